Context: an optimization exercise on an open-source flow, tuned for small area, a short achievable clock period and few clock cycles per item. The choices shown serve that exercise and are no tape-out recipe.
Where RTL was checked, it was by simulation tests only, not by an equivalence proof against the original.
Order is by start time. A run may have started before the one above it ended, and the first run may already hold edits.
Some runs may be left out. An edit can pass the tests and still lose a function that they never use.
For runs 2, 4 and 6, only the layout was checked, not whether the RTL still works.
Power figures rest on the tool's default switching activity, not on a simulated workload.

==> flow/design.v <==
package tbc_pkg;
   localparam int DataWidth   = 8;
   localparam int AddrWidth   = 8;
   localparam int MemDepth    = 1 << AddrWidth;
   localparam int NumRegs     = 5;
   localparam int RegIdxWidth = $clog2(NumRegs);
   localparam logic [DataWidth-1:0] PcRegIndex = DataWidth'(NumRegs);
   localparam logic [AddrWidth-1:0] HaltPc     = '1;
   localparam logic ReqWrite = 1'b0;
   localparam logic ReqExec  = 1'b1;
   localparam logic [DataWidth-1:0] OpNop = 8'h00;
   localparam logic [DataWidth-1:0] OpAdd = 8'h01;
   localparam logic [DataWidth-1:0] OpSub = 8'h02;
   localparam logic [DataWidth-1:0] OpJmp = 8'h03;
   localparam logic [DataWidth-1:0] OpBlt = 8'h04;
   localparam logic [DataWidth-1:0] OpLd  = 8'h05;
   localparam logic [DataWidth-1:0] OpSt  = 8'h06;
   typedef logic [NumRegs*DataWidth-1:0] regfile_type;
   typedef struct packed {
      logic                 en;
      logic                 we;
      logic [AddrWidth-1:0] addr;
      logic [DataWidth-1:0] wdata;
   } mem_cmd_type;
   typedef struct packed {
      logic [AddrWidth-1:0] pc;
      regfile_type          regs;
      logic                 err;
   } arch_type;
endpackage
import tbc_pkg::*;
module tbc_mem (
   input  logic                            clock,
   input  logic                            reset,
   input  tbc_pkg::mem_cmd_type            cmd,
   output logic [tbc_pkg::DataWidth-1:0]   rdata
);
   logic [DataWidth-1:0] mem_ff [MemDepth];
   logic [MemDepth-1:0]  valid_ff;
   logic [DataWidth-1:0] rdata_ff;
   always_ff @(posedge clock) begin
      if (reset) begin
         valid_ff <= '0;
      end else if (cmd.en && cmd.we) begin
         valid_ff[cmd.addr] <= 1'b1;
      end
   end
   always_ff @(posedge clock) begin
      if (cmd.en && cmd.we) begin
         mem_ff[cmd.addr] <= cmd.wdata;
      end
      if (cmd.en && !cmd.we) begin
         rdata_ff <= valid_ff[cmd.addr] ? mem_ff[cmd.addr] : '0;
      end
   end
   assign rdata = rdata_ff;
endmodule
import tbc_pkg::*;
module tbc_exec (
   input  logic                            clock,
   input  logic                            reset,
   input  logic                            req_valid,
   output logic                            req_ready,
   input  logic                            req_type,
   input  logic [tbc_pkg::AddrWidth-1:0]   req_mem_addr,
   input  logic [tbc_pkg::DataWidth-1:0]   req_mem_data,
   input  logic                            out_free,
   output logic                            done,
   output tbc_pkg::arch_type               arch,
   output tbc_pkg::mem_cmd_type            mem_cmd,
   input  logic [tbc_pkg::DataWidth-1:0]   mem_rdata
);
   typedef enum logic [2:0] {
      S_IDLE, S_F1, S_F2, S_F3, S_F4, S_EXEC, S_LOAD, S_DONE
   } state_type;
   state_type            state_ff;
   logic [AddrWidth-1:0] pc_ff;
   tbc_pkg::regfile_type          regs_ff;
   logic                 err_ff;
   logic [DataWidth-1:0] op_ff;
   logic [DataWidth-1:0] b0_ff;
   logic [DataWidth-1:0] b1_ff;
   logic [DataWidth-1:0] b2_ff;
   logic                 accept;
   logic [DataWidth-1:0] ra;
   logic [DataWidth-1:0] rb;
   logic [DataWidth-1:0] sum;
   logic [DataWidth-1:0] diff;
   function automatic logic [DataWidth-1:0] read_reg(input logic [DataWidth-1:0] idx,
                                                     input tbc_pkg::regfile_type r,
                                                     input logic [AddrWidth-1:0] pc);
      logic [DataWidth-1:0] val;
      val = '0;
      if (idx < DataWidth'(NumRegs)) begin
         val = r[DataWidth*idx[RegIdxWidth-1:0] +: DataWidth];
      end else if (idx == PcRegIndex) begin
         val = DataWidth'(pc);
      end
      read_reg = val;
   endfunction
   assign req_ready = (state_ff == S_IDLE);
   assign accept    = req_valid && req_ready;
   assign done      = (state_ff == S_DONE) && out_free;
   assign ra        = read_reg(b0_ff, regs_ff, pc_ff);
   assign rb        = read_reg(b1_ff, regs_ff, pc_ff);
   assign sum       = ra + rb;
   assign diff      = ra - rb;
   assign arch.pc   = pc_ff;
   assign arch.regs = regs_ff;
   assign arch.err  = err_ff;
   always_comb begin
      mem_cmd = '0;
      case (state_ff)
         S_IDLE: begin
            if (accept && req_type == ReqWrite) begin
               mem_cmd.en    = 1'b1;
               mem_cmd.we    = 1'b1;
               mem_cmd.addr  = req_mem_addr;
               mem_cmd.wdata = req_mem_data;
            end else if (accept && pc_ff != HaltPc) begin
               mem_cmd.en   = 1'b1;
               mem_cmd.addr = pc_ff;
            end
         end
         S_F1: begin
            mem_cmd.en   = 1'b1;
            mem_cmd.addr = pc_ff + AddrWidth'(1);
         end
         S_F2: begin
            mem_cmd.en   = 1'b1;
            mem_cmd.addr = pc_ff + AddrWidth'(2);
         end
         S_F3: begin
            mem_cmd.en   = 1'b1;
            mem_cmd.addr = pc_ff + AddrWidth'(3);
         end
         S_EXEC: begin
            if (op_ff == OpLd) begin
               mem_cmd.en   = 1'b1;
               mem_cmd.addr = AddrWidth'(b1_ff);
            end else if (op_ff == OpSt) begin
               mem_cmd.en    = 1'b1;
               mem_cmd.we    = 1'b1;
               mem_cmd.addr  = AddrWidth'(b1_ff);
               mem_cmd.wdata = ra;
            end
         end
         default: begin
            mem_cmd = '0;
         end
      endcase
   end
   always_ff @(posedge clock) begin
      if (reset) begin
         state_ff <= S_IDLE;
         pc_ff    <= '0;
         regs_ff  <= '0;
         err_ff   <= 1'b0;
      end else begin
         case (state_ff)
            S_IDLE: begin
               if (accept) begin
                  if (req_type == ReqExec && pc_ff != HaltPc) begin
                     state_ff <= S_F1;
                  end else begin
                     state_ff <= S_DONE;
                  end
               end
            end
            S_F1: begin
               op_ff    <= mem_rdata;
               state_ff <= S_F2;
            end
            S_F2: begin
               b0_ff    <= mem_rdata;
               state_ff <= S_F3;
            end
            S_F3: begin
               b1_ff    <= mem_rdata;
               state_ff <= S_F4;
            end
            S_F4: begin
               b2_ff    <= mem_rdata;
               state_ff <= S_EXEC;
            end
            S_EXEC: begin
               state_ff <= S_DONE;
               case (op_ff)
                  OpNop: begin
                     pc_ff <= pc_ff + AddrWidth'(1);
                  end
                  OpAdd: begin
                     if (b2_ff < DataWidth'(NumRegs)) begin
                        regs_ff[DataWidth*b2_ff[RegIdxWidth-1:0] +: DataWidth] <= sum;
                     end
                     pc_ff <= pc_ff + AddrWidth'(4);
                  end
                  OpSub: begin
                     if (b2_ff < DataWidth'(NumRegs)) begin
                        regs_ff[DataWidth*b2_ff[RegIdxWidth-1:0] +: DataWidth] <= diff;
                     end
                     pc_ff <= pc_ff + AddrWidth'(4);
                  end
                  OpJmp: begin
                     pc_ff <= AddrWidth'(b0_ff);
                  end
                  OpBlt: begin
                     pc_ff <= (ra < rb) ? AddrWidth'(b2_ff) : pc_ff + AddrWidth'(4);
                  end
                  OpLd: begin
                     state_ff <= S_LOAD;
                  end
                  OpSt: begin
                     pc_ff <= pc_ff + AddrWidth'(3);
                  end
                  default: begin
                     err_ff <= 1'b1;
                     pc_ff  <= HaltPc;
                  end
               endcase
            end
            S_LOAD: begin
               if (b0_ff < DataWidth'(NumRegs)) begin
                  regs_ff[DataWidth*b0_ff[RegIdxWidth-1:0] +: DataWidth] <= mem_rdata;
               end
               pc_ff    <= pc_ff + AddrWidth'(3);
               state_ff <= S_DONE;
            end
            S_DONE: begin
               if (out_free) begin
                  state_ff <= S_IDLE;
               end
            end
            default: begin
               state_ff <= S_IDLE;
            end
         endcase
      end
   end
endmodule
import tbc_pkg::*;
module tiny_byte_cpu_step (
   input  logic                            clock,
   input  logic                            reset,
   input  logic                            req_valid,
   output logic                            req_stall,
   input  logic                            req_type,
   input  logic [tbc_pkg::AddrWidth-1:0]   req_mem_addr,
   input  logic [tbc_pkg::DataWidth-1:0]   req_mem_data,
   output logic                            rsp_valid,
   input  logic                            rsp_stall,
   output logic [tbc_pkg::AddrWidth-1:0]   rsp_pc,
   output logic [tbc_pkg::DataWidth-1:0]   rsp_reg_a,
   output logic [tbc_pkg::DataWidth-1:0]   rsp_reg_b,
   output logic [tbc_pkg::DataWidth-1:0]   rsp_reg_c,
   output logic [tbc_pkg::DataWidth-1:0]   rsp_reg_d,
   output logic [tbc_pkg::DataWidth-1:0]   rsp_reg_e,
   output logic                            rsp_halted,
   output logic                            rsp_illegal_opcode
);
   tbc_pkg::mem_cmd_type          mem_cmd;
   logic [DataWidth-1:0] mem_rdata;
   tbc_pkg::arch_type             arch;
   logic                 req_ready;
   logic                 done;
   logic                 out_free;
   logic                 rsp_valid_ff;
   tbc_pkg::arch_type             rsp_ff;
   tbc_mem u_mem (
      .clock (clock),
      .reset (reset),
      .cmd   (mem_cmd),
      .rdata (mem_rdata)
   );
   tbc_exec u_exec (
      .clock        (clock),
      .reset        (reset),
      .req_valid    (req_valid),
      .req_ready    (req_ready),
      .req_type     (req_type),
      .req_mem_addr (req_mem_addr),
      .req_mem_data (req_mem_data),
      .out_free     (out_free),
      .done         (done),
      .arch         (arch),
      .mem_cmd      (mem_cmd),
      .mem_rdata    (mem_rdata)
   );
   assign out_free  = !rsp_valid_ff || !rsp_stall;
   assign req_stall = !req_ready;
   always_ff @(posedge clock) begin
      if (reset) begin
         rsp_valid_ff <= 1'b0;
      end else if (done) begin
         rsp_valid_ff <= 1'b1;
      end else if (!rsp_stall) begin
         rsp_valid_ff <= 1'b0;
      end
   end
   always_ff @(posedge clock) begin
      if (done) begin
         rsp_ff <= arch;
      end
   end
   assign rsp_valid          = rsp_valid_ff;
   assign rsp_pc             = rsp_ff.pc;
   assign rsp_reg_a          = rsp_ff.regs[0*DataWidth +: DataWidth];
   assign rsp_reg_b          = rsp_ff.regs[1*DataWidth +: DataWidth];
   assign rsp_reg_c          = rsp_ff.regs[2*DataWidth +: DataWidth];
   assign rsp_reg_d          = rsp_ff.regs[3*DataWidth +: DataWidth];
   assign rsp_reg_e          = rsp_ff.regs[4*DataWidth +: DataWidth];
   assign rsp_halted         = (rsp_ff.pc == HaltPc);
   assign rsp_illegal_opcode = rsp_ff.err;
endmodule
==> flow/run.sh <==
#!/bin/bash
# synth_recipe.tcl (not shown) runs the flow's synth.tcl, then flattens the netlist and writes it again
# the make line also repeats each setting of config.mk as NAME=value (left out here)
make -C /OpenROAD-flow-scripts/flow DESIGN_CONFIG=/design/flow/config.mk WORK_HOME=/design/flow/orfs CLKGATE_MAP_FILE= SYNTH_SCRIPT=/design/flow/synth_recipe.tcl finish
==> flow/config.mk <==
export PLATFORM = sky130hd
export DESIGN_NAME = tiny_byte_cpu_step
export DESIGN_NICKNAME = tiny_byte_cpu_step
export VERILOG_FILES = /design/flow/design.v
export SDC_FILE = /design/flow/constraint.sdc
export NUM_CORES = 4
export LEC_CHECK = 0
export CAP_MARGIN = 20
export CORE_MARGIN = 2
export CORE_UTILIZATION = 40
export SLEW_MARGIN = 20
==> flow/constraint.sdc <==
create_clock -name core_clock -period 6.5 [get_ports {clock}]
set_input_delay 1.3000 -clock core_clock [delete_from_list [all_inputs] [get_ports {clock}]]
set_output_delay 1.3000 -clock core_clock [all_outputs]
set_load 0.01 [all_outputs]
==> results of run 1 <==
stage by stage:
step	hold slack, ns	cell area, µm²	TNS [ns]	worst slack (ns)	instances
after floorplan	0.4064	97380	0	0.05999	7330
after global placement	0.4246	103500	-0.4801	-0.4801	10400
after detailed placement	0.4246	103500	-0.1598	-0.1598	10400
after CTS	0.4435	111800	0	0.08850	10850
after global routing	0.4524	111800	0	0.1088	10850
final	0.4360	111800	0	0.3180	10860
cell usage after synthesis (all sizes together) (98+ instances only):
library cell	instances	share of area
edfxtp	2137	0.66
mux2i	104	0.011
and3	124	0.0080
a31oi	285	0.018
nand2	961	0.037
o22ai	130	0.0084
clkbuf	397	0.015
o221ai	494	0.044
a21oi	549	0.028
o21ai	98	0.0050
dfxtp	309	0.064
buf	173	0.0086
nor2	722	0.028
worst max path at each step:
| stage | start | to | depth (start not counted) |
|---|---|---|---|
| after global routing | u_exec.state_ff[0] | u_mem.rdata_ff[1] | 16 |
| final | u_exec.state_ff[0] | u_mem.rdata_ff[1] | 16 |
| after floorplan | req_type | u_mem.mem_ff[0][0] | 5 |
| after global placement | req_valid | u_mem.rdata_ff[1] | 16 |
| after detailed placement | req_valid | u_mem.rdata_ff[1] | 16 |
| after CTS | u_exec.state_ff[1] | u_mem.rdata_ff[1] | 16 |
cell families after synthesis:
kind of cell / after synthesis / share of synthesized area
flip-flops: 2446 / 0.7225
AND/OR/NAND/NOR: 2146 / 0.09352
AO/OA/AOI/OAI: 1901 / 0.1339
buffers and inverters: 638 / 0.02651
multiplexers: 124 / 0.01485
adder cells (fa/ha/maj): 47 / 0.006193
XOR/XNOR: 28 / 0.002518
worst max-delay path: stages, from the launching register on:
cell and delay, ns:
dfxtp_1 0.38, inv_1 0.17, ha_1 0.55, nor2b_1 0.11
a211oi_1 0.52, nor2_1 0.37, a21oi_4 0.51, inv_4 0.24
buf_12 0.24, buf_4 0.28, a21oi_1 0.21, a21oi_1 0.12
o31ai_1 0.61, buf_4 0.24, o21ai_0 0.35, a2111oi_2 0.76
a41oi_1 0.20
where the power goes:
group	leakage [nW]	internal, mW	switching, mW
combinational	10.4	4.53	12.3
sequential	21.7	17.5	0.206
clock	4.01	8.47	6.07
total	36.1	30.5	18.6
metal layers:
layer	routed length, µm	track usage
met1	124200	0.3343
met2	142600	0.3752
met3	31500	0.05191
met4	12570	0.09610
met5	27	0
registers in the layout (all words and copies together) (netlist names):
register         flops
u_mem.mem_ff      2048
u_exec.op_ff         8
u_exec.state_ff      3
rsp_valid_ff         1
u_mem.rdata_ff       8
rsp_ff              49
u_exec.b1_ff         8
u_exec.b0_ff         8
u_exec.b2_ff         8
u_mem.valid_ff     256
u_exec.err_ff        1
u_exec.pc_ff         8
u_exec.regs_ff      40
cell type report:
| type | instances | area, µm² | share of cell area |
|---|---|---|---|
| Antenna cell | 2 | 5.005 | 0.00004476 |
| Clock buffer | 348 | 7311 | 0.06538 |
| Clock inverter | 107 | 905.9 | 0.008102 |
| Inverter | 68 | 265.3 | 0.002372 |
| Multi-Input combinational cell | 4246 | 24770 | 0.2215 |
| Sequential cell | 2446 | 70360 | 0.6293 |
| Tap cell | 3202 | 4006 | 0.03583 |
| Timing Repair Buffer | 436 | 4192 | 0.03749 |
repair_timing:
| item | in CTS | in global routing |
|---|---|---|
| gates resized for setup | 0 | 1 |
| hold buffers | 0 | 0 |
| setup endpoints to repair | 0 | 1 |
==> run_results.csv, run 1 <==
group,metric,value,unit
worst_setup_path,rrSetupSlack,0.32,ns
floorplan,io_pins,73,
clocking,cts-buffers-inserted,274,
finish,final_core_util,0.4606,
timing,post-route-period-util,0.9511,
logic_synthesis,syn-num-nets,7398,
placement,hpwl,189.5,mm
run_status,status,"no timing/DRC/antenna violations",
worst_setup_path,cp.arrival,6.79,ns
floorplan,core_area,242800,µm²
clocking,postCtsSetupBuffers,0,
clocking,clkLatencyLatePin,0.91,ns
clocking,clock-sinks,2446,
clocking,htreeDepth,5,
finish,area_growth,14.81,%
finish,drive_above_1_share,0.1050,
global_route,grt_usage,0.2427,
clocking,clkTransAtPathRegs,0.06,ns
worst_setup_path,crit_type,"flip-flop to flip-flop",
power,finalPower,49.08,mW
logic_synthesis,syn_area,97380,µm²
timing,worst_pin_slew,1.191,ns
power,power_per_cell_area,439.0,nW/µm²
logic_synthesis,yosys_warnings,3,
clocking,cts_tree,"built",
global_route,grt_max_degree,259,
routing,ant_nets,0,
logic_synthesis,synth-seq-cells,2446,
worst_setup_path,r2r-start,"u_exec.state_ff[0]",
placement,port_buffers,72,
floorplan,die_h,497.4,µm
global_route,grt-ovfl-total,0,
logic_synthesis,syn_area_per_cell,13.29,µm²
job,maxCapViolations,0,
power,p_leak,36.15,nW
placement,place.gp.congestion,0.9193,
global_route,grt_pass1_vias,63220,
floorplan,start_util,0.4011,
finish,nNetsFinal,7540,
worst_setup_path,endpoint_kind,"flip-flop",
worst_setup_path,cp_max_fo,24,
timing,final-hold-violation-count,0,
finish,final_cell_mix,"2137 x edfxtp_1, 961 x nand2_1, 714 x nor2_1",
floorplan,dieArea,247400,µm²
logic_synthesis,synthCells,7330,
clocking,cts_root_buf,"clkbuf_16",
routing,num_vias,66760,
routing,remaining_drc_errors,0,
timing,slew_headroom,0.2000,
floorplan,rows,181,
worst_setup_path,r2r-end,"u_mem.rdata_ff[1]",
logic_synthesis,async_flop_share,0,
logic_synthesis,seq_area_frac_synth,0.7225,
worst_hold_path,hold_path.class,"flip-flop to flip-flop",
worst_hold_path,hold_end,"rsp_ff[0]",
timing,finalCriticalPeriod,6.182,ns
timing,fmax,161.8,MHz
worst_hold_path,holdPathStages,0,
global_route,antenna_found_initial,9,
finish,fillers,21310,
routing,drt-initial-drc-count,9298,
worst_setup_path,r2r_cells,16,
routing,dr.pass1.iters,9,
timing,finClkSkew,0.05666,ns
clocking,cts_buffer_depth,4,
power,vdd_drop_max,0.4451,mV
routing,wl,310.9,mm
floorplan,die_w,497.4,µm
logic_synthesis,synth_edf_count,2137,
timing,maxSlewViolCount,0,
logic_synthesis,ys_types,84,
worst_setup_path,worst_ep_required_time,7.11,ns
logic_synthesis,synth_ff_type,"edfxtp_1",
timing,rsz0062_at_grt,"no",
worst_hold_path,worstHoldStart,"u_exec.err_ff",
timing,setup_viol,0,
global_route,grt_first_pass_wirelength,448.2,mm
routing,vias_per_cell,6.150,
routing,wl_per_cell,28.64,µm
worst_setup_path,start_kind,"flip-flop",
finish,final_common_cell,"edfxtp_1",
Testbench counts, summed over its fixed seeds: cycles 50,059, items 8,603.
==> run 2, diff against run 1 <==
==> flow/design.v (replaced) <==
package tbc_pkg;
   localparam int DataWidth   = 8;
   localparam int AddrWidth   = 8;
   localparam int MemDepth    = 1 << AddrWidth;
   localparam int NumRegs     = 5;
   localparam logic [AddrWidth-1:0] HaltPc = '1;
   localparam logic ReqWrite = 1'b0;
   localparam logic ReqExec  = 1'b1;
   localparam logic [DataWidth-1:0] OpNop = 8'h00;
   localparam logic [DataWidth-1:0] OpAdd = 8'h01;
   localparam logic [DataWidth-1:0] OpSub = 8'h02;
   localparam logic [DataWidth-1:0] OpJmp = 8'h03;
   localparam logic [DataWidth-1:0] OpBlt = 8'h04;
   localparam logic [DataWidth-1:0] OpLd  = 8'h05;
   localparam logic [DataWidth-1:0] OpSt  = 8'h06;
endpackage
module tbc_mem (
   input  logic        clock,
   input  logic        reset,
   input  logic        we,
   input  logic [7:0]  waddr,
   input  logic [7:0]  wdata,
   input  logic [23:0] row,
   input  logic [1:0]  rot,
   output logic [31:0] rdata
);
   logic [7:0]  mem_ff [256];
   logic [7:0]  wd;
   logic [15:0] wsel_hi;
   logic [15:0] wsel_lo;
   logic [7:0]  bank_q [4];
   assign wd = reset ? 8'h00 : wdata;
   always_comb begin
      wsel_hi = '0;
      wsel_lo = '0;
      wsel_hi[waddr[7:4]] = 1'b1;
      wsel_lo[waddr[3:0]] = we;
   end
   for (genvar i = 0; i < 256; i++) begin : g_byte
      always_ff @(posedge clock) begin
         if (reset || (wsel_hi[i / 16] && wsel_lo[i % 16])) begin
            mem_ff[i] <= wd;
         end
      end
   end
   for (genvar k = 0; k < 4; k++) begin : g_bank
      logic [63:0] rsel;
      always_comb begin
         rsel = '0;
         rsel[row[6*k +: 6]] = 1'b1;
      end
      for (genvar b = 0; b < 8; b++) begin : g_bit
         logic [63:0] col;
         for (genvar r = 0; r < 64; r++) begin : g_row
            assign col[r] = mem_ff[4*r + k][b];
         end
         assign bank_q[k][b] = |(col & rsel);
      end
   end
   for (genvar j = 0; j < 4; j++) begin : g_rot
      assign rdata[8*j +: 8] = bank_q[2'(rot + 2'(j))];
   end
endmodule
import tbc_pkg::*;
module tbc_exec (
   input  logic        clock,
   input  logic        reset,
   input  logic        req_valid,
   output logic        req_stall,
   input  logic        req_type,
   input  logic [7:0]  req_mem_addr,
   input  logic [7:0]  req_mem_data,
   output logic        rsp_valid,
   input  logic        rsp_stall,
   output logic [7:0]  pc,
   output logic [39:0] regs,
   output logic        err,
   output logic        mem_we,
   output logic [7:0]  mem_waddr,
   output logic [7:0]  mem_wdata,
   output logic [23:0] mem_row,
   output logic [1:0]  mem_rot,
   input  logic [31:0] mem_rdata
);
   logic [7:0]  pc_ff;
   logic [7:0]  reg_ff [5];
   logic        err_ff;
   logic        rsp_valid_ff;
   logic [31:0] ib_ff;
   logic        ib_valid_ff;
   logic        ld_ff;         
   logic        ld_wr_ff;      
   logic [2:0]  ld_dst_ff;
   logic        back;          
   logic        accept;
   logic        exec_go;
   logic        wr_go;
   logic        halted;
   logic [7:0]  op, b0, b1, b2;
   logic [7:0]  ra, rb;
   logic [7:0]  sum, diff;
   logic        lt;
   logic [7:0]  pc_inc1, pc_inc3, pc_inc4;
   logic        is_nop, is_add, is_sub, is_jmp, is_blt, is_ld, is_st, is_ill;
   logic        w_hit;
   logic        st_hit;
   logic [7:0]  w_off;
   logic [7:0]  st_off;
   function automatic logic [7:0] read_reg(input logic [7:0] idx,
                                           input logic [7:0] r0, input logic [7:0] r1,
                                           input logic [7:0] r2, input logic [7:0] r3,
                                           input logic [7:0] r4, input logic [7:0] p);
      logic [7:0] val;
      case (idx[2:0])
         3'd0:    val = r0;
         3'd1:    val = r1;
         3'd2:    val = r2;
         3'd3:    val = r3;
         3'd4:    val = r4;
         3'd5:    val = p;
         default: val = 8'h00;
      endcase
      read_reg = (idx[7:3] == 5'd0) ? val : 8'h00;
   endfunction
   assign halted    = (pc_ff == HaltPc);
   assign req_stall = ld_ff || (rsp_valid_ff && rsp_stall) || (req_type == ReqExec && !ib_valid_ff);
   assign accept    = req_valid && !req_stall;
   assign exec_go   = accept && (req_type == ReqExec) && !halted;
   assign wr_go     = accept && (req_type == ReqWrite);
   assign op = ib_ff[7:0];
   assign b0 = ib_ff[15:8];
   assign b1 = ib_ff[23:16];
   assign b2 = ib_ff[31:24];
   assign is_nop = (op == OpNop);
   assign is_add = (op == OpAdd);
   assign is_sub = (op == OpSub);
   assign is_jmp = (op == OpJmp);
   assign is_blt = (op == OpBlt);
   assign is_ld  = (op == OpLd);
   assign is_st  = (op == OpSt);
   assign is_ill = (op > OpSt);
   assign pc_inc1 = pc_ff + 8'd1;
   assign pc_inc3 = pc_ff + 8'd3;
   assign pc_inc4 = pc_ff + 8'd4;
   assign ra   = read_reg(b0, reg_ff[0], reg_ff[1], reg_ff[2], reg_ff[3], reg_ff[4], pc_ff);
   assign rb   = read_reg(b1, reg_ff[0], reg_ff[1], reg_ff[2], reg_ff[3], reg_ff[4], pc_ff);
   assign sum  = ra + rb;
   assign diff = ra - rb;
   assign lt   = (ra < rb);
   assign back = (b2 <= pc_ff);
   logic [6:0]  fsel;
   logic [23:0] f_rows [7];
   logic [1:0]  f_rot  [7];
   logic [7:0]  f_addr [7];
   assign f_addr[0] = pc_ff;
   assign f_addr[1] = pc_inc1;
   assign f_addr[2] = pc_inc3;
   assign f_addr[3] = pc_inc4;
   assign f_addr[4] = b0;
   assign f_addr[5] = b1;
   assign f_addr[6] = b2;
   for (genvar c = 0; c < 7; c++) begin : g_cand
      logic [5:0] r;
      logic [5:0] r1;
      assign r  = f_addr[c][7:2];
      assign r1 = f_addr[c][7:2] + 6'd1;
      assign f_rows[c] = {r,
                          (f_addr[c][1:0] == 2'd3) ? r1 : r,
                          (f_addr[c][1:0] >= 2'd2) ? r1 : r,
                          (f_addr[c][1:0] != 2'd0) ? r1 : r};
      assign f_rot[c]  = f_addr[c][1:0];
   end
   always_comb begin
      fsel = '0;
      if (!ib_valid_ff) begin
         fsel[0] = 1'b1;
      end else begin
         case (op[2:0])
            3'd0:    fsel[1] = 1'b1;    
            3'd6:    fsel[2] = 1'b1;    
            3'd3:    fsel[4] = 1'b1;    
            3'd5:    fsel[5] = 1'b1;    
            3'd4: begin                 
               fsel[6] = back;
               fsel[3] = !back;
            end
            default: fsel[3] = 1'b1;    
         endcase
      end
   end
   always_comb begin
      mem_row = '0;
      mem_rot = '0;
      for (int c = 0; c < 7; c++) begin
         mem_row = mem_row | ({24{fsel[c]}} & f_rows[c]);
         mem_rot = mem_rot | ({2{fsel[c]}} & f_rot[c]);
      end
   end
   always_comb begin
      if (wr_go) begin
         mem_we    = 1'b1;
         mem_waddr = req_mem_addr;
         mem_wdata = req_mem_data;
      end else begin
         mem_we    = exec_go && is_st;
         mem_waddr = b1;
         mem_wdata = ra;
      end
   end
   assign w_off  = req_mem_addr - pc_ff;
   assign w_hit  = (w_off < 8'd4);
   assign st_off = b1 - pc_inc3;
   assign st_hit = (st_off < 8'd4);
   always_ff @(posedge clock) begin
      if (reset) begin
         pc_ff        <= '0;
         for (int i = 0; i < 5; i++) reg_ff[i] <= '0;
         err_ff       <= 1'b0;
         rsp_valid_ff <= 1'b0;
         ib_valid_ff  <= 1'b0;
         ld_ff        <= 1'b0;
      end else begin
         ld_ff <= exec_go && is_ld;
         if (ld_ff && ld_wr_ff) begin
            reg_ff[ld_dst_ff] <= ib_ff[7:0];
         end
         if (accept) begin
            rsp_valid_ff <= !(exec_go && is_ld);
         end else if (ld_ff) begin
            rsp_valid_ff <= 1'b1;
         end else if (!rsp_stall) begin
            rsp_valid_ff <= 1'b0;
         end
         if (exec_go) begin
            ib_valid_ff <= !(is_ld || (is_blt && (lt != back)) || (is_st && st_hit));
         end else begin
            ib_valid_ff <= !(wr_go && w_hit);
         end
         if (exec_go) begin
            if ((is_add || is_sub) && b2 < 8'd5) begin
               reg_ff[b2[2:0]] <= is_add ? sum : diff;
            end
            if (is_ill) begin
               err_ff <= 1'b1;
            end
            if (is_nop) begin
               pc_ff <= pc_inc1;
            end else if (is_add || is_sub) begin
               pc_ff <= pc_inc4;
            end else if (is_jmp) begin
               pc_ff <= b0;
            end else if (is_blt) begin
               pc_ff <= lt ? b2 : pc_inc4;
            end else if (is_ld || is_st) begin
               pc_ff <= pc_inc3;
            end else begin
               pc_ff <= HaltPc;
            end
         end
      end
   end
   always_ff @(posedge clock) begin
      if (exec_go) begin
         ld_wr_ff  <= (b0 < 8'd5);
         ld_dst_ff <= b0[2:0];
      end
   end
   always_ff @(posedge clock) begin
      if (exec_go || !ib_valid_ff) begin
         ib_ff <= mem_rdata;
      end
   end
   assign rsp_valid = rsp_valid_ff;
   assign pc        = pc_ff;
   assign regs      = {reg_ff[4], reg_ff[3], reg_ff[2], reg_ff[1], reg_ff[0]};
   assign err       = err_ff;
endmodule
import tbc_pkg::*;
module tiny_byte_cpu_step (
   input  logic                            clock,
   input  logic                            reset,
   input  logic                            req_valid,
   output logic                            req_stall,
   input  logic                            req_type,
   input  logic [tbc_pkg::AddrWidth-1:0]   req_mem_addr,
   input  logic [tbc_pkg::DataWidth-1:0]   req_mem_data,
   output logic                            rsp_valid,
   input  logic                            rsp_stall,
   output logic [tbc_pkg::AddrWidth-1:0]   rsp_pc,
   output logic [tbc_pkg::DataWidth-1:0]   rsp_reg_a,
   output logic [tbc_pkg::DataWidth-1:0]   rsp_reg_b,
   output logic [tbc_pkg::DataWidth-1:0]   rsp_reg_c,
   output logic [tbc_pkg::DataWidth-1:0]   rsp_reg_d,
   output logic [tbc_pkg::DataWidth-1:0]   rsp_reg_e,
   output logic                            rsp_halted,
   output logic                            rsp_illegal_opcode
);
   logic        mem_we;
   logic [7:0]  mem_waddr;
   logic [7:0]  mem_wdata;
   logic [23:0] mem_row;
   logic [1:0]  mem_rot;
   logic [31:0] mem_rdata;
   logic [7:0]  pc;
   logic [39:0] regs;
   logic        err;
   tbc_mem u_mem (
      .clock (clock),
      .reset (reset),
      .we    (mem_we),
      .waddr (mem_waddr),
      .wdata (mem_wdata),
      .row   (mem_row),
      .rot   (mem_rot),
      .rdata (mem_rdata)
   );
   tbc_exec u_exec (
      .clock        (clock),
      .reset        (reset),
      .req_valid    (req_valid),
      .req_stall    (req_stall),
      .req_type     (req_type),
      .req_mem_addr (req_mem_addr),
      .req_mem_data (req_mem_data),
      .rsp_valid    (rsp_valid),
      .rsp_stall    (rsp_stall),
      .pc           (pc),
      .regs         (regs),
      .err          (err),
      .mem_we       (mem_we),
      .mem_waddr    (mem_waddr),
      .mem_wdata    (mem_wdata),
      .mem_row      (mem_row),
      .mem_rot      (mem_rot),
      .mem_rdata    (mem_rdata)
   );
   assign rsp_pc             = pc;
   assign rsp_reg_a          = regs[7:0];
   assign rsp_reg_b          = regs[15:8];
   assign rsp_reg_c          = regs[23:16];
   assign rsp_reg_d          = regs[31:24];
   assign rsp_reg_e          = regs[39:32];
   assign rsp_halted         = (pc == HaltPc);
   assign rsp_illegal_opcode = err;
endmodule
==> run 2 against run 1 <==
  * Now fails the layout checks on setup timing
  * Synthesized cell count is 8.6% lower
  * Setup slack worse by 0.36 ns
  * First-iteration DRC count is 38% higher
  * Count of clock-buffer cells in the layout is 78 lower
  * Core utilization is 2.6 points higher
  * Via count is 6.8% higher
  * Fmax is 5.4% lower
  * Largest cell class unchanged
  * Largest power group is now combinational logic
==> run_results.csv, run 2 <==
group,metric,value,unit
run_status,status,"failed layout checks",
run_status,so_faults,"setup timing",
floorplan,start_util,0.4022,
logic_synthesis,async_flop_share,0,
timing,final-hold-violation-count,0,
logic_synthesis,synth_area_leaders,"edfxtp_1 68%, a21o_1 2.3%, nand2_1 1.9%",
logic_synthesis,seq_area_frac_synth,0.6839,
power,power.switching,30.98,mW
finish,nNetsFinal,7614,
floorplan,dieArea,237900,µm²
logic_synthesis,netlist.area_leader.share,0.6813,
worst_setup_path,rrSetupSlack,-0.04,ns
global_route,grt-ovfl-total,0,
logic_synthesis,yosysTopAreaCell,"edfxtp_1",
floorplan,io_pins,73,
finish,multiInputGateArea,28410,µm²
floorplan,die_w,487.8,µm
power,power_per_cell_area,597.3,nW/µm²
routing,vias_per_cell,6.565,
routing,drt-initial-drc-count,12800,
clocking,cts-hold-fix-buffers,0,
logic_synthesis,syn_area_per_cell,13.98,µm²
finish,regMostFlops,"u_mem.mem_ff",
global_route,grt_max_degree,141,
logic_synthesis,synth_edf_count,2124,
clocking,htreeDepth,4,
timing,fin_ws,-0.03810,ns
placement,pre_cts_ws,-0.8989,ns
placement,place_inst,10420,
floorplan,rows,177,
finish,final_cell_mix,"2124 x edfxtp_1, 904 x buf_4, 468 x nand2_1",
finish,fillers,20100,
placement,port_buffers,72,
clocking,clock-sinks,2136,
logic_synthesis,synth_compound_area_frac,0.1537,
power,combinationalPowerShare,0.557,
global_route,grt_usage,0.3340,
clocking,cts-buffers-inserted,221,
worst_setup_path,critPathMaxStageDelay,0.56,ns
global_route,antenna_found_initial,16,
timing,setup_viol,6,
logic_synthesis,synth_common_cells,"2124 x edfxtp_1, 471 x nand2_1, 315 x clkbuf_1",
timing,slew_headroom,0.1622,
clocking,clkTransAtPathRegs,0.06,ns
logic_synthesis,yosys_warnings,7,
finish,regArea,64020,µm²
finish,final_common_cell,"edfxtp_1",
clocking,cts_tree,"built",
routing,wl_per_cell,37.47,µm
finish,top_regs,"u_mem.mem_ff x2048, u_exec.reg_ff x40, u_exec.ib_ff x32",
worst_setup_path,worst_ep_required_time,7.16,ns
routing,dr.pass1.iters,10,
worst_setup_path,start_kind,"flip-flop",
timing,maxSlewViolCount,0,
global_route,grt_pass1_vias,67040,
finish,drive_above_1_share,0.2106,
logic_synthesis,synth-simple-area-share,0.08828,
power,p_clk_frac,0.190,
power,seq_power_share,0.254,
logic_synthesis,synth_adder_area_share,0.009383,
logic_synthesis,syn-num-nets,6787,
power,vdd_drop_max,0.4596,mV
logic_synthesis,syn_area,93610,µm²
routing,ant_nets,0,
placement,hpwl,280.9,mm
logic_synthesis,synth-seq-cells,2136,
worst_setup_path,worst-path-buf-inv,5,
logic_synthesis,synth_ff_type,"edfxtp_1",
routing,remaining_drc_errors,0,
placement,place.gp.congestion,1.015,
logic_synthesis,synth-xor-area-share,0.01307,
worst_setup_path,cp.arrival,7.20,ns
timing,timing.hold.ws,0.5942,ns
worst_setup_path,cp_slowest_cell,"edfxtp_1",
worst_setup_path,cp_common_cell,"buf_4",
global_route,grt_first_pass_wirelength,555.1,mm
logic_synthesis,synthCells,6697,
worst_setup_path,cp_max_fo,6,
worst_setup_path,crit_family,"compound AO/OA/AOI/OAI gates",
timing,post-route-period-util,1.006,
clocking,cts_buffer_depth,3,
logic_synthesis,synth_comb_area_leader,"compound AO/OA/AOI/OAI gates",
clocking,clkLatencyLatePin,0.92,ns
timing,worst_pin_slew,1.257,ns
logic_synthesis,synthMuxAreaShare,0.02805,
floorplan,die_h,487.8,µm
power,power.internal,36.61,mW
worst_setup_path,endpoint_kind,"flip-flop",
timing,fmax,153.0,MHz
timing,finClkSkew,0.05638,ns
logic_synthesis,yosysMostFrequentCell,"edfxtp_1",
finish,largest_reg_flops,2048,
worst_setup_path,crit_type,"flip-flop to flip-flop",
worst_setup_path,path_cells,"nand2_1 -> inv_1 -> ha_1 -> nor3b_1 -> a21oi_1 -> o221a_2 -> nand3_1 -> inv_1 -> ha_2 -> nand2_2 -> nor4_4 -> a211o_1 -> buf_4 -> nor3_2 -> buf_4 -> o2bb2ai_1 -> a32o_1 -> a221o_1 -> a2111oi_4 -> nand4_1 -> nor4_4 -> buf_4 -> a22oi_1 -> mux2_2",
timing,finalCriticalPeriod,6.538,ns
routing,num_vias,71270,
finish,stdcell_count,10860,
floorplan,core_area,232800,µm²
routing,wl,406.8,mm
job,maxCapViolations,0,
power,switching_share,0.4583,
finish,area_growth,20.87,%
clocking,cts_root_buf,"clkbuf_16",
logic_synthesis,ys_types,122,
power,p_leak,41.40,nW
power,finalPower,67.59,mW
worst_hold_path,hold_path.class,"flip-flop to flip-flop",
[run 2: cell count changes in the layout (fill, tap and decap cells not counted), sizes merged, moves of 175 or more]
cell | before | now
a21oi | 549 | 238
o221ai | 494 | 19
a31oi | 285 | 110
nand2 | 961 | 472
buf | 365 | 995
a21o | 9 | 288
nand3 | 73 | 303
dfxtp | 309 | 12
nor2 | 722 | 301
a22oi | 29 | 229
[run 2: layout make-up]
type / instances / area share
multi-input cells: 4020 / 0.2511
well taps: 3132 / 0.03463
flip-flops and latches: 2136 / 0.5658
inverters: 79 / 0.002621
diodes: 8 / 0.0001769
repair buffers: 1066 / 0.08208
clock buffers: 270 / 0.05088
clock inverters: 144 / 0.01268
[run 2: metrics by stage]
step	area, µm²	setup TNS, ns	util
6_report	113200	-0.1649	0.4861
5_1_grt	113100	-0.1086	0.4861
4_1_cts	112700	0	0.4842
3_5_place_dp	105400	-17.20	0.4527
3_3_place_gp	105400	-17.86	0.4527
2_1_floorplan	93700	-1.307	-
[run 2: power groups by stage]
stage          sequential, mW  combinational (mW)  clock (mW)
6_report                 17.1                37.6        12.8
2_1_floorplan            17.1                15.3           0
3_3_place_gp             17.4                35.6           0
3_5_place_dp             17.4                35.6           0
5_1_grt                  17.2                38.2        13.3
4_1_cts                  17.1                35.9        12.8
[run 2: timing repair]
action	CTS	global route
endpoints found under the setup margin	32	32
resized for setup	22	77
setup buffers	2	7
pin swaps	1	19
[run 2: kinds of logic after synthesis]
| logic type | after synthesis |
|---|---|
| multiplexers | 249 |
| AO/OA/AOI/OAI | 1912 |
| buffers and inverters | 541 |
| flip-flops | 2136 |
| XOR/XNOR | 130 |
| adder cells (fa/ha/maj) | 69 |
| AND/OR/NAND/NOR | 1660 |
[run 2: path summary, 6_finish.rpt]
| check | start | cells past startpoint | endpoint |
|---|---|---|---|
| worst min-delay path | u_exec.err_ff | 2 | u_exec.err_ff |
| worst max-delay path | u_exec.ib_ff[9] | 24 | u_exec.ib_ff[8] |
| worst min register to register | u_exec.err_ff | 2 | u_exec.err_ff |
| worst max register to register | u_exec.ib_ff[9] | 24 | u_exec.ib_ff[8] |
[run 2: worst register-to-register path: cells and delay by family, from the launching register on]
| family | cells | cell delay [ns] |
|---|---|---|
| AO/OA/AOI/OAI | 8 | 2.35 |
| adder cells (fa/ha/maj) | 2 | 0.48 |
| buffers and inverters | 5 | 0.78 |
| flip-flops | 1 | 0.56 |
| multiplexers | 1 | 0.32 |
| AND/OR/NAND/NOR | 8 | 1.80 |
[run 2: layer usage]
metal	global-route usage	wire length, µm
met5	0	94
met4	0.1461	20050
met3	0.08015	49260
met2	0.4917	176200
met1	0.4695	161200
==> run 3, diff against run 2 <==
--- a/flow/design.v
+++ b/flow/design.v
@@ -44,23 +44,45 @@
       end
    end
    for (genvar k = 0; k < 4; k++) begin : g_bank
-      logic [63:0] rsel;
+      logic [7:0] slo;
+      logic [7:0] shi;
       always_comb begin
-         rsel = '0;
-         rsel[row[6*k +: 6]] = 1'b1;
+         slo = '0;
+         shi = '0;
+         slo[row[6*k +: 3]] = 1'b1;
+         shi[row[6*k + 3 +: 3]] = 1'b1;
       end
       for (genvar b = 0; b < 8; b++) begin : g_bit
-         logic [63:0] col;
-         for (genvar r = 0; r < 64; r++) begin : g_row
-            assign col[r] = mem_ff[4*r + k][b];
+         logic [7:0] grp;
+         for (genvar g = 0; g < 8; g++) begin : g_grp
+            logic [7:0] col;
+            for (genvar r = 0; r < 8; r++) begin : g_row
+               assign col[r] = mem_ff[4*(8*g + r) + k][b];
+            end
+            tbc_sel8 u_sel (
+               .d (col),
+               .s (slo),
+               .y (grp[g])
+            );
          end
-         assign bank_q[k][b] = |(col & rsel);
+         tbc_sel8 u_selh (
+            .d (grp),
+            .s (shi),
+            .y (bank_q[k][b])
+         );
       end
    end
    for (genvar j = 0; j < 4; j++) begin : g_rot
       assign rdata[8*j +: 8] = bank_q[2'(rot + 2'(j))];
    end
 endmodule
+module tbc_sel8 (
+   input  logic [7:0] d,
+   input  logic [7:0] s,
+   output logic       y
+);
+   assign y = |(d & s);
+endmodule
 import tbc_pkg::*;
 module tbc_exec (
    input  logic        clock,
@@ -148,27 +170,49 @@
    assign diff = ra - rb;
    assign lt   = (ra < rb);
    assign back = (b2 <= pc_ff);
-   logic [6:0]  fsel;
-   logic [23:0] f_rows [7];
-   logic [1:0]  f_rot  [7];
-   logic [7:0]  f_addr [7];
-   assign f_addr[0] = pc_ff;
-   assign f_addr[1] = pc_inc1;
-   assign f_addr[2] = pc_inc3;
-   assign f_addr[3] = pc_inc4;
-   assign f_addr[4] = b0;
-   assign f_addr[5] = b1;
-   assign f_addr[6] = b2;
-   for (genvar c = 0; c < 7; c++) begin : g_cand
-      logic [5:0] r;
-      logic [5:0] r1;
-      assign r  = f_addr[c][7:2];
-      assign r1 = f_addr[c][7:2] + 6'd1;
-      assign f_rows[c] = {r,
-                          (f_addr[c][1:0] == 2'd3) ? r1 : r,
-                          (f_addr[c][1:0] >= 2'd2) ? r1 : r,
-                          (f_addr[c][1:0] != 2'd0) ? r1 : r};
-      assign f_rot[c]  = f_addr[c][1:0];
+   logic [6:0]  fsel;        
+   logic [5:0]  row_opt [9];  
+   logic [2:0]  pc_add [4];
+   assign row_opt[0] = pc_ff[7:2];
+   assign row_opt[1] = pc_ff[7:2] + 6'd1;
+   assign row_opt[2] = pc_ff[7:2] + 6'd2;
+   assign row_opt[3] = b0[7:2];
+   assign row_opt[4] = b0[7:2] + 6'd1;
+   assign row_opt[5] = b1[7:2];
+   assign row_opt[6] = b1[7:2] + 6'd1;
+   assign row_opt[7] = b2[7:2];
+   assign row_opt[8] = b2[7:2] + 6'd1;
+   assign pc_add[0] = {1'b0, pc_ff[1:0]};
+   assign pc_add[1] = {1'b0, pc_ff[1:0]} + 3'd1;
+   assign pc_add[2] = {1'b0, pc_ff[1:0]} + 3'd3;
+   assign pc_add[3] = {1'b0, pc_ff[1:0]} + 3'd4;
+   for (genvar k = 0; k < 4; k++) begin : g_row
+      logic [8:0] osel;
+      always_comb begin
+         osel = '0;
+         for (int c = 0; c < 4; c++) begin
+            if (fsel[c]) begin
+               osel[2'(pc_add[c][2]) + ((2'(k) < pc_add[c][1:0]) ? 2'd1 : 2'd0)] = 1'b1;
+            end
+         end
+         if (fsel[4]) osel[(2'(k) < b0[1:0]) ? 4 : 3] = 1'b1;
+         if (fsel[5]) osel[(2'(k) < b1[1:0]) ? 6 : 5] = 1'b1;
+         if (fsel[6]) osel[(2'(k) < b2[1:0]) ? 8 : 7] = 1'b1;
+      end
+      always_comb begin
+         mem_row[6*k +: 6] = '0;
+         for (int o = 0; o < 9; o++) begin
+            mem_row[6*k +: 6] = mem_row[6*k +: 6] | ({6{osel[o]}} & row_opt[o]);
+         end
+      end
+   end
+   always_comb begin
+      mem_rot = '0;
+      for (int c = 0; c < 4; c++) begin
+         mem_rot = mem_rot | ({2{fsel[c]}} & pc_add[c][1:0]);
+      end
+      mem_rot = mem_rot | ({2{fsel[4]}} & b0[1:0]) | ({2{fsel[5]}} & b1[1:0])
+                        | ({2{fsel[6]}} & b2[1:0]);
    end
    always_comb begin
       fsel = '0;
@@ -189,14 +233,6 @@
       end
    end
    always_comb begin
-      mem_row = '0;
-      mem_rot = '0;
-      for (int c = 0; c < 7; c++) begin
-         mem_row = mem_row | ({24{fsel[c]}} & f_rows[c]);
-         mem_rot = mem_rot | ({2{fsel[c]}} & f_rot[c]);
-      end
-   end
-   always_comb begin
       if (wr_go) begin
          mem_we    = 1'b1;
          mem_waddr = req_mem_addr;
--- a/flow/config.mk
+++ b/flow/config.mk
@@ -7,5 +7,7 @@
 export LEC_CHECK = 0
 export CAP_MARGIN = 20
 export CORE_MARGIN = 2
-export CORE_UTILIZATION = 40
+export CORE_UTILIZATION = 55
+export SETUP_SLACK_MARGIN = 1.5
 export SLEW_MARGIN = 20
+export SYNTH_HIERARCHICAL = 1
==> run 3 against run 2 <==
  * The run now finishes clean
  * Setup slack gained 1.0 ns
  * Non-clock buffer count shrank 584
  * Fmax grew 19%
  * Area after synthesis shrank 8.5%
  * Synthesized cell count shrank 22%
  * Hold slack lost 0.10 ns
  * Clock power shrank 9%
  * Cell count shrank 27%
  * Die area shrank 33%
  * Cell area shrank 11%
  * Core utilization grew 17 points
  * Register-to-register slack gained 1.0 ns
  * Highest routed layer is now met4
==> run_results.csv, run 3 <==
group,metric,value,unit
power,vdd_drop_max,0.3291,mV
routing,ant_nets,0,
timing,final.setup.tns,0,ns
timing,finalCriticalPeriod,5.508,ns
global_route,grt_first_pass_wirelength,373.6,mm
global_route,grt_pass1_vias,51820,
finish,drive_above_1_share,0.1942,
worst_setup_path,crit_type,"flip-flop to flip-flop",
finish,final_cell_area,101100,µm²
logic_synthesis,synth-seq-cells,2136,
logic_synthesis,netlist.area_leader.share,0.7447,
logic_synthesis,synth_common_cells,"2124 x edfxtp_1, 1161 x a22oi_1, 299 x nand4_1",
worst_hold_path,hold_path.class,"flip-flop to flip-flop",
clocking,cts_root_buf,"clkbuf_16",
placement,place_inst,7451,
logic_synthesis,synth_edf_count,2124,
clocking,clock-sinks,2136,
placement,hpwl,159.4,mm
worst_hold_path,holdPathStages,2,
clocking,cts-buffers-inserted,210,
clocking,cts_tree,"built",
timing,setup_viol,0,
worst_setup_path,worst-path-buf-inv,6,
run_status,status,"no timing/DRC/antenna violations",
floorplan,die_h,398.6,µm
finish,final_common_cell,"edfxtp_1",
timing,final-hold-violation-count,0,
worst_setup_path,critPathMaxStageDelay,0.54,ns
logic_synthesis,synth_ff_type,"edfxtp_1",
logic_synthesis,ys_types,86,
placement,place.gp.congestion,0.9924,
routing,remaining_drc_errors,0,
floorplan,dieArea,158900,µm²
routing,num_vias,54620,
floorplan,start_util,0.5547,
worst_setup_path,path_cells,"buf_8 -> ha_4 -> ha_4 -> inv_4 -> nor2_4 -> a221o_1 -> buf_6 -> a222oi_1 -> o211ai_1 -> a221o_2 -> buf_6 -> nand2b_4 -> nand2_4 -> and2_4 -> buf_12 -> a22oi_2 -> nand4_1 -> a22oi_2 -> nand4_1 -> buf_4 -> mux4_2",
timing,rsz0062_at_grt,"yes",
global_route,grt_usage,0.3258,
power,power_per_cell_area,474.6,nW/µm²
global_route,antenna_found_initial,6,
global_route,grt-ovfl-total,0,
clocking,clkTransAtPathRegs,0.07,ns
logic_synthesis,async_flop_share,0,
logic_synthesis,synthCells,5198,
power,p_leak,34.14,nW
clocking,clkLatencyLatePin,0.86,ns
timing,worst_pin_slew,1.178,ns
timing,slew_headroom,0.2144,
worst_setup_path,cp.arrival,6.08,ns
finish,top_regs,"u_mem.mem_ff x2048, u_exec.reg_ff x40, u_exec.ib_ff x32",
timing,maxSlewViolCount,0,
global_route,grt_max_degree,153,
floorplan,rows,144,
worst_setup_path,cp_slowest_cell,"nand4_1",
worst_setup_path,start_kind,"flip-flop",
worst_setup_path,worst_ep_required_time,7.08,ns
logic_synthesis,syn-num-nets,5313,
finish,regMostFlops,"u_mem.mem_ff",
logic_synthesis,yosysMostFrequentCell,"edfxtp_1",
clocking,htreeDepth,4,
logic_synthesis,yosys_warnings,13,
floorplan,core_area,154400,µm²
power,finalPower,47.97,mW
floorplan,io_pins,73,
finish,area_growth,18.03,%
worst_setup_path,crit_cells,21,
timing,finClkSkew,0.06833,ns
timing,post-route-period-util,0.8473,
finish,largest_reg_flops,2048,
finish,fillers,10740,
routing,dr.pass1.iters,6,
floorplan,die_w,398.6,µm
clocking,cts_buffer_depth,3,
logic_synthesis,seq_area_frac_synth,0.7475,
logic_synthesis,synth_area_leaders,"edfxtp_1 74%, a22oi_1 10%, nand4_1 2.2%",
clocking,cts-hold-fix-buffers,0,
logic_synthesis,syn_area,85650,µm²
worst_setup_path,crit_family,"compound AO/OA/AOI/OAI gates",
job,maxCapViolations,0,
finish,stdcell_count,7960,
finish,nNetsFinal,5862,
finish,final_cell_mix,"2124 x edfxtp_1, 998 x a22oi_1, 312 x buf_4",
timing,timing.hold.ws,0.4938,ns
worst_setup_path,r2r_cells,21,
timing,fmax,181.6,MHz
placement,dpl_cell_area,91310,µm²
worst_setup_path,endpoint_kind,"flip-flop",
routing,vias_per_cell,6.862,
routing,wl_per_cell,33.34,µm
worst_setup_path,cp_max_fo,8,
logic_synthesis,syn_area_per_cell,16.48,µm²
routing,wl,265.4,mm
placement,port_buffers,72,
logic_synthesis,yosysTopAreaCell,"edfxtp_1",
routing,drt-initial-drc-count,6654,
## run 3: cell count changes in the layout (fill, tap and decap cells not counted), sizes merged, moves of 101 or more
cell,change
and3,-142
buf,-597
nand3,-268
mux2i,-148
nor2,-144
a21o,-283
a21oi,-140
a22oi,+932
nand4,+218
a31oi,-101
nand2,-360
o21bai,+229
## run 3: worst reg2reg max path: stages, from the launching register on
cell      delay [ns]
dfxtp_4         0.37
buf_8           0.14
ha_4            0.17
ha_4            0.16
inv_4           0.05
nor2_4          0.04
a221o_1         0.31
buf_6           0.14
a222oi_1        0.52
o211ai_1        0.22
a221o_2         0.42
buf_6           0.15
nand2b_4        0.09
nand2_4         0.05
and2_4          0.22
buf_12          0.17
a22oi_2         0.22
nand4_1         0.14
a22oi_2         0.30
nand4_1         0.54
buf_4           0.36
mux4_2          0.46
## run 3: cell type report
type	instances	area, µm²	area share
Antenna cell	5	12.51	0.0001238
Clock inverter	107	1039	0.01027
Timing Repair Buffer	482	5012	0.04958
Multi-Input combinational cell	2841	22600	0.2236
Clock buffer	269	5540	0.05481
Sequential cell	2136	64030	0.6334
Inverter	76	297.8	0.002946
Tap cell	2044	2557	0.02530
## run 3: kinds of logic (layout without fill, tap and decap cells)
logic type | Yosys count | after routing | share of synthesized area
flops | 2136 | 2136 | 0.7475
simple gates | 802 | 808 | 0.05078
fa+ha+maj | 94 | 94 | 0.01391
mux | 86 | 86 | 0.01573
buf+inv | 228 | 934 | 0.01088
other cells | 0 | 5 | 0
compound gates | 1782 | 1783 | 0.1540
xor+xnor | 70 | 70 | 0.007158
## run 3: per-stage QoR
step | worst slack, ns | utilization
5_1_grt | 1.002 | 0.6546
3_3_place_gp | 0.2561 | 0.5913
4_1_cts | 1.105 | 0.6452
3_5_place_dp | 0.2648 | 0.5913
2_1_floorplan | -0.2831 | -
6_report | 0.9923 | 0.6547
## run 3: per-layer routing
layer	vias to the layer above	track usage	share of wire
met4	0	0.09420	0.029
li1	23160	-	-
met5	-	0	0
met2	2808	0.5038	0.46
met3	430	0.05298	0.087
met1	28220	0.4819	0.42
## run 3: timing repair
item,4_1_cts,5_1_grt
setup buffers,59,45
gates cloned,12,12
endpoints found under the setup margin,170,1050
pin swaps,82,77
gates resized for setup,221,189
endpoints found under the hold margin,0,0
## run 3: worst paths after layout
path,start,to,slack (ns)
hold / removal,u_exec.err_ff,u_exec.err_ff,0.49
setup reg to reg,u_exec.pc_ff[0],u_exec.ib_ff[26],0.99
hold reg to reg,u_exec.err_ff,u_exec.err_ff,0.49
setup / recovery,u_exec.pc_ff[0],u_exec.ib_ff[26],0.99
## run 3: report_power, final
group          switching (mW)  total, mW  internal [mW]
sequential              0.633       17.6           17.0
clock                    5.13       11.6           6.51
combinational            12.2       18.7           6.48
## run 3: per-module statistics from Yosys, one instance, submodules excluded
module / flops+latches / cells inside / times used / cell area [µm²]
tbc_exec: 88 / 1070 / 1 / 8811
tbc_mem: 2048 / 2685 / 1 / 66370
tbc_sel8: 0 / 5 / 288 / 36.28
tiny_byte_cpu_step: 0 / 3 / 1 / 16.27
Testbench counts for the RTL of run 3, summed over its fixed seeds: cycles 9,829, items 8,603.
==> run 4, diff against run 3 <==
--- a/flow/design.v
+++ b/flow/design.v
@@ -20,8 +20,9 @@
    input  logic        we,
    input  logic [7:0]  waddr,
    input  logic [7:0]  wdata,
-   input  logic [23:0] row,
-   input  logic [1:0]  rot,
+   input  logic [31:0] slo,
+   input  logic [31:0] shi,
+   input  logic [3:0]  rot,
    output logic [31:0] rdata
 );
    logic [7:0]  mem_ff [256];
@@ -44,14 +45,6 @@
       end
    end
    for (genvar k = 0; k < 4; k++) begin : g_bank
-      logic [7:0] slo;
-      logic [7:0] shi;
-      always_comb begin
-         slo = '0;
-         shi = '0;
-         slo[row[6*k +: 3]] = 1'b1;
-         shi[row[6*k + 3 +: 3]] = 1'b1;
-      end
       for (genvar b = 0; b < 8; b++) begin : g_bit
          logic [7:0] grp;
          for (genvar g = 0; g < 8; g++) begin : g_grp
@@ -61,19 +54,26 @@
             end
             tbc_sel8 u_sel (
                .d (col),
-               .s (slo),
+               .s (slo[8*k +: 8]),
                .y (grp[g])
             );
          end
          tbc_sel8 u_selh (
             .d (grp),
-            .s (shi),
+            .s (shi[8*k +: 8]),
             .y (bank_q[k][b])
          );
       end
    end
    for (genvar j = 0; j < 4; j++) begin : g_rot
-      assign rdata[8*j +: 8] = bank_q[2'(rot + 2'(j))];
+      for (genvar b = 0; b < 8; b++) begin : g_bit
+         tbc_sel4 u_rot (
+            .d ({bank_q[(j + 3) % 4][b], bank_q[(j + 2) % 4][b],
+                 bank_q[(j + 1) % 4][b], bank_q[j][b]}),
+            .s (rot),
+            .y (rdata[8*j + b])
+         );
+      end
    end
 endmodule
 module tbc_sel8 (
@@ -83,6 +83,13 @@
 );
    assign y = |(d & s);
 endmodule
+module tbc_sel4 (
+   input  logic [3:0] d,
+   input  logic [3:0] s,
+   output logic       y
+);
+   assign y = |(d & s);
+endmodule
 import tbc_pkg::*;
 module tbc_exec (
    input  logic        clock,
@@ -100,8 +107,9 @@
    output logic        mem_we,
    output logic [7:0]  mem_waddr,
    output logic [7:0]  mem_wdata,
-   output logic [23:0] mem_row,
-   output logic [1:0]  mem_rot,
+   output logic [31:0] mem_slo,
+   output logic [31:0] mem_shi,
+   output logic [3:0]  mem_rot,
    input  logic [31:0] mem_rdata
 );
    logic [7:0]  pc_ff;
@@ -171,17 +179,39 @@
    assign lt   = (ra < rb);
    assign back = (b2 <= pc_ff);
    logic [6:0]  fsel;        
-   logic [5:0]  row_opt [9];  
+   logic [7:0]  lo_opt [9];   
+   logic [7:0]  hi_opt [9];   
    logic [2:0]  pc_add [4];
-   assign row_opt[0] = pc_ff[7:2];
-   assign row_opt[1] = pc_ff[7:2] + 6'd1;
-   assign row_opt[2] = pc_ff[7:2] + 6'd2;
-   assign row_opt[3] = b0[7:2];
-   assign row_opt[4] = b0[7:2] + 6'd1;
-   assign row_opt[5] = b1[7:2];
-   assign row_opt[6] = b1[7:2] + 6'd1;
-   assign row_opt[7] = b2[7:2];
-   assign row_opt[8] = b2[7:2] + 6'd1;
+   function automatic logic [7:0] onehot3(input logic [2:0] v);
+      onehot3 = 8'd1 << v;
+   endfunction
+   function automatic logic [31:0] rows_oh(input logic [5:0] r);
+      logic [7:0] lo;
+      logic [7:0] hi;
+      lo = onehot3(r[2:0]);
+      hi = onehot3(r[5:3]);
+      rows_oh[7:0]   = lo;
+      rows_oh[15:8]  = hi;
+      rows_oh[23:16] = {lo[6:0], lo[7]};
+      rows_oh[31:24] = lo[7] ? {hi[6:0], hi[7]} : hi;
+   endfunction
+   logic [31:0] p_oh, b0_oh, b1_oh, b2_oh;
+   logic [7:0]  p2_lo, p2_hi;
+   assign p_oh  = rows_oh(pc_ff[7:2]);
+   assign b0_oh = rows_oh(b0[7:2]);
+   assign b1_oh = rows_oh(b1[7:2]);
+   assign b2_oh = rows_oh(b2[7:2]);
+   assign p2_lo = {p_oh[5:0], p_oh[7:6]};
+   assign p2_hi = (p_oh[6] || p_oh[7]) ? {p_oh[14:8], p_oh[15]} : p_oh[15:8];
+   assign lo_opt[0] = p_oh[7:0];    assign hi_opt[0] = p_oh[15:8];
+   assign lo_opt[1] = p_oh[23:16];  assign hi_opt[1] = p_oh[31:24];
+   assign lo_opt[2] = p2_lo;        assign hi_opt[2] = p2_hi;
+   assign lo_opt[3] = b0_oh[7:0];   assign hi_opt[3] = b0_oh[15:8];
+   assign lo_opt[4] = b0_oh[23:16]; assign hi_opt[4] = b0_oh[31:24];
+   assign lo_opt[5] = b1_oh[7:0];   assign hi_opt[5] = b1_oh[15:8];
+   assign lo_opt[6] = b1_oh[23:16]; assign hi_opt[6] = b1_oh[31:24];
+   assign lo_opt[7] = b2_oh[7:0];   assign hi_opt[7] = b2_oh[15:8];
+   assign lo_opt[8] = b2_oh[23:16]; assign hi_opt[8] = b2_oh[31:24];
    assign pc_add[0] = {1'b0, pc_ff[1:0]};
    assign pc_add[1] = {1'b0, pc_ff[1:0]} + 3'd1;
    assign pc_add[2] = {1'b0, pc_ff[1:0]} + 3'd3;
@@ -200,20 +230,23 @@
          if (fsel[6]) osel[(2'(k) < b2[1:0]) ? 8 : 7] = 1'b1;
       end
       always_comb begin
-         mem_row[6*k +: 6] = '0;
+         mem_slo[8*k +: 8] = '0;
+         mem_shi[8*k +: 8] = '0;
          for (int o = 0; o < 9; o++) begin
-            mem_row[6*k +: 6] = mem_row[6*k +: 6] | ({6{osel[o]}} & row_opt[o]);
+            mem_slo[8*k +: 8] = mem_slo[8*k +: 8] | ({8{osel[o]}} & lo_opt[o]);
+            mem_shi[8*k +: 8] = mem_shi[8*k +: 8] | ({8{osel[o]}} & hi_opt[o]);
          end
       end
    end
+   logic [1:0] f_lo;
    always_comb begin
-      mem_rot = '0;
+      f_lo = '0;
       for (int c = 0; c < 4; c++) begin
-         mem_rot = mem_rot | ({2{fsel[c]}} & pc_add[c][1:0]);
+         f_lo = f_lo | ({2{fsel[c]}} & pc_add[c][1:0]);
       end
-      mem_rot = mem_rot | ({2{fsel[4]}} & b0[1:0]) | ({2{fsel[5]}} & b1[1:0])
-                        | ({2{fsel[6]}} & b2[1:0]);
+      f_lo = f_lo | ({2{fsel[4]}} & b0[1:0]) | ({2{fsel[5]}} & b1[1:0]) | ({2{fsel[6]}} & b2[1:0]);
    end
+   assign mem_rot = 4'd1 << f_lo;
    always_comb begin
       fsel = '0;
       if (!ib_valid_ff) begin
@@ -334,8 +367,9 @@
    logic        mem_we;
    logic [7:0]  mem_waddr;
    logic [7:0]  mem_wdata;
-   logic [23:0] mem_row;
-   logic [1:0]  mem_rot;
+   logic [31:0] mem_slo;
+   logic [31:0] mem_shi;
+   logic [3:0]  mem_rot;
    logic [31:0] mem_rdata;
    logic [7:0]  pc;
    logic [39:0] regs;
@@ -346,7 +380,8 @@
       .we    (mem_we),
       .waddr (mem_waddr),
       .wdata (mem_wdata),
-      .row   (mem_row),
+      .slo   (mem_slo),
+      .shi   (mem_shi),
       .rot   (mem_rot),
       .rdata (mem_rdata)
    );
@@ -366,7 +401,8 @@
       .mem_we       (mem_we),
       .mem_waddr    (mem_waddr),
       .mem_wdata    (mem_wdata),
-      .mem_row      (mem_row),
+      .mem_slo      (mem_slo),
+      .mem_shi      (mem_shi),
       .mem_rot      (mem_rot),
       .mem_rdata    (mem_rdata)
    );
--- a/flow/config.mk
+++ b/flow/config.mk
@@ -8,6 +8,8 @@
 export CAP_MARGIN = 20
 export CORE_MARGIN = 2
 export CORE_UTILIZATION = 55
+export CTS_CLUSTER_DIAMETER = 80
+export CTS_CLUSTER_SIZE = 24
 export SETUP_SLACK_MARGIN = 1.5
 export SLEW_MARGIN = 20
 export SYNTH_HIERARCHICAL = 1
==> run 4 against run 3 <==
  * Area after synthesis grew 1.6%
  * Sequential share of layout area grew 1.9 points
  * Via count grew 5.4%
  * Still clean on timing, DRC and antenna
  * Cell count grew 1.1%
  * Non-clock buffer count shrank 10
  * Clock skew shrank 0.017 ns
  * Largest power group is now sequential cells
  * Critical path depth shrank 4
  * Critical path type unchanged
  * Power shrank 20%
  * First-iteration DRC count grew 31%
==> run_results.csv, run 4 <==
group,metric,value,unit
run_status,status,"no timing/DRC/antenna violations",
placement,port_buffers,72,
logic_synthesis,ys_types,104,
clocking,cts_buffer_depth,3,
timing,final-hold-violation-count,0,
global_route,grt_max_degree,181,
routing,remaining_drc_errors,0,
logic_synthesis,synthMuxAreaShare,0.007293,
timing,final.setup.tns,0,ns
logic_synthesis,synth_adder_area_share,0.009466,
clocking,cts-hold-fix-buffers,0,
timing,worst_pin_slew,1.299,ns
logic_synthesis,seq_area_frac_synth,0.7361,
global_route,grt_usage,0.3429,
floorplan,start_util,0.5555,
power,seq_power_share,0.454,
power,p_leak,33.10,nW
global_route,antenna_found_initial,12,
job,maxCapViolations,0,
clocking,cts_root_buf,"clkbuf_16",
worst_setup_path,cp_max_fo,16,
power,finalPower,38.27,mW
worst_setup_path,crit_type,"flip-flop to flip-flop",
routing,drt-initial-drc-count,8717,
power,power.internal,24.11,mW
clocking,clkTransAtPathRegs,0.09,ns
floorplan,io_pins,73,
timing,fmax,197.5,MHz
finish,final_core_util,0.6268,
placement,dpl_cell_area,92770,µm²
logic_synthesis,synth-xor-area-share,0.004186,
global_route,grt-ovfl-total,0,
power,power.switching,14.17,mW
power,switching_share,0.3702,
logic_synthesis,syn_area,86980,µm²
finish,nNetsFinal,6019,
floorplan,core_area,156600,µm²
logic_synthesis,yosysMostFrequentCell,"edfxtp_1",
worst_setup_path,endpoint_kind,"flip-flop",
logic_synthesis,synth_ff_type,"edfxtp_1",
clocking,cts-buffers-inserted,109,
worst_hold_path,hold_path.class,"flip-flop to flip-flop",
finish,top_regs,"u_mem.mem_ff x2048, u_exec.reg_ff x40, u_exec.ib_ff x32",
routing,wl_per_cell,35.64,µm
power,p_clk_frac,0.206,
power,combinationalPowerShare,0.340,
finish,drive_above_1_share,0.1447,
placement,pre_cts_ws,0.2976,ns
logic_synthesis,async_flop_share,0,
logic_synthesis,synth-seq-cells,2136,
finish,stdcell_count,8048,
timing,timing.hold.ws,0.5394,ns
routing,ant_nets,0,
finish,final_cell_area,98140,µm²
worst_setup_path,start_kind,"flip-flop",
logic_synthesis,yosys_warnings,14,
clocking,cts_tree,"built",
timing,fin_ws,1.438,ns
finish,largest_reg_flops,2048,
logic_synthesis,synth_edf_count,2124,
logic_synthesis,syn-num-nets,5601,
global_route,grt_first_pass_wirelength,396.3,mm
finish,area_growth,12.83,%
global_route,grt_pass1_vias,53440,
timing,post-route-period-util,0.7788,
logic_synthesis,synth_common_cells,"2124 x edfxtp_1, 1246 x a22oi_1, 301 x nand4_1",
routing,vias_per_cell,7.154,
worst_setup_path,cp_slowest_cell,"a221o_4",
logic_synthesis,syn_area_per_cell,15.77,µm²
clocking,htreeDepth,3,
power,vdd_drop_max,0.2972,mV
placement,place_inst,7776,
placement,place.gp.congestion,1.001,
timing,finClkSkew,0.05172,ns
power,power_per_cell_area,390.0,nW/µm²
timing,maxSlewViolCount,0,
worst_setup_path,cp_common_cell,"buf_4",
finish,final_common_cell,"edfxtp_1",
logic_synthesis,synth-simple-area-share,0.05992,
timing,setup_viol,0,
worst_setup_path,worst_ep_required_time,7.03,ns
logic_synthesis,netlist.area_leader.share,0.7333,
clocking,clock-sinks,2136,
logic_synthesis,synthCells,5517,
logic_synthesis,synth_compound_area_frac,0.1714,
timing,rsz0062_at_grt,"yes",
timing,slew_headroom,0.1329,
routing,num_vias,57580,
floorplan,dieArea,161300,µm²
routing,dr.pass1.iters,6,
floorplan,die_w,401.7,µm
routing,wl,286.8,mm
logic_synthesis,yosysTopAreaCell,"edfxtp_1",
clocking,clkLatencyLatePin,0.80,ns
timing,finalCriticalPeriod,5.062,ns
finish,final_cell_mix,"2124 x edfxtp_1, 1197 x a22oi_1, 338 x buf_4",
worst_setup_path,worst-path-buf-inv,4,
finish,regMostFlops,"u_mem.mem_ff",
worst_setup_path,cp.arrival,5.59,ns
logic_synthesis,synth_comb_area_leader,"compound AO/OA/AOI/OAI gates",
placement,hpwl,184.0,mm
floorplan,rows,145,
floorplan,die_h,401.7,µm
worst_setup_path,critPathMaxStageDelay,0.54,ns
logic_synthesis,synth_area_leaders,"edfxtp_1 73%, a22oi_1 11%, nand4_1 2.2%",
worst_setup_path,path_cells,"ha_1 -> o211ai_1 -> a21oi_1 -> o211ai_1 -> buf_4 -> buf_4 -> nand3_1 -> o221ai_4 -> a221o_4 -> buf_4 -> a22oi_1 -> nand4_1 -> a22oi_1 -> nand4_1 -> buf_4 -> a22oi_1 -> nand2_1",
worst_setup_path,crit_family,"compound AO/OA/AOI/OAI gates",
==> run 4: logic make-up after synthesis <==
family          after synthesis
buf+inv                     240
xor+xnor                     40
fa+ha+maj                    65
flops                      2136
mux                          56
compound gates             1977
simple gates               1003
==> run 4: timing repair <==
item,in CTS,in global routing
resized for setup,76,117
setup buffers,57,33
gates cloned,7,6
hold endpoints to repair,0,0
pin swaps,33,31
setup endpoints to repair,793,428
==> run 4: per-module statistics from Yosys (local to each module, per instance) <==
module | flip-flops and latches | cell area (µm²) | times used
tbc_sel4 | 0 | 18.77 | 32
tbc_mem | 2048 | 64810 | 1
tbc_exec | 88 | 11100 | 1
tiny_byte_cpu_step | 0 | 16.27 | 1
tbc_sel8 | 0 | 36.28 | 288
==> run 4: layout make-up <==
class | count | area (µm²)
antenna | 6 | 15.01
clock buffer | 116 | 2785
clock inverter | 44 | 660.6
fill | 11520 | 58430
inverter | 62 | 251.5
multi-input combinational | 3154 | 23330
sequential | 2136 | 64030
tap | 2058 | 2575
timing repair buffer | 472 | 4486
==> run 4: power groups by stage <==
stage                     registers [mW]  logic (mW)  clock network (mW)
final                               17.4        13.0                7.90
after global routing                17.5        13.4                8.39
after CTS                           17.4        12.1                7.95
after detailed placement            17.8        11.5                   0
after global placement              17.7        11.4                   0
after floorplan                     17.4        6.30                   0
==> run 4: worst paths after layout <==
check | startpoint | to | slack (ns) | depth (start not counted)
max | u_exec.ib_ff[28] | u_exec.ib_ff[6] | 1.44 | 17
min | u_exec.err_ff | u_exec.err_ff | 0.54 | 2
max reg2reg | u_exec.ib_ff[28] | u_exec.ib_ff[6] | 1.44 | 17
min reg2reg | u_exec.err_ff | u_exec.err_ff | 0.54 | 2
==> run 4: worst reg2reg max path, stage by stage, from the launching register on <==
cell and delay, ns:
edfxtp_1 0.53, ha_1 0.39, o211ai_1 0.10, a21oi_1 0.18
o211ai_1 0.19, buf_4 0.20, buf_4 0.16, nand3_1 0.33
o221ai_4 0.35, a221o_4 0.54, buf_4 0.25, a22oi_1 0.36
nand4_1 0.22, a22oi_1 0.41, nand4_1 0.14, buf_4 0.18
a22oi_1 0.18, nand2_1 0.11
==> run 4: per-layer routing <==
layer / up-vias / wire [µm] / part of all wire / track usage
li1: 24140 / - / - / -
met1: 29270 / 115600 / 0.40 / 0.5030
met2: 3595 / 128200 / 0.45 / 0.5199
met3: 558 / 32220 / 0.11 / 0.06732
met4: 12 / 10750 / 0.037 / 0.1104
met5: - / 72 / 0.00025 / 0
==> run 5, diff against run 4 <==
--- a/flow/design.v
+++ b/flow/design.v
@@ -17,9 +17,13 @@
 module tbc_mem (
    input  logic        clock,
    input  logic        reset,
-   input  logic        we,
-   input  logic [7:0]  waddr,
-   input  logic [7:0]  wdata,
+   input  logic        req_we,     
+   input  logic [7:0]  req_addr,
+   input  logic [7:0]  req_data,
+   input  logic        st_we,      
+   input  logic [7:0]  st_addr,
+   input  logic [7:0]  st_data,
+   input  logic        use_st,     
    input  logic [31:0] slo,
    input  logic [31:0] shi,
    input  logic [3:0]  rot,
@@ -30,16 +34,17 @@
    logic [15:0] wsel_hi;
    logic [15:0] wsel_lo;
    logic [7:0]  bank_q [4];
-   assign wd = reset ? 8'h00 : wdata;
+   assign wd = reset ? 8'h00 : (use_st ? st_data : req_data);
    always_comb begin
-      wsel_hi = '0;
-      wsel_lo = '0;
-      wsel_hi[waddr[7:4]] = 1'b1;
-      wsel_lo[waddr[3:0]] = we;
+      for (int j = 0; j < 16; j++) begin
+         wsel_lo[j] = reset || (req_we && req_addr[3:0] == 4'(j))
+                            || (st_we && st_addr[3:0] == 4'(j));
+         wsel_hi[j] = reset || (use_st ? (st_addr[7:4] == 4'(j)) : (req_addr[7:4] == 4'(j)));
+      end
    end
    for (genvar i = 0; i < 256; i++) begin : g_byte
       always_ff @(posedge clock) begin
-         if (reset || (wsel_hi[i / 16] && wsel_lo[i % 16])) begin
+         if (wsel_hi[i / 16] && wsel_lo[i % 16]) begin
             mem_ff[i] <= wd;
          end
       end
@@ -104,9 +109,10 @@
    output logic [7:0]  pc,
    output logic [39:0] regs,
    output logic        err,
-   output logic        mem_we,
-   output logic [7:0]  mem_waddr,
-   output logic [7:0]  mem_wdata,
+   output logic        mem_req_we,
+   output logic        mem_st_we,
+   output logic [7:0]  mem_st_addr,
+   output logic [7:0]  mem_st_data,
    output logic [31:0] mem_slo,
    output logic [31:0] mem_shi,
    output logic [3:0]  mem_rot,
@@ -178,7 +184,9 @@
    assign diff = ra - rb;
    assign lt   = (ra < rb);
    assign back = (b2 <= pc_ff);
-   logic [6:0]  fsel;        
+   assign take = ib_valid_ff && op[2:0] == 3'd4 && back;
+   logic [5:0]  fsel;        
+   logic        take;        
    logic [7:0]  lo_opt [9];   
    logic [7:0]  hi_opt [9];   
    logic [2:0]  pc_add [4];
@@ -217,7 +225,7 @@
    assign pc_add[2] = {1'b0, pc_ff[1:0]} + 3'd3;
    assign pc_add[3] = {1'b0, pc_ff[1:0]} + 3'd4;
    for (genvar k = 0; k < 4; k++) begin : g_row
-      logic [8:0] osel;
+      logic [6:0] osel;
       always_comb begin
          osel = '0;
          for (int c = 0; c < 4; c++) begin
@@ -227,16 +235,18 @@
          end
          if (fsel[4]) osel[(2'(k) < b0[1:0]) ? 4 : 3] = 1'b1;
          if (fsel[5]) osel[(2'(k) < b1[1:0]) ? 6 : 5] = 1'b1;
-         if (fsel[6]) osel[(2'(k) < b2[1:0]) ? 8 : 7] = 1'b1;
       end
+      logic [7:0] slo_n, shi_n;
       always_comb begin
-         mem_slo[8*k +: 8] = '0;
-         mem_shi[8*k +: 8] = '0;
-         for (int o = 0; o < 9; o++) begin
-            mem_slo[8*k +: 8] = mem_slo[8*k +: 8] | ({8{osel[o]}} & lo_opt[o]);
-            mem_shi[8*k +: 8] = mem_shi[8*k +: 8] | ({8{osel[o]}} & hi_opt[o]);
+         slo_n = '0;
+         shi_n = '0;
+         for (int o = 0; o < 7; o++) begin
+            slo_n = slo_n | ({8{osel[o]}} & lo_opt[o]);
+            shi_n = shi_n | ({8{osel[o]}} & hi_opt[o]);
          end
       end
+      assign mem_slo[8*k +: 8] = take ? ((2'(k) < b2[1:0]) ? lo_opt[8] : lo_opt[7]) : slo_n;
+      assign mem_shi[8*k +: 8] = take ? ((2'(k) < b2[1:0]) ? hi_opt[8] : hi_opt[7]) : shi_n;
    end
    logic [1:0] f_lo;
    always_comb begin
@@ -244,9 +254,9 @@
       for (int c = 0; c < 4; c++) begin
          f_lo = f_lo | ({2{fsel[c]}} & pc_add[c][1:0]);
       end
-      f_lo = f_lo | ({2{fsel[4]}} & b0[1:0]) | ({2{fsel[5]}} & b1[1:0]) | ({2{fsel[6]}} & b2[1:0]);
+      f_lo = f_lo | ({2{fsel[4]}} & b0[1:0]) | ({2{fsel[5]}} & b1[1:0]);
    end
-   assign mem_rot = 4'd1 << f_lo;
+   assign mem_rot = 4'd1 << (take ? b2[1:0] : f_lo);
    always_comb begin
       fsel = '0;
       if (!ib_valid_ff) begin
@@ -257,25 +267,14 @@
             3'd6:    fsel[2] = 1'b1;    
             3'd3:    fsel[4] = 1'b1;    
             3'd5:    fsel[5] = 1'b1;    
-            3'd4: begin                 
-               fsel[6] = back;
-               fsel[3] = !back;
-            end
             default: fsel[3] = 1'b1;    
          endcase
       end
    end
-   always_comb begin
-      if (wr_go) begin
-         mem_we    = 1'b1;
-         mem_waddr = req_mem_addr;
-         mem_wdata = req_mem_data;
-      end else begin
-         mem_we    = exec_go && is_st;
-         mem_waddr = b1;
-         mem_wdata = ra;
-      end
-   end
+   assign mem_req_we = wr_go;
+   assign mem_st_we  = exec_go && is_st;
+   assign mem_st_addr = b1;
+   assign mem_st_data = ra;
    assign w_off  = req_mem_addr - pc_ff;
    assign w_hit  = (w_off < 8'd4);
    assign st_off = b1 - pc_inc3;
@@ -364,9 +363,10 @@
    output logic                            rsp_halted,
    output logic                            rsp_illegal_opcode
 );
-   logic        mem_we;
-   logic [7:0]  mem_waddr;
-   logic [7:0]  mem_wdata;
+   logic        mem_req_we;
+   logic        mem_st_we;
+   logic [7:0]  mem_st_addr;
+   logic [7:0]  mem_st_data;
    logic [31:0] mem_slo;
    logic [31:0] mem_shi;
    logic [3:0]  mem_rot;
@@ -377,9 +377,13 @@
    tbc_mem u_mem (
       .clock (clock),
       .reset (reset),
-      .we    (mem_we),
-      .waddr (mem_waddr),
-      .wdata (mem_wdata),
+      .req_we   (mem_req_we),
+      .req_addr (req_mem_addr),
+      .req_data (req_mem_data),
+      .st_we    (mem_st_we),
+      .st_addr  (mem_st_addr),
+      .st_data  (mem_st_data),
+      .use_st   (req_type),
       .slo   (mem_slo),
       .shi   (mem_shi),
       .rot   (mem_rot),
@@ -398,9 +402,10 @@
       .pc           (pc),
       .regs         (regs),
       .err          (err),
-      .mem_we       (mem_we),
-      .mem_waddr    (mem_waddr),
-      .mem_wdata    (mem_wdata),
+      .mem_req_we   (mem_req_we),
+      .mem_st_we    (mem_st_we),
+      .mem_st_addr  (mem_st_addr),
+      .mem_st_data  (mem_st_data),
       .mem_slo      (mem_slo),
       .mem_shi      (mem_shi),
       .mem_rot      (mem_rot),
--- a/flow/config.mk
+++ b/flow/config.mk
@@ -10,6 +10,6 @@
 export CORE_UTILIZATION = 55
 export CTS_CLUSTER_DIAMETER = 80
 export CTS_CLUSTER_SIZE = 24
-export SETUP_SLACK_MARGIN = 1.5
+export SETUP_SLACK_MARGIN = 2.5
 export SLEW_MARGIN = 20
 export SYNTH_HIERARCHICAL = 1
==> run 5 against run 4 <==
  * Still clean on timing, DRC and antenna
  * Via count increased by 0.84%
  * Cell count increased by 1.8%
  * Sequential share of layout area decreased by 2.1 points
  * Synthesized cell count decreased by 0.92%
  * Clock power decreased by 5.9%
  * Power increased by 5.3%
  * Routed wire length increased by 0.19%
  * Fmax increased by 7.0%
  * First-iteration DRC count increased by 0.80%
  * Global-route usage increased by 0.40 points
==> run_results.csv, run 5 <==
group,metric,value,unit
run_status,status,"no timing/DRC/antenna violations",
placement,place.gp.congestion,1.027,
worst_setup_path,cp_max_fo,12,
logic_synthesis,netlist.area_leader.share,0.7404,
finish,drive_above_1_share,0.2271,
clocking,clkTransAtPathRegs,0.10,ns
finish,regMostFlops,"u_mem.mem_ff",
floorplan,rows,145,
logic_synthesis,syn_area,86140,µm²
timing,worst_pin_slew,1.237,ns
logic_synthesis,seq_area_frac_synth,0.7432,
routing,num_vias,58060,
placement,dpl_cell_area,93060,µm²
logic_synthesis,synth_ff_type,"edfxtp_1",
finish,area_growth,17.80,%
floorplan,start_util,0.5528,
clocking,cts-buffers-inserted,105,
finish,final_cell_area,101500,µm²
job,maxCapViolations,0,
worst_setup_path,worst_ep_required_time,6.99,ns
logic_synthesis,syn-num-nets,5545,
power,combinationalPowerShare,0.394,
power,seq_power_share,0.421,
floorplan,io_pins,73,
logic_synthesis,yosysTopAreaCell,"edfxtp_1",
timing,finalCriticalPeriod,4.730,ns
logic_synthesis,synth_area_leaders,"edfxtp_1 74%, a22oi_1 11%, nand4_1 2.1%",
clocking,cts_tree,"built",
finish,top_regs,"u_mem.mem_ff x2048, u_exec.reg_ff x40, u_exec.ib_ff x32",
placement,place_inst,7840,
global_route,grt_pass1_vias,54150,
floorplan,die_h,399.8,µm
worst_setup_path,endpoint_kind,"flip-flop",
worst_setup_path,cp.arrival,5.22,ns
timing,final-hold-violation-count,0,
routing,vias_per_cell,7.084,
worst_setup_path,startpoint,"u_exec.pc_ff[1]",
clocking,cts_root_buf,"clkbuf_16",
worst_hold_path,hold_path.class,"flip-flop to flip-flop",
routing,ant_nets,0,
logic_synthesis,syn_area_per_cell,15.76,µm²
power,p_leak,33.26,nW
timing,final.setup.tns,0,ns
logic_synthesis,synth_edf_count,2124,
timing,maxSlewViolCount,0,
timing,setup_viol,0,
logic_synthesis,synth-seq-cells,2136,
power,power.internal,24.94,mW
floorplan,die_w,399.8,µm
power,p_clk_frac,0.185,
placement,hpwl,173.7,mm
power,switching_share,0.3809,
timing,rsz0062_at_grt,"yes",
routing,wl,287.3,mm
power,power.switching,15.35,mW
logic_synthesis,synthCells,5466,
routing,drt-initial-drc-count,8787,
finish,stdcell_count,8196,
logic_synthesis,async_flop_share,0,
timing,finClkSkew,0.05516,ns
global_route,grt-ovfl-total,0,
floorplan,dieArea,159800,µm²
global_route,grt_first_pass_wirelength,398.0,mm
timing,post-route-period-util,0.7276,
clocking,clock-sinks,2136,
logic_synthesis,ys_types,92,
logic_synthesis,synth_common_cells,"2124 x edfxtp_1, 1260 x a22oi_1, 296 x nand4_1",
clocking,htreeDepth,3,
worst_hold_path,worstHoldStart,"u_exec.err_ff",
timing,slew_headroom,0.1755,
timing,fmax,211.4,MHz
clocking,clkLatencyLatePin,0.79,ns
global_route,grt_usage,0.3469,
global_route,antenna_found_initial,8,
global_route,grt_max_degree,157,
routing,wl_per_cell,35.06,µm
power,power_per_cell_area,397.0,nW/µm²
worst_setup_path,crit_type,"flip-flop to flip-flop",
finish,final_cell_mix,"2124 x edfxtp_1, 1001 x a22oi_1, 452 x buf_4",
routing,dr.pass1.iters,7,
power,finalPower,40.29,mW
finish,largest_reg_flops,2048,
worst_setup_path,r2r-start,"u_exec.pc_ff[1]",
finish,final_common_cell,"edfxtp_1",
routing,remaining_drc_errors,0,
floorplan,core_area,155800,µm²
logic_synthesis,yosys_warnings,14,
finish,nNetsFinal,6168,
clocking,cts_buffer_depth,3,
placement,port_buffers,72,
power,vdd_drop_max,0.2830,mV
worst_setup_path,start_kind,"flip-flop",
logic_synthesis,yosysMostFrequentCell,"edfxtp_1",
run 5: cell types whose count changed in the layout (fill, tap and decap cells not counted), moves of 25 or more:
cell and delta:
a21oi_2 +88, a22oi_2 +214, o21ai_0 +122, nand2_1 -47, a21oi_1 +25, a22oi_1 -196
o21bai_2 -90, buf_4 +114, a21o_1 -83, o21bai_1 -81, buf_6 +60
run 5: layout make-up:
cell class	count	area, µm²
diodes	1	2.502
clock buffers	119	2680
clock inverters	36	444.2
fillers	11030	54370
inverters	53	255.2
multi-input cells	3091	24160
flip-flops and latches	2136	64040
well taps	2058	2575
repair buffers	702	7311
run 5: through the flow:
stage | hold WS, ns | utilization | setup WS [ns]
after global placement | 0.5761 | 0.5967 | 0.5766
after global routing | 0.6278 | 0.6511 | 1.801
after floorplan | 0.4206 | - | 1.893
final | 0.5931 | 0.6511 | 1.770
after detailed placement | 0.5963 | 0.5971 | 0.6712
after CTS | 0.6125 | 0.6390 | 1.937
run 5: modules after synthesis (local to each module, per instance):
| module | flip-flops and latches | copies in the design | cells inside | cell area, µm² |
|---|---|---|---|---|
| tbc_sel4 | 0 | 32 | 3 | 18.77 |
| tbc_mem | 2048 | 1 | 2452 | 64110 |
| tiny_byte_cpu_step | 0 | 1 | 3 | 16.27 |
| tbc_exec | 88 | 1 | 1475 | 10960 |
| tbc_sel8 | 0 | 288 | 5 | 36.28 |
run 5: critical path: stages, from the launching register on:
cell and delay, ns:
dfxtp_4 0.38, buf_6 0.15, buf_6 0.12, ha_4 0.16
ha_4 0.15, nor3b_1 0.12, a31oi_1 0.13, nor2_1 0.06
mux2i_1 0.26, buf_6 0.16, o21ai_1 0.07, a211oi_2 0.19
o221ai_2 0.21, nand2_2 0.13, o31ai_4 0.12, buf_6 0.18
buf_8 0.15, a22oi_2 0.20, nand4_1 0.20, a22oi_2 0.45
nand4_1 0.31, buf_6 0.24, a22oi_2 0.16, nand2_1 0.09
run 5: kinds of logic (layout without fill, tap and decap cells):
family          Yosys count  count (layout)  share of synthesized area
mux                      67              67                   0.008933
other cells               0               1                          0
xor+xnor                 37              37                   0.003849
buf+inv                 243             910                    0.01338
flops                  2136            2136                     0.7432
simple gates            912             913                    0.05575
compound gates         2013            2016                     0.1664
fa+ha+maj                58              58                   0.008511
run 5: worst paths after layout:
path	cells past startpoint	slack [ns]	to
max	23	1.77	u_exec.ib_ff[3]
min	2	0.59	u_exec.err_ff
max reg2reg	23	1.77	u_exec.ib_ff[3]
min reg2reg	2	0.59	u_exec.err_ff
run 5: what timing repair did:
item                                   in CTS  in global routing
hold buffers                                0                  0
gates resized for setup                   389                257
endpoints found under the hold margin       0                  0
setup buffers                             123                 34
cloned                                     22                 16
setup endpoints to repair                2534               1236
pin swaps                                 113                154
run 5: per-layer routing:
metal | track usage | up-vias | part of all wire
li1 | - | 24350 | -
met1 | 0.5145 | 29660 | 0.41
met2 | 0.5200 | 3533 | 0.45
met3 | 0.06643 | 515 | 0.10
met4 | 0.1134 | 8 | 0.039
met5 | 0 | - | 0.00020
run 5: power groups by stage:
| stage | registers, mW | logic (mW) | clock network [mW] |
|---|---|---|---|
| after CTS | 17.0 | 14.3 | 7.50 |
| after floorplan | 17.1 | 6.78 | 0 |
| after global routing | 17.0 | 16.4 | 7.96 |
| after detailed placement | 17.3 | 12.5 | 0 |
| after global placement | 17.3 | 12.5 | 0 |
| final | 17.0 | 15.9 | 7.43 |
Testbench counts for the RTL of run 5, summed over its fixed seeds: cycles 9,829, items 8,603.
==> run 6, diff against run 5 <==
--- a/flow/design.v
+++ b/flow/design.v
@@ -122,12 +122,18 @@
    logic [7:0]  reg_ff [5];
    logic        err_ff;
    logic        rsp_valid_ff;
-   logic [31:0] ib_ff;
-   logic        ib_valid_ff;
+   logic [7:0]  q_ff [7];      
+   logic [6:0]  ql_ff;         
+   logic        have_ff;       
+   logic [7:0]  qn_ff;         
+   logic [7:0]  fp_ff;         
+   logic [31:0] fslo_ff;       
+   logic [31:0] fshi_ff;
+   logic [3:0]  frot_ff;
    logic        ld_ff;         
    logic        ld_wr_ff;      
    logic [2:0]  ld_dst_ff;
-   logic        back;          
+   logic        aim_ff;        
    logic        accept;
    logic        exec_go;
    logic        wr_go;
@@ -136,12 +142,23 @@
    logic [7:0]  ra, rb;
    logic [7:0]  sum, diff;
    logic        lt;
-   logic [7:0]  pc_inc1, pc_inc3, pc_inc4;
    logic        is_nop, is_add, is_sub, is_jmp, is_blt, is_ld, is_st, is_ill;
-   logic        w_hit;
-   logic        st_hit;
+   logic [2:0]  len;
+   logic        f_jmp, f_blt, f_ld;
+   logic        have;
+   logic        app_e;
+   logic        app_n;
+   logic [7:0]  rem;           
+   logic [2:0]  qn_bin;
+   logic [4:0]  len_oh;
+   logic        fetch_ok;
+   logic        append;
+   logic        taken;
+   logic        hazard;
+   logic [7:0]  pc_next;
    logic [7:0]  w_off;
    logic [7:0]  st_off;
+   logic [4:0]  win;
    function automatic logic [7:0] read_reg(input logic [7:0] idx,
                                            input logic [7:0] r0, input logic [7:0] r1,
                                            input logic [7:0] r2, input logic [7:0] r3,
@@ -158,140 +175,189 @@
       endcase
       read_reg = (idx[7:3] == 5'd0) ? val : 8'h00;
    endfunction
+   function automatic logic [67:0] aim(input logic [7:0] a);
+      logic [7:0] lo0, hi0, lo1, hi1;
+      lo0 = 8'd1 << a[4:2];
+      hi0 = 8'd1 << a[7:5];
+      lo1 = {lo0[6:0], lo0[7]};
+      hi1 = lo0[7] ? {hi0[6:0], hi0[7]} : hi0;
+      for (int k = 0; k < 4; k++) begin
+         aim[8*k +: 8]      = (2'(k) < a[1:0]) ? lo1 : lo0;
+         aim[32 + 8*k +: 8] = (2'(k) < a[1:0]) ? hi1 : hi0;
+      end
+      aim[67:64] = 4'd1 << a[1:0];
+   endfunction
    assign halted    = (pc_ff == HaltPc);
-   assign req_stall = ld_ff || (rsp_valid_ff && rsp_stall) || (req_type == ReqExec && !ib_valid_ff);
+   assign op = q_ff[0];
+   assign b0 = q_ff[1];
+   assign b1 = q_ff[2];
+   assign b2 = q_ff[3];
+   assign is_nop = ql_ff[0] && op[2:0] == OpNop[2:0];
+   assign is_add = ql_ff[0] && op[2:0] == OpAdd[2:0];
+   assign is_sub = ql_ff[0] && op[2:0] == OpSub[2:0];
+   assign is_jmp = ql_ff[0] && op[2:0] == OpJmp[2:0];
+   assign is_blt = ql_ff[0] && op[2:0] == OpBlt[2:0];
+   assign is_ld  = ql_ff[0] && op[2:0] == OpLd[2:0];
+   assign is_st  = ql_ff[0] && op[2:0] == OpSt[2:0];
+   assign is_ill = !ql_ff[0] || op[2:0] == 3'd7;
+   assign f_jmp = (op[2:0] == 3'd3);
+   assign f_blt = (op[2:0] == 3'd4);
+   assign f_ld  = (op[2:0] == 3'd5);
+   function automatic logic [2:0] len_of(input logic [2:0] o);
+      case (o)
+         3'd1, 3'd2, 3'd4: len_of = 3'd4;
+         3'd5, 3'd6:       len_of = 3'd3;
+         3'd3:             len_of = 3'd2;
+         default:          len_of = 3'd1;
+      endcase
+   endfunction
+   function automatic logic at_least(input logic [7:0] n_oh, input logic [2:0] l);
+      at_least = |(n_oh >> l);
+   endfunction
+   assign len = len_of(op[2:0]);
+   assign len_oh = 5'd1 << len;
+   assign qn_bin = {|qn_ff[7:4], |{qn_ff[7:6], qn_ff[3:2]}, |{qn_ff[7], qn_ff[5], qn_ff[3], qn_ff[1]}};
+   assign have = have_ff;
+   assign req_stall = ld_ff || (rsp_valid_ff && rsp_stall)
+                   || (req_type == ReqExec && !halted && !have_ff);
    assign accept    = req_valid && !req_stall;
    assign exec_go   = accept && (req_type == ReqExec) && !halted;
    assign wr_go     = accept && (req_type == ReqWrite);
-   assign op = ib_ff[7:0];
-   assign b0 = ib_ff[15:8];
-   assign b1 = ib_ff[23:16];
-   assign b2 = ib_ff[31:24];
-   assign is_nop = (op == OpNop);
-   assign is_add = (op == OpAdd);
-   assign is_sub = (op == OpSub);
-   assign is_jmp = (op == OpJmp);
-   assign is_blt = (op == OpBlt);
-   assign is_ld  = (op == OpLd);
-   assign is_st  = (op == OpSt);
-   assign is_ill = (op > OpSt);
-   assign pc_inc1 = pc_ff + 8'd1;
-   assign pc_inc3 = pc_ff + 8'd3;
-   assign pc_inc4 = pc_ff + 8'd4;
    assign ra   = read_reg(b0, reg_ff[0], reg_ff[1], reg_ff[2], reg_ff[3], reg_ff[4], pc_ff);
    assign rb   = read_reg(b1, reg_ff[0], reg_ff[1], reg_ff[2], reg_ff[3], reg_ff[4], pc_ff);
    assign sum  = ra + rb;
    assign diff = ra - rb;
    assign lt   = (ra < rb);
-   assign back = (b2 <= pc_ff);
-   assign take = ib_valid_ff && op[2:0] == 3'd4 && back;
-   logic [5:0]  fsel;        
-   logic        take;        
-   logic [7:0]  lo_opt [9];   
-   logic [7:0]  hi_opt [9];   
-   logic [2:0]  pc_add [4];
-   function automatic logic [7:0] onehot3(input logic [2:0] v);
-      onehot3 = 8'd1 << v;
-   endfunction
-   function automatic logic [31:0] rows_oh(input logic [5:0] r);
-      logic [7:0] lo;
-      logic [7:0] hi;
-      lo = onehot3(r[2:0]);
-      hi = onehot3(r[5:3]);
-      rows_oh[7:0]   = lo;
-      rows_oh[15:8]  = hi;
-      rows_oh[23:16] = {lo[6:0], lo[7]};
-      rows_oh[31:24] = lo[7] ? {hi[6:0], hi[7]} : hi;
-   endfunction
-   logic [31:0] p_oh, b0_oh, b1_oh, b2_oh;
-   logic [7:0]  p2_lo, p2_hi;
-   assign p_oh  = rows_oh(pc_ff[7:2]);
-   assign b0_oh = rows_oh(b0[7:2]);
-   assign b1_oh = rows_oh(b1[7:2]);
-   assign b2_oh = rows_oh(b2[7:2]);
-   assign p2_lo = {p_oh[5:0], p_oh[7:6]};
-   assign p2_hi = (p_oh[6] || p_oh[7]) ? {p_oh[14:8], p_oh[15]} : p_oh[15:8];
-   assign lo_opt[0] = p_oh[7:0];    assign hi_opt[0] = p_oh[15:8];
-   assign lo_opt[1] = p_oh[23:16];  assign hi_opt[1] = p_oh[31:24];
-   assign lo_opt[2] = p2_lo;        assign hi_opt[2] = p2_hi;
-   assign lo_opt[3] = b0_oh[7:0];   assign hi_opt[3] = b0_oh[15:8];
-   assign lo_opt[4] = b0_oh[23:16]; assign hi_opt[4] = b0_oh[31:24];
-   assign lo_opt[5] = b1_oh[7:0];   assign hi_opt[5] = b1_oh[15:8];
-   assign lo_opt[6] = b1_oh[23:16]; assign hi_opt[6] = b1_oh[31:24];
-   assign lo_opt[7] = b2_oh[7:0];   assign hi_opt[7] = b2_oh[15:8];
-   assign lo_opt[8] = b2_oh[23:16]; assign hi_opt[8] = b2_oh[31:24];
-   assign pc_add[0] = {1'b0, pc_ff[1:0]};
-   assign pc_add[1] = {1'b0, pc_ff[1:0]} + 3'd1;
-   assign pc_add[2] = {1'b0, pc_ff[1:0]} + 3'd3;
-   assign pc_add[3] = {1'b0, pc_ff[1:0]} + 3'd4;
-   for (genvar k = 0; k < 4; k++) begin : g_row
-      logic [6:0] osel;
-      always_comb begin
-         osel = '0;
-         for (int c = 0; c < 4; c++) begin
-            if (fsel[c]) begin
-               osel[2'(pc_add[c][2]) + ((2'(k) < pc_add[c][1:0]) ? 2'd1 : 2'd0)] = 1'b1;
-            end
+   always_comb begin
+      if (is_nop) begin
+         pc_next = pc_ff + 8'd1;
+      end else if (is_add || is_sub) begin
+         pc_next = pc_ff + 8'd4;
+      end else if (is_jmp) begin
+         pc_next = b0;
+      end else if (is_blt) begin
+         pc_next = lt ? b2 : pc_ff + 8'd4;
+      end else if (is_ld || is_st) begin
+         pc_next = pc_ff + 8'd3;
+      end else begin
+         pc_next = HaltPc;
+      end
+   end
+   assign mem_req_we  = wr_go;
+   assign mem_st_we   = exec_go && is_st;
+   assign mem_st_addr = b1;
+   assign mem_st_data = ra;
+   assign win    = {2'b0, qn_bin} + 5'd4;
+   assign w_off  = req_mem_addr - pc_ff;
+   assign st_off = b1 - pc_ff;
+   assign hazard = (wr_go && {3'b0, w_off} < {3'b0, win})
+                || (exec_go && is_st && {3'b0, st_off} < {3'b0, win});
+   assign taken    = exec_go && (f_jmp || (f_blt && lt));
+   assign fetch_ok = !ld_ff && !aim_ff;
+   always_comb begin
+      rem = '0;
+      for (int l = 1; l <= 4; l++) begin
+         if (len_oh[l]) rem = rem | (qn_ff >> l);
+      end
+   end
+   assign app_e    = fetch_ok && (|rem[3:0]);
+   assign app_n    = fetch_ok && (|qn_ff[3:0]);
+   assign append   = exec_go ? app_e : app_n;
+   always_ff @(posedge clock) begin
+      for (int i = 0; i < 7; i++) begin
+         logic [7:0] qe;
+         logic [7:0] qx;
+         qe = 8'h00;
+         for (int c = 1; c <= 4; c++) begin
+            if (len == 3'(c) && i + c < 7) qe = q_ff[(i + c) % 7];
          end
-         if (fsel[4]) osel[(2'(k) < b0[1:0]) ? 4 : 3] = 1'b1;
-         if (fsel[5]) osel[(2'(k) < b1[1:0]) ? 6 : 5] = 1'b1;
+         qx = q_ff[i];
+         for (int j = 0; j < 4; j++) begin
+            if (i >= j && rem[i - j] && fetch_ok) qe = mem_rdata[8*j +: 8];
+            if (i >= j && qn_ff[i - j] && fetch_ok) qx = mem_rdata[8*j +: 8];
+         end
+         q_ff[i] <= exec_go ? qe : qx;
       end
-      logic [7:0] slo_n, shi_n;
-      always_comb begin
-         slo_n = '0;
-         shi_n = '0;
-         for (int o = 0; o < 7; o++) begin
-            slo_n = slo_n | ({8{osel[o]}} & lo_opt[o]);
-            shi_n = shi_n | ({8{osel[o]}} & hi_opt[o]);
+      for (int i = 0; i < 7; i++) begin
+         logic le;
+         logic lx;
+         le = 1'b0;
+         for (int c = 1; c <= 4; c++) begin
+            if (len == 3'(c) && i + c < 7) le = ql_ff[(i + c) % 7];
+         end
+         lx = ql_ff[i];
+         for (int j = 0; j < 4; j++) begin
+            if (i >= j && rem[i - j] && fetch_ok) le = (mem_rdata[8*j + 3 +: 5] == 5'd0);
+            if (i >= j && qn_ff[i - j] && fetch_ok) lx = (mem_rdata[8*j + 3 +: 5] == 5'd0);
          end
+         ql_ff[i] <= exec_go ? le : lx;
       end
-      assign mem_slo[8*k +: 8] = take ? ((2'(k) < b2[1:0]) ? lo_opt[8] : lo_opt[7]) : slo_n;
-      assign mem_shi[8*k +: 8] = take ? ((2'(k) < b2[1:0]) ? hi_opt[8] : hi_opt[7]) : shi_n;
    end
-   logic [1:0] f_lo;
+   logic [2:0] head_e;
+   logic [7:0] qn_e;
+   logic [7:0] qn_x;
+   logic       have_e;
+   logic       have_n;
    always_comb begin
-      f_lo = '0;
-      for (int c = 0; c < 4; c++) begin
-         f_lo = f_lo | ({2{fsel[c]}} & pc_add[c][1:0]);
+      head_e = '0;
+      for (int c = 1; c <= 4; c++) begin
+         if (len == 3'(c)) head_e = q_ff[c][2:0];
       end
-      f_lo = f_lo | ({2{fsel[4]}} & b0[1:0]) | ({2{fsel[5]}} & b1[1:0]);
    end
-   assign mem_rot = 4'd1 << (take ? b2[1:0] : f_lo);
+   assign qn_e   = app_e ? rem << 4 : rem;
+   assign qn_x   = app_n ? qn_ff << 4 : qn_ff;
+   assign have_e = rem[0] ? app_e : at_least(qn_e, len_of(head_e));
+   assign have_n = qn_ff[0] ? app_n : at_least(qn_x, len);
+   logic [7:0]  aim_b;
+   logic [67:0] aim_a_sel;
+   logic [67:0] aim_b_sel;
+   logic [31:0] adv_slo;
+   logic [31:0] adv_shi;
    always_comb begin
-      fsel = '0;
-      if (!ib_valid_ff) begin
-         fsel[0] = 1'b1;
+      if (ld_ff || aim_ff) begin
+         aim_b = fp_ff;
+      end else if (f_jmp) begin
+         aim_b = b0;
       end else begin
-         case (op[2:0])
-            3'd0:    fsel[1] = 1'b1;    
-            3'd6:    fsel[2] = 1'b1;    
-            3'd3:    fsel[4] = 1'b1;    
-            3'd5:    fsel[5] = 1'b1;    
-            default: fsel[3] = 1'b1;    
-         endcase
+         aim_b = b1;
+      end
+   end
+   assign aim_a_sel = aim(b2);
+   assign aim_b_sel = aim(aim_b);
+   for (genvar k = 0; k < 4; k++) begin : g_adv
+      assign adv_slo[8*k +: 8] = {fslo_ff[8*k +: 7], fslo_ff[8*k + 7]};
+      assign adv_shi[8*k +: 8] = fslo_ff[8*k + 7] ? {fshi_ff[8*k +: 7], fshi_ff[8*k + 7]}
+                                                  : fshi_ff[8*k +: 8];
+   end
+   always_ff @(posedge clock) begin
+      if (exec_go && f_blt && lt) begin
+         {frot_ff, fshi_ff, fslo_ff} <= aim_a_sel;
+      end else if (ld_ff || aim_ff || (exec_go && (f_jmp || f_ld))) begin
+         {frot_ff, fshi_ff, fslo_ff} <= aim_b_sel;
+      end else if (append) begin
+         fslo_ff <= adv_slo;
+         fshi_ff <= adv_shi;
       end
    end
-   assign mem_req_we = wr_go;
-   assign mem_st_we  = exec_go && is_st;
-   assign mem_st_addr = b1;
-   assign mem_st_data = ra;
-   assign w_off  = req_mem_addr - pc_ff;
-   assign w_hit  = (w_off < 8'd4);
-   assign st_off = b1 - pc_inc3;
-   assign st_hit = (st_off < 8'd4);
    always_ff @(posedge clock) begin
       if (reset) begin
          pc_ff        <= '0;
          for (int i = 0; i < 5; i++) reg_ff[i] <= '0;
          err_ff       <= 1'b0;
          rsp_valid_ff <= 1'b0;
-         ib_valid_ff  <= 1'b0;
+         qn_ff        <= 8'd1;
+         fp_ff        <= '0;
          ld_ff        <= 1'b0;
+         aim_ff       <= 1'b1;
+         have_ff      <= 1'b0;
       end else begin
-         ld_ff <= exec_go && is_ld;
-         if (ld_ff && ld_wr_ff) begin
-            reg_ff[ld_dst_ff] <= ib_ff[7:0];
+         if (taken || hazard) begin
+            have_ff <= 1'b0;
+         end else begin
+            have_ff <= exec_go ? have_e : have_n;
          end
+         ld_ff  <= exec_go && is_ld;
+         aim_ff <= hazard;
          if (accept) begin
             rsp_valid_ff <= !(exec_go && is_ld);
          end else if (ld_ff) begin
@@ -299,10 +365,21 @@
          end else if (!rsp_stall) begin
             rsp_valid_ff <= 1'b0;
          end
-         if (exec_go) begin
-            ib_valid_ff <= !(is_ld || (is_blt && (lt != back)) || (is_st && st_hit));
+         if (taken || hazard) begin
+            qn_ff <= 8'd1;
+            fp_ff <= exec_go ? pc_next : pc_ff;
          end else begin
-            ib_valid_ff <= !(wr_go && w_hit);
+            if (exec_go) begin
+               qn_ff <= app_e ? rem << 4 : rem;
+            end else begin
+               qn_ff <= app_n ? qn_ff << 4 : qn_ff;
+            end
+            if (append) begin
+               fp_ff <= fp_ff + 8'd4;
+            end
+         end
+         if (ld_ff && ld_wr_ff) begin
+            reg_ff[ld_dst_ff] <= mem_rdata[7:0];
          end
          if (exec_go) begin
             if ((is_add || is_sub) && b2 < 8'd5) begin
@@ -311,19 +388,7 @@
             if (is_ill) begin
                err_ff <= 1'b1;
             end
-            if (is_nop) begin
-               pc_ff <= pc_inc1;
-            end else if (is_add || is_sub) begin
-               pc_ff <= pc_inc4;
-            end else if (is_jmp) begin
-               pc_ff <= b0;
-            end else if (is_blt) begin
-               pc_ff <= lt ? b2 : pc_inc4;
-            end else if (is_ld || is_st) begin
-               pc_ff <= pc_inc3;
-            end else begin
-               pc_ff <= HaltPc;
-            end
+            pc_ff <= pc_next;
          end
       end
    end
@@ -333,11 +398,9 @@
          ld_dst_ff <= b0[2:0];
       end
    end
-   always_ff @(posedge clock) begin
-      if (exec_go || !ib_valid_ff) begin
-         ib_ff <= mem_rdata;
-      end
-   end
+   assign mem_slo = fslo_ff;
+   assign mem_shi = fshi_ff;
+   assign mem_rot = frot_ff;
    assign rsp_valid = rsp_valid_ff;
    assign pc        = pc_ff;
    assign regs      = {reg_ff[4], reg_ff[3], reg_ff[2], reg_ff[1], reg_ff[0]};
--- a/flow/config.mk
+++ b/flow/config.mk
@@ -7,9 +7,9 @@
 export LEC_CHECK = 0
 export CAP_MARGIN = 20
 export CORE_MARGIN = 2
-export CORE_UTILIZATION = 55
+export CORE_UTILIZATION = 62
 export CTS_CLUSTER_DIAMETER = 80
 export CTS_CLUSTER_SIZE = 24
-export SETUP_SLACK_MARGIN = 2.5
+export SETUP_SLACK_MARGIN = 2.7
 export SLEW_MARGIN = 20
 export SYNTH_HIERARCHICAL = 1
==> run 6 against run 5 <==
  * Area after synthesis is 8.1% higher
  * Cell area is 2.9% higher
  * Core utilization is 4.8 points higher
  * Register-to-register slack better by 0.74 ns
  * Count of clock-buffer cells in the layout is 8 higher
  * Combinational power is 66% lower
  * Cell count is 5.7% higher
  * Synthesized cell count is 14% higher
  * Fmax is 18% higher
  * Via count is 8.1% higher
  * Power is 23% lower
==> run_results.csv, run 6 <==
group,metric,value,unit
logic_synthesis,synthCells,6226,
timing,final.setup.tns,0,ns
logic_synthesis,netlist.area_leader.share,0.7153,
finish,final_cell_area,104500,µm²
power,power.switching,8.777,mW
finish,regMostFlops,"u_mem.mem_ff",
logic_synthesis,synth-seq-cells,2247,
worst_setup_path,startpoint,"u_exec.fslo_ff[0]",
placement,dpl_cell_area,97650,µm²
global_route,grt_max_degree,173,
timing,timing.hold.ws,0.5117,ns
routing,ant_nets,0,
logic_synthesis,synth-xor-area-share,0.003857,
finish,fillers,10030,
worst_setup_path,cp.arrival,4.64,ns
routing,remaining_drc_errors,0,
finish,drive_above_1_share,0.1589,
timing,rsz0062_at_grt,"yes",
worst_setup_path,crit_cells,17,
routing,wl,281.1,mm
worst_setup_path,cp_slowest_cell,"or4_4",
timing,setup_viol,0,
timing,worst_pin_slew,1.323,ns
timing,finClkSkew,0.03926,ns
worst_setup_path,rrSetupSlack,2.51,ns
worst_setup_path,start_kind,"flip-flop",
placement,port_buffers,72,
floorplan,start_util,0.6232,
worst_setup_path,path_cells,"buf_12 -> a22oi_1 -> nand4_1 -> a22oi_2 -> nand4_1 -> buf_4 -> a22oi_1 -> nand2_2 -> or4_4 -> nor2_4 -> buf_6 -> buf_4 -> buf_4 -> nor2_1 -> a211oi_1 -> a31oi_1 -> o21ai_1",
floorplan,dieArea,153300,µm²
power,finalPower,30.82,mW
logic_synthesis,synth-simple-area-share,0.06254,
power,power.internal,22.05,mW
placement,hpwl,173.6,mm
power,power_per_cell_area,295.1,nW/µm²
logic_synthesis,yosys_warnings,36,
power,switching_share,0.2848,
floorplan,core_area,149400,µm²
worst_setup_path,r2r-end,"u_exec.ql_ff[2]",
job,maxCapViolations,0,
clocking,clkLatencyLatePin,0.81,ns
logic_synthesis,synthMuxAreaShare,0.01230,
finish,stdcell_count,8660,
clocking,htreeDepth,3,
finish,nNetsFinal,6648,
logic_synthesis,synth_adder_area_share,0.006208,
worst_setup_path,endpoint_kind,"flip-flop",
finish,area_growth,12.19,%
clocking,clkTransAtPathRegs,0.09,ns
routing,dr.pass1.iters,8,
logic_synthesis,synth_comb_area_leader,"compound AO/OA/AOI/OAI gates",
logic_synthesis,async_flop_share,0,
worst_setup_path,critPathMaxStageDelay,0.56,ns
worst_setup_path,r2r-start,"u_exec.fslo_ff[0]",
worst_setup_path,cp_max_fo,65,
timing,slew_headroom,0.1180,
global_route,grt_first_pass_wirelength,399.1,mm
logic_synthesis,seq_area_frac_synth,0.7215,
power,p_leak,34.90,nW
worst_setup_path,worst-path-buf-inv,5,
worst_setup_path,endpoint,"u_exec.ql_ff[2]",
clocking,cts_buffer_depth,3,
logic_synthesis,synth_ff_type,"edfxtp_1",
logic_synthesis,synth_edf_count,2218,
timing,post-route-period-util,0.6145,
floorplan,rows,142,
logic_synthesis,synth_compound_area_frac,0.1775,
logic_synthesis,synth_common_cells,"2218 x edfxtp_1, 1259 x a22oi_1, 334 x nor2_1",
power,vdd_drop_max,0.3448,mV
worst_setup_path,r2r_cells,17,
floorplan,io_pins,73,
finish,top_regs,"u_mem.mem_ff x2048, u_exec.q_ff x48, u_exec.reg_ff x40",
logic_synthesis,syn_area,93110,µm²
logic_synthesis,yosysTopAreaCell,"edfxtp_1",
routing,drt-initial-drc-count,8894,
floorplan,die_h,391.5,µm
timing,maxSlewViolCount,0,
logic_synthesis,synth_area_leaders,"edfxtp_1 72%, a22oi_1 10%, nand4_1 2.0%",
clocking,cts_tree,"built",
routing,num_vias,62750,
worst_hold_path,hold_path.class,"flip-flop to flip-flop",
power,seq_power_share,0.563,
clocking,cts-hold-fix-buffers,0,
timing,fmax,250.4,MHz
global_route,grt-ovfl-total,0,
worst_setup_path,cp_common_cell,"buf_4",
power,combinationalPowerShare,0.175,
clocking,clock-sinks,2247,
routing,wl_per_cell,32.46,µm
worst_setup_path,worst_ep_required_time,7.15,ns
global_route,grt_usage,0.3564,
finish,final_common_cell,"edfxtp_1",
floorplan,die_w,391.5,µm
power,p_clk_frac,0.262,
global_route,antenna_found_initial,17,
placement,place.gp.congestion,0.9919,
routing,vias_per_cell,7.246,
logic_synthesis,syn_area_per_cell,14.96,µm²
finish,final_cell_mix,"2218 x edfxtp_1, 1138 x a22oi_1, 368 x buf_4",
timing,finalCriticalPeriod,3.994,ns
logic_synthesis,ys_types,111,
logic_synthesis,yosysMostFrequentCell,"edfxtp_1",
finish,largest_reg_flops,2048,
clocking,cts_root_buf,"clkbuf_16",
clocking,cts-buffers-inserted,114,
global_route,grt_pass1_vias,57710,
worst_setup_path,crit_type,"flip-flop to flip-flop",
logic_synthesis,syn-num-nets,6290,
worst_setup_path,crit_family,"compound AO/OA/AOI/OAI gates",
timing,final-hold-violation-count,0,
run_status,status,"no timing/DRC/antenna violations",
placement,place_inst,8294,
==> run 6: Yosys stat by module, one instance, submodules excluded <==
module	cells inside	flops+latches	copies in the design	area (µm²)
tbc_exec	2235	199	1	17930
tbc_mem	2452	2048	1	64110
tbc_sel4	3	0	32	18.77
tbc_sel8	5	0	288	36.28
tiny_byte_cpu_step	3	0	1	16.27
==> run 6: logic make-up (layout without fill, tap and decap cells) <==
logic type | count (synthesis) | count (layout)
compound gates | 2347 | 2347
simple gates | 1123 | 1126
flops | 2247 | 2247
mux | 103 | 103
buf+inv | 321 | 725
xor+xnor | 41 | 41
fa+ha+maj | 44 | 44
other cells | 0 | 11
==> run 6: worst min-delay path by stage <==
stage | to | startpoint | slack [ns] | cells after the start
after CTS | u_exec.fp_ff[0] | u_exec.fp_ff[0] | 0.51 | 2
after global placement | u_exec.fp_ff[0] | u_exec.fp_ff[0] | 0.49 | 2
final | u_exec.fp_ff[0] | u_exec.fp_ff[0] | 0.51 | 2
after global routing | u_exec.fp_ff[0] | u_exec.fp_ff[0] | 0.55 | 2
after detailed placement | u_exec.fp_ff[0] | u_exec.fp_ff[0] | 0.50 | 2
after floorplan | u_exec.ld_dst_ff[0] | u_exec.q_ff[1][0] | 0.42 | 0
==> run 6: metal layers <==
metal | vias to the layer above | GRT usage | share of wire | wire length, µm
met5 | - | 0 | 0.000096 | 27
met4 | 4 | 0.1339 | 0.043 | 11960
met3 | 600 | 0.07058 | 0.11 | 32040
met2 | 4054 | 0.5405 | 0.46 | 128500
met1 | 31390 | 0.5161 | 0.39 | 108600
li1 | 26710 | - | - | -
==> run 6: power by group through the flow <==
stage          Combinational [mW]  Clock [mW]  Sequential, mW
3_5_place_dp                 4.70           0            17.7
3_3_place_gp                 4.64           0            17.7
2_1_floorplan                2.43           0            17.8
6_report                     5.40        8.06            17.4
5_1_grt                      5.66        8.57            17.4
4_1_cts                      5.00        8.11            17.3
==> run 6: worst register-to-register path: cells and delay by family (launching register included) <==
kind / cells / cell delay (ns)
AOI/OAI and AO/OA: 6 / 1.39
DFF: 1 / 0.42
and+or+nand+nor: 6 / 1.26
buffers and inverters: 5 / 0.77
==> run 6: layout make-up <==
| class | instances | area (µm²) | area share |
|---|---|---|---|
| flip-flops and latches | 2247 | 67190 | 0.6432 |
| clock inverters | 38 | 520.5 | 0.004983 |
| repair buffers | 520 | 4928 | 0.04718 |
| inverters | 40 | 168.9 | 0.001617 |
| clock buffers | 127 | 2923 | 0.02798 |
| well taps | 2016 | 2522 | 0.02415 |
| multi-input cells | 3661 | 26180 | 0.2506 |
| diodes | 11 | 27.53 | 0.0002635 |
==> run 6: repair_timing <==
action                      CTS  global route
setup buffers                95            80
setup endpoints to repair  2124           630
pin swaps                    53           105
resized for setup           177           249
cloned                        4             8
==> run 6: per-stage QoR <==
| step | utilization | setup slack, ns |
|---|---|---|
| 6_report | 0.6991 | 2.506 |
| 4_1_cts | 0.6865 | 2.471 |
| 2_1_floorplan | - | 2.176 |
| 3_5_place_dp | 0.6535 | 1.083 |
| 5_1_grt | 0.6990 | 2.380 |
| 3_3_place_gp | 0.6533 | 1.057 |
==> run 7, diff against run 6 <==
--- a/flow/design.v
+++ b/flow/design.v
@@ -123,8 +123,6 @@
    logic        err_ff;
    logic        rsp_valid_ff;
    logic [7:0]  q_ff [7];      
-   logic [6:0]  ql_ff;         
-   logic        have_ff;       
    logic [7:0]  qn_ff;         
    logic [7:0]  fp_ff;         
    logic [31:0] fslo_ff;       
@@ -192,34 +190,37 @@
    assign b0 = q_ff[1];
    assign b1 = q_ff[2];
    assign b2 = q_ff[3];
-   assign is_nop = ql_ff[0] && op[2:0] == OpNop[2:0];
-   assign is_add = ql_ff[0] && op[2:0] == OpAdd[2:0];
-   assign is_sub = ql_ff[0] && op[2:0] == OpSub[2:0];
-   assign is_jmp = ql_ff[0] && op[2:0] == OpJmp[2:0];
-   assign is_blt = ql_ff[0] && op[2:0] == OpBlt[2:0];
-   assign is_ld  = ql_ff[0] && op[2:0] == OpLd[2:0];
-   assign is_st  = ql_ff[0] && op[2:0] == OpSt[2:0];
-   assign is_ill = !ql_ff[0] || op[2:0] == 3'd7;
+   assign is_nop = (op == OpNop);
+   assign is_add = (op == OpAdd);
+   assign is_sub = (op == OpSub);
+   assign is_jmp = (op == OpJmp);
+   assign is_blt = (op == OpBlt);
+   assign is_ld  = (op == OpLd);
+   assign is_st  = (op == OpSt);
+   assign is_ill = (op > OpSt);
    assign f_jmp = (op[2:0] == 3'd3);
    assign f_blt = (op[2:0] == 3'd4);
    assign f_ld  = (op[2:0] == 3'd5);
-   function automatic logic [2:0] len_of(input logic [2:0] o);
-      case (o)
-         3'd1, 3'd2, 3'd4: len_of = 3'd4;
-         3'd5, 3'd6:       len_of = 3'd3;
-         3'd3:             len_of = 3'd2;
-         default:          len_of = 3'd1;
+   always_comb begin
+      case (op[2:0])
+         3'd1, 3'd2, 3'd4: len = 3'd4;
+         3'd5, 3'd6:       len = 3'd3;
+         3'd3:             len = 3'd2;
+         default:          len = 3'd1;
       endcase
-   endfunction
-   function automatic logic at_least(input logic [7:0] n_oh, input logic [2:0] l);
-      at_least = |(n_oh >> l);
-   endfunction
-   assign len = len_of(op[2:0]);
+   end
    assign len_oh = 5'd1 << len;
    assign qn_bin = {|qn_ff[7:4], |{qn_ff[7:6], qn_ff[3:2]}, |{qn_ff[7], qn_ff[5], qn_ff[3], qn_ff[1]}};
-   assign have = have_ff;
+   always_comb begin
+      have = 1'b0;
+      for (int n = 0; n < 8; n++) begin
+         for (int l = 1; l <= 4; l++) begin
+            if (n >= l && qn_ff[n] && len_oh[l]) have = 1'b1;
+         end
+      end
+   end
    assign req_stall = ld_ff || (rsp_valid_ff && rsp_stall)
-                   || (req_type == ReqExec && !halted && !have_ff);
+                   || (req_type == ReqExec && !halted && !have);
    assign accept    = req_valid && !req_stall;
    assign exec_go   = accept && (req_type == ReqExec) && !halted;
    assign wr_go     = accept && (req_type == ReqWrite);
@@ -278,36 +279,7 @@
          end
          q_ff[i] <= exec_go ? qe : qx;
       end
-      for (int i = 0; i < 7; i++) begin
-         logic le;
-         logic lx;
-         le = 1'b0;
-         for (int c = 1; c <= 4; c++) begin
-            if (len == 3'(c) && i + c < 7) le = ql_ff[(i + c) % 7];
-         end
-         lx = ql_ff[i];
-         for (int j = 0; j < 4; j++) begin
-            if (i >= j && rem[i - j] && fetch_ok) le = (mem_rdata[8*j + 3 +: 5] == 5'd0);
-            if (i >= j && qn_ff[i - j] && fetch_ok) lx = (mem_rdata[8*j + 3 +: 5] == 5'd0);
-         end
-         ql_ff[i] <= exec_go ? le : lx;
-      end
    end
-   logic [2:0] head_e;
-   logic [7:0] qn_e;
-   logic [7:0] qn_x;
-   logic       have_e;
-   logic       have_n;
-   always_comb begin
-      head_e = '0;
-      for (int c = 1; c <= 4; c++) begin
-         if (len == 3'(c)) head_e = q_ff[c][2:0];
-      end
-   end
-   assign qn_e   = app_e ? rem << 4 : rem;
-   assign qn_x   = app_n ? qn_ff << 4 : qn_ff;
-   assign have_e = rem[0] ? app_e : at_least(qn_e, len_of(head_e));
-   assign have_n = qn_ff[0] ? app_n : at_least(qn_x, len);
    logic [7:0]  aim_b;
    logic [67:0] aim_a_sel;
    logic [67:0] aim_b_sel;
@@ -349,13 +321,7 @@
          fp_ff        <= '0;
          ld_ff        <= 1'b0;
          aim_ff       <= 1'b1;
-         have_ff      <= 1'b0;
       end else begin
-         if (taken || hazard) begin
-            have_ff <= 1'b0;
-         end else begin
-            have_ff <= exec_go ? have_e : have_n;
-         end
          ld_ff  <= exec_go && is_ld;
          aim_ff <= hazard;
          if (accept) begin
--- a/flow/config.mk
+++ b/flow/config.mk
@@ -7,7 +7,7 @@
 export LEC_CHECK = 0
 export CAP_MARGIN = 20
 export CORE_MARGIN = 2
-export CORE_UTILIZATION = 62
+export CORE_UTILIZATION = 55
 export CTS_CLUSTER_DIAMETER = 80
 export CTS_CLUSTER_SIZE = 24
 export SETUP_SLACK_MARGIN = 2.7
==> run 7 against run 6 <==
  * Still clean on timing, DRC and antenna
  * Synthesized cell count decreased by 2.0%
  * Fmax increased by 1.4%
  * Routed wire length increased by 2.6%
  * Non-clock buffer count decreased by 12
  * Combinational power increased by 8.9%
  * Cell count increased by 0.69%
  * Area after synthesis decreased by 0.33%
  * Critical endpoint is now req_stall
==> run_results.csv, run 7 <==
group,metric,value,unit
run_status,status,"no timing/DRC/antenna violations",
worst_setup_path,endpoint_kind,"output port",
timing,post-route-period-util,0.6061,
worst_setup_path,r2r-end,"u_exec.q_ff[5][5]",
timing,setup_viol,0,
clocking,cts_buffer_depth,3,
timing,finalCriticalPeriod,3.940,ns
logic_synthesis,synth-xor-area-share,0.003478,
logic_synthesis,synth_ff_type,"edfxtp_1",
finish,fillers,12410,
worst_setup_path,cp.arrival,2.64,ns
logic_synthesis,synth-seq-cells,2244,
logic_synthesis,ys_types,119,
clocking,clkTransAtPathRegs,0.10,ns
worst_setup_path,critPathMaxStageDelay,0.42,ns
global_route,grt_first_pass_wirelength,411.6,mm
global_route,use_met2,0.5026,
power,p_leak,35.28,nW
timing,finClkSkew,0.05155,ns
logic_synthesis,synth_common_cells,"2216 x edfxtp_1, 1260 x a22oi_1, 294 x nand4_1",
floorplan,dieArea,172000,µm²
worst_hold_path,hold_end,"u_exec.fp_ff[1]",
logic_synthesis,netlist.area_leader.share,0.7170,
worst_setup_path,r2r-start,"u_exec.fslo_ff[1]",
timing,final-hold-violation-count,0,
finish,nNetsFinal,6525,
logic_synthesis,syn_area_per_cell,15.22,µm²
logic_synthesis,synthMuxAreaShare,0.01607,
worst_setup_path,crit_type,"flip-flop to output port",
routing,dr.pass1.iters,9,
logic_synthesis,synth_adder_area_share,0.006121,
global_route,antenna_found_initial,5,
routing,wl,288.3,mm
worst_setup_path,rrSetupSlack,2.71,ns
logic_synthesis,synth_edf_count,2216,
worst_hold_path,hold_path.class,"flip-flop to flip-flop",
finish,regArea,67120,µm²
logic_synthesis,synthCells,6099,
timing,final.setup.tns,0,ns
logic_synthesis,synth_comb_area_leader,"compound AO/OA/AOI/OAI gates",
timing,rsz0062_at_grt,"yes",
floorplan,die_h,414.8,µm
logic_synthesis,syn-num-nets,6163,
logic_synthesis,seq_area_frac_synth,0.7231,
finish,drive_above_1_share,0.1733,
routing,vias_per_cell,7.062,
global_route,grt_pass1_vias,57190,
global_route,top_usage_layer,"met2",
power,finalPower,31.56,mW
global_route,met1_usage,0.4776,
power,power_per_cell_area,301.4,nW/µm²
routing,drt-initial-drc-count,8783,
clocking,htreeDepth,3,
routing,ant_nets,0,
global_route,grt_max_degree,157,
floorplan,io_pins,73,
logic_synthesis,synth_compound_area_frac,0.1734,
finish,regMostFlops,"u_mem.mem_ff",
floorplan,start_util,0.5543,
floorplan,die_w,414.8,µm
worst_setup_path,r2r_cells,15,
timing,fmax,253.8,MHz
floorplan,rows,150,
finish,antenna_cells,0,
global_route,grt_usage,0.3257,
global_route,grt-ovfl-total,0,
power,vdd_drop_max,0.3482,mV
clocking,clock-sinks,2244,
finish,final_cell_mix,"2216 x edfxtp_1, 1207 x a22oi_1, 364 x buf_4",
logic_synthesis,synth-simple-area-share,0.06144,
routing,remaining_drc_errors,0,
worst_hold_path,holdPathStages,1,
floorplan,core_area,167400,µm²
logic_synthesis,synth_area_leaders,"edfxtp_1 72%, a22oi_1 10%, nand4_1 2.0%",
job,maxCapViolations,0,
placement,port_buffers,72,
routing,wl_per_cell,33.06,µm
placement,hpwl,182.0,mm
logic_synthesis,yosysTopAreaCell,"edfxtp_1",
logic_synthesis,async_flop_share,0,
worst_setup_path,path_cells,"clkbuf_8 -> nor3_4 -> o21ai_1 -> buf_4 -> nand4b_1 -> nand2_1 -> buf_2",
routing,num_vias,61580,
finish,top_regs,"u_mem.mem_ff x2048, u_exec.q_ff x56, u_exec.reg_ff x40",
global_route,use_met3,0.05675,
worst_hold_path,worstHoldStart,"u_exec.fp_ff[1]",
timing,worst_pin_slew,1.277,ns
clocking,cts-buffers-inserted,117,
clocking,cts_root_buf,"clkbuf_16",
clocking,cts_tree,"built",
finish,multiInputGateArea,26200,µm²
worst_setup_path,worst_ep_required_time,5.20,ns
finish,area_growth,12.82,%
clocking,clkLatencyLatePin,0.83,ns
finish,final_common_cell,"edfxtp_1",
worst_setup_path,cp_max_fo,41,
worst_setup_path,start_kind,"flip-flop",
worst_setup_path,cp_slowest_cell,"edfxtp_1",
logic_synthesis,yosysMostFrequentCell,"edfxtp_1",
worst_setup_path,crit_family,"simple AND/OR/NAND/NOR gates",
placement,place.gp.congestion,0.9600,
timing,slew_headroom,0.1489,
logic_synthesis,syn_area,92800,µm²
timing,maxSlewViolCount,0,
finish,largest_reg_flops,2048,
logic_synthesis,yosys_warnings,24,
worst_setup_path,worst-path-buf-inv,3,
==> run 7: changes by cell type in the layout (fill, tap and decap cells not counted), moves of 19 or more <==
| cell | previous run | this run |
|---|---|---|
| a22oi_2 | 125 | 57 |
| a22oi_1 | 1138 | 1207 |
| a21oi_4 | 2 | 41 |
| o21ai_0 | 221 | 154 |
| o21ai_2 | 27 | 98 |
| nor2_1 | 303 | 256 |
| a211oi_1 | 87 | 60 |
| a31oi_1 | 27 | 54 |
| mux2i_1 | 59 | 92 |
| o21ai_1 | 98 | 19 |
| nand2_1 | 173 | 192 |
| a21oi_1 | 247 | 157 |
==> run 7: power breakdown <==
part	internal [mW]	switching (mW)	leakage [nW]
Clock	3.60	4.74	1.75
Sequential	16.9	0.474	22.5
Combinational	1.87	4.01	11.0
Total	22.3	9.22	35.3
==> run 7: routing by layer <==
metal  part of all wire  routed length [µm]
met4              0.035               10150
met3              0.094               27150
met1               0.41              118400
met2               0.46              132600
met5                  0                   0
==> run 7: cells by family after synthesis <==
| kind of cell | Yosys count |
|---|---|
| flip-flops | 2244 |
| AO/OA/AOI/OAI | 2249 |
| buffers and inverters | 317 |
| XOR/XNOR | 36 |
| adder cells (fa/ha/maj) | 43 |
| AND/OR/NAND/NOR | 1073 |
| multiplexers | 137 |
==> run 7: metrics by stage <==
step	worst slack (ns)	hold WS, ns	cells	area (µm²)	utilization
CTS	2.430	0.5209	8668	103100	0.6158
floorplan	2.199	0.4244	6099	92890	-
global route	2.470	0.5232	8720	104700	0.6254
finish	2.560	0.5166	8720	104700	0.6254
global placement	1.202	0.5040	8357	97290	0.5812
detailed placement	1.159	0.5070	8358	97320	0.5813
==> run 7: what timing repair did <==
item                                     CTS  global route
pin swaps                                 41            35
setup buffers                            132            45
cloned                                     4             7
resized for setup                        340           227
endpoints found under the setup margin  2257          2000
hold buffers                               0             0
==> run 7: modules after synthesis, one instance, submodules excluded <==
module / area, µm² / times used
tbc_sel8: 36.28 / 288
tiny_byte_cpu_step: 16.27 / 1
tbc_exec: 17620 / 1
tbc_mem: 64110 / 1
tbc_sel4: 18.77 / 32
==> run 7: area by class of cell <==
type / count / area share
Inverter: 48 / 0.002091
Sequential cell: 2244 / 0.6410
Multi-Input combinational cell: 3542 / 0.2503
Tap cell: 2204 / 0.02634
Clock buffer: 127 / 0.02873
Timing Repair Buffer: 508 / 0.04553
Clock inverter: 47 / 0.006011
==> run 7: how the worst max path moves through the flow <==
stage	start	endpoint	slack, ns	depth (start not counted)
5_1_grt	u_exec.q_ff[0][2]	req_stall	2.47	7
3_5_place_dp	req_type	u_mem.mem_ff[1][4]	1.16	9
4_1_cts	u_exec.q_ff[0][4]	u_mem.mem_ff[124][3]	2.43	8
2_1_floorplan	req_type	u_mem.mem_ff[0][2]	2.20	3
6_report	u_exec.q_ff[0][2]	req_stall	2.56	7
3_3_place_gp	u_exec.q_ff[2][0]	u_exec.fshi_ff[15]	1.20	14
Testbench counts for the RTL of run 7, summed over its fixed seeds: cycles 10,441, items 8,603.
==> run 8, diff against run 7 <==
--- a/flow/design.v
+++ b/flow/design.v
@@ -109,6 +109,7 @@
    output logic [7:0]  pc,
    output logic [39:0] regs,
    output logic        err,
+   output logic        halt,
    output logic        mem_req_we,
    output logic        mem_st_we,
    output logic [7:0]  mem_st_addr,
@@ -123,6 +124,8 @@
    logic        err_ff;
    logic        rsp_valid_ff;
    logic [7:0]  q_ff [7];      
+   logic        have_ff;       
+   logic        halted_ff;     
    logic [7:0]  qn_ff;         
    logic [7:0]  fp_ff;         
    logic [31:0] fslo_ff;       
@@ -185,7 +188,7 @@
       end
       aim[67:64] = 4'd1 << a[1:0];
    endfunction
-   assign halted    = (pc_ff == HaltPc);
+   assign halted    = halted_ff;
    assign op = q_ff[0];
    assign b0 = q_ff[1];
    assign b1 = q_ff[2];
@@ -201,24 +204,21 @@
    assign f_jmp = (op[2:0] == 3'd3);
    assign f_blt = (op[2:0] == 3'd4);
    assign f_ld  = (op[2:0] == 3'd5);
-   always_comb begin
-      case (op[2:0])
-         3'd1, 3'd2, 3'd4: len = 3'd4;
-         3'd5, 3'd6:       len = 3'd3;
-         3'd3:             len = 3'd2;
-         default:          len = 3'd1;
+   function automatic logic [2:0] len_of(input logic [2:0] o);
+      case (o)
+         3'd1, 3'd2, 3'd4: len_of = 3'd4;
+         3'd5, 3'd6:       len_of = 3'd3;
+         3'd3:             len_of = 3'd2;
+         default:          len_of = 3'd1;
       endcase
-   end
+   endfunction
+   function automatic logic at_least(input logic [7:0] n_oh, input logic [2:0] l);
+      at_least = |(n_oh >> l);
+   endfunction
+   assign len = len_of(op[2:0]);
    assign len_oh = 5'd1 << len;
    assign qn_bin = {|qn_ff[7:4], |{qn_ff[7:6], qn_ff[3:2]}, |{qn_ff[7], qn_ff[5], qn_ff[3], qn_ff[1]}};
-   always_comb begin
-      have = 1'b0;
-      for (int n = 0; n < 8; n++) begin
-         for (int l = 1; l <= 4; l++) begin
-            if (n >= l && qn_ff[n] && len_oh[l]) have = 1'b1;
-         end
-      end
-   end
+   assign have = have_ff;
    assign req_stall = ld_ff || (rsp_valid_ff && rsp_stall)
                    || (req_type == ReqExec && !halted && !have);
    assign accept    = req_valid && !req_stall;
@@ -280,6 +280,21 @@
          q_ff[i] <= exec_go ? qe : qx;
       end
    end
+   logic [2:0] head_e;
+   logic [7:0] qn_e;
+   logic [7:0] qn_x;
+   logic       have_e;
+   logic       have_n;
+   always_comb begin
+      head_e = '0;
+      for (int c = 1; c <= 4; c++) begin
+         if (len == 3'(c)) head_e = q_ff[c][2:0];
+      end
+   end
+   assign qn_e   = app_e ? rem << 4 : rem;
+   assign qn_x   = app_n ? qn_ff << 4 : qn_ff;
+   assign have_e = rem[0] ? app_e : at_least(qn_e, len_of(head_e));
+   assign have_n = qn_ff[0] ? app_n : at_least(qn_x, len);
    logic [7:0]  aim_b;
    logic [67:0] aim_a_sel;
    logic [67:0] aim_b_sel;
@@ -321,7 +336,14 @@
          fp_ff        <= '0;
          ld_ff        <= 1'b0;
          aim_ff       <= 1'b1;
+         have_ff      <= 1'b0;
+         halted_ff    <= 1'b0;
       end else begin
+         if (taken || hazard) begin
+            have_ff <= 1'b0;
+         end else begin
+            have_ff <= exec_go ? have_e : have_n;
+         end
          ld_ff  <= exec_go && is_ld;
          aim_ff <= hazard;
          if (accept) begin
@@ -354,7 +376,8 @@
             if (is_ill) begin
                err_ff <= 1'b1;
             end
-            pc_ff <= pc_next;
+            pc_ff     <= pc_next;
+            halted_ff <= (pc_next == HaltPc);
          end
       end
    end
@@ -371,6 +394,7 @@
    assign pc        = pc_ff;
    assign regs      = {reg_ff[4], reg_ff[3], reg_ff[2], reg_ff[1], reg_ff[0]};
    assign err       = err_ff;
+   assign halt      = halted_ff;
 endmodule
 import tbc_pkg::*;
 module tiny_byte_cpu_step (
@@ -403,6 +427,7 @@
    logic [7:0]  pc;
    logic [39:0] regs;
    logic        err;
+   logic        halt;
    tbc_mem u_mem (
       .clock (clock),
       .reset (reset),
@@ -431,6 +456,7 @@
       .pc           (pc),
       .regs         (regs),
       .err          (err),
+      .halt         (halt),
       .mem_req_we   (mem_req_we),
       .mem_st_we    (mem_st_we),
       .mem_st_addr  (mem_st_addr),
@@ -446,6 +472,6 @@
    assign rsp_reg_c          = regs[23:16];
    assign rsp_reg_d          = regs[31:24];
    assign rsp_reg_e          = regs[39:32];
-   assign rsp_halted         = (pc == HaltPc);
+   assign rsp_halted         = halt;
    assign rsp_illegal_opcode = err;
 endmodule
--- a/flow/config.mk
+++ b/flow/config.mk
@@ -7,7 +7,7 @@
 export LEC_CHECK = 0
 export CAP_MARGIN = 20
 export CORE_MARGIN = 2
-export CORE_UTILIZATION = 55
+export CORE_UTILIZATION = 62
 export CTS_CLUSTER_DIAMETER = 80
 export CTS_CLUSTER_SIZE = 24
 export SETUP_SLACK_MARGIN = 2.7
==> run 8 against run 7 <==
  * Still clean on timing, DRC and antenna
  * Sequential power about the same
  * Non-clock buffer count increased by 10
  * Cell count decreased by 2.3%
  * Flip-flop and latch count increased by 2
  * Die area decreased by 11%
  * Routed wire length decreased by 4.5%
  * Core utilization increased by 8.2 points
  * Setup slack got worse by 0.044 ns
  * Combinational power decreased by 16%
  * Count of clock-buffer cells in the layout decreased by 7
  * Critical path type is now flip-flop to flip-flop
  * Critical endpoint is now u_exec.fslo_ff[15]
  * Largest cell class unchanged
==> run_results.csv, run 8 <==
group,metric,value,unit
run_status,status,"no timing/DRC/antenna violations",
logic_synthesis,synthCells,6168,
finish,fillers,9757,
global_route,grt_usage,0.3521,
logic_synthesis,netlist.area_leader.share,0.7186,
logic_synthesis,synth_area_leaders,"edfxtp_1 72%, a22oi_1 10%, nand4_1 2.0%",
logic_synthesis,synth-seq-cells,2246,
timing,fmax,251.0,MHz
finish,final_cell_mix,"2216 x edfxtp_1, 1208 x a22oi_1, 339 x buf_4",
worst_setup_path,crit_type,"flip-flop to flip-flop",
timing,slew_headroom,0.1763,
worst_setup_path,cp_max_fo,8,
routing,remaining_drc_errors,0,
power,combinationalPowerShare,0.163,
finish,largest_reg_flops,2048,
global_route,grt-ovfl-total,0,
logic_synthesis,syn-num-nets,6232,
clocking,cts_tree,"built",
timing,setup_viol,0,
timing,finClkSkew,0.05215,ns
finish,top_regs,"u_mem.mem_ff x2048, u_exec.q_ff x56, u_exec.reg_ff x40",
power,power.switching,8.365,mW
finish,drive_above_1_share,0.1719,
floorplan,core_area,148000,µm²
clocking,clock-sinks,2246,
timing,final-hold-violation-count,0,
floorplan,dieArea,152500,µm²
logic_synthesis,yosysTopAreaCell,"edfxtp_1",
timing,worst_pin_slew,1.235,ns
routing,wl,275.4,mm
worst_setup_path,endpoint_kind,"flip-flop",
power,switching_share,0.2768,
global_route,antenna_found_initial,11,
logic_synthesis,seq_area_frac_synth,0.7251,
routing,drt-initial-drc-count,8508,
worst_setup_path,cp_common_cell,"buf_12",
worst_setup_path,cp_slowest_cell,"or4_4",
routing,num_vias,61910,
routing,vias_per_cell,7.269,
clocking,cts-hold-fix-buffers,0,
logic_synthesis,async_flop_share,0,
routing,wl_per_cell,32.34,µm
clocking,clkTransAtPathRegs,0.10,ns
worst_setup_path,cp.arrival,4.59,ns
clocking,htreeDepth,3,
job,maxCapViolations,0,
logic_synthesis,synth_common_cells,"2216 x edfxtp_1, 1252 x a22oi_1, 315 x nand2_1",
placement,place.gp.congestion,0.9893,
power,seq_power_share,0.572,
timing,finalCriticalPeriod,3.984,ns
clocking,cts_root_buf,"clkbuf_16",
floorplan,start_util,0.6256,
logic_synthesis,yosysMostFrequentCell,"edfxtp_1",
global_route,grt_first_pass_wirelength,393.0,mm
floorplan,die_h,390.5,µm
power,vdd_drop_max,0.3349,mV
worst_setup_path,start_kind,"flip-flop",
routing,dr.pass1.iters,6,
finish,final_core_util,0.7074,
logic_synthesis,synth_ff_type,"edfxtp_1",
global_route,grt_pass1_vias,57380,
logic_synthesis,syn_area,92610,µm²
finish,regMostFlops,"u_mem.mem_ff",
logic_synthesis,yosys_warnings,24,
worst_setup_path,critPathMaxStageDelay,0.56,ns
routing,ant_nets,0,
finish,final_common_cell,"edfxtp_1",
logic_synthesis,synth_edf_count,2216,
timing,post-route-period-util,0.6129,
clocking,cts-buffers-inserted,114,
power,p_clk_frac,0.265,
timing,rsz0062_at_grt,"yes",
finish,nNetsFinal,6601,
global_route,grt_max_degree,165,
timing,maxSlewViolCount,0,
logic_synthesis,syn_area_per_cell,15.01,µm²
floorplan,io_pins,73,
power,power_per_cell_area,288.7,nW/µm²
power,p_leak,35.26,nW
finish,area_growth,13.06,%
clocking,cts_buffer_depth,3,
placement,port_buffers,72,
floorplan,die_w,390.5,µm
logic_synthesis,ys_types,94,
floorplan,rows,141,
timing,final.setup.tns,0,ns
worst_hold_path,hold_path.class,"flip-flop to flip-flop",
placement,hpwl,168.6,mm
worst_setup_path,path_cells,"or4_4 -> nor2_4 -> nand2_2 -> a21o_1 -> and2_4 -> ha_4 -> or3_4 -> a21oi_4 -> o221ai_4 -> o21ai_4 -> buf_12 -> buf_12 -> and3_4 -> buf_8 -> buf_16 -> nand4_1 -> o21ai_1",
clocking,clkLatencyLatePin,0.80,ns
worst_setup_path,worst_ep_required_time,7.11,ns
power,power.internal,21.86,mW
[run 8: cell count changes after synthesis, moves of 29 or more]
cell      previous run  this run
clkbuf_1           130       159
o21ai_0            260       306
nand2_1            217       315
buf_2               71        42
[run 8: final timing paths]
path	from	endpoint	slack (ns)	cells after the start
min reg2reg	u_exec.err_ff	u_exec.err_ff	0.47	2
min	u_exec.err_ff	u_exec.err_ff	0.47	2
max	u_exec.q_ff[2][6]	u_exec.fslo_ff[15]	2.52	17
max reg2reg	u_exec.q_ff[2][6]	u_exec.fslo_ff[15]	2.52	17
[run 8: cell type report]
class / instances / area, µm² / share of cell area
Sequential cell: 2246 / 67150 / 0.6413
Multi-Input combinational cell: 3607 / 26280 / 0.2510
Timing Repair Buffer: 518 / 5161 / 0.04929
Clock buffer: 120 / 2939 / 0.02807
Tap cell: 1930 / 2415 / 0.02306
Clock inverter: 38 / 543.0 / 0.005186
Inverter: 50 / 198.9 / 0.001900
Antenna cell: 7 / 17.52 / 0.0001673
[run 8: what timing repair did]
action / in CTS / in global routing
resized for setup: 284 / 376
setup buffers: 114 / 59
cloned: 12 / 15
endpoints found under the hold margin: 0 / 0
pin swaps: 44 / 88
endpoints found under the setup margin: 1725 / 893
[run 8: through the flow]
| stage | hold WS [ns] | power, mW | std cells | instance area (µm²) | setup WS (ns) |
|---|---|---|---|---|---|
| 6_report | 0.4707 | 30.23 | 8516 | 104700 | 2.516 |
| 5_1_grt | 0.5038 | 31.05 | 8514 | 104700 | 2.450 |
| 4_1_cts | 0.4757 | 29.94 | 8433 | 102300 | 2.572 |
| 3_5_place_dp | 0.4669 | 22.00 | 8149 | 96870 | 1.388 |
| 3_3_place_gp | 0.4547 | 21.90 | 8147 | 96830 | 1.403 |
| 2_1_floorplan | 0.4206 | 20.05 | 6168 | 92690 | 2.199 |
[run 8: metal layers]
layer | global-route usage | wire [µm] | vias up
li1 | - | - | 26420
met1 | 0.5019 | 104700 | 30870
met2 | 0.5374 | 126000 | 3935
met3 | 0.07270 | 31290 | 681
met4 | 0.1410 | 13390 | 8
met5 | 0 | 61 | -
[run 8: worst max-delay path, delay by kind of cell, from the launching register on]
kind / cells / cell delay, ns
adders and majority gates: 1 / 0.15
DFF: 1 / 0.49
buffers and inverters: 4 / 0.60
AOI/OAI and AO/OA: 5 / 0.77
and+or+nand+nor: 7 / 1.79
[run 8: power by group through the flow]
stage                     Sequential (mW)  Combinational (mW)  Clock [mW]
after global placement               17.6                4.27           0
after floorplan                      17.8                2.25           0
after global routing                 17.3                5.19        8.52
final                                17.3                4.94        8.01
after CTS                            17.2                4.63        8.06
after detailed placement             17.7                4.35           0
[run 8: kinds of logic (layout without fill, tap and decap cells)]
group | count (synthesis) | in the layout | share of synthesized area
muxes | 116 | 116 | 0.01513
AOI/OAI and AO/OA | 2242 | 2242 | 0.1708
and+or+nand+nor | 1155 | 1160 | 0.06298
DFF | 2246 | 2246 | 0.7251
buffers and inverters | 320 | 726 | 0.01559
xor gates and xnor gates | 46 | 46 | 0.004351
adders and majority gates | 43 | 43 | 0.006053
other | 0 | 7 | 0
[run 8: Yosys stat by module (local to each module, per instance), excerpt]
module    flops+latches  cell area (µm²)  cells inside  copies in the design
tbc_mem            2048            64110          2452                     1
tbc_sel4              0            18.77             3                    32
tbc_sel8              0            36.28             5                   288
tbc_exec            198            17440          2180                     1
Testbench counts for the RTL of run 8, summed over its fixed seeds: cycles 10,441, items 8,603.
==> run 9, diff against run 8 <==
--- a/flow/config.mk
+++ b/flow/config.mk
@@ -7,7 +7,7 @@
 export LEC_CHECK = 0
 export CAP_MARGIN = 20
 export CORE_MARGIN = 2
-export CORE_UTILIZATION = 62
+export CORE_UTILIZATION = 70
 export CTS_CLUSTER_DIAMETER = 80
 export CTS_CLUSTER_SIZE = 24
 export SETUP_SLACK_MARGIN = 2.7
==> run 9 against run 8 <==
  * Synthesized cell count is the same
  * Hold slack improved by 0.018 ns
  * Via count up 2.0%
  * Fmax increased by 0.58%
  * Power down 1.4%
  * Routed wire length is 1.5% lower
  * Area after synthesis did not move
  * Clock skew shrank 0.0085 ns
  * Global-route usage increased by 3.9 points
  * Critical path depth down 6
  * Die area is 11% lower
==> run_results.csv, run 9 <==
group,metric,value,unit
worst_hold_path,holdPathStages,2,
clocking,cts-buffers-inserted,111,
floorplan,io_pins,73,
worst_setup_path,r2r-end,"u_exec.fslo_ff[22]",
power,p_leak,34.89,nW
worst_setup_path,r2r-start,"u_exec.q_ff[2][4]",
floorplan,die_h,367.7,µm
timing,finClkSkew,0.04369,ns
routing,num_vias,63130,
logic_synthesis,async_flop_share,0,
worst_setup_path,crit_family,"buffers and inverters",
timing,final.setup.tns,0,ns
worst_hold_path,worstHoldStart,"u_exec.err_ff",
worst_setup_path,worst-path-buf-inv,3,
finish,stdcell_count,8315,
finish,drive_above_1_share,0.1619,
floorplan,dieArea,135200,µm²
logic_synthesis,yosysMostFrequentCell,"edfxtp_1",
worst_setup_path,start_kind,"primary input",
logic_synthesis,ys_types,94,
logic_synthesis,synth_common_cells,"2216 x edfxtp_1, 1252 x a22oi_1, 315 x nand2_1",
placement,pre_cts_ws,1.299,ns
routing,ant_nets,0,
finish,final_common_cell,"edfxtp_1",
routing,drt-initial-drc-count,10470,
timing,fin_ws,2.539,ns
floorplan,start_util,0.7044,
logic_synthesis,syn-num-nets,6232,
run_status,status,"no timing/DRC/antenna violations",
worst_setup_path,cp_slowest_cell,"o21ai_0",
clocking,htreeDepth,3,
placement,port_buffers,72,
logic_synthesis,seq_area_frac_synth,0.7251,
finish,largest_reg_flops,2048,
worst_hold_path,hold_end,"u_exec.err_ff",
finish,area_growth,11.71,%
timing,rsz0062_at_grt,"yes",
clocking,cts_tree,"built",
logic_synthesis,synthCells,6168,
logic_synthesis,netlist.area_leader.share,0.7186,
routing,dr.pass1.iters,9,
worst_setup_path,crit_type,"primary input to flip-flop",
clocking,clock-sinks,2246,
timing,post-route-period-util,0.6094,
timing,finalCriticalPeriod,3.961,ns
finish,nNetsFinal,6584,
finish,regMostFlops,"u_mem.mem_ff",
timing,final-hold-violation-count,0,
worst_setup_path,worst_ep_required_time,7.11,ns
placement,place_inst,7973,
routing,wl,271.3,mm
floorplan,die_w,367.7,µm
timing,setup_viol,0,
logic_synthesis,synth_ff_type,"edfxtp_1",
worst_setup_path,critPathMaxStageDelay,0.45,ns
timing,fmax,252.5,MHz
worst_setup_path,endpoint_kind,"flip-flop",
worst_setup_path,cp.arrival,4.57,ns
global_route,grt_first_pass_wirelength,389.1,mm
global_route,grt_pass1_vias,58790,
power,vdd_drop_max,0.2894,mV
timing,timing.hold.ws,0.4890,ns
clocking,cts_buffer_depth,3,
logic_synthesis,yosysTopAreaCell,"edfxtp_1",
finish,final_core_util,0.7869,
worst_setup_path,cp_max_fo,52,
routing,remaining_drc_errors,0,
placement,hpwl,165.5,mm
global_route,antenna_found_initial,11,
power,power_per_cell_area,288.1,nW/µm²
placement,place.gp.congestion,1.013,
global_route,grt_usage,0.3915,
job,maxCapViolations,0,
clocking,cts_root_buf,"clkbuf_16",
clocking,clkLatencyLatePin,0.79,ns
logic_synthesis,syn_area_per_cell,15.01,µm²
timing,worst_pin_slew,1.369,ns
finish,top_regs,"u_mem.mem_ff x2048, u_exec.q_ff x56, u_exec.reg_ff x40",
floorplan,core_area,131500,µm²
clocking,cts-hold-fix-buffers,0,
timing,slew_headroom,0.08719,
global_route,grt-ovfl-total,0,
global_route,grt_max_degree,179,
logic_synthesis,synth_area_leaders,"edfxtp_1 72%, a22oi_1 10%, nand4_1 2.0%",
floorplan,rows,133,
logic_synthesis,yosys_warnings,24,
logic_synthesis,syn_area,92610,µm²
finish,final_cell_mix,"2216 x edfxtp_1, 1212 x a22oi_1, 340 x buf_4",
worst_setup_path,rrSetupSlack,2.56,ns
timing,maxSlewViolCount,0,
routing,vias_per_cell,7.592,
logic_synthesis,synth-seq-cells,2246,
logic_synthesis,synth_edf_count,2216,
worst_hold_path,hold_path.class,"flip-flop to flip-flop",
worst_setup_path,path_cells,"clkdlybuf4s50_1 -> a21oi_1 -> nand4_1 -> clkinv_1 -> nand2_1 -> o21ai_4 -> buf_6 -> nand3_1 -> o21ai_0 -> nand2_4 -> o31ai_2",
worst_setup_path,r2r_cells,14,
worst_setup_path,startpoint,"rsp_stall",
routing,wl_per_cell,32.63,µm
clocking,clkTransAtPathRegs,0.10,ns
[run 9: cell counts after synthesis]
No cell type changed its count.
[run 9: worst max path at each step]
stage	end	slack [ns]	cells after the start
global placement	u_exec.fslo_ff[7]	1.43	12
finish	u_exec.fshi_ff[11]	2.54	11
detailed placement	u_mem.mem_ff[194][4]	1.30	9
floorplan	u_mem.mem_ff[0][4]	2.20	3
CTS	u_mem.mem_ff[75][0]	2.48	9
global route	u_exec.reg_ff[2][5]	2.50	10
[run 9: area by class of cell]
class	count	area, µm²
sequential	2246	67150
fill	7424	28010
multi-input combinational	3607	25890
timing repair buffer	504	4760
clock buffer	115	2835
tap	1755	2196
clock inverter	27	389.1
inverter	50	203.9
antenna	11	27.53
[run 9: power by group]
group / internal (mW) / leakage, nW / switching (mW) / total (mW)
Clock: 3.28 / 1.56 / 4.42 / 7.70
Sequential: 16.8 / 22.5 / 0.462 / 17.3
Combinational: 1.47 / 10.8 / 3.35 / 4.82
[run 9: through the flow]
| stage | cell area [µm²] | power [mW] |
|---|---|---|
| finish | 103500 | 29.81 |
| global route | 103400 | 30.52 |
| floorplan | 92690 | 20.05 |
| global placement | 96450 | 21.73 |
| CTS | 101300 | 29.43 |
| detailed placement | 96480 | 21.89 |
[run 9: worst reg2reg max path: stages (launching register included)]
cell,delay [ns]
edfxtp_1,0.48
or4_4,0.62
nor2_4,0.23
nor2b_4,0.23
ha_2,0.18
inv_1,0.05
ha_2,0.17
or3_4,0.34
a21oi_4,0.18
o221ai_4,0.15
o21ai_4,0.18
and3_4,0.33
buf_4,0.14
buf_6,0.11
or3_4,0.24
[run 9: timing repair]
item | in CTS | in global routing
cloned | 8 | 15
hold endpoints to repair | 0 | 0
pin swaps | 48 | 66
setup buffers | 105 | 59
gates resized for setup | 205 | 348
endpoints found under the setup margin | 1633 | 1171
[run 9: metal layers]
layer / vias to the layer above / GRT usage / wire, µm
li1: 26340 / - / -
met2: 4812 / 0.5969 / 123600
met5: - / 0 / 36
met4: 4 / 0.1849 / 15630
met1: 31090 / 0.5413 / 96510
met3: 879 / 0.09413 / 35570
[run 9: per-module statistics from Yosys (local to each module, per instance), excerpt]
module	cells inside	times used	flops+latches	area, µm²
tbc_exec	2180	1	198	17440
tbc_mem	2452	1	2048	64110
tbc_sel4	3	32	0	18.77
tbc_sel8	5	288	0	36.28
[run 9: cell families (layout without fill, tap and decap cells)]
family	after synthesis	after routing	share of synthesized area
flip-flops	2246	2246	0.7251
AO/OA/AOI/OAI	2242	2242	0.1708
AND/OR/NAND/NOR	1155	1160	0.06298
buffers and inverters	320	696	0.01559
multiplexers	116	116	0.01513
XOR/XNOR	46	46	0.004351
adder cells (fa/ha/maj)	43	43	0.006053
other	0	11	0
==> run 10, diff against run 9 <==
==> flow/design.v: back to that of run 7 <==
--- a/flow/config.mk
+++ b/flow/config.mk
@@ -7,7 +7,7 @@
 export LEC_CHECK = 0
 export CAP_MARGIN = 20
 export CORE_MARGIN = 2
-export CORE_UTILIZATION = 70
+export CORE_UTILIZATION = 62
 export CTS_CLUSTER_DIAMETER = 80
 export CTS_CLUSTER_SIZE = 24
 export SETUP_SLACK_MARGIN = 2.7
==> run 10 against run 9 <==
  * Clock power increased by 2%
  * Combinational power is 19% higher
  * Via count fell by 1.9%
  * Global-route usage shrank 3.2 points
  * Count of clock-buffer cells in the layout is 6 higher
  * Flip-flop and latch count decreased by 2
  * Critical path type is now flip-flop to flip-flop
  * Largest power group unchanged
==> run_results.csv, run 10 <==
group,metric,value,unit
worst_setup_path,crit_type,"flip-flop to flip-flop",
clocking,cts_buffer_depth,3,
power,vdd_drop_max,0.3245,mV
global_route,antenna_found_initial,5,
power,power_per_cell_area,298.6,nW/µm²
worst_hold_path,worstHoldStart,"u_exec.fp_ff[0]",
floorplan,die_h,390.9,µm
logic_synthesis,synth_area_leaders,"edfxtp_1 72%, a22oi_1 10%, nand4_1 2.0%",
worst_setup_path,start_kind,"flip-flop",
routing,vias_per_cell,7.384,
logic_synthesis,async_flop_share,0,
routing,wl_per_cell,33.33,µm
routing,remaining_drc_errors,0,
global_route,grt_usage,0.3597,
clocking,clock-sinks,2244,
finish,nNetsFinal,6483,
logic_synthesis,syn_area_per_cell,15.22,µm²
logic_synthesis,yosys_warnings,24,
logic_synthesis,synthCells,6099,
placement,place_inst,8063,
worst_setup_path,crit_family,"simple AND/OR/NAND/NOR gates",
worst_setup_path,endpoint_kind,"flip-flop",
worst_setup_path,startpoint,"u_exec.q_ff[1][0]",
timing,fmax,261.6,MHz
timing,worst_pin_slew,1.155,ns
finish,regMostFlops,"u_mem.mem_ff",
worst_setup_path,path_cells,"buf_12 -> mux4_2 -> mux2i_1 -> nor2_1 -> ha_2 -> or4_4 -> o21ai_2 -> buf_6 -> nand3_4 -> buf_16 -> o21ai_0 -> a21oi_1 -> a31o_2",
routing,num_vias,61940,
placement,pre_cts_ws,1.314,ns
clocking,htreeDepth,3,
floorplan,die_w,390.9,µm
timing,maxSlewViolCount,0,
worst_setup_path,worst_ep_required_time,7.03,ns
logic_synthesis,synth_ff_type,"edfxtp_1",
placement,dpl_cell_area,96750,µm²
routing,wl,279.6,mm
clocking,cts_root_buf,"clkbuf_16",
floorplan,io_pins,73,
clocking,clkTransAtPathRegs,0.10,ns
job,maxCapViolations,0,
placement,port_buffers,72,
logic_synthesis,netlist.area_leader.share,0.7170,
clocking,clkLatencyLatePin,0.80,ns
timing,final.setup.tns,0,ns
global_route,grt_max_degree,172,
global_route,grt_pass1_vias,57190,
timing,fin_ws,2.677,ns
placement,hpwl,171.4,mm
logic_synthesis,yosysMostFrequentCell,"edfxtp_1",
worst_setup_path,cp_slowest_cell,"or4_4",
finish,area_growth,11.80,%
timing,rsz0062_at_grt,"yes",
global_route,grt_first_pass_wirelength,400.2,mm
routing,dr.pass1.iters,8,
logic_synthesis,syn-num-nets,6163,
worst_setup_path,cp_max_fo,7,
logic_synthesis,synth-seq-cells,2244,
finish,final_cell_area,103800,µm²
finish,final_cell_mix,"2216 x edfxtp_1, 1207 x a22oi_1, 322 x buf_4",
finish,top_regs,"u_mem.mem_ff x2048, u_exec.q_ff x56, u_exec.reg_ff x40",
timing,slew_headroom,0.2281,
timing,setup_viol,0,
finish,fillers,9989,
timing,finClkSkew,0.05408,ns
global_route,grt-ovfl-total,0,
finish,regArea,67120,µm²
timing,final-hold-violation-count,0,
logic_synthesis,ys_types,119,
power,p_leak,34.98,nW
finish,largest_reg_flops,2048,
logic_synthesis,yosysTopAreaCell,"edfxtp_1",
worst_setup_path,worst-path-buf-inv,3,
worst_setup_path,critPathMaxStageDelay,0.57,ns
finish,stdcell_count,8388,
finish,drive_above_1_share,0.1648,
logic_synthesis,synth_edf_count,2216,
worst_setup_path,cp.arrival,4.35,ns
floorplan,dieArea,152800,µm²
clocking,cts_tree,"built",
floorplan,core_area,148200,µm²
timing,post-route-period-util,0.5882,
timing,finalCriticalPeriod,3.823,ns
clocking,cts-buffers-inserted,113,
logic_synthesis,seq_area_frac_synth,0.7231,
worst_setup_path,r2r-start,"u_exec.q_ff[1][0]",
floorplan,start_util,0.6262,
run_status,status,"no timing/DRC/antenna violations",
worst_hold_path,hold_path.class,"flip-flop to flip-flop",
logic_synthesis,syn_area,92800,µm²
floorplan,rows,141,
routing,ant_nets,0,
finish,multiInputGateArea,26280,µm²
finish,final_common_cell,"edfxtp_1",
routing,drt-initial-drc-count,9302,
placement,place.gp.congestion,0.9976,
logic_synthesis,synth_common_cells,"2216 x edfxtp_1, 1260 x a22oi_1, 294 x nand4_1",
run 10: cell types whose count changed in the layout (fill, tap and decap cells not counted), sizes merged, moves of 14 or more:
cell	previous run	this run
nor3	49	63
a211oi	38	63
nor2	260	277
a31oi	36	60
nand2	315	219
o211ai	46	23
mux2i	74	98
a21oi	248	262
buf	423	393
o21ai	333	287
a211o	0	22
o311ai	20	4
run 10: area by class of cell:
| cell class | count | area share |
|---|---|---|
| multi-input combinational | 3544 | 0.2533 |
| antenna | 2 | 0.00004824 |
| clock buffer | 121 | 0.02775 |
| timing repair buffer | 468 | 0.04246 |
| tap | 1930 | 0.02327 |
| clock inverter | 31 | 0.004209 |
| inverter | 48 | 0.002074 |
| sequential | 2244 | 0.6469 |
run 10: final timing paths:
| path | end | slack [ns] | cells past startpoint |
|---|---|---|---|
| worst max register to register | u_exec.fslo_ff[13] | 2.68 | 13 |
| worst min register to register | u_exec.fp_ff[0] | 0.52 | 1 |
| worst max-delay path | u_exec.fslo_ff[13] | 2.68 | 13 |
| worst min-delay path | u_exec.fp_ff[0] | 0.52 | 1 |
run 10: power by group:
| part | internal [mW] | switching, mW | total, mW |
|---|---|---|---|
| Combinational | 1.80 | 3.93 | 5.73 |
| Clock | 3.34 | 4.53 | 7.88 |
| Sequential | 16.9 | 0.510 | 17.4 |
run 10: kinds of logic after synthesis:
group	after synthesis	share of synthesized area
buffers and inverters	317	0.01642
AND/OR/NAND/NOR	1073	0.06144
adder cells (fa/ha/maj)	43	0.006121
XOR/XNOR	36	0.003478
AO/OA/AOI/OAI	2249	0.1734
flip-flops	2244	0.7231
multiplexers	137	0.01607
run 10: Yosys stat by module, one instance, submodules excluded:
module	flops+latches	area, µm²	copies in the design
tiny_byte_cpu_step	0	16.27	1
tbc_exec	196	17620	1
tbc_mem	2048	64110	1
tbc_sel4	0	18.77	32
tbc_sel8	0	36.28	288
run 10: what timing repair did:
item | in CTS | in global routing
cloned | 4 | 10
hold buffers | 0 | 0
pin swaps | 37 | 48
resized for setup | 383 | 193
endpoints found under the setup margin | 2418 | 2263
setup buffers | 104 | 51
run 10: metrics by stage:
step                power (mW)  utilization  hold WS, ns
floorplan                20.57            -       0.4244
global placement         22.67       0.6527       0.4917
detailed placement       22.75       0.6529       0.4982
CTS                      30.67       0.6895       0.5116
global route             31.82       0.7001       0.5253
finish                   30.99       0.7001       0.5219
run 10: metal layers:
metal | up-vias | global-route usage | part of all wire
li1 | 26160 | - | -
met1 | 30940 | 0.5349 | 0.39
met2 | 4177 | 0.5289 | 0.44
met3 | 655 | 0.06626 | 0.12
met4 | 0 | 0.1488 | 0.050
met5 | - | 0 | 0
Testbench counts for the RTL of run 10, summed over its fixed seeds: cycles 10,441, items 8,603.
==> run 11, diff against run 10 <==
--- a/flow/config.mk
+++ b/flow/config.mk
@@ -7,7 +7,7 @@
 export LEC_CHECK = 0
 export CAP_MARGIN = 20
 export CORE_MARGIN = 2
-export CORE_UTILIZATION = 62
+export CORE_UTILIZATION = 70
 export CTS_CLUSTER_DIAMETER = 80
 export CTS_CLUSTER_SIZE = 24
 export SETUP_SLACK_MARGIN = 2.7
==> run 11 against run 10 <==
  * Non-clock buffer count decreased by 49
  * Synthesized cell count unchanged
  * Critical path depth decreased by 4
  * Core utilization increased by 8.3 points
  * Sequential power about the same
  * Still clean on timing, DRC and antenna
  * Clock power decreased by 5.2%
  * Global-route usage increased by 3.3 points
  * Cell area decreased by 0.83%
  * Power decreased by 1.7%
  * Setup slack got worse by 0.054 ns
  * Critical endpoint is now u_mem.mem_ff[210][5]
==> run_results.csv, run 11 <==
group,metric,value,unit
global_route,antenna_found_initial,4,
global_route,grt-ovfl-total,0,
logic_synthesis,seq_area_frac_synth,0.7231,
worst_setup_path,start_kind,"primary input",
placement,place.gp.congestion,1.027,
clocking,clock-sinks,2244,
clocking,cts-buffers-inserted,109,
timing,setup_viol,0,
logic_synthesis,syn_area_per_cell,15.22,µm²
worst_setup_path,path_cells,"clkdlybuf4s50_1 -> a21oi_1 -> o2111ai_1 -> a31o_4 -> nor2_2 -> nor3b_4 -> a22oi_2 -> buf_4 -> o21ai_1",
worst_setup_path,cp.arrival,4.28,ns
placement,hpwl,167.8,mm
logic_synthesis,synth_common_cells,"2216 x edfxtp_1, 1260 x a22oi_1, 294 x nand4_1",
logic_synthesis,ys_types,119,
timing,rsz0062_at_grt,"yes",
clocking,cts_buffer_depth,3,
clocking,clkLatencyLatePin,0.80,ns
logic_synthesis,yosys_warnings,24,
placement,pre_cts_ws,1.296,ns
clocking,clkTransAtPathRegs,0.09,ns
worst_setup_path,r2r-start,"u_exec.fslo_ff[24]",
logic_synthesis,syn-num-nets,6163,
worst_setup_path,r2r_cells,11,
logic_synthesis,synthCells,6099,
power,p_leak,34.65,nW
logic_synthesis,netlist.area_leader.share,0.7170,
timing,maxSlewViolCount,0,
finish,area_growth,10.87,%
timing,fmax,257.9,MHz
global_route,grt_first_pass_wirelength,391.5,mm
clocking,cts_root_buf,"clkbuf_16",
floorplan,rows,133,
routing,wl_per_cell,33.11,µm
worst_setup_path,crit_type,"primary input to flip-flop",
logic_synthesis,synth_area_leaders,"edfxtp_1 72%, a22oi_1 10%, nand4_1 2.0%",
run_status,status,"no timing/DRC/antenna violations",
clocking,cts-hold-fix-buffers,0,
logic_synthesis,yosysTopAreaCell,"edfxtp_1",
timing,final-hold-violation-count,0,
worst_setup_path,endpoint,"u_mem.mem_ff[210][5]",
timing,finalCriticalPeriod,3.877,ns
logic_synthesis,yosysMostFrequentCell,"edfxtp_1",
placement,port_buffers,72,
worst_setup_path,crit_family,"compound AO/OA/AOI/OAI gates",
finish,top_regs,"u_mem.mem_ff x2048, u_exec.q_ff x56, u_exec.reg_ff x40",
global_route,grt_max_degree,167,
routing,vias_per_cell,7.663,
finish,antenna_cells,0,
logic_synthesis,synth-seq-cells,2244,
floorplan,die_h,368.1,µm
routing,drt-initial-drc-count,10930,
routing,num_vias,62410,
worst_setup_path,worst_ep_required_time,6.91,ns
routing,remaining_drc_errors,0,
timing,finClkSkew,0.04817,ns
timing,fin_ws,2.623,ns
logic_synthesis,synth_edf_count,2216,
clocking,cts_tree,"built",
power,vdd_drop_max,0.3247,mV
routing,dr.pass1.iters,10,
job,maxCapViolations,0,
worst_setup_path,r2r-end,"u_exec.q_ff[6][6]",
logic_synthesis,synth_ff_type,"edfxtp_1",
worst_setup_path,crit_cells,9,
finish,regMostFlops,"u_mem.mem_ff",
finish,fillers,7379,
worst_setup_path,startpoint,"rsp_stall",
timing,worst_pin_slew,1.381,ns
worst_setup_path,worst-path-buf-inv,2,
finish,drive_above_1_share,0.1565,
worst_setup_path,cp_max_fo,21,
logic_synthesis,syn_area,92800,µm²
power,power_per_cell_area,296.1,nW/µm²
floorplan,dieArea,135500,µm²
worst_setup_path,rrSetupSlack,2.73,ns
worst_setup_path,cp_slowest_cell,"o21ai_1",
timing,final.setup.tns,0,ns
floorplan,io_pins,73,
timing,post-route-period-util,0.5965,
routing,ant_nets,0,
floorplan,die_w,368.1,µm
global_route,grt_usage,0.3931,
finish,nNetsFinal,6426,
worst_hold_path,hold_path.class,"flip-flop to flip-flop",
clocking,htreeDepth,3,
worst_setup_path,critPathMaxStageDelay,0.62,ns
logic_synthesis,async_flop_share,0,
finish,final_cell_mix,"2216 x edfxtp_1, 1219 x a22oi_1, 294 x nand4_1",
finish,largest_reg_flops,2048,
finish,final_common_cell,"edfxtp_1",
floorplan,core_area,131500,µm²
routing,wl,269.7,mm
floorplan,start_util,0.7059,
global_route,grt_pass1_vias,58290,
worst_setup_path,endpoint_kind,"flip-flop",
timing,slew_headroom,0.07901,
[run 11: cells by family (layout without fill, tap and decap cells)]
group           count (synthesis)  count (layout)  synth area share
compound gates               2249            2249            0.1734
flops                        2244            2244            0.7231
simple gates                 1073            1075           0.06144
buf+inv                       317             605           0.01642
mux                           137             137           0.01607
fa+ha+maj                      43              43          0.006121
xor+xnor                       36              36          0.003478
[run 11: worst min path at each step]
stage / cells after the start / end / from / slack, ns
final: 1 / u_exec.fp_ff[1] / u_exec.fp_ff[1] / 0.50
after global routing: 1 / u_exec.fp_ff[1] / u_exec.fp_ff[1] / 0.51
after CTS: 1 / u_exec.fp_ff[1] / u_exec.fp_ff[1] / 0.50
after detailed placement: 1 / u_exec.fp_ff[1] / u_exec.fp_ff[1] / 0.49
after global placement: 1 / u_exec.fp_ff[0] / u_exec.fp_ff[0] / 0.48
after floorplan: 0 / u_exec.ld_dst_ff[1] / u_exec.q_ff[1][1] / 0.42
[run 11: timing repair]
action,4_1_cts,5_1_grt
gates cloned,6,2
setup endpoints to repair,2402,953
setup buffers,110,32
gates resized for setup,414,184
pin swaps,37,20
endpoints found under the hold margin,0,0
[run 11: final cells by class]
| class | instances | area (µm²) | share of cell area |
|---|---|---|---|
| well taps | 1755 | 2196 | 0.02134 |
| inverters | 48 | 205.2 | 0.001994 |
| clock buffers | 115 | 2750 | 0.02673 |
| multi-input cells | 3540 | 26320 | 0.2558 |
| flip-flops and latches | 2244 | 67120 | 0.6523 |
| repair buffers | 419 | 4009 | 0.03896 |
| clock inverters | 23 | 301.5 | 0.002931 |
[run 11: worst reg2reg max path: stages (launching register included)]
cell and delay [ns]:
edfxtp_1 0.40, buf_4 0.36, a22oi_1 0.38, nand4_1 0.22
a22oi_1 0.57, nand4_1 0.18, buf_4 0.22, a22oi_1 0.25
nand2_4 0.25, a22oi_1 0.23, a2111oi_0 0.13, a211o_1 0.34
[run 11: routing by layer]
metal  wire length (µm)  global-route usage  vias up  part of all wire
met4              13680              0.1804        0             0.051
met3              34950             0.09289      732              0.13
met2             123800              0.5859     4771              0.46
met5                  0                   0        -                 0
met1              97240              0.5593    30910              0.36
li1                   -                   -    26000                 -
[run 11: metrics by stage]
stage | area (µm²) | cells | hold WS [ns] | utilization | power, mW
after floorplan | 92890 | 6099 | 0.4244 | - | 20.57
after global placement | 96280 | 7852 | 0.4806 | 0.7324 | 22.51
after detailed placement | 96300 | 7853 | 0.4873 | 0.7325 | 22.64
after CTS | 101600 | 8107 | 0.5005 | 0.7727 | 30.06
after global routing | 102900 | 8144 | 0.5135 | 0.7827 | 31.23
final | 102900 | 8144 | 0.5021 | 0.7827 | 30.46
[run 11: report_power, final]
group          internal (mW)  leakage, nW  switching [mW]
sequential              16.9         22.5           0.509
clock                   3.10         1.48            4.37
combinational           1.74         10.7            3.87
[run 11: per-module statistics from Yosys, one instance, submodules excluded]
module | copies in the design | cells | cell area (µm²)
tbc_exec | 1 | 2108 | 17620
tbc_mem | 1 | 2452 | 64110
tbc_sel4 | 32 | 3 | 18.77
tbc_sel8 | 288 | 5 | 36.28
tiny_byte_cpu_step | 1 | 3 | 16.27
==> run 12, diff against run 11 <==
--- a/flow/config.mk
+++ b/flow/config.mk
@@ -7,9 +7,9 @@
 export LEC_CHECK = 0
 export CAP_MARGIN = 20
 export CORE_MARGIN = 2
-export CORE_UTILIZATION = 70
-export CTS_CLUSTER_DIAMETER = 80
-export CTS_CLUSTER_SIZE = 24
-export SETUP_SLACK_MARGIN = 2.7
+export CORE_UTILIZATION = 62
+export CTS_CLUSTER_DIAMETER = 90
+export CTS_CLUSTER_SIZE = 28
+export SETUP_SLACK_MARGIN = 2.8
 export SLEW_MARGIN = 20
 export SYNTH_HIERARCHICAL = 1
==> run 12 against run 11 <==
  * Still clean
  * Register-to-register slack improved by 0.05 ns
  * Die area rose by 13%
  * Core utilization fell by 7.9 points
  * Power rose by 0.21%
  * Setup slack improved by 0.073 ns
  * Combinational power rose by 4.5%
  * Largest cell class unchanged
  * Largest power group unchanged
  * Highest routed layer unchanged
==> run_results.csv, run 12 <==
group,metric,value,unit
global_route,grt_pass1_vias,57320,
logic_synthesis,syn-num-nets,6163,
routing,vias_per_cell,7.399,
logic_synthesis,ys_types,119,
worst_setup_path,endpoint_kind,"output port",
placement,port_buffers,72,
logic_synthesis,synth_ff_type,"edfxtp_1",
finish,top_regs,"u_mem.mem_ff x2048, u_exec.q_ff x56, u_exec.reg_ff x40",
clocking,clkTransAtPathRegs,0.11,ns
finish,regMostFlops,"u_mem.mem_ff",
power,p_leak,35.14,nW
worst_setup_path,cp_max_fo,6,
finish,final_cell_area,104300,µm²
worst_setup_path,cp.arrival,2.50,ns
worst_setup_path,cp_slowest_cell,"edfxtp_1",
worst_hold_path,holdPathStages,1,
worst_setup_path,worst_ep_required_time,5.20,ns
worst_hold_path,hold_path.class,"flip-flop to flip-flop",
clocking,cts-buffers-inserted,96,
floorplan,core_area,148200,µm²
timing,worst_pin_slew,1.180,ns
timing,fmax,262.9,MHz
finish,area_growth,12.35,%
clocking,clkLatencyLatePin,0.77,ns
finish,final_cell_mix,"2216 x edfxtp_1, 1189 x a22oi_1, 340 x buf_4",
timing,maxSlewViolCount,0,
logic_synthesis,yosysMostFrequentCell,"edfxtp_1",
floorplan,dieArea,152800,µm²
timing,setup_viol,0,
worst_setup_path,rrSetupSlack,2.78,ns
logic_synthesis,synthCells,6099,
clocking,cts_tree,"built",
logic_synthesis,syn_area_per_cell,15.22,µm²
timing,slew_headroom,0.2134,
logic_synthesis,netlist.area_leader.share,0.7170,
routing,ant_nets,0,
global_route,grt_max_degree,172,
timing,final.setup.tns,0,ns
logic_synthesis,synth-seq-cells,2244,
run_status,status,"no timing/DRC/antenna violations",
power,vdd_drop_max,0.3586,mV
finish,final_common_cell,"edfxtp_1",
logic_synthesis,synth_common_cells,"2216 x edfxtp_1, 1260 x a22oi_1, 294 x nand4_1",
worst_setup_path,path_cells,"buf_4 -> xor2_4 -> nand3_2 -> nand4b_1 -> nand2_1 -> buf_2",
floorplan,io_pins,73,
logic_synthesis,synth_area_leaders,"edfxtp_1 72%, a22oi_1 10%, nand4_1 2.0%",
floorplan,start_util,0.6262,
logic_synthesis,seq_area_frac_synth,0.7231,
worst_setup_path,crit_type,"flip-flop to output port",
global_route,grt-ovfl-total,0,
floorplan,die_h,390.9,µm
worst_setup_path,r2r_cells,13,
finish,largest_reg_flops,2048,
global_route,antenna_found_initial,9,
global_route,grt_usage,0.3599,
clocking,clock-sinks,2244,
job,maxCapViolations,0,
worst_setup_path,r2r-start,"u_exec.q_ff[2][6]",
placement,hpwl,171.4,mm
routing,wl_per_cell,33.44,µm
placement,dpl_cell_area,96750,µm²
global_route,grt_first_pass_wirelength,400.6,mm
logic_synthesis,syn_area,92800,µm²
finish,nNetsFinal,6517,
worst_setup_path,r2r-end,"u_exec.fshi_ff[9]",
routing,num_vias,62240,
routing,drt-initial-drc-count,9622,
finish,fillers,9908,
worst_setup_path,critPathMaxStageDelay,0.53,ns
logic_synthesis,yosys_warnings,24,
timing,post-route-period-util,0.5852,
worst_hold_path,worstHoldStart,"u_exec.fp_ff[0]",
timing,rsz0062_at_grt,"yes",
timing,finClkSkew,0.05681,ns
worst_setup_path,start_kind,"flip-flop",
clocking,cts_root_buf,"clkbuf_16",
routing,dr.pass1.iters,7,
finish,drive_above_1_share,0.1805,
finish,final_core_util,0.7036,
timing,final-hold-violation-count,0,
clocking,htreeDepth,3,
placement,place.gp.congestion,0.9976,
floorplan,rows,141,
logic_synthesis,async_flop_share,0,
logic_synthesis,synth_edf_count,2216,
routing,wl,281.3,mm
clocking,cts_buffer_depth,3,
logic_synthesis,yosysTopAreaCell,"edfxtp_1",
routing,remaining_drc_errors,0,
timing,finalCriticalPeriod,3.804,ns
power,power_per_cell_area,292.8,nW/µm²
floorplan,die_w,390.9,µm
worst_hold_path,hold_end,"u_exec.fp_ff[0]",
run 12: cell types whose count changed in the layout (fill, tap and decap cells not counted), sizes merged, moves of 3 or more:
cell,delta
clkbuf,-8
bufbuf,-4
clkinv,+4
buf,+97
clkinvlp,-3
run 12: area by class of cell:
type                    instances  area (µm²)  area share
diodes                          2       5.005  0.00004800
clock buffers                 101        2506     0.02404
clock inverters                25       341.6    0.003276
inverters                      48       215.2    0.002064
multi-input cells            3546       26650      0.2556
flip-flops and latches       2244       67120      0.6438
well taps                    1930        2415     0.02316
repair buffers                517        5001     0.04797
run 12: per-stage QoR:
step / std cells / power [mW] / hold slack [ns] / worst slack (ns)
after floorplan: 6099 / 20.57 / 0.4244 / 2.199
after global placement: 8061 / 22.67 / 0.4917 / 1.415
after detailed placement: 8063 / 22.75 / 0.4982 / 1.314
after CTS: 8313 / 30.11 / 0.5146 / 2.565
after global routing: 8411 / 31.36 / 0.5268 / 2.676
final: 8413 / 30.53 / 0.5210 / 2.696
run 12: worst max-delay path by stage:
stage | slack, ns | start | endpoint
detailed placement | 1.31 | rsp_stall | u_mem.mem_ff[234][7]
CTS | 2.57 | u_exec.q_ff[0][1] | req_stall
floorplan | 2.20 | req_type | u_mem.mem_ff[0][2]
global placement | 1.42 | rsp_stall | u_mem.mem_ff[155][0]
global route | 2.68 | u_exec.q_ff[0][1] | req_stall
finish | 2.70 | u_exec.q_ff[0][1] | req_stall
run 12: kinds of logic (layout without fill, tap and decap cells):
group           after synthesis  count (layout)  synth area share
mux                         137             137           0.01607
other cells                   0               2                 0
flops                      2244            2244            0.7231
compound gates             2249            2254            0.1734
fa+ha+maj                    43              43          0.006121
xor+xnor                     36              36          0.003478
buf+inv                     317             691           0.01642
simple gates               1073            1076           0.06144
run 12: per-module statistics from Yosys, one instance, submodules excluded:
module	cell area, µm²	flip-flops and latches	cells inside
tbc_exec	17620	196	2108
tiny_byte_cpu_step	16.27	0	3
tbc_mem	64110	2048	2452
tbc_sel4	18.77	0	3
tbc_sel8	36.28	0	5
run 12: worst max-delay path, delay by kind of cell (launching register included):
| kind | cells | cell delay, ns |
|---|---|---|
| flops | 1 | 0.53 |
| xor+xnor | 1 | 0.28 |
| simple gates | 3 | 0.56 |
| buf+inv | 2 | 0.36 |
run 12: routing by layer:
metal | part of all wire | GRT usage | vias to the layer above
li1 | - | - | 26210
met1 | 0.39 | 0.5364 | 31240
met2 | 0.45 | 0.5309 | 4143
met3 | 0.12 | 0.06673 | 650
met4 | 0.047 | 0.1421 | 0
met5 | 0 | 0 | -
run 12: what timing repair did:
action	4_1_cts	5_1_grt
pin swaps	47	78
setup buffers	117	84
hold buffers	0	0
gates cloned	7	12
endpoints found under the setup margin	2701	2147
gates resized for setup	449	251
run 12: power breakdown:
| part | switching (mW) | internal [mW] | total (mW) | leakage (nW) |
|---|---|---|---|---|
| combinational | 3.98 | 1.88 | 5.86 | 11.2 |
| clock | 4.38 | 2.90 | 7.27 | 1.39 |
| sequential | 0.516 | 16.9 | 17.4 | 22.5 |

## separate check: timing with driven ports
How much do the figures lean on ideal ports? The routed layouts below were timed once more, with nothing changed but the port constraints.
Step 1 assumes that a clkbuf_16 drives the clock port and a buf_2 every other input.
Step 2, shift: input delay + t, output delay - t, t = (earliest + latest rising clock arrival at the registers) / 2. This alone moves slack from input paths to output paths.
Slacks: no drivers / after step 1 / after step 2; pairs: no drivers / after step 1.
| run | t (ns) | slack for setup (ns) | pins driven straight from the clock port |
|---|---|---|---|
| run 1 | 0.982 | 0.318 / 0.318 / -0.211 | 1 |
| run 2 | 0.993 | -0.038 / -0.038 / -0.038 | 1 |
| run 3 | 0.911 | 0.992 / 0.992 / 0.827 | 1 |
| run 4 | 0.861 | 1.438 / 1.438 / 0.681 | 1 |
| run 5 | 0.841 | 1.770 / 1.770 / 1.758 | 1 |
| run 6 | 0.869 | 2.506 / 2.506 / 1.872 | 1 |
| run 7 | 0.889 | 2.560 / 2.476 / 1.872 | 1 |
| run 8 | 0.857 | 2.516 / 2.516 / 1.760 | 1 |
| run 9 | 0.843 | 2.539 / 2.563 / 1.737 | 1 |
| run 10 | 0.858 | 2.677 / 2.667 / 1.977 | 1 |
| run 11 | 0.862 | 2.623 / 2.666 / 1.822 | 1 |
| run 12 | 0.833 | 2.696 / 2.610 / 2.030 | 1 |
Met with ideal ports but missed after step 2: setup timing in run 1. The setup slack of run 9, which loses most, moves by +0.024 ns with the drivers and by -0.802 ns with both steps.
